From an optimization exercise on the open Yosys and OpenROAD flow, aimed at small area; shortcuts taken in it are not production practice.
At most, simulation tests tie the RTL to the original design; equivalence was not proved.
Runs are listed by start time; runs that overlapped did not see each other's results, and the first one shown may already differ from the original design.
Not every run is shown, and edits may drop behaviour that the tests do not exercise.
The RTL of runs 3 to 7 was laid out without a check of its function.
No activity file was given, so power comes from the tool's default toggle rates.

## flow/config.mk

```make
export PLATFORM = sky130hd
export DESIGN_NAME = pi_loop_top
export DESIGN_NICKNAME = pi_loop_top
export VERILOG_FILES = /design/flow/design.v
export SDC_FILE = /design/flow/constraint.sdc
export NUM_CORES = 4
export LEC_CHECK = 0
export CAP_MARGIN = 20
export CORE_MARGIN = 2
export CORE_UTILIZATION = 30
export SLEW_MARGIN = 20
```

## flow/constraint.sdc

```tcl
create_clock -name core_clock -period 7.0 [get_ports {clk}]
set_input_delay 1.4000 -clock core_clock [delete_from_list [all_inputs] [get_ports {clk}]]
set_output_delay 1.4000 -clock core_clock [all_outputs]
set_load 0.01 [all_outputs]
```

## flow/design.v

```verilog
`timescale 1ns/1ns
package pi_pkg;
  localparam int adc_wid = 18;                        
  localparam int err_wid = adc_wid + 1;               
  localparam int consts_wid  = 48;
  localparam int consts_frac = 33;
  localparam int mul_wid     = consts_wid + err_wid;  
  localparam int sum_wid     = mul_wid + 1;           
  localparam int dac_data_wid  = 20;
  localparam int dac_frame_wid = 24;
  localparam logic [3:0] dac_code = 4'b0010;          
  localparam int keep_frac = dac_data_wid - adc_wid;  
  localparam int delay_wid = 16;                      
  typedef enum logic [2:0] {
    idle,    
    delay,   
    adc,     
    mul,     
    dac      
  } loop_state_t;
  typedef struct packed {
    logic signed [adc_wid-1:0]    setpt;   
    logic signed [consts_wid-1:0] alpha;   
    logic signed [consts_wid-1:0] p;
    logic [delay_wid-1:0]         delay;
  } loop_cfg_t;
  typedef struct packed {
    logic signed [err_wid-1:0] err_cur;
    logic signed [sum_wid-1:0] adj;    
  } loop_status_t;
endpackage
`timescale 1ns/1ns
module pi_loop_top (
  input  logic                 clk,
  input  logic                 rst_n,
  input  logic                 arm,
  input  logic signed [17:0]   cfg_setpt,    
  input  logic signed [47:0]   cfg_alpha,    
  input  logic signed [47:0]   cfg_p,        
  input  logic [15:0]          cfg_delay,    
  output logic                 adc_sck,
  output logic                 adc_conv,
  input  logic                 adc_in,
  output logic                 dac_sck,
  output logic                 dac_ss,
  output logic                 dac_out,
  output logic signed [18:0]   status_err_cur,
  output logic signed [67:0]   status_adj
);
  localparam logic [1:0] s_idle = 2'd0, s_dly = 2'd1, s_run = 2'd2, s_dac = 2'd3;
  logic [1:0]  st;
  logic        cap, clr;           
  logic [15:0] n;                  
  wire idle = (st == s_idle);
  wire dly  = (st == s_dly);
  wire run  = (st == s_run);       
  wire dacp = (st == s_dac);       
  wire [6:0] n7 = n[6:0];
  wire [7:0] n8 = n[7:0];
  wire tdone   = dly && !cap && (&n[15:1]);
  wire run_end = run && (n7 == 7'd96);
  wire dac_end = dacp && (n8 == 8'd192);
  always_ff @(posedge clk) begin
    if (!rst_n) begin
      st  <= s_idle;
      cap <= 1'b0;
      clr <= 1'b0;
    end else begin
      cap <= idle && arm;
      clr <= idle && !arm;
      case (st)
        s_idle:  if (arm) st <= s_dly;
        s_dly:   if (tdone) st <= s_run;
        s_run:   if (run_end) st <= s_dac;
        default: if (dac_end) st <= s_idle;
      endcase
    end
  end
  always_ff @(posedge clk) begin
    if (cap) n <= ~cfg_delay;      
    else if (tdone) n <= '1;
    else if (run_end) n <= '0;
    else n <= n + 1'b1;
  end
  logic signed [17:0] setpt_q;
  logic signed [47:0] alpha_q, p_q;
  logic [17:0]        sh;
  logic signed [18:0] err_q;
  logic signed [67:0] adj_q;
  logic               epz;         
  always_ff @(posedge clk) begin
    if (cap) begin
      setpt_q <= cfg_setpt;
      alpha_q <= cfg_alpha;
      p_q     <= cfg_p;
    end
  end
  wire samp = run && (n7[1:0] == 2'd3) && (n7 <= 7'd71);
  always_ff @(posedge clk) begin
    if (samp) sh <= {sh[16:0], adc_in};
  end
  always_ff @(posedge clk) begin
    if (run && n7 == 7'd75) err_q <= {sh[17], sh} - {setpt_q[17], setpt_q};
  end
  assign adc_conv = run && (n7 <= 7'd1);
  assign adc_sck  = run && !n7[1] && (n7 >= 7'd4) && (n7 <= 7'd73);
  logic [67:0] qr;                 
  logic        msb, c1, c2;        
  wire       act   = run && (n7 <= 7'd75);
  wire [1:0] j     = n7[1:0];
  wire [4:0] i     = n7[6:2];      
  wire       first = (i == 5'd0);
  logic t_b, ep_b, a_b;
  always_comb begin
    t_b = 1'b0; ep_b = 1'b0; a_b = 1'b0;
    for (int k = 0; k <= 18; k++) begin
      if (i == k[4:0]) begin
        if (k >= 1) t_b = setpt_q[18-k];
        if (k >= 1) a_b = adj_q[18-k];
        ep_b = err_q[18-k];
      end
    end
  end
  wire s_b  = sh[0];
  wire aen  = !first && (s_b ^ t_b);
  wire aneg = (i == 5'd1) ? s_b : t_b;
  wire pen  = ep_b && !epz;
  wire pneg = !first;
  wire [67:0] alpha_x = {{20{alpha_q[47]}}, alpha_q};
  wire [67:0] p_x     = {{20{p_q[47]}}, p_q};
  wire [67:0] ash_x   = {18'd0, adj_q[67:18]};
  logic [16:0] ach, pch, shch;
  always_comb begin
    case (j)
      2'd0: begin ach = alpha_x[16:0];  pch = p_x[16:0];  shch = ash_x[16:0];  end
      2'd1: begin ach = alpha_x[33:17]; pch = p_x[33:17]; shch = ash_x[33:17]; end
      2'd2: begin ach = alpha_x[50:34]; pch = p_x[50:34]; shch = ash_x[50:34]; end
      default: begin ach = alpha_x[67:51]; pch = p_x[67:51]; shch = ash_x[67:51]; end
    endcase
  end
  wire [16:0] u = first ? shch : {qr[15:0], (j == 2'd0) ? a_b : msb};
  wire [16:0] v = aen ? (ach ^ {17{aneg}}) : 17'd0;
  wire [16:0] w = pen ? (pch ^ {17{pneg}}) : 17'd0;
  wire [16:0] cs = u ^ v ^ w;
  wire [16:0] cc = (u & v) | (u & w) | (v & w);
  wire        k1 = (j == 2'd0) ? (aen & aneg) : c1;
  wire        k2 = (j == 2'd0) ? (pen & pneg) : c2;
  wire [17:0] r  = {1'b0, cs} + {1'b0, cc[15:0], k1} + {17'd0, k2};
  always_ff @(posedge clk) begin
    msb <= qr[16];
    c1  <= cc[16];
    c2  <= r[17];
    qr  <= {act ? r[16:0] : qr[16:0], qr[67:17]};
  end
  always_ff @(posedge clk) begin
    if (!rst_n || clr) begin
      adj_q <= '0;
      epz   <= 1'b1;
    end else if (run && n7 == 7'd95) begin
      adj_q <= {qr[16:0], qr[67:51], qr[50:34], qr[33:17]};
      epz   <= 1'b0;
    end
  end
  wire [36:0] rt   = adj_q[67:31];
  wire        fits = (&rt[36:19]) || !(|rt[36:19]);
  wire [19:0] dac_val = fits ? rt[19:0] : (rt[36] ? 20'h80000 : 20'h7ffff);
  wire [23:0] frame = {4'b0010, dac_val};
  always_comb begin
    dac_out = 1'b0;
    for (int k = 0; k < 24; k++)
      if (n8[7:3] == k[4:0]) dac_out = frame[23-k];
  end
  assign dac_ss  = !(dacp && (n8 < 8'd192));
  assign dac_sck = dacp && (n8 < 8'd192) && n8[2];
  assign status_err_cur = err_q;
  assign status_adj     = adj_q;
endmodule
```

## flow/run.sh

```bash
#!/bin/bash
# synth_recipe.tcl (not shown) runs the flow's synth.tcl, then flattens the netlist and writes it again
# the make line also repeats each setting of config.mk as NAME=value (left out here)
make -C /OpenROAD-flow-scripts/flow DESIGN_CONFIG=/design/flow/config.mk WORK_HOME=/design/flow/orfs CLKGATE_MAP_FILE= SYNTH_SCRIPT=/design/flow/synth_recipe.tcl finish
```

==> impl_metrics.yaml, run 1 <==
min_path:
  hp-class: "reg2reg"
  hp-start: "qr[67]"
cells_and_area:
  finalCoreUtilization: 0.392
  syn2layout_area_growth_pct: 28.7
  drive_above_1_share: 0.0679
  final_net_count: 1778
  stdcell_count: 2214
  design_area_um2: 18300
placed_design:
  dp_hpwl_um: 33500
  port_buffers: 225
  place_ws_ns: 0.688
  gp_congestion: 0.882
  dp_cells: 2149
  postPlaceCellArea_um2: 17100
status:
  status: "finished clean"
grt:
  first_global_vias: 11292
  track_usage: 0.180
  antenna_found_initial: 0
  grt_max_degree: 86
  grt-ovfl-total: 0
  grt_pass1_wl_um: 68300
worst_setup_path:
  crit_end: "qr[67]"
  critPathLaunch: "n[3]"
  rr_startpoint: "n[3]"
  r2r_cells: 20
  worstPathRequired_ns: 7.41
  end_kind: "register"
  r2r_setup_slack_ns: 0.68
  cp_max_fo: 20
  r2r-end: "qr[67]"
  arrival_ns: 6.74
  critical_path_class: "reg2reg"
  startpoint_type: "register"
routing:
  via_count: 11368
  drt-pass1-iter-count: 6
  via_per_inst: 5.13
  drtAntennaViolNets: 0
  drc: 0
  drtIter0Drc: 1225
  wl_um: 44800
  wire_per_inst_um: 20.2
clock_tree:
  path_clk_slew_ns: 0.06
  ctsResizeCount: 0
  cts_root_buffer: "clkbuf_16"
  clk_latency_ns: 0.56
  cts_inserted_buffers: 37
  cts_tree: "built"
  clk_path_buf_depth: 3
  cts_setup_buffers: 0
  cts.sinks: 311
  holdBufCountCts: 0
  htreeDepth: 2
run:
  maxCapViolCount: 0
synth:
  ys_seq_area_frac: 0.543
  ys.flop_type: "dfxtp_1"
  yosys.area.top_type_share: 0.318
  synth_edf_count: 151
  synth_area_leaders: "edfxtp_1, dfxtp_1, a21oi_1"
  syn_nets: 1572
  synth_area_um2: 14300
  yosys_warnings: 1
  async_reset_ff_frac: 0
  synth_area_per_cell_um2: 10.4
  synth_cell_types: 75
  synth_largest_area_cell: "edfxtp_1"
  synthCells: 1375
  ys_ff_latch: 311
timing:
  rsz0062_at_grt: "false"
  final_max_slew_viol_count: 0
  final.setup_skew_ns: 0.0261
  max_freq_mhz: 158
  tightest_slew_ns: 1.06
  relSlewSlack: 0.293
  setup_violations: 0
  timing.final.crit_share: 0.903
  fin_crit_ns: 6.32
  finalSetupTns_ns: 0
  finalHoldViolCount: 0
  setup_slack_ns: 0.679
  whs_ns: 0.338
pwr:
  power_mw: 7.30
  power_density_nw_per_um2: 398
  total_leakage_power_nw: 6.44
  vdd_drop_max_mv: 0.161
floorplan:
  pin_count: 226
  dieArea_um2: 49300
  num_rows: 79
  die_h_um: 222
  core-area_um2: 46800
  fp.dieW_um: 222
  start_util: 0.305
registers in the layout, indices dropped and copies added, names as in the netlist, 2 cells and up:
signal   flops
p_q         48
setpt_q     18
alpha_q     48
n           16
adj_q       68
err_q       19
st           2
qr          68
sh          18
report_power, final:
part	switching (mW)	total, mW	internal, mW
combinational	1.85	3.01	1.16
clock	0.771	1.88	1.11
sequential	0.217	2.41	2.19
total	2.84	7.30	4.46
synth_stat cells, types with 3 or more instances:
cell        n
a211o_1     3
a211oi_1    9
a21o_1      6
a21oi_1   157
a221oi_1    5
a222oi_1   17
a22o_1      3
a22oi_1    39
a31oi_1     5
and2_1      4
and3_1     10
buf_1       5
buf_2       6
clkbuf_1   70
dfxtp_1   160
edfxtp_1  151
fa_1       20
ha_1       43
inv_1      49
inv_2       3
mux2_2      7
mux2i_1     5
mux4_2      3
nand2_1   205
nand2b_1   15
nand3_1    25
nand4_1    10
nor2_1     78
nor2b_1    12
nor3_1     26
nor4_1      6
o21a_1      7
o21ai_0    37
o21ai_1    10
o21bai_1    4
o221ai_1   16
o31ai_1    18
or3_1       8
or4_1       4
xnor2_1    51
xor2_1     20
routing by layer:
layer	global-route usage	routed length, µm
met5	0	0
met3	0.0307	3050
met4	0.0704	1430
met2	0.274	19600
met1	0.256	20700
layout by cell type, fill, tap and decap left out, types with 5 or more instances in the layout:
cell type / n
a221oi_1: 5
o21ai_1: 9
dfxtp_1: 159
nor2_1: 78
edfxtp_1: 151
nor3_1: 24
nand2_1: 203
nor4_1: 6
nand3_1: 25
inv_1: 49
a211oi_1: 9
o21a_1: 7
o21ai_0: 37
buf_4: 25
ha_1: 40
nand2b_1: 14
xnor2_1: 51
clkbuf_16: 37
clkbuf_1: 8
o221ai_1: 16
a31oi_1: 5
and3_1: 10
clkdlybuf4s50_1: 225
mux2i_1: 5
a21o_1: 6
o31ai_1: 18
nand4_1: 10
a22oi_1: 39
a222oi_1: 17
or3_1: 7
clkbuf_8: 5
nor2b_1: 12
a21oi_1: 157
xor2_1: 20
mux2_2: 7
fa_1: 20
logic make-up after synthesis:
logic type | count (synthesis) | share of synthesized area
xor+xnor | 71 | 0.0436
buf+inv | 136 | 0.0371
mux | 18 | 0.0169
fa+ha+maj | 63 | 0.0658
compound gates | 366 | 0.166
flops | 311 | 0.543
simple gates | 410 | 0.128
worst max-delay path: stages, from the launching register on:
cell,delay (ns)
dfxtp_1,0.77
mux4_2,0.41
a211oi_1,0.27
a211oi_1,0.11
a311oi_2,0.56
xnor2_1,0.31
nand2_1,0.35
nor2_1,0.25
fa_1,0.43
inv_1,0.09
fa_1,0.21
fa_1,0.24
nor2b_1,0.08
o31a_1,0.27
o41ai_1,0.54
o2111ai_1,0.26
and3_1,0.26
a311o_1,0.36
a21oi_1,0.17
xor2_1,0.18
o21ai_1,0.07
worst min-delay path by stage:
stage	endpoint	depth (start not counted)	slack [ns]
global placement	qr[40]	0	0.33
detailed placement	qr[19]	0	0.34
CTS	qr[50]	0	0.34
finish	qr[50]	0	0.34
global route	qr[50]	0	0.34
floorplan	qr[0]	0	0.33
area by class of cell:
type | count | area [µm²]
Inverter | 53 | 199
Multi-Input combinational cell | 928 | 6010
Clock buffer | 50 | 1020
Clock inverter | 14 | 160
Timing Repair Buffer | 250 | 2440
Tap cell | 607 | 759
Fill cell | 4515 | 28400
Antenna cell | 1 | 2.50
Sequential cell | 311 | 7740
==> inputs of run 2 (changes only) <==
--- a/flow/config.mk
+++ b/flow/config.mk
@@ -7,5 +7,7 @@
 export LEC_CHECK = 0
 export CAP_MARGIN = 20
 export CORE_MARGIN = 2
-export CORE_UTILIZATION = 30
+export CORE_UTILIZATION = 50
+export CTS_BUF_LIST = sky130_fd_sc_hd__clkbuf_4
+export CTS_CLUSTER_SIZE = 30
 export SLEW_MARGIN = 20
==> run 2 against run 1 <==
Count of clock-buffer cells in the layout increased by 67. Largest cell class unchanged. First-iteration DRC count increased by 17%. Critical path depth increased by 1. Sequential power about the same. Area after synthesis unchanged. Via count increased by 2.6%. Sequential share of layout area increased by 0.98 points. Core utilization increased by 25 points.
==> impl_metrics.yaml, run 2 <==
worst_setup_path:
  crit_path_max_incr_delay_ns: 0.53
  worstPathRequired_ns: 7.55
  path_cells: "buf_4, mux4_2, o21ai_1, a211oi_1, a311oi_2, xnor2_1, nand2_1, nor2_1, fa_1, inv_1, fa_1, fa_1, nor2b_1, o31a_1, o41ai_1, o2111ai_1, and3_1, a311o_1, a21oi_1, xor2_1, o21ai_1"
  startpoint_type: "register"
  cp_common_cell: "fa_1"
  cp_max_fo: 15
  critical_path_class: "reg2reg"
  arrival_ns: 6.77
  end_kind: "register"
  critPathSlowestCell: "o41ai_1"
placed_design:
  dp_hpwl_um: 29500
  port_buffers: 225
  place_ws_ns: 0.934
  gp_congestion: 0.908
pwr:
  power_density_nw_per_um2: 388
  total_leakage_power_nw: 6.48
  vdd_drop_max_mv: 0.189
synth:
  synth_area_leaders: "edfxtp_1, dfxtp_1, a21oi_1"
  syn_nets: 1572
  yosys_warnings: 1
  synth_area_per_cell_um2: 10.4
  async_reset_ff_frac: 0
  synth_common_cells: "nand2_1, dfxtp_1, a21oi_1"
  synth_edf_count: 151
  ys_seq_area_frac: 0.543
  yosys.area.top_type_share: 0.318
  synth_largest_area_cell: "edfxtp_1"
  synth_cell_types: 75
  ys.flop_type: "dfxtp_1"
  synth_area_um2: 14300
  synthCells: 1375
  ys_ff_latch: 311
  yosysMostFrequentCell: "nand2_1"
floorplan:
  dieArea_um2: 29900
  core-area_um2: 27900
  pin_count: 226
  fp.dieW_um: 173
  start_util: 0.510
  die_h_um: 173
  num_rows: 61
clock_tree:
  clk_latency_ns: 0.70
  cts_root_buffer: "clkbuf_4"
  htreeDepth: 3
  holdBufCountCts: 0
  cts_tree: "built"
  clk_path_buf_depth: 3
  ctsResizeCount: 0
  path_clk_slew_ns: 0.07
  cts_inserted_buffers: 82
  cts.sinks: 311
  cts_setup_buffers: 0
timing:
  rsz0062_at_grt: "false"
  setup_violations: 0
  relSlewSlack: 0.277
  max_freq_mhz: 161
  tightest_slew_ns: 1.08
  finalSetupTns_ns: 0
  finalHoldViolCount: 0
  setup_slack_ns: 0.776
  fin_crit_ns: 6.22
  final_max_slew_viol_count: 0
  timing.final.crit_share: 0.889
  final.setup_skew_ns: 0.0592
cells_and_area:
  final_net_count: 1823
  syn2layout_area_growth_pct: 25.8
  drive_above_1_share: 0.107
  top_regs: "adj_q x68, qr x68"
  register_area_um2: 7740
  final_cell_mix: "clkdlybuf4s50_1, nand2_1, dfxtp_1"
  nFillCells: 2290
  multiInputGateArea_um2: 6010
  finalCoreUtilization: 0.642
  mostFrequentLayoutCell: "clkdlybuf4s50_1"
routing:
  drtIter0Drc: 1436
  via_count: 11668
  drt-pass1-iter-count: 7
  wl_um: 41000
  wire_per_inst_um: 19.9
  via_per_inst: 5.67
  drtAntennaViolNets: 0
  drc: 0
grt:
  grt_max_degree: 86
  grt-ovfl-total: 0
  first_global_vias: 11275
  grt_pass1_wl_um: 63700
  antenna_found_initial: 1
  track_usage: 0.271
status:
  status: "finished clean"
run:
  maxCapViolCount: 0
min_path:
  hp-class: "reg2reg"
-- run 2: cell counts after synthesis --
No cell type changed its count.
-- run 2: layout make-up --
cell class | instances | share of cell area
antenna | 1 | 0.000140
clock buffer | 117 | 0.0490
clock inverter | 20 | 0.00998
inverter | 53 | 0.0111
multi-input combinational | 928 | 0.335
sequential | 311 | 0.432
tap | 378 | 0.0264
timing repair buffer | 250 | 0.136
-- run 2: kinds of logic (layout without fill, tap and decap cells) --
group                    count (synthesis)  in the layout  share of synthesized area
AND/OR/NAND/NOR                        410            410                      0.128
AO/OA/AOI/OAI                          366            366                      0.166
flip-flops                             311            311                      0.543
buffers and inverters                  136            440                     0.0371
XOR/XNOR                                71             71                     0.0436
adder cells (fa/ha/maj)                 63             63                     0.0658
multiplexers                            18             18                     0.0169
other                                    0              1                          0
-- run 2: through the flow --
stage | total power, mW | hold slack (ns) | cell area [µm²] | cells
after floorplan | 4.50 | 0.331 | 14300 | 1375
after global placement | 5.33 | 0.334 | 16900 | 1920
after detailed placement | 5.34 | 0.335 | 16900 | 1920
after CTS | 6.98 | 0.343 | 17900 | 2057
after global routing | 7.45 | 0.344 | 17900 | 2058
final | 6.96 | 0.334 | 17900 | 2058
-- run 2: per-layer routing --
layer / global-route usage / share of wire / vias to the layer above
li1: - / - / 5528
met1: 0.398 / 0.46 / 5539
met2: 0.400 / 0.44 / 537
met3: 0.0512 / 0.076 / 64
met4: 0.0950 / 0.026 / 0
met5: 0 / 0 / -
-- run 2: path summary, 6_finish.rpt --
check	cells after the start	slack (ns)	startpoint	to
hold / removal	0	0.33	qr[48]	qr[31]
hold reg to reg	0	0.33	qr[48]	qr[31]
setup reg to reg	21	0.78	n[2]	qr[67]
setup / recovery	21	0.78	n[2]	qr[67]
-- run 2: report_power, final --
part | switching, mW | leakage [nW] | internal [mW]
registers | 0.210 | 2.70 | 2.19
logic | 1.78 | 3.17 | 1.15
clock network | 0.736 | 0.619 | 0.879
-- run 2: critical path: cells and delay by family, from the launching register on --
family          cells  cell delay (ns)
compound gates      9             2.40
xor+xnor            2             0.49
fa+ha+maj           3             0.85
buf+inv             2             0.36
flops               1             0.49
mux                 1             0.51
simple gates        4             0.96
==> inputs of run 3 (changes only) <==
--- a/flow/design.v
+++ b/flow/design.v
@@ -82,25 +82,40 @@
     else if (run_end) n <= '0;
     else n <= n + 1'b1;
   end
-  logic signed [17:0] setpt_q;
   logic signed [47:0] alpha_q, p_q;
-  logic [17:0]        sh;
+  logic [18:0]        ws;          
+  logic               tbit;        
   logic signed [18:0] err_q;
   logic signed [67:0] adj_q;
   logic               epz;         
   always_ff @(posedge clk) begin
     if (cap) begin
-      setpt_q <= cfg_setpt;
       alpha_q <= cfg_alpha;
       p_q     <= cfg_p;
     end
   end
-  wire samp = run && (n7[1:0] == 2'd3) && (n7 <= 7'd71);
-  always_ff @(posedge clk) begin
-    if (samp) sh <= {sh[16:0], adc_in};
+  wire       samp  = run && (n7[1:0] == 2'd3) && (n7 <= 7'd71);
+  wire [4:0] kb    = n7[6:2];      
+  wire       t_new = ws[18];
+  wire       nz    = adc_in ^ t_new;
+  wire       dneg  = nz && ((kb == 5'd0) ? adc_in : t_new);
+  logic [18:0] ws_next;
+  always_comb begin
+    logic bw;
+    bw = dneg;
+    ws_next[0] = nz;
+    for (int b = 0; b < 18; b++) begin
+      ws_next[b+1] = ws[b] ^ (bw && (b[4:0] <= kb));
+      bw = bw && !ws[b];
+    end
   end
   always_ff @(posedge clk) begin
-    if (run && n7 == 7'd75) err_q <= {sh[17], sh} - {setpt_q[17], setpt_q};
+    if (cap) ws <= {cfg_setpt, 1'b0};
+    else if (samp) ws <= ws_next;
+    if (samp) tbit <= t_new;
+  end
+  always_ff @(posedge clk) begin
+    if (run && n7 == 7'd75) err_q <= ws;
   end
   assign adc_conv = run && (n7 <= 7'd1);
   assign adc_sck  = run && !n7[1] && (n7 >= 7'd4) && (n7 <= 7'd73);
@@ -110,20 +125,18 @@
   wire [1:0] j     = n7[1:0];
   wire [4:0] i     = n7[6:2];      
   wire       first = (i == 5'd0);
-  logic t_b, ep_b, a_b;
+  logic ep_b, a_b;
   always_comb begin
-    t_b = 1'b0; ep_b = 1'b0; a_b = 1'b0;
+    ep_b = 1'b0; a_b = 1'b0;
     for (int k = 0; k <= 18; k++) begin
       if (i == k[4:0]) begin
-        if (k >= 1) t_b = setpt_q[18-k];
         if (k >= 1) a_b = adj_q[18-k];
         ep_b = err_q[18-k];
       end
     end
   end
-  wire s_b  = sh[0];
-  wire aen  = !first && (s_b ^ t_b);
-  wire aneg = (i == 5'd1) ? s_b : t_b;
+  wire aen  = !first && ws[0];      
+  wire aneg = tbit ^ (i == 5'd1);
   wire pen  = ep_b && !epz;
   wire pneg = !first;
   wire [67:0] alpha_x = {{20{alpha_q[47]}}, alpha_q};
==> flow/flow/run.sh (new file) <==
#!/bin/bash
# Standard ORFS layout (standard.sh, standard synthesis), with two changes:
# the port buffers use the smallest buffer cell, and clock tree synthesis inserts no
# dummy loads. Each make run writes its full output to a log file here.
set -euo pipefail
export BUFFER_PORTS_ARGS="-buffer_cell sky130_fd_sc_hd__buf_1"
export CTS_ARGS="-sink_clustering_enable -repair_clock_nets -dont_use_dummy_load"
bash standard.sh > flow_standard.log 2>&1
==> flow/standard.sh (new file) <==
#!/bin/bash
# synth_recipe.tcl (not shown) runs the flow's synth.tcl, then flattens the netlist and writes it again
# the make line also repeats each setting of config.mk as NAME=value (left out here)
make -C /OpenROAD-flow-scripts/flow DESIGN_CONFIG=/design/flow/config.mk WORK_HOME=/design/flow/orfs CLKGATE_MAP_FILE= SYNTH_SCRIPT=/design/flow/synth_recipe.tcl "${@:-finish}"
--- a/flow/config.mk
+++ b/flow/config.mk
@@ -7,7 +7,5 @@
 export LEC_CHECK = 0
 export CAP_MARGIN = 20
 export CORE_MARGIN = 2
-export CORE_UTILIZATION = 50
-export CTS_BUF_LIST = sky130_fd_sc_hd__clkbuf_4
-export CTS_CLUSTER_SIZE = 30
+export CORE_UTILIZATION = 30
 export SLEW_MARGIN = 20
removed: flow/run.sh
==> run 3 against run 2 <==
Clock skew is 0.0053 ns lower. Final cell count up 3.4%. Sequential power shrank 3%. Critical path depth unchanged. Flip-flop and latch count decreased by 16. Maximum frequency shrank 1.3%. Setup slack got worse by 0.085 ns. Clock power is 6% lower. Synthesized cell count fell by 2.3%. Wire length up 5.6%. Critical path type unchanged. Largest cell class unchanged. Highest routed layer unchanged.
==> impl_metrics.yaml, run 3 <==
status:
  status: "finished clean"
clock_tree:
  path_clk_slew_ns: 0.06
  cts_inserted_buffers: 34
  holdBufCountCts: 0
  cts_root_buffer: "clkbuf_16"
  cts.sinks: 295
  clk_latency_ns: 0.55
  clk_path_buf_depth: 3
  cts_tree: "built"
  ctsResizeCount: 0
  htreeDepth: 2
  cts_setup_buffers: 0
timing:
  max_freq_mhz: 159
  relSlewSlack: 0.349
  whs_ns: 0.328
  finalHoldViolCount: 0
  rsz0062_at_grt: "false"
  final_max_slew_viol_count: 0
  setup_violations: 0
  fin_crit_ns: 6.31
  tightest_slew_ns: 0.976
  finalSetupTns_ns: 0
  final.setup_skew_ns: 0.0539
  timing.final.crit_share: 0.901
cells_and_area:
  drive_above_1_share: 0.0618
  design_area_um2: 15800
  final_cell_mix: "buf_1, nand2_1, dfxtp_1"
  final_net_count: 1715
  antenna_cells: 0
  mostFrequentLayoutCell: "buf_1"
  nFillCells: 4567
  top_regs: "adj_q x68, qr x68"
  multiInputGateArea_um2: 5820
  register_area_um2: 7250
  syn2layout_area_growth_pct: 17.0
grt:
  track_usage: 0.183
  grt-ovfl-total: 0
  antenna_found_initial: 0
  first_global_vias: 10724
  grt_pass1_wl_um: 65300
  grt_max_degree: 76
worst_setup_path:
  arrival_ns: 6.70
  crit_path_max_incr_delay_ns: 0.83
  end_kind: "register"
  worstPathRequired_ns: 7.39
  startpoint_type: "register"
  critical_path_class: "reg2reg"
  critPathSlowestCell: "dfxtp_1"
  cp_common_cell: "o21ai_0"
  cp_max_fo: 20
  path_cells: "nor2b_1, nor2b_1, and2_1, a21oi_1, a21o_1, a32oi_1, o21ai_0, o311a_1, o21ai_0, fa_1, fa_1, fa_1, a211oi_1, o21bai_1, a31oi_1, o21ai_0, o41ai_1, o2111ai_1, a21oi_1, xor2_1, o21ai_0"
synth:
  synth_area_leaders: "edfxtp_1, dfxtp_1, nand2_1"
  ys_ff_latch: 295
  synth_area_um2: 13500
  syn_nets: 1520
  synth_area_per_cell_um2: 10.1
  yosysMostFrequentCell: "nand2_1"
  synth_largest_area_cell: "edfxtp_1"
  synth_cell_types: 72
  yosys_warnings: 1
  yosys.area.top_type_share: 0.298
  synth_common_cells: "nand2_1, dfxtp_1, a21oi_1"
  async_reset_ff_frac: 0
  ys_seq_area_frac: 0.536
  ys.flop_type: "dfxtp_1"
  synth_edf_count: 134
  synthCells: 1343
routing:
  wl_um: 43300
  via_per_inst: 5.14
  drc: 0
  drtIter0Drc: 1067
  via_count: 10938
  drt-pass1-iter-count: 6
  wire_per_inst_um: 20.3
  drtAntennaViolNets: 0
placed_design:
  port_buffers: 225
  postPlaceCellArea_um2: 15000
  gp_congestion: 0.879
  dp_hpwl_um: 32100
floorplan:
  pin_count: 226
  dieArea_um2: 46700
  die_h_um: 216
  start_util: 0.305
  fp.dieW_um: 216
  num_rows: 77
  core-area_um2: 44300
pwr:
  total_leakage_power_nw: 5.25
  power_mw: 5.76
  power_density_nw_per_um2: 364
  vdd_drop_max_mv: 0.199
run:
  maxCapViolCount: 0
min_path:
  hp-class: "reg2reg"
run 3: changes by cell type after synthesis, sizes merged, moves of 14 or more:
| cell | previous run | this run |
|---|---|---|
| inv | 52 | 23 |
| ha | 43 | 24 |
| xor2 | 20 | 39 |
| o21ai | 47 | 65 |
| edfxtp | 151 | 134 |
| buf | 13 | 27 |
run 3: path summary, 6_finish.rpt:
path	from	to	slack, ns	depth (start not counted)
setup / recovery	n[5]	qr[67]	0.69	21
hold / removal	qr[35]	qr[18]	0.33	0
setup reg to reg	n[5]	qr[67]	0.69	21
hold reg to reg	qr[35]	qr[18]	0.33	0
run 3: final cells by class:
cell class | instances | area share
sequential | 295 | 0.459
multi-input combinational | 930 | 0.368
tap | 592 | 0.0469
timing repair buffer | 253 | 0.0667
clock buffer | 34 | 0.0538
inverter | 24 | 0.00570
run 3: per-layer routing:
metal / wire length [µm] / track usage
met5: 0 / 0
met4: 1510 / 0.0712
met3: 2880 / 0.0340
met2: 18700 / 0.274
met1: 20200 / 0.262
run 3: cell families (layout without fill, tap and decap cells):
| kind of cell | Yosys count | after routing | synth area share |
|---|---|---|---|
| buffers and inverters | 118 | 311 | 0.0349 |
| muxes | 11 | 11 | 0.00861 |
| adders and majority gates | 43 | 43 | 0.0504 |
| and+or+nand+nor | 409 | 409 | 0.137 |
| xor gates and xnor gates | 81 | 81 | 0.0525 |
| DFF | 295 | 295 | 0.536 |
| AOI/OAI and AO/OA | 386 | 386 | 0.180 |
run 3: per-stage QoR:
step           setup slack (ns)  std cells  utilization
2_1_floorplan              1.76       1343            -
5_1_grt                   0.208       2128        0.357
6_report                  0.691       2128        0.357
3_5_place_dp              0.772       2094        0.337
4_1_cts                   0.728       2128        0.357
3_3_place_gp              0.904       2094        0.337
run 3: report_power, final:
part           internal (mW)  switching [mW]  total, mW
registers               2.07           0.257       2.33
clock network          0.852           0.654       1.51
logic                  0.693            1.23       1.93
total                   3.62            2.15       5.76
run 3: critical path: cells and delay by family (launching register included):
kind                       cells  cell delay, ns
AOI/OAI and AO/OA             14            2.83
adders and majority gates      3            1.41
and+or+nand+nor                3            0.93
DFF                            1            0.83
xor gates and xnor gates       1            0.17
==> inputs of run 4 (changes only) <==
==> flow/run.sh (new file) <==
#!/bin/bash
# synth_recipe.tcl (not shown) runs the flow's synth.tcl, then flattens the netlist and writes it again
# the make line also repeats each setting of config.mk as NAME=value (left out here)
make -C /OpenROAD-flow-scripts/flow DESIGN_CONFIG=/design/flow/config.mk WORK_HOME=/design/flow/orfs CLKGATE_MAP_FILE= SYNTH_SCRIPT=/design/flow/synth_recipe.tcl finish
removed: flow/flow/run.sh
removed: flow/standard.sh
==> run 4 against run 3 <==
Critical path type unchanged. Non-clock buffer count grew 1. Maximum frequency grew 5.9%. Area after synthesis is the same. Combinational power grew 4%. Wire length grew 3.1%. Global-route usage grew 0.27 points. Sequential share of layout area shrank 4.3 points. Still clean on timing, DRC and antenna. Cell area grew 10%.
==> impl_metrics.yaml, run 4 <==
worst_setup_path:
  r2r-end: "qr[67]"
  r2r_cells: 21
  worstPathRequired_ns: 7.41
  cp_max_fo: 22
  arrival_ns: 6.37
  critical_path_class: "reg2reg"
  startpoint_type: "register"
  rr_startpoint: "n[4]"
  end_kind: "register"
  r2r_setup_slack_ns: 1.04
synth:
  synth_area_um2: 13500
  yosys.area.top_type_share: 0.298
  yosys_warnings: 1
  ys_seq_area_frac: 0.536
  synthCells: 1343
  synth_edf_count: 134
  synth_common_cells: "nand2_1, dfxtp_1, a21oi_1"
  yosysMostFrequentCell: "nand2_1"
  async_reset_ff_frac: 0
  ys_ff_latch: 295
  synth_largest_area_cell: "edfxtp_1"
  syn_nets: 1520
  synth_area_per_cell_um2: 10.1
  synth_cell_types: 72
  synth_area_leaders: "edfxtp_1, dfxtp_1, nand2_1"
  ys.flop_type: "dfxtp_1"
cells_and_area:
  mostFrequentLayoutCell: "clkdlybuf4s50_1"
  top_regs: "adj_q x68, qr x68"
  stdcell_count: 2154
  drive_above_1_share: 0.0723
  syn2layout_area_growth_pct: 29.2
  antenna_cells: 0
  final_cell_mix: "clkdlybuf4s50_1, nand2_1, dfxtp_1"
  final_net_count: 1716
routing:
  drc: 0
  wl_um: 44600
  via_per_inst: 5.11
  drtAntennaViolNets: 0
  wire_per_inst_um: 20.7
  drtIter0Drc: 1083
  drt-pass1-iter-count: 5
  via_count: 10999
floorplan:
  fp.dieW_um: 216
  die_h_um: 216
  dieArea_um2: 46700
  core-area_um2: 44300
  pin_count: 226
  num_rows: 77
  start_util: 0.305
pwr:
  power_density_nw_per_um2: 346
  vdd_drop_max_mv: 0.167
  total_leakage_power_nw: 5.94
  power_mw: 6.04
placed_design:
  port_buffers: 225
  dp_cells: 2095
  dp_hpwl_um: 32400
  gp_congestion: 0.883
timing:
  tightest_slew_ns: 0.838
  max_freq_mhz: 168
  fin_crit_ns: 5.96
  finalSetupTns_ns: 0
  rsz0062_at_grt: "false"
  relSlewSlack: 0.440
  final_max_slew_viol_count: 0
  final.setup_skew_ns: 0.0170
  finalHoldViolCount: 0
  timing.final.crit_share: 0.851
  setup_violations: 0
clock_tree:
  cts_tree: "built"
  cts.sinks: 295
  path_clk_slew_ns: 0.06
  cts_root_buffer: "clkbuf_16"
  htreeDepth: 2
  cts_setup_buffers: 0
  holdBufCountCts: 0
  clk_latency_ns: 0.54
  clk_path_buf_depth: 3
  cts_inserted_buffers: 34
  ctsResizeCount: 0
grt:
  grt_pass1_wl_um: 66400
  track_usage: 0.186
  grt_max_degree: 70
  grt-ovfl-total: 0
  antenna_found_initial: 1
  first_global_vias: 10727
min_path:
  hp-start: "qr[34]"
  worstHoldEndpoint: "qr[17]"
  min_path_cells: 0
  hp-class: "reg2reg"
status:
  status: "finished clean"
run:
  maxCapViolCount: 0
run 4: changes by cell type in the layout (fill, tap and decap cells not counted), sizes merged:
cell | before | now
clkinv | 1 | 10
clkbuf | 34 | 46
inv | 23 | 26
clkdlybuf4s50 | 0 | 225
bufinv | 0 | 1
buf | 253 | 29
run 4: per-stage QoR:
step                setup slack [ns]  hold WS [ns]  utilization  instance area [µm²]
floorplan                       1.76         0.331            -                13500
global placement                1.09         0.335        0.369                16400
detailed placement              1.04         0.335        0.369                16400
CTS                             1.04         0.343        0.394                17400
global route                   0.353         0.354        0.394                17400
finish                          1.04         0.347        0.394                17400
run 4: worst max-delay path: stages, from the launching register on:
cell and delay, ns:
dfxtp_1 0.55, nor2b_1 0.47, nor2b_1 0.28, and2_1 0.20, a21oi_1 0.07, a21o_1 0.20
a32oi_1 0.19, o21ai_0 0.11, o311a_1 0.15, o21ai_0 0.28, fa_1 0.47, fa_1 0.48
fa_1 0.43, a211oi_1 0.24, o21bai_1 0.13, a31oi_1 0.22, o21ai_0 0.16, o41ai_1 0.58
o2111ai_1 0.21, a21oi_1 0.20, xor2_1 0.14, o21ai_0 0.07
run 4: power by group:
group | total, mW | switching (mW) | internal (mW)
sequential | 2.30 | 0.230 | 2.07
clock | 1.72 | 0.721 | 1.00
combinational | 2.01 | 1.26 | 0.753
run 4: area by class of cell:
cell class	count	area, µm²
multi-input cells	930	5820
clock inverters	13	114
fillers	4383	26900
well taps	592	741
repair buffers	254	2470
clock buffers	46	960
inverters	24	90.1
flip-flops and latches	295	7250
run 4: logic make-up (layout without fill, tap and decap cells):
logic type / after synthesis / after routing / share of synthesized area
AO/OA/AOI/OAI: 386 / 386 / 0.180
XOR/XNOR: 81 / 81 / 0.0525
adder cells (fa/ha/maj): 43 / 43 / 0.0504
buffers and inverters: 118 / 337 / 0.0349
flip-flops: 295 / 295 / 0.536
multiplexers: 11 / 11 / 0.00861
AND/OR/NAND/NOR: 409 / 409 / 0.137
run 4: metal layers:
layer,track usage,up-vias,wire [µm]
met2,0.287,411,20000
met4,0.0527,0,953
li1,-,5253,-
met3,0.0321,54,3130
met1,0.267,5281,20500
met5,0,-,0
run 4: worst max-delay path by stage:
| stage | cells past startpoint | start | end |
|---|---|---|---|
| 2_1_floorplan | 22 | n[3] | qr[67] |
| 3_3_place_gp | 21 | n[4] | qr[67] |
| 3_5_place_dp | 20 | n[4] | qr[67] |
| 4_1_cts | 20 | n[4] | qr[67] |
| 5_1_grt | 20 | n[4] | qr[67] |
| 6_report | 21 | n[4] | qr[67] |
==> inputs of run 5 (changes only) <==
==> flow/flow/run.sh (new file) <==
#!/bin/bash
# Standard ORFS layout (standard.sh, standard synthesis), with two changes:
# the port buffers use the smallest buffer cell, and clock tree synthesis inserts no
# dummy loads. Each make run writes its full output to a log file here.
set -euo pipefail
export BUFFER_PORTS_ARGS="-buffer_cell sky130_fd_sc_hd__buf_1"
export CTS_ARGS="-sink_clustering_enable -repair_clock_nets -dont_use_dummy_load -buf_list sky130_fd_sc_hd__clkbuf_4"
bash standard.sh > flow_standard.log 2>&1
==> flow/standard.sh (new file) <==
#!/bin/bash
# synth_recipe.tcl (not shown) runs the flow's synth.tcl, then flattens the netlist and writes it again
# the make line also repeats each setting of config.mk as NAME=value (left out here)
make -C /OpenROAD-flow-scripts/flow DESIGN_CONFIG=/design/flow/config.mk WORK_HOME=/design/flow/orfs CLKGATE_MAP_FILE= SYNTH_SCRIPT=/design/flow/synth_recipe.tcl "${@:-finish}"
removed: flow/run.sh
==> run 5 against run 4 <==
Still clean. Wire length is 2.5% lower. Register-to-register slack worse by 0.35 ns. First-iteration DRC count is 2.0% lower. Cell area is 11% lower. Non-clock buffer count is 1 lower. Synthesized cell count stayed put. Hold slack worse by 0.034 ns. Area after synthesis stayed put. Sequential share of layout area is 5.0 points higher. Critical path depth stayed put.
==> impl_metrics.yaml, run 5 <==
synth:
  ys_seq_area_frac: 0.536
  synth_common_cells: "nand2_1, dfxtp_1, a21oi_1"
  synth_comb_area_leader: "compound AO/OA/AOI/OAI gates"
  synth_largest_area_cell: "edfxtp_1"
  synth_fa_ha_area_frac: 0.0504
  synth_area_um2: 13500
  synth_area_leaders: "edfxtp_1, dfxtp_1, nand2_1"
  yosys.area.top_type_share: 0.298
  ys_ff_latch: 295
  synth_edf_count: 134
  synthCells: 1343
  syn_nets: 1520
  yosys.area_share.simple: 0.137
  ys.flop_type: "dfxtp_1"
  synth_cell_types: 72
  synth.mux.area_fraction: 0.00861
  yosys_warnings: 1
  synthXorXnorAreaFrac: 0.0525
  yosysMostFrequentCell: "nand2_1"
  async_reset_ff_frac: 0
  synth_area_per_cell_um2: 10.1
  synth-compound-area-share: 0.180
pwr:
  swShare: 0.393
  pwr-share-clk: 0.215
  combPwrFrac: 0.356
  vdd_drop_max_mv: 0.175
  total_leakage_power_nw: 5.21
  power_mw: 5.42
  power_density_nw_per_um2: 348
  pwr-share-seq: 0.429
  p_int_mw: 3.29
  p_sw_mw: 2.13
cells_and_area:
  top_regs: "adj_q x68, qr x68"
  drive_above_1_share: 0.0903
  final_net_count: 1763
  final_cell_mix: "buf_1, nand2_1, dfxtp_1"
  syn2layout_area_growth_pct: 15.3
  mostFrequentLayoutCell: "buf_1"
  stdcell_count: 2177
  nFillCells: 4612
grt:
  antenna_found_initial: 2
  grt-ovfl-total: 0
  first_global_vias: 11081
  grt_pass1_wl_um: 65800
  grt_max_degree: 76
  track_usage: 0.185
floorplan:
  dieArea_um2: 46700
  core-area_um2: 44300
  die_h_um: 216
  start_util: 0.305
  fp.dieW_um: 216
  num_rows: 77
  pin_count: 226
clock_tree:
  holdBufCountCts: 0
  cts_root_buffer: "clkbuf_4"
  path_clk_slew_ns: 0.07
  cts.sinks: 295
  htreeDepth: 3
  cts_setup_buffers: 0
  cts_tree: "built"
  clk_path_buf_depth: 3
  clk_latency_ns: 0.81
  cts_inserted_buffers: 82
  ctsResizeCount: 0
routing:
  via_per_inst: 5.10
  drc: 0
  drtAntennaViolNets: 0
  wl_um: 43500
  met1Wirelength_um: 20100
  dr_wl_met2_um: 19000
  wire_per_inst_um: 20.0
  drt-pass1-iter-count: 6
  drtIter0Drc: 1061
  wl_met3_um: 3250
  via_count: 11106
  highest_layer: "met4"
timing:
  final.setup_skew_ns: 0.125
  relSlewSlack: 0.346
  fin_crit_ns: 6.31
  timing.final.crit_share: 0.901
  finalHoldViolCount: 0
  setup_violations: 0
  max_freq_mhz: 159
  tightest_slew_ns: 0.981
  finalSetupTns_ns: 0
  setup_slack_ns: 0.692
  final_max_slew_viol_count: 0
  rsz0062_at_grt: "false"
min_path:
  hp-class: "reg2reg"
placed_design:
  dp_cells: 2094
  place_ws_ns: 0.772
  port_buffers: 225
  gp_congestion: 0.879
  dp_hpwl_um: 32100
worst_setup_path:
  critical_path_class: "reg2reg"
  cp_common_cell: "o21ai_0"
  end_kind: "register"
  startpoint_type: "register"
  crit_path_max_incr_delay_ns: 0.83
  critPathSlowestCell: "dfxtp_1"
  cp_max_fo: 20
  r2r_setup_slack_ns: 0.69
  critical-path-top-delay-family: "compound AO/OA/AOI/OAI gates"
  worstPathRequired_ns: 7.64
  arrival_ns: 6.95
  path_cells: "nor2b_1, nor2b_1, and2_1, a21oi_1, a21o_1, a32oi_1, o21ai_0, o311a_1, o21ai_0, fa_1, fa_1, fa_1, a211oi_1, o21bai_1, a31oi_1, o21ai_0, o41ai_1, o2111ai_1, a21oi_1, xor2_1, o21ai_0"
  path_buf_inv: 0
run:
  maxCapViolCount: 0
status:
  status: "finished clean"
==> run 5: path summary, 6_finish.rpt <==
check	start	to	cells past startpoint
setup / recovery	n[5]	qr[67]	21
hold / removal	qr[63]	qr[46]	0
setup reg to reg	n[5]	qr[67]	21
hold reg to reg	qr[63]	qr[46]	0
==> run 5: metrics by stage <==
step	instance area, µm²	util	hold slack [ns]
after floorplan	13500	-	0.331
after global placement	15000	0.337	0.336
after detailed placement	15000	0.337	0.336
after CTS	15600	0.351	0.297
after global routing	15600	0.351	0.298
final	15600	0.351	0.313
==> run 5: metal layers <==
layer | up-vias | GRT usage
met5 | - | 0
met4 | 0 | 0.0735
met3 | 63 | 0.0445
met2 | 456 | 0.277
met1 | 5258 | 0.258
li1 | 5329 | -
==> run 5: cells by family after synthesis <==
| kind of cell | count (synthesis) |
|---|---|
| AND/OR/NAND/NOR | 409 |
| multiplexers | 11 |
| adder cells (fa/ha/maj) | 43 |
| flip-flops | 295 |
| XOR/XNOR | 81 |
| AO/OA/AOI/OAI | 386 |
| buffers and inverters | 118 |
==> run 5: area by class of cell <==
class,count,area [µm²],share of cell area
antenna,1,2.50,0.000161
clock buffer,82,616,0.0395
inverter,24,90.1,0.00578
multi-input combinational,930,5820,0.374
sequential,295,7250,0.465
tap,592,741,0.0476
timing repair buffer,253,1050,0.0677
==> run 5: power by group through the flow <==
stage	combinational, mW	clock [mW]	sequential, mW
final	1.93	1.17	2.33
after global routing	2.13	1.29	2.36
after CTS	1.92	1.21	2.32
after detailed placement	1.91	0	2.36
after global placement	1.90	0	2.35
after floorplan	1.39	0	2.23
==> run 5: worst reg2reg max path, stage by stage (launching register included) <==
cell and delay [ns]:
dfxtp_1 0.83, nor2b_1 0.47, nor2b_1 0.27, and2_1 0.20, a21oi_1 0.08, a21o_1 0.20
a32oi_1 0.21, o21ai_0 0.10, o311a_1 0.13, o21ai_0 0.29, fa_1 0.48, fa_1 0.49
fa_1 0.44, a211oi_1 0.24, o21bai_1 0.12, a31oi_1 0.22, o21ai_0 0.16, o41ai_1 0.58
o2111ai_1 0.23, a21oi_1 0.21, xor2_1 0.18, o21ai_0 0.09
==> inputs of run 6 (changes only) <==
==> flow/flow/run.sh (replaced) <==
#!/bin/bash
# Standard ORFS layout (standard.sh, standard synthesis), with two changes:
# the port buffers use the smallest buffer cell, and clock tree synthesis inserts no
# dummy loads. Each make run writes its full output to a log file here.
set -euo pipefail
export BUFFER_PORTS_ARGS="-buffer_cell sky130_fd_sc_hd__buf_1"
export CTS_ARGS="-sink_clustering_enable -repair_clock_nets -dont_use_dummy_load -buf_list sky130_fd_sc_hd__clkbuf_16 -sink_clustering_size 30 -sink_clustering_max_diameter 80"
bash standard.sh > flow_standard.log 2>&1
==> run 6 against run 5 <==
Still clean. Synthesized cell count stayed put. Via count is 2.6% lower. Die area stayed put. Critical endpoint unchanged.
==> impl_metrics.yaml, run 6 <==
placed_design:
  port_buffers: 225
  gp_congestion: 0.879
  dp_hpwl_um: 32100
synth:
  synth-compound-area-share: 0.180
  synth_largest_area_cell: "edfxtp_1"
  ys.flop_type: "dfxtp_1"
  synth_fa_ha_area_frac: 0.0504
  ys_seq_area_frac: 0.536
  synthCells: 1343
  synthXorXnorAreaFrac: 0.0525
  synth_comb_area_leader: "compound AO/OA/AOI/OAI gates"
  async_reset_ff_frac: 0
  yosysMostFrequentCell: "nand2_1"
  yosys.area_share.simple: 0.137
  synth_area_um2: 13500
  syn_nets: 1520
  yosys.area.top_type_share: 0.298
  synth_area_leaders: "edfxtp_1, dfxtp_1, nand2_1"
  synth.mux.area_fraction: 0.00861
  synth_cell_types: 72
  yosys_warnings: 1
  ys_ff_latch: 295
  synth_edf_count: 134
  synth_common_cells: "nand2_1, dfxtp_1, a21oi_1"
  synth_area_per_cell_um2: 10.1
floorplan:
  start_util: 0.305
  die_h_um: 216
  core-area_um2: 44300
  pin_count: 226
  num_rows: 77
  dieArea_um2: 46700
  fp.dieW_um: 216
worst_setup_path:
  path_cells: "nor2b_1, nor2b_1, and2_1, a21oi_1, a21o_1, a32oi_1, o21ai_0, o311a_1, o21ai_0, fa_1, fa_1, fa_1, a211oi_1, o21bai_1, a31oi_1, o21ai_0, o41ai_1, o2111ai_1, a21oi_1, xor2_1, o21ai_0"
  r2r_cells: 21
  critical-path-top-delay-family: "compound AO/OA/AOI/OAI gates"
  worstPathRequired_ns: 7.38
  arrival_ns: 6.73
  rr_startpoint: "n[5]"
  startpoint_type: "register"
  r2r-end: "qr[67]"
  r2r_setup_slack_ns: 0.65
  end_kind: "register"
  critPathSlowestCell: "dfxtp_1"
  path_buf_inv: 0
  critical_path_class: "reg2reg"
  cp.depth: 21
  cp_common_cell: "o21ai_0"
  cp_max_fo: 20
  crit_path_max_incr_delay_ns: 0.84
grt:
  grt-ovfl-total: 0
  first_global_vias: 10618
  grt_max_degree: 76
  track_usage: 0.179
  grt_pass1_wl_um: 64500
  antenna_found_initial: 0
routing:
  wire_per_inst_um: 20.2
  drtAntennaViolNets: 0
  wl_um: 42800
  via_count: 10812
  drt-pass1-iter-count: 5
  via_per_inst: 5.12
  drc: 0
  drtIter0Drc: 1152
run:
  maxCapViolCount: 0
pwr:
  combPwrFrac: 0.364
  power_density_nw_per_um2: 343
  p_sw_mw: 2.05
  p_int_mw: 3.24
  total_leakage_power_nw: 5.06
  vdd_drop_max_mv: 0.235
  power_mw: 5.30
  swShare: 0.387
  pwr-share-clk: 0.197
  pwr-share-seq: 0.439
timing:
  rsz0062_at_grt: "false"
  final.setup_skew_ns: 0.0730
  setup_violations: 0
  tightest_slew_ns: 0.993
  timing.final.crit_share: 0.907
  whs_ns: 0.277
  fin_crit_ns: 6.35
  finalHoldViolCount: 0
  final_max_slew_viol_count: 0
  finalSetupTns_ns: 0
  relSlewSlack: 0.338
  max_freq_mhz: 157
cells_and_area:
  mostFrequentLayoutCell: "buf_1"
  top_regs: "adj_q x68, qr x68"
  antenna_cells: 0
  multiInputGateArea_um2: 5820
  final_cell_mix: "buf_1, nand2_1, dfxtp_1"
  nFillCells: 4603
  drive_above_1_share: 0.0526
  syn2layout_area_growth_pct: 14.3
  register_area_um2: 7250
  final_net_count: 1700
  finalCoreUtilization: 0.348
min_path:
  worstHoldEndpoint: "qr[37]"
  hp-start: "qr[54]"
  hp-class: "reg2reg"
  min_path_cells: 0
status:
  status: "finished clean"
clock_tree:
  htreeDepth: 1
  path_clk_slew_ns: 0.11
  ctsResizeCount: 0
  clk_path_buf_depth: 3
  cts_setup_buffers: 0
  clk_latency_ns: 0.55
  holdBufCountCts: 0
  cts_tree: "built"
  cts.sinks: 295
  cts_root_buffer: "clkbuf_16"
  cts_inserted_buffers: 19
-- run 6: stage by stage --
stage / area (µm²) / cells / setup slack, ns
3_3_place_gp: 15000 / 2094 / 0.904
5_1_grt: 15400 / 2113 / 0.163
3_5_place_dp: 15000 / 2094 / 0.772
6_report: 15400 / 2113 / 0.651
4_1_cts: 15400 / 2113 / 0.692
2_1_floorplan: 13500 / 1343 / 1.76
-- run 6: cell families (layout without fill, tap and decap cells) --
kind of cell | after synthesis | count (layout)
fa+ha+maj | 43 | 43
xor+xnor | 81 | 81
mux | 11 | 11
buf+inv | 118 | 296
flops | 295 | 295
simple gates | 409 | 409
compound gates | 386 | 386
-- run 6: how the worst max path moves through the flow --
stage / from / endpoint / slack [ns]
after floorplan: n[3] / qr[67] / 1.76
after detailed placement: n[5] / qr[67] / 0.77
after global placement: n[5] / qr[67] / 0.90
final: n[5] / qr[67] / 0.65
after CTS: n[5] / qr[67] / 0.69
after global routing: n[5] / qr[67] / 0.16
-- run 6: final cells by class --
cell class,instances,area share
Timing Repair Buffer,253,0.0683
Multi-Input combinational cell,930,0.377
Tap cell,592,0.0480
Sequential cell,295,0.470
Inverter,24,0.00584
Clock buffer,19,0.0308
-- run 6: power groups by stage --
stage          Sequential, mW  Clock, mW  Combinational, mW
4_1_cts                  2.32       1.07               1.92
6_report                 2.32       1.04               1.93
2_1_floorplan            2.23          0               1.39
5_1_grt                  2.36       1.12               2.13
3_3_place_gp             2.35          0               1.90
3_5_place_dp             2.36          0               1.91
-- run 6: per-layer routing --
layer,track usage,vias to the layer above,part of all wire
met2,0.272,408,0.43
met1,0.260,5158,0.47
met3,0.0279,63,0.068
li1,-,5183,-
met5,0,-,0
met4,0.0596,0,0.032
==> inputs of run 7 (changes only) <==
==> flow/flow/run.sh (replaced) <==
#!/bin/bash
# Standard ORFS layout (standard.sh, standard synthesis), with two changes:
# the port buffers use the smallest buffer cell, and clock tree synthesis inserts no
# dummy loads. Each make run writes its full output to a log file here.
set -euo pipefail
export BUFFER_PORTS_ARGS="-buffer_cell sky130_fd_sc_hd__buf_1"
export CTS_ARGS="-sink_clustering_enable -repair_clock_nets -dont_use_dummy_load -buf_list sky130_fd_sc_hd__clkbuf_8 -sink_clustering_size 16 -sink_clustering_max_diameter 60"
bash standard.sh > flow_standard.log 2>&1
==> run 7 against run 6 <==
Still clean. Cell area is 0.58% lower. Synthesized cell count stayed put. Clock skew is 0.0062 ns lower. Die area stayed put. Setup slack better by 0.026 ns. Wire length is 0.22% higher. Core utilization is 0.20 points lower. Flip-flop and latch count stayed put. Total power is 2.5% lower. Largest power group unchanged.
==> impl_metrics.yaml, run 7 <==
grt:
  track_usage: 0.180
  antenna_found_initial: 0
  grt-ovfl-total: 0
  grt_pass1_wl_um: 64900
  first_global_vias: 10633
  grt_max_degree: 76
placed_design:
  gp_congestion: 0.879
  port_buffers: 225
  place_ws_ns: 0.772
  dp_hpwl_um: 32100
  dp_cells: 2094
  postPlaceCellArea_um2: 15000
clock_tree:
  cts.sinks: 295
  cts_inserted_buffers: 28
  cts_tree: "built"
  htreeDepth: 1
  clk_path_buf_depth: 3
  holdBufCountCts: 0
  cts_root_buffer: "clkbuf_8"
  cts_setup_buffers: 0
  clk_latency_ns: 0.63
  path_clk_slew_ns: 0.09
  ctsResizeCount: 0
floorplan:
  fp.dieW_um: 216
  die_h_um: 216
  core-area_um2: 44300
  start_util: 0.305
  num_rows: 77
  dieArea_um2: 46700
  pin_count: 226
synth:
  synth_common_cells: "nand2_1, dfxtp_1, a21oi_1"
  async_reset_ff_frac: 0
  synth_area_leaders: "edfxtp_1, dfxtp_1, nand2_1"
  synthCells: 1343
  ys_seq_area_frac: 0.536
  synth_area_um2: 13500
  synth_area_per_cell_um2: 10.1
  synth_cell_types: 72
  synth_edf_count: 134
  ys_ff_latch: 295
  synth_largest_area_cell: "edfxtp_1"
  yosys_warnings: 1
  yosys.area.top_type_share: 0.298
  yosysMostFrequentCell: "nand2_1"
  ys.flop_type: "dfxtp_1"
  syn_nets: 1520
routing:
  wl_um: 42900
  drtAntennaViolNets: 0
  drtIter0Drc: 983
  wire_per_inst_um: 20.2
  drc: 0
  via_count: 10773
  via_per_inst: 5.08
  drt-pass1-iter-count: 5
timing:
  setup_violations: 0
  rsz0062_at_grt: "false"
  final.setup_skew_ns: 0.0668
  tightest_slew_ns: 0.999
  setup_slack_ns: 0.677
  finalSetupTns_ns: 0
  max_freq_mhz: 158
  finalHoldViolCount: 0
  timing.final.crit_share: 0.903
  final_max_slew_viol_count: 0
  whs_ns: 0.298
  fin_crit_ns: 6.32
  relSlewSlack: 0.334
worst_setup_path:
  end_kind: "register"
  arrival_ns: 6.80
  cp_max_fo: 20
  r2r_setup_slack_ns: 0.68
  critical_path_class: "reg2reg"
  worstPathRequired_ns: 7.48
  startpoint_type: "register"
cells_and_area:
  design_area_um2: 15300
  nFillCells: 4613
  mostFrequentLayoutCell: "buf_1"
  stdcell_count: 2122
  top_regs: "adj_q x68, qr x68"
  final_net_count: 1709
  finalCoreUtilization: 0.346
  drive_above_1_share: 0.0582
  antenna_cells: 0
  syn2layout_area_growth_pct: 13.6
  final_cell_mix: "buf_1, nand2_1, dfxtp_1"
pwr:
  power_mw: 5.17
  vdd_drop_max_mv: 0.196
  total_leakage_power_nw: 5.03
  power_density_nw_per_um2: 337
min_path:
  hp-class: "reg2reg"
status:
  status: "finished clean"
run:
  maxCapViolCount: 0
## run 7: cell counts after synthesis
No cell type changed its count.
## run 7: layout make-up
cell class | instances | area (µm²) | area share
inverters | 24 | 90.1 | 0.00587
multi-input cells | 930 | 5820 | 0.379
well taps | 592 | 741 | 0.0483
repair buffers | 253 | 1050 | 0.0687
clock buffers | 28 | 385 | 0.0251
flip-flops and latches | 295 | 7250 | 0.473
## run 7: metal layers
metal  track usage  wire (µm)  vias to the layer above
met4        0.0495       1090                        0
met2         0.278      18800                      368
met1         0.261      20100                     5151
met3        0.0284       2820                       62
li1              -          -                     5192
met5             0          0                        -
## run 7: path summary, 6_finish.rpt
kind,from,end,cells past startpoint
max,n[5],qr[67],21
min,qr[57],qr[40],0
max reg2reg,n[5],qr[67],21
min reg2reg,qr[57],qr[40],0
## run 7: cell families after synthesis
family / share of synthesized area
AO/OA/AOI/OAI: 0.180
buffers and inverters: 0.0349
multiplexers: 0.00861
XOR/XNOR: 0.0525
AND/OR/NAND/NOR: 0.137
flip-flops: 0.536
adder cells (fa/ha/maj): 0.0504
## run 7: critical path, cell delays in order (launching register included)
cell and delay, ns:
dfxtp_1 0.82, nor2b_1 0.47, nor2b_1 0.27, and2_1 0.21, a21oi_1 0.08, a21o_1 0.20
a32oi_1 0.21, o21ai_0 0.10, o311a_1 0.13, o21ai_0 0.30, fa_1 0.48, fa_1 0.49
fa_1 0.44, a211oi_1 0.23, o21bai_1 0.12, a31oi_1 0.22, o21ai_0 0.16, o41ai_1 0.58
o2111ai_1 0.23, a21oi_1 0.21, xor2_1 0.17, o21ai_0 0.08
## run 7: power breakdown
group	switching (mW)	total [mW]	leakage (nW)	internal, mW
Combinational	1.24	1.93	2.28	0.693
Sequential	0.257	2.33	2.55	2.07
Clock	0.559	0.913	0.201	0.354
Total	2.05	5.17	5.03	3.12
==> inputs of run 8 (changes only) <==
--- a/flow/design.v
+++ b/flow/design.v
@@ -57,7 +57,7 @@
   wire dacp = (st == s_dac);       
   wire [6:0] n7 = n[6:0];
   wire [7:0] n8 = n[7:0];
-  wire tdone   = dly && !cap && (&n[15:1]);
+  wire tdone   = dly && !cap && (&n[15:1]);  
   wire run_end = run && (n7 == 7'd96);
   wire dac_end = dacp && (n8 == 8'd192);
   always_ff @(posedge clk) begin
@@ -77,8 +77,7 @@
     end
   end
   always_ff @(posedge clk) begin
-    if (cap) n <= ~cfg_delay;      
-    else if (tdone) n <= '1;
+    if (cap) n <= ~{cfg_delay[15:1], cfg_delay[0] | ~|cfg_delay};  
     else if (run_end) n <= '0;
     else n <= n + 1'b1;
   end
@@ -105,17 +104,17 @@
     bw = dneg;
     ws_next[0] = nz;
     for (int b = 0; b < 18; b++) begin
-      ws_next[b+1] = ws[b] ^ (bw && (b[4:0] <= kb));
+      ws_next[b+1] = ws[b] ^ bw;
       bw = bw && !ws[b];
     end
   end
   always_ff @(posedge clk) begin
-    if (cap) ws <= {cfg_setpt, 1'b0};
+    if (cap) ws <= {cfg_setpt, 1'b1};
     else if (samp) ws <= ws_next;
     if (samp) tbit <= t_new;
   end
   always_ff @(posedge clk) begin
-    if (run && n7 == 7'd75) err_q <= ws;
+    if (run && n7 == 7'd75) err_q <= {~ws[18], ws[17:0]};
   end
   assign adc_conv = run && (n7 <= 7'd1);
   assign adc_sck  = run && !n7[1] && (n7 >= 7'd4) && (n7 <= 7'd73);
@@ -178,11 +177,12 @@
   wire        fits = (&rt[36:19]) || !(|rt[36:19]);
   wire [19:0] dac_val = fits ? rt[19:0] : (rt[36] ? 20'h80000 : 20'h7ffff);
   wire [23:0] frame = {4'b0010, dac_val};
+  logic [31:0] frame_msb;          
   always_comb begin
-    dac_out = 1'b0;
-    for (int k = 0; k < 24; k++)
-      if (n8[7:3] == k[4:0]) dac_out = frame[23-k];
+    frame_msb = '0;
+    for (int k = 0; k < 24; k++) frame_msb[k] = frame[23-k];
   end
+  assign dac_out = frame_msb[n8[7:3]];
   assign dac_ss  = !(dacp && (n8 < 8'd192));
   assign dac_sck = dacp && (n8 < 8'd192) && n8[2];
   assign status_err_cur = err_q;
==> run 8 against run 7 <==
Still clean on timing, DRC and antenna. Hold slack better by 0.0018 ns. First-iteration DRC count down 8.6%. Count of clock-buffer cells in the layout did not move. Register-to-register slack improved by 0.55 ns. Critical endpoint is now qr[65].
==> impl_metrics.yaml, run 8 <==
status:
  status: "finished clean"
pwr:
  power_mw: 6.16
  vdd_drop_max_mv: 0.188
  swShare: 0.422
  p_int_mw: 3.56
  combPwrFrac: 0.463
  power_density_nw_per_um2: 413
  pwr-share-seq: 0.390
  total_leakage_power_nw: 5.07
  pwr-share-clk: 0.147
  p_sw_mw: 2.60
worst_setup_path:
  cp.depth: 19
  cp_max_fo: 23
  crit_path_max_incr_delay_ns: 0.85
  critical_path_class: "reg2reg"
  r2r_cells: 19
  path_cells: "nor2_1, nand2_1, o22ai_1, a221o_1, a22oi_1, nor3_1, o32a_1, a21o_1, fa_1, fa_1, fa_1, a211oi_1, o21ai_0, a21bo_2, o31ai_1, nand2b_1, a21oi_1, xor2_1, o21ai_0"
  cp_common_cell: "fa_1"
  worstPathRequired_ns: 7.51
  arrival_ns: 6.28
  critical-path-top-delay-family: "compound AO/OA/AOI/OAI gates"
  critPathSlowestCell: "dfxtp_1"
  path_buf_inv: 0
  end_kind: "register"
  startpoint_type: "register"
  r2r_setup_slack_ns: 1.23
timing:
  final_max_slew_viol_count: 0
  setup_slack_ns: 1.23
  rsz0062_at_grt: "false"
  timing.final.crit_share: 0.825
  tightest_slew_ns: 1.05
  max_freq_mhz: 173
  final.setup_skew_ns: 0.119
  whs_ns: 0.300
  setup_violations: 0
  finalHoldViolCount: 0
  finalSetupTns_ns: 0
  relSlewSlack: 0.294
  fin_crit_ns: 5.77
floorplan:
  fp.dieW_um: 213
  num_rows: 76
  start_util: 0.304
  dieArea_um2: 45400
  die_h_um: 213
  pin_count: 226
  core-area_um2: 43200
cells_and_area:
  final_cell_mix: "buf_1, nand2_1, dfxtp_1"
  syn2layout_area_growth_pct: 13.6
  nFillCells: 4462
  drive_above_1_share: 0.0418
  design_area_um2: 14900
  mostFrequentLayoutCell: "buf_1"
  top_regs: "adj_q x68, qr x68"
  antenna_cells: 0
  final_net_count: 1655
grt:
  track_usage: 0.167
  grt_max_degree: 97
  first_global_vias: 9614
  antenna_found_initial: 0
  grt_pass1_wl_um: 57700
  grt-ovfl-total: 0
synth:
  syn_nets: 1466
  synth_largest_area_cell: "edfxtp_1"
  synth_edf_count: 134
  synthCells: 1272
  ys_seq_area_frac: 0.552
  synth_area_um2: 13100
  synth_cell_types: 57
  yosys_warnings: 1
  synth_common_cells: "nand2_1, dfxtp_1, a21oi_1"
  synth_area_leaders: "edfxtp_1, dfxtp_1, nand2_1"
  async_reset_ff_frac: 0
  synth_area_per_cell_um2: 10.3
  ys.flop_type: "dfxtp_1"
  yosysMostFrequentCell: "nand2_1"
  ys_ff_latch: 295
  yosys.area.top_type_share: 0.307
clock_tree:
  clk_path_buf_depth: 3
  htreeDepth: 1
  cts.sinks: 295
  holdBufCountCts: 0
  cts_root_buffer: "clkbuf_8"
  cts_setup_buffers: 0
  path_clk_slew_ns: 0.09
  cts_inserted_buffers: 28
  ctsResizeCount: 0
  cts_tree: "built"
  clk_latency_ns: 0.65
routing:
  via_per_inst: 5.06
  drc: 0
  drt-pass1-iter-count: 7
  drtAntennaViolNets: 0
  drtIter0Drc: 898
  wire_per_inst_um: 19.1
  wl_um: 39000
  via_count: 10336
run:
  maxCapViolCount: 0
placed_design:
  port_buffers: 225
  gp_congestion: 0.902
  place_ws_ns: 1.28
  postPlaceCellArea_um2: 14500
  dp_hpwl_um: 29000
min_path:
  min_path_cells: 0
  hp-class: "reg2reg"
-- run 8: cell types whose count changed after synthesis, sizes merged, moves of 12 or more --
cell / change
o21ai: -20
ha: +17
xnor2: -13
inv: +20
nor2: -17
o221ai: -16
a21oi: -13
buf: -12
-- run 8: routing by layer --
metal / up-vias / global-route usage / routed length [µm]
met5: - / 0 / 0
met4: 0 / 0.0424 / 998
met3: 60 / 0.0281 / 2780
met2: 416 / 0.255 / 17100
met1: 4951 / 0.244 / 18200
li1: 4909 / - / -
-- run 8: metrics by stage --
step | util | std cells
final | 0.345 | 2044
after global routing | 0.345 | 2044
after CTS | 0.345 | 2044
after detailed placement | 0.336 | 2016
after global placement | 0.336 | 2016
after floorplan | - | 1272
-- run 8: area by class of cell --
class	instances	area, µm²	area share
multi-input combinational	851	5410	0.363
tap	585	732	0.0491
inverter	43	161	0.0108
sequential	295	7250	0.486
clock buffer	28	385	0.0258
timing repair buffer	242	976	0.0654
-- run 8: kinds of logic (layout without fill, tap and decap cells) --
| kind of cell | Yosys count | in the layout | share of synthesized area |
|---|---|---|---|
| compound gates | 344 | 344 | 0.163 |
| fa+ha+maj | 60 | 60 | 0.0681 |
| flops | 295 | 295 | 0.552 |
| mux | 21 | 21 | 0.0181 |
| buf+inv | 126 | 313 | 0.0374 |
| xor+xnor | 61 | 61 | 0.0413 |
| simple gates | 365 | 365 | 0.120 |
-- run 8: path summary, 6_finish.rpt --
path           from     end
max            n[5]  qr[65]
min          qr[39]  qr[22]
max reg2reg    n[5]  qr[65]
min reg2reg  qr[39]  qr[22]
-- run 8: power by group through the flow --
stage	Clock [mW]	Combinational, mW	Sequential, mW
floorplan	0	2.14	2.31
global placement	0	2.78	2.42
detailed placement	0	2.83	2.43
CTS	0.934	2.85	2.39
global route	1.00	3.19	2.44
finish	0.908	2.85	2.40
==> inputs of run 9 (changes only) <==
--- a/flow/config.mk
+++ b/flow/config.mk
@@ -7,5 +7,5 @@
 export LEC_CHECK = 0
 export CAP_MARGIN = 20
 export CORE_MARGIN = 2
-export CORE_UTILIZATION = 30
+export CORE_UTILIZATION = 55
 export SLEW_MARGIN = 20
==> run 9 against run 8 <==
Critical path type unchanged. Critical path depth unchanged. Final cell count down 13%. Combinational power about the same. Highest routed layer unchanged. Sequential power about the same. Synthesized cell count unchanged. Critical endpoint unchanged. Global-route usage up 10 points. Flip-flop and latch count unchanged. Wire length down 12%. Via count down 1.7%.
==> impl_metrics.yaml, run 9 <==
synth:
  async_reset_ff_frac: 0
  synthCells: 1272
  ys_seq_area_frac: 0.552
  synth_cell_types: 57
  synth_edf_count: 134
  synth_common_cells: "nand2_1, dfxtp_1, a21oi_1"
  syn_nets: 1466
  yosys.area.top_type_share: 0.307
  ys_ff_latch: 295
  yosysMostFrequentCell: "nand2_1"
  synth_area_leaders: "edfxtp_1, dfxtp_1, nand2_1"
  synth_area_per_cell_um2: 10.3
  ys.flop_type: "dfxtp_1"
  synth_area_um2: 13100
  synth_largest_area_cell: "edfxtp_1"
  yosys_warnings: 1
timing:
  finalHoldViolCount: 0
  fin_crit_ns: 5.73
  final.setup_skew_ns: 0.0503
  relSlewSlack: 0.256
  timing.final.crit_share: 0.818
  finalSetupTns_ns: 0
  final_max_slew_viol_count: 0
  rsz0062_at_grt: "false"
  max_freq_mhz: 175
  tightest_slew_ns: 1.11
  whs_ns: 0.315
  setup_violations: 0
placed_design:
  port_buffers: 225
  gp_congestion: 0.887
  dp_hpwl_um: 24700
clock_tree:
  cts.sinks: 295
  cts_setup_buffers: 0
  cts_root_buffer: "clkbuf_8"
  clk_path_buf_depth: 3
  cts_tree: "built"
  cts_inserted_buffers: 26
  holdBufCountCts: 0
  path_clk_slew_ns: 0.10
  clk_latency_ns: 0.58
  ctsResizeCount: 0
  htreeDepth: 1
pwr:
  power_mw: 6.06
  vdd_drop_max_mv: 0.219
  total_leakage_power_nw: 5.05
  power_density_nw_per_um2: 416
floorplan:
  num_rows: 56
  die_h_um: 158
  start_util: 0.559
  pin_count: 226
  fp.dieW_um: 158
  core-area_um2: 23500
  dieArea_um2: 25100
worst_setup_path:
  critical_path_class: "reg2reg"
  startpoint_type: "register"
  arrival_ns: 6.12
  end_kind: "register"
  cp_max_fo: 16
  worstPathRequired_ns: 7.39
cells_and_area:
  final_net_count: 1654
  antenna_cells: 0
  drive_above_1_share: 0.0412
  top_regs: "adj_q x68, qr x68"
  nFillCells: 2028
  final_cell_mix: "buf_1, nand2_1, dfxtp_1"
  mostFrequentLayoutCell: "buf_1"
  syn2layout_area_growth_pct: 10.9
  register_area_um2: 7250
  multiInputGateArea_um2: 5410
grt:
  grt-ovfl-total: 0
  grt_pass1_wl_um: 52200
  first_global_vias: 9395
  antenna_found_initial: 0
  track_usage: 0.270
  grt_max_degree: 74
routing:
  wire_per_inst_um: 19.3
  drc: 0
  drt-pass1-iter-count: 7
  via_count: 10161
  wl_um: 34200
  drtAntennaViolNets: 0
  via_per_inst: 5.72
  drtIter0Drc: 911
min_path:
  hp-class: "reg2reg"
status:
  status: "finished clean"
run:
  maxCapViolCount: 0
-- run 9: cell types whose count changed in the layout (fill, tap and decap cells not counted) --
cell and change:
ha_1 -1, a21o_2 -1, a21o_1 +1, ha_2 +1, clkbuf_8 -2, buf_4 +2, buf_6 -1
-- run 9: per-stage QoR --
stage | util | setup slack (ns) | area, µm² | std cells
finish | 0.620 | 1.27 | 14600 | 1777
global route | 0.620 | 0.833 | 14600 | 1777
CTS | 0.620 | 1.27 | 14600 | 1777
detailed placement | 0.605 | 1.34 | 14200 | 1751
global placement | 0.605 | 1.38 | 14200 | 1751
floorplan | - | 1.96 | 13100 | 1272
-- run 9: worst paths after layout --
kind / from / end / slack, ns / cells past startpoint
worst max-delay path: n[4] / qr[65] / 1.27 / 19
worst min-delay path: qr[65] / qr[48] / 0.32 / 0
worst max register to register: n[4] / qr[65] / 1.27 / 19
worst min register to register: qr[65] / qr[48] / 0.32 / 0
-- run 9: layer usage --
layer / wire [µm] / vias up / track usage
met5: 0 / - / 0
met4: 850 / 0 / 0.0704
met3: 2320 / 54 / 0.0324
met2: 14900 / 380 / 0.408
met1: 16100 / 4808 / 0.413
li1: - / 4919 / -
-- run 9: cell type report --
class | instances | area share
Inverter | 43 | 0.0111
Sequential cell | 295 | 0.498
Multi-Input combinational cell | 851 | 0.372
Timing Repair Buffer | 243 | 0.0673
Clock buffer | 26 | 0.0246
Tap cell | 319 | 0.0274
-- run 9: worst max-delay path, stage by stage (launching register included) --
cell	delay, ns
dfxtp_1	0.70
inv_1	0.28
a32oi_1	0.27
o22ai_1	0.10
a221o_1	0.33
a22oi_1	0.17
nor3_1	0.07
o32a_1	0.39
a21o_1	0.21
fa_1	0.51
fa_1	0.49
fa_1	0.44
a211oi_1	0.29
o21ai_0	0.19
a21bo_2	0.24
o31ai_1	0.33
nand2b_1	0.10
a21oi_1	0.19
xor2_1	0.15
o21ai_0	0.07
-- run 9: cells by family (layout without fill, tap and decap cells) --
group                    after synthesis  count (layout)  synth area share
adder cells (fa/ha/maj)               60              60            0.0681
multiplexers                          21              21            0.0181
flip-flops                           295             295             0.552
buffers and inverters                126             312            0.0374
AND/OR/NAND/NOR                      365             365             0.120
XOR/XNOR                              61              61            0.0413
AO/OA/AOI/OAI                        344             344             0.163
-- run 9: power breakdown --
part           total (mW)  internal [mW]  leakage (nW)  switching (mW)
Sequential           2.38           2.13          2.56           0.256
Clock               0.852          0.330         0.187           0.522
Combinational        2.82           1.09          2.31            1.74
Total                6.06           3.54          5.05            2.52
==> inputs of run 10 (changes only) <==
--- a/flow/config.mk
+++ b/flow/config.mk
@@ -7,5 +7,5 @@
 export LEC_CHECK = 0
 export CAP_MARGIN = 20
 export CORE_MARGIN = 2
-export CORE_UTILIZATION = 55
+export CORE_UTILIZATION = 70
 export SLEW_MARGIN = 20
==> run 10 against run 9 <==
Core utilization grew 16 points. Still clean. First-iteration DRC count grew 11%. Via count grew 1.7%. Area after synthesis is the same. Largest cell class unchanged. Total power shrank 1.5%.
==> impl_metrics.yaml, run 10 <==
timing:
  final.setup_skew_ns: 0.0790
  fin_crit_ns: 6.01
  finalSetupTns_ns: 0
  timing.final.crit_share: 0.858
  setup_slack_ns: 0.995
  tightest_slew_ns: 1.01
  relSlewSlack: 0.325
  max_freq_mhz: 167
  final_max_slew_viol_count: 0
  finalHoldViolCount: 0
  rsz0062_at_grt: "false"
  setup_violations: 0
clock_tree:
  ctsResizeCount: 0
  cts_tree: "built"
  cts_setup_buffers: 0
  holdBufCountCts: 0
  path_clk_slew_ns: 0.10
  cts.sinks: 295
  cts_inserted_buffers: 23
  cts_root_buffer: "clkbuf_8"
  htreeDepth: 1
  clk_latency_ns: 0.58
  clk_path_buf_depth: 3
worst_setup_path:
  r2r_setup_slack_ns: 0.99
  rr_startpoint: "n[2]"
  end_kind: "register"
  startpoint_type: "register"
  critical_path_class: "reg2reg"
  critical-path-top-delay-family: "compound AO/OA/AOI/OAI gates"
  worstPathRequired_ns: 7.45
  cp_max_fo: 26
  r2r_cells: 19
  arrival_ns: 6.45
  critPathSlowestCell: "dfxtp_1"
  path_cells: "nor2b_1, a32oi_1, o22ai_1, a221o_1, a22oi_1, nor3_1, o32a_1, a21o_1, fa_1, fa_1, fa_1, a211oi_1, o21ai_0, a21bo_2, o31ai_1, nand2b_1, a21oi_1, xor2_1, o21ai_0"
  r2r-end: "qr[65]"
  path_buf_inv: 0
  crit_path_max_incr_delay_ns: 1.00
  cp_common_cell: "fa_1"
pwr:
  swShare: 0.414
  power_density_nw_per_um2: 414
  vdd_drop_max_mv: 0.249
  pwr-share-seq: 0.401
  p_sw_mw: 2.47
  total_leakage_power_nw: 5.03
  pwr-share-clk: 0.134
  combPwrFrac: 0.465
  p_int_mw: 3.50
floorplan:
  core-area_um2: 18600
  dieArea_um2: 19900
  pin_count: 226
  num_rows: 50
  die_h_um: 141
  start_util: 0.707
  fp.dieW_um: 141
synth:
  ys_seq_area_frac: 0.552
  ys_ff_latch: 295
  yosysMostFrequentCell: "nand2_1"
  ys.flop_type: "dfxtp_1"
  synthCells: 1272
  syn_nets: 1466
  synth_area_leaders: "edfxtp_1, dfxtp_1, nand2_1"
  yosys.area.top_type_share: 0.307
  synth_area_per_cell_um2: 10.3
  async_reset_ff_frac: 0
  synth_area_um2: 13100
  synth_edf_count: 134
  synth_cell_types: 57
  yosys_warnings: 1
  synth_largest_area_cell: "edfxtp_1"
  synth_common_cells: "nand2_1, dfxtp_1, a21oi_1"
run:
  maxCapViolCount: 0
cells_and_area:
  drive_above_1_share: 0.0385
  antenna_cells: 0
  register_area_um2: 7250
  syn2layout_area_growth_pct: 9.75
  final_cell_mix: "buf_1, nand2_1, dfxtp_1"
  final_net_count: 1650
  stdcell_count: 1688
  top_regs: "adj_q x68, qr x68"
  multiInputGateArea_um2: 5410
  nFillCells: 1311
  mostFrequentLayoutCell: "buf_1"
  design_area_um2: 14400
  finalCoreUtilization: 0.775
status:
  status: "finished clean"
min_path:
  worstHoldEndpoint: "qr[39]"
  hp-start: "qr[56]"
  min_path_cells: 0
  hp-class: "reg2reg"
routing:
  drtAntennaViolNets: 0
  wl_um: 32700
  wire_per_inst_um: 19.4
  drc: 0
  via_count: 10330
  drt-pass1-iter-count: 8
  via_per_inst: 6.12
  drtIter0Drc: 1010
grt:
  antenna_found_initial: 0
  first_global_vias: 9434
  grt-ovfl-total: 0
  grt_pass1_wl_um: 50600
  track_usage: 0.324
  grt_max_degree: 99
placed_design:
  gp_congestion: 0.906
  dp_cells: 1665
  place_ws_ns: 1.05
  postPlaceCellArea_um2: 14100
  dp_hpwl_um: 23600
  port_buffers: 225
==> run 10: through the flow <==
| step | total power [mW] | hold slack, ns |
|---|---|---|
| 6_report | 5.97 | 0.313 |
| 5_1_grt | 6.38 | 0.339 |
| 4_1_cts | 5.94 | 0.318 |
| 3_5_place_dp | 5.16 | 0.336 |
| 3_3_place_gp | 5.09 | 0.334 |
| 2_1_floorplan | 4.45 | 0.331 |
==> run 10: layout make-up <==
type / count / share of cell area
Sequential cell: 295 / 0.503
Multi-Input combinational cell: 851 / 0.376
Clock buffer: 23 / 0.0220
Inverter: 43 / 0.0112
Timing Repair Buffer: 242 / 0.0677
Tap cell: 234 / 0.0203
==> run 10: worst max-delay path by stage <==
stage,from,to,slack (ns),cells past startpoint
finish,n[2],qr[65],0.99,19
global route,n[2],qr[67],0.43,19
CTS,n[2],qr[65],0.96,19
detailed placement,n[2],qr[65],1.05,19
global placement,n[2],qr[65],1.14,19
floorplan,n[6],ws[18],1.96,24
==> run 10: metal layers <==
metal,GRT usage,share of wire
met1,0.487,0.43
met2,0.486,0.44
met3,0.0533,0.095
met4,0.110,0.035
met5,0,0
==> run 10: cell families after synthesis <==
kind of cell | Yosys count | synth area share
xor gates and xnor gates | 61 | 0.0413
muxes | 21 | 0.0181
buffers and inverters | 126 | 0.0374
AOI/OAI and AO/OA | 344 | 0.163
DFF | 295 | 0.552
adders and majority gates | 60 | 0.0681
and+or+nand+nor | 365 | 0.120
==> run 10: power groups by stage <==
stage,logic (mW),registers [mW],clock network [mW]
4_1_cts,2.76,2.38,0.805
6_report,2.78,2.39,0.801
2_1_floorplan,2.14,2.31,0
5_1_grt,3.10,2.42,0.855
3_5_place_dp,2.74,2.42,0
3_3_place_gp,2.68,2.41,0
==> run 10: worst reg2reg max path, delay by kind of cell, from the launching register on <==
kind	cells	cell delay (ns)
xor+xnor	1	0.14
flops	1	1.00
compound gates	12	2.84
fa+ha+maj	3	1.42
simple gates	3	0.45
==> inputs of run 11 (changes only) <==
--- a/flow/design.v
+++ b/flow/design.v
@@ -164,14 +164,13 @@
     c2  <= r[17];
     qr  <= {act ? r[16:0] : qr[16:0], qr[67:17]};
   end
+  wire a_ld   = rst_n && run && (n7 == 7'd95);
+  wire a_hold = rst_n && !clr && !(run && (n7 == 7'd95));
+  wire [67:0] qperm = {qr[16:0], qr[67:51], qr[50:34], qr[33:17]};
   always_ff @(posedge clk) begin
-    if (!rst_n || clr) begin
-      adj_q <= '0;
-      epz   <= 1'b1;
-    end else if (run && n7 == 7'd95) begin
-      adj_q <= {qr[16:0], qr[67:51], qr[50:34], qr[33:17]};
-      epz   <= 1'b0;
-    end
+    adj_q <= (qperm & {68{a_ld}}) | (adj_q & {68{a_hold}});
+    if (!rst_n || clr) epz <= 1'b1;
+    else if (a_ld) epz <= 1'b0;
   end
   wire [36:0] rt   = adj_q[67:31];
   wire        fits = (&rt[36:19]) || !(|rt[36:19]);
==> flow/flow/run.sh (replaced) <==
#!/bin/bash
# Standard ORFS layout (standard.sh, standard synthesis), with two changes:
# the port buffers use the smallest buffer cell, and clock tree synthesis inserts no
# dummy loads. Each make run writes its full output to a log file here.
set -euo pipefail
export BUFFER_PORTS_ARGS="-buffer_cell sky130_fd_sc_hd__buf_1"
export CTS_ARGS="-sink_clustering_enable -repair_clock_nets -dont_use_dummy_load -buf_list sky130_fd_sc_hd__clkbuf_8 -sink_clustering_size 24 -sink_clustering_max_diameter 50"
bash standard.sh > flow_standard.log 2>&1
--- a/flow/config.mk
+++ b/flow/config.mk
@@ -7,5 +7,5 @@
 export LEC_CHECK = 0
 export CAP_MARGIN = 20
 export CORE_MARGIN = 2
-export CORE_UTILIZATION = 70
+export CORE_UTILIZATION = 55
 export SLEW_MARGIN = 20
==> run 11 against run 10 <==
Still clean. Wire length grew 0.62%. Via count shrank 7.0%. Cell area grew 0.54%. Count of clock-buffer cells in the layout grew 5. Clock power grew 8.9%. Setup slack gained 0.40 ns. Critical path depth grew 3. Register-to-register slack gained 0.40 ns.
==> impl_metrics.yaml, run 11 <==
status:
  status: "finished clean"
routing:
  drt-pass1-iter-count: 5
  wl_um: 32900
  wire_per_inst_um: 19.9
  drc: 0
  via_per_inst: 5.82
  via_count: 9603
  drtIter0Drc: 817
  wl_met3_um: 2590
  highest_layer: "met4"
  dr_wl_met2_um: 14400
  met1Wirelength_um: 15100
  drtAntennaViolNets: 0
floorplan:
  pin_count: 226
  fp.dieW_um: 158
  num_rows: 56
  start_util: 0.559
  die_h_um: 158
  dieArea_um2: 25000
  core-area_um2: 23400
timing:
  setup_violations: 0
  final.setup_skew_ns: 0.0727
  whs_ns: 0.330
  finalSetupTns_ns: 0
  final_max_slew_viol_count: 0
  max_freq_mhz: 178
  fin_crit_ns: 5.60
  rsz0062_at_grt: "false"
  relSlewSlack: 0.343
  tightest_slew_ns: 0.986
  timing.final.crit_share: 0.800
  finalHoldViolCount: 0
clock_tree:
  cts.sinks: 295
  path_clk_slew_ns: 0.11
  ctsResizeCount: 0
  cts_inserted_buffers: 28
  cts_root_buffer: "clkbuf_8"
  clk_path_buf_depth: 3
  holdBufCountCts: 0
  cts_setup_buffers: 0
  htreeDepth: 1
  cts_tree: "built"
  clk_latency_ns: 0.60
worst_setup_path:
  critical_path_class: "reg2reg"
  end_kind: "register"
  arrival_ns: 5.96
  cp_max_fo: 25
  startpoint_type: "register"
  worstPathRequired_ns: 7.36
pwr:
  total_leakage_power_nw: 5.23
  vdd_drop_max_mv: 0.238
  power_density_nw_per_um2: 417
synth:
  synth_area_per_cell_um2: 11.5
  ys_ff_latch: 295
  yosys_warnings: 1
  async_reset_ff_frac: 0
  synth_area_leaders: "edfxtp_1, dfxtp_1, a22o_1"
  yosysMostFrequentCell: "dfxtp_1"
  syn_nets: 1334
  synth_cell_types: 74
  synth_largest_area_cell: "edfxtp_1"
  synth_common_cells: "dfxtp_1, edfxtp_1, nand2_1"
  synthCells: 1140
  synth_area_um2: 13100
  ys_seq_area_frac: 0.554
  yosys.area.top_type_share: 0.307
  synth_edf_count: 134
  ys.flop_type: "dfxtp_1"
grt:
  first_global_vias: 8922
  track_usage: 0.258
  grt_max_degree: 72
  grt_pass1_wl_um: 49500
  grt-ovfl-total: 0
  antenna_found_initial: 0
cells_and_area:
  antenna_cells: 0
  drive_above_1_share: 0.0534
  final_cell_mix: "buf_1, dfxtp_1, edfxtp_1"
  top_regs: "adj_q x68, qr x68"
  mostFrequentLayoutCell: "buf_1"
  syn2layout_area_growth_pct: 10.7
  nFillCells: 2052
  finalCoreUtilization: 0.619
  final_net_count: 1526
  stdcell_count: 1649
min_path:
  hp-class: "reg2reg"
placed_design:
  dp_cells: 1621
  gp_congestion: 0.856
  dp_hpwl_um: 24000
  port_buffers: 225
run:
  maxCapViolCount: 0
==> run 11: changes by cell type after synthesis, moves of 11 or more <==
| cell | delta |
|---|---|
| nand2_1 | -134 |
| a22o_1 | +68 |
| nor2_1 | -11 |
| clkbuf_1 | -26 |
| a21oi_1 | -75 |
==> run 11: area by class of cell <==
type / count / area (µm²) / share of cell area
Sequential cell: 295 / 7250 / 0.501
Multi-Input combinational cell: 726 / 5340 / 0.368
Timing Repair Buffer: 241 / 965 / 0.0666
Tap cell: 319 / 399 / 0.0276
Clock buffer: 28 / 385 / 0.0266
Inverter: 40 / 150 / 0.0104
==> run 11: per-stage QoR <==
step / power, mW / worst slack (ns) / area, µm²
finish: 6.03 / 1.40 / 14500
global route: 6.48 / 0.985 / 14500
CTS: 6.06 / 1.37 / 14500
detailed placement: 5.18 / 1.50 / 14100
global placement: 5.15 / 1.58 / 14100
floorplan: 4.47 / 2.03 / 13100
==> run 11: where the power goes <==
| group | switching, mW | total [mW] | internal (mW) |
|---|---|---|---|
| clock | 0.517 | 0.872 | 0.354 |
| sequential | 0.289 | 2.41 | 2.12 |
| combinational | 1.70 | 2.75 | 1.05 |
==> run 11: logic make-up after synthesis <==
| kind of cell | share of synthesized area |
|---|---|
| AO/OA/AOI/OAI | 0.186 |
| flip-flops | 0.554 |
| AND/OR/NAND/NOR | 0.0950 |
| buffers and inverters | 0.0406 |
| adder cells (fa/ha/maj) | 0.0683 |
| XOR/XNOR | 0.0394 |
| multiplexers | 0.0172 |
==> run 11: worst max-delay path, stage by stage (launching register included) <==
cell and delay [ns]:
dfxtp_1 0.75, buf_4 0.34, nor2_1 0.09, nand2_2 0.57
mux2i_1 0.18, ha_1 0.22, ha_1 0.18, ha_1 0.18
ha_1 0.18, ha_1 0.18, ha_1 0.18, ha_1 0.18
ha_1 0.18, ha_1 0.18, ha_1 0.18, ha_1 0.18
ha_1 0.18, ha_1 0.18, ha_1 0.18, ha_1 0.17
ha_1 0.18, ha_1 0.27, o31ai_1 0.28
==> run 11: per-layer routing <==
metal	up-vias	track usage
li1	4634	-
met1	4512	0.385
met2	406	0.387
met3	51	0.0449
met4	0	0.0751
met5	-	0
==> run 11: final timing paths <==
path | start | to | slack (ns) | cells past startpoint
worst max-delay path | n[2] | ws[17] | 1.40 | 22
worst min-delay path | qr[28] | qr[11] | 0.33 | 0
worst max register to register | n[2] | ws[17] | 1.40 | 22
worst min register to register | qr[28] | qr[11] | 0.33 | 0
==> inputs of run 12 (changes only) <==
==> flow/flow/run.sh (replaced) <==
#!/bin/bash
# Standard ORFS layout (standard.sh, standard synthesis), with two changes:
# the port buffers use the smallest buffer cell, and clock tree synthesis inserts no
# dummy loads. Each make run writes its full output to a log file here.
set -euo pipefail
export BUFFER_PORTS_ARGS="-buffer_cell sky130_fd_sc_hd__buf_1"
export CTS_ARGS="-sink_clustering_enable -repair_clock_nets -dont_use_dummy_load -buf_list sky130_fd_sc_hd__clkbuf_8 -sink_clustering_size 16 -sink_clustering_max_diameter 60"
export RECOVER_POWER=100
bash standard.sh > flow_standard.log 2>&1
==> run 12 against run 11 <==
Now fails the layout checks on capacitance limit, slew limit. Area after synthesis is the same. Sequential power about the same. Cell area decreased by 0.55%. Non-clock buffer count unchanged. Final cell count is 0.18% lower. Highest routed layer unchanged.
==> impl_metrics.yaml, run 12 <==
status:
  status: "finished with violations"
  so_faults: "capacitance limit, slew limit"
worst_setup_path:
  startpoint_type: "register"
  crit_path_max_incr_delay_ns: 0.99
  cp_max_fo: 25
  arrival_ns: 6.18
  path_cells: "nor3_1, nand2_1, mux2i_1, ha_1, ha_1, ha_1, ha_1, ha_1, ha_1, ha_1, ha_1, ha_1, ha_1, ha_1, ha_1, ha_1, ha_1, ha_1, ha_1, ha_1, xnor2_1, o31ai_1"
  r2r_setup_slack_ns: 1.04
  worstPathRequired_ns: 7.22
  cp_common_cell: "ha_1"
  critical_path_class: "reg2reg"
  r2r_cells: 22
  r2r-end: "ws[18]"
  end_kind: "register"
  critical-path-top-delay-family: "adder cells"
  path_buf_inv: 0
  rr_startpoint: "n[4]"
  critPathSlowestCell: "nand2_1"
pwr:
  total_leakage_power_nw: 5.18
  power_mw: 5.99
  pwr-share-seq: 0.403
  combPwrFrac: 0.458
  vdd_drop_max_mv: 0.220
  power_density_nw_per_um2: 416
  p_sw_mw: 2.50
  pwr-share-clk: 0.139
  p_int_mw: 3.49
  swShare: 0.417
grt:
  grt_pass1_wl_um: 49300
  antenna_found_initial: 0
  first_global_vias: 8850
  track_usage: 0.257
  grt-ovfl-total: 0
  grt_max_degree: 72
min_path:
  hp-start: "qr[36]"
  hp-class: "reg2reg"
  min_path_cells: 0
  worstHoldEndpoint: "qr[19]"
synth:
  synth_largest_area_cell: "edfxtp_1"
  syn_nets: 1334
  synth_area_leaders: "edfxtp_1, dfxtp_1, a22o_1"
  ys.flop_type: "dfxtp_1"
  yosysMostFrequentCell: "dfxtp_1"
  yosys_warnings: 1
  synth_common_cells: "dfxtp_1, edfxtp_1, nand2_1"
  ys_seq_area_frac: 0.554
  async_reset_ff_frac: 0
  synth_area_um2: 13100
  synth_area_per_cell_um2: 11.5
  synth_edf_count: 134
  synthCells: 1140
  ys_ff_latch: 295
  yosys.area.top_type_share: 0.307
  synth_cell_types: 74
timing:
  final.setup_skew_ns: 0.0604
  timing.final.crit_share: 0.852
  fin_crit_ns: 5.96
  rsz0062_at_grt: "false"
  setup_violations: 0
  finalSetupTns_ns: 0
  setup_slack_ns: 1.04
  finalHoldViolCount: 0
  tightest_slew_ns: 3.23
  final_max_slew_viol_count: 221
  max_freq_mhz: 168
  relSlewSlack: -1.16
cells_and_area:
  top_regs: "adj_q x68, qr x68"
  final_cell_mix: "buf_1, dfxtp_1, edfxtp_1"
  drive_above_1_share: 0.0437
  mostFrequentLayoutCell: "buf_1"
  final_net_count: 1523
  nFillCells: 2064
  antenna_cells: 0
  syn2layout_area_growth_pct: 10.1
run:
  maxCapViolCount: 4
floorplan:
  num_rows: 56
  start_util: 0.559
  die_h_um: 158
  dieArea_um2: 25000
  pin_count: 226
  core-area_um2: 23400
  fp.dieW_um: 158
routing:
  drtIter0Drc: 747
  drt-pass1-iter-count: 8
  wire_per_inst_um: 20.0
  via_per_inst: 5.82
  via_count: 9578
  drc: 0
  wl_um: 32900
  drtAntennaViolNets: 0
clock_tree:
  clk_path_buf_depth: 3
  cts.sinks: 295
  cts_setup_buffers: 0
  path_clk_slew_ns: 0.10
  ctsResizeCount: 0
  holdBufCountCts: 0
  htreeDepth: 1
  cts_tree: "built"
  cts_root_buffer: "clkbuf_8"
  cts_inserted_buffers: 25
  clk_latency_ns: 0.57
placed_design:
  dp_hpwl_um: 24000
  gp_congestion: 0.856
  place_ws_ns: 1.50
  port_buffers: 225
[run 12: changes by cell type in the layout (fill, tap and decap cells not counted), sizes merged]
cell	change
buf	-5
clkbuf	+2
[run 12: area by class of cell]
| class | instances | area [µm²] | area share |
|---|---|---|---|
| Sequential cell | 295 | 7250 | 0.503 |
| Multi-Input combinational cell | 726 | 5320 | 0.369 |
| Timing Repair Buffer | 241 | 950 | 0.0659 |
| Tap cell | 319 | 399 | 0.0277 |
| Clock buffer | 25 | 344 | 0.0239 |
| Inverter | 40 | 150 | 0.0104 |
[run 12: per-layer routing]
layer	GRT usage	share of wire	up-vias
met3	0.0425	0.069	44
met1	0.385	0.47	4533
met4	0.0734	0.023	0
met5	0	0	-
met2	0.386	0.44	370
li1	-	-	4631
[run 12: per-stage QoR]
| stage | instance area [µm²] | util | hold WS (ns) | std cells |
|---|---|---|---|---|
| finish | 14400 | 0.616 | 0.316 | 1646 |
| global route | 14400 | 0.616 | 0.318 | 1646 |
| CTS | 14400 | 0.617 | 0.318 | 1646 |
| detailed placement | 14100 | 0.602 | 0.338 | 1621 |
| global placement | 14100 | 0.602 | 0.333 | 1621 |
| floorplan | 13100 | - | 0.332 | 1140 |
[run 12: how the worst max path moves through the flow]
| stage | startpoint | endpoint | cells past startpoint |
|---|---|---|---|
| 2_1_floorplan | adc_in | ws[18] | 21 |
| 3_3_place_gp | n[4] | ws[18] | 22 |
| 3_5_place_dp | n[4] | ws[18] | 22 |
| 4_1_cts | n[2] | ws[18] | 23 |
| 5_1_grt | n[4] | ws[17] | 21 |
| 6_report | n[4] | ws[18] | 22 |
[run 12: power groups by stage]
stage / combinational [mW] / sequential [mW] / clock, mW
6_report: 2.75 / 2.42 / 0.831
4_1_cts: 2.75 / 2.40 / 0.853
3_5_place_dp: 2.74 / 2.44 / 0
5_1_grt: 3.06 / 2.45 / 0.917
3_3_place_gp: 2.72 / 2.44 / 0
2_1_floorplan: 2.17 / 2.30 / 0
[run 12: logic make-up (layout without fill, tap and decap cells)]
logic type      Yosys count  count (layout)  share of synthesized area
mux                      16              16                     0.0172
flops                   295             295                      0.554
buf+inv                 119             306                     0.0406
xor+xnor                 58              58                     0.0394
fa+ha+maj                60              60                     0.0683
simple gates            250             250                     0.0950
compound gates          342             342                      0.186
==> inputs of run 13 (changes only) <==
==> flow/flow/run.sh (replaced) <==
#!/bin/bash
# Standard ORFS layout (standard.sh, standard synthesis), with two changes:
# the port buffers use the smallest buffer cell, and clock tree synthesis inserts no
# dummy loads. Each make run writes its full output to a log file here.
set -euo pipefail
export BUFFER_PORTS_ARGS="-buffer_cell sky130_fd_sc_hd__buf_1"
export CTS_ARGS="-sink_clustering_enable -repair_clock_nets -dont_use_dummy_load -buf_list sky130_fd_sc_hd__clkbuf_8 -sink_clustering_size 20 -sink_clustering_max_diameter 55"
bash standard.sh > flow_standard.log 2>&1
--- a/flow/config.mk
+++ b/flow/config.mk
@@ -5,7 +5,7 @@
 export SDC_FILE = /design/flow/constraint.sdc
 export NUM_CORES = 4
 export LEC_CHECK = 0
-export CAP_MARGIN = 20
+export CAP_MARGIN = 0
 export CORE_MARGIN = 2
 export CORE_UTILIZATION = 55
-export SLEW_MARGIN = 20
+export SLEW_MARGIN = 0
==> run 13 against run 12 <==
The run now finishes clean. Hold slack gained 0.014 ns. Count of clock-buffer cells in the layout grew 1. Setup slack gained 0.44 ns. Clock skew shrank 0.0055 ns. Cell area grew 0.34%. Critical path depth is the same. Highest routed layer unchanged.
==> impl_metrics.yaml, run 13 <==
clock_tree:
  holdBufCountCts: 0
  clk_latency_ns: 0.57
  cts.sinks: 295
  cts_tree: "built"
  ctsResizeCount: 0
  clk_path_buf_depth: 3
  cts_root_buffer: "clkbuf_8"
  cts_setup_buffers: 0
  path_clk_slew_ns: 0.08
  cts_inserted_buffers: 26
  htreeDepth: 1
grt:
  grt-ovfl-total: 0
  track_usage: 0.257
  first_global_vias: 8878
  grt_pass1_wl_um: 49500
  antenna_found_initial: 0
  grt_max_degree: 72
timing:
  timing.final.crit_share: 0.788
  finalSetupTns_ns: 0
  final_max_slew_viol_count: 0
  finalHoldViolCount: 0
  fin_crit_ns: 5.52
  tightest_slew_ns: 1.10
  max_freq_mhz: 181
  relSlewSlack: 0.259
  final.setup_skew_ns: 0.0549
  rsz0062_at_grt: "false"
  setup_violations: 0
synth:
  yosys_warnings: 1
  ys.flop_type: "dfxtp_1"
  synth_edf_count: 134
  synth_largest_area_cell: "edfxtp_1"
  synth_area_um2: 13100
  yosys.area_share.simple: 0.0950
  ys_seq_area_frac: 0.554
  synthCells: 1140
  synth_area_per_cell_um2: 11.5
  yosys.area.top_type_share: 0.307
  synth_area_leaders: "edfxtp_1, dfxtp_1, a22o_1"
  synth_cell_types: 74
  synth_comb_area_leader: "compound AO/OA/AOI/OAI gates"
  synth_common_cells: "dfxtp_1, edfxtp_1, nand2_1"
  syn_nets: 1334
  synth_fa_ha_area_frac: 0.0683
  synth-compound-area-share: 0.186
  async_reset_ff_frac: 0
  synthXorXnorAreaFrac: 0.0394
  yosysMostFrequentCell: "dfxtp_1"
  synth.mux.area_fraction: 0.0172
  ys_ff_latch: 295
worst_setup_path:
  path_cells: "nor3_1, nand2_2, mux2i_1, ha_1, ha_1, ha_1, ha_1, ha_1, ha_1, ha_1, ha_1, ha_1, ha_1, ha_1, ha_1, ha_1, ha_1, ha_1, ha_1, ha_1, xnor2_1, o31ai_1"
  worstPathRequired_ns: 7.26
  rr_startpoint: "n[4]"
  r2r_cells: 22
  cp_common_cell: "ha_1"
  r2r-end: "ws[18]"
  critical_path_class: "reg2reg"
  arrival_ns: 5.78
  end_kind: "register"
  crit_path_max_incr_delay_ns: 0.92
  critPathLaunch: "n[4]"
  r2r_setup_slack_ns: 1.48
  cp_max_fo: 25
  startpoint_type: "register"
  critPathSlowestCell: "dfxtp_1"
floorplan:
  pin_count: 226
  start_util: 0.559
  fp.dieW_um: 158
  num_rows: 56
  dieArea_um2: 25000
  core-area_um2: 23400
  die_h_um: 158
cells_and_area:
  multiInputGateArea_um2: 5330
  syn2layout_area_growth_pct: 10.5
  final_net_count: 1524
  final_cell_mix: "buf_1, dfxtp_1, edfxtp_1"
  register_area_um2: 7250
  drive_above_1_share: 0.0512
  mostFrequentLayoutCell: "buf_1"
  antenna_cells: 0
  finalCoreUtilization: 0.618
  top_regs: "adj_q x68, qr x68"
  nFillCells: 2048
run:
  maxCapViolCount: 0
routing:
  via_count: 9578
  drt-pass1-iter-count: 8
  highest_layer: "met4"
  drtAntennaViolNets: 0
  drc: 0
  wl_um: 32800
  wl_met3_um: 2340
  met1Wirelength_um: 15300
  dr_wl_met2_um: 14300
  via_per_inst: 5.82
  drtIter0Drc: 760
  wire_per_inst_um: 19.9
placed_design:
  gp_congestion: 0.856
  port_buffers: 225
  dp_hpwl_um: 24000
min_path:
  min_path_cells: 0
  hp-class: "reg2reg"
  hp-start: "qr[55]"
  worstHoldEndpoint: "qr[38]"
pwr:
  total_leakage_power_nw: 5.21
  p_sw_mw: 2.51
  pwr-share-seq: 0.401
  power_density_nw_per_um2: 416
  swShare: 0.418
  pwr-share-clk: 0.141
  combPwrFrac: 0.458
  p_int_mw: 3.50
  vdd_drop_max_mv: 0.245
status:
  status: "finished clean"
==> run 13: critical path, delay by kind of cell, from the launching register on <==
family	cells	cell delay, ns
AND/OR/NAND/NOR	2	0.85
adder cells (fa/ha/maj)	17	3.08
AO/OA/AOI/OAI	1	0.07
flip-flops	1	0.92
multiplexers	1	0.17
XOR/XNOR	1	0.15
==> run 13: worst max-delay path by stage <==
stage               endpoint  slack [ns]  depth (start not counted)
floorplan             ws[18]        2.03                         21
global placement      ws[18]        1.58                         22
detailed placement    ws[18]        1.50                         22
CTS                   ws[18]        1.47                         22
global route          ws[17]        1.04                         21
finish                ws[18]        1.48                         22
==> run 13: area by class of cell <==
cell class,count,area share
clock buffers,26,0.0248
inverters,40,0.0104
multi-input cells,726,0.369
flip-flops and latches,295,0.502
well taps,319,0.0276
repair buffers,241,0.0667
==> run 13: cell families after synthesis <==
kind of cell / Yosys count
buf+inv: 119
simple gates: 250
compound gates: 342
flops: 295
fa+ha+maj: 60
mux: 16
xor+xnor: 58
==> run 13: through the flow <==
step / power, mW / area (µm²) / hold slack (ns) / setup WS [ns] / instances
global route: 6.45 / 14500 / 0.344 / 1.04 / 1647
CTS: 6.03 / 14500 / 0.331 / 1.47 / 1647
floorplan: 4.47 / 13100 / 0.332 / 2.03 / 1140
detailed placement: 5.18 / 14100 / 0.338 / 1.50 / 1621
global placement: 5.15 / 14100 / 0.333 / 1.58 / 1621
finish: 6.01 / 14500 / 0.330 / 1.48 / 1647
==> run 13: per-layer routing <==
layer  up-vias  GRT usage
met2       368      0.387
met1      4524      0.387
li1       4633          -
met3        53     0.0425
met5         -          0
met4         0     0.0729
==> run 13: power by group through the flow <==
stage	logic (mW)	registers (mW)	clock network (mW)
after detailed placement	2.74	2.44	0
after global routing	3.07	2.44	0.937
final	2.75	2.41	0.849
after global placement	2.72	2.44	0
after CTS	2.75	2.40	0.874
after floorplan	2.17	2.30	0
==> inputs of run 14 (changes only) <==
==> flow/flow/run.sh (replaced) <==
#!/bin/bash
# Standard ORFS layout (standard.sh, standard synthesis), with two changes:
# the port buffers use the smallest buffer cell, and clock tree synthesis inserts no
# dummy loads. Each make run writes its full output to a log file here.
set -euo pipefail
export BUFFER_PORTS_ARGS="-buffer_cell sky130_fd_sc_hd__buf_1"
export CTS_ARGS="-sink_clustering_enable -repair_clock_nets -dont_use_dummy_load -buf_list sky130_fd_sc_hd__clkbuf_8 -sink_clustering_size 16 -sink_clustering_max_diameter 60"
bash standard.sh > flow_standard.log 2>&1
==> run 14 against run 13 <==
Global-route usage is 0.059 points lower. Still clean on timing, DRC and antenna. Maximum frequency rose by 0.71%. Largest power group unchanged. Critical path depth increased by 1. Synthesized cell count is the same. Sequential share of layout area hardly changed. Die area unchanged.
==> impl_metrics.yaml, run 14 <==
cells_and_area:
  multiInputGateArea_um2: 5330
  top_regs: "adj_q x68, qr x68"
  finalCoreUtilization: 0.617
  antenna_cells: 0
  nFillCells: 2057
  drive_above_1_share: 0.0505
  stdcell_count: 1646
  final_net_count: 1523
  final_cell_mix: "buf_1, dfxtp_1, edfxtp_1"
  mostFrequentLayoutCell: "buf_1"
  register_area_um2: 7250
  design_area_um2: 14400
  syn2layout_area_growth_pct: 10.3
timing:
  setup_slack_ns: 1.52
  finalSetupTns_ns: 0
  fin_crit_ns: 5.48
  whs_ns: 0.316
  tightest_slew_ns: 1.07
  max_freq_mhz: 182
  relSlewSlack: 0.282
  timing.final.crit_share: 0.783
  rsz0062_at_grt: "false"
  final_max_slew_viol_count: 0
  final.setup_skew_ns: 0.0643
  setup_violations: 0
  finalHoldViolCount: 0
synth:
  synth_area_um2: 13100
  ys.flop_type: "dfxtp_1"
  synthCells: 1140
  yosysMostFrequentCell: "dfxtp_1"
  yosys_warnings: 1
  yosys.area.top_type_share: 0.307
  ys_seq_area_frac: 0.554
  synth_common_cells: "dfxtp_1, edfxtp_1, nand2_1"
  synth_area_leaders: "edfxtp_1, dfxtp_1, a22o_1"
  synth_cell_types: 74
  ys_ff_latch: 295
  synth_largest_area_cell: "edfxtp_1"
  synth_area_per_cell_um2: 11.5
  syn_nets: 1334
  async_reset_ff_frac: 0
  synth_edf_count: 134
worst_setup_path:
  critPathSlowestCell: "dfxtp_1"
  worstPathRequired_ns: 7.28
  arrival_ns: 5.76
  cp_common_cell: "ha_1"
  cp_max_fo: 25
  path_cells: "buf_4, nor2_1, nand2_2, mux2i_1, ha_1, ha_1, ha_1, ha_1, ha_1, ha_1, ha_1, ha_1, ha_1, ha_1, ha_1, ha_1, ha_1, ha_1, ha_1, ha_1, ha_1, xnor2_1, o31ai_1"
  crit_path_max_incr_delay_ns: 0.74
  critical_path_class: "reg2reg"
  startpoint_type: "register"
  end_kind: "register"
floorplan:
  start_util: 0.559
  dieArea_um2: 25000
  num_rows: 56
  core-area_um2: 23400
  fp.dieW_um: 158
  pin_count: 226
  die_h_um: 158
grt:
  grt_max_degree: 72
  track_usage: 0.257
  antenna_found_initial: 0
  gr-usage-met2: 0.386
  grt-ovfl-total: 0
  met1_usage: 0.385
  met3_usage: 0.0425
  grt_pass1_wl_um: 49300
  top_usage_layer: "met2"
  first_global_vias: 8850
clock_tree:
  cts_setup_buffers: 0
  cts.sinks: 295
  htreeDepth: 1
  cts_tree: "built"
  holdBufCountCts: 0
  clk_path_buf_depth: 3
  path_clk_slew_ns: 0.10
  clk_latency_ns: 0.57
  cts_root_buffer: "clkbuf_8"
  cts_inserted_buffers: 25
  ctsResizeCount: 0
run:
  maxCapViolCount: 0
placed_design:
  place_ws_ns: 1.50
  port_buffers: 225
  dp_cells: 1621
  dp_hpwl_um: 24000
  gp_congestion: 0.856
  postPlaceCellArea_um2: 14100
routing:
  via_count: 9557
  wire_per_inst_um: 20.0
  via_per_inst: 5.81
  wl_um: 32900
  drtAntennaViolNets: 0
  drt-pass1-iter-count: 8
  drtIter0Drc: 807
  drc: 0
min_path:
  hp-class: "reg2reg"
pwr:
  power_density_nw_per_um2: 415
  total_leakage_power_nw: 5.20
  vdd_drop_max_mv: 0.220
  power_mw: 5.99
status:
  status: "finished clean"
==> run 14: cell count changes in the layout (fill, tap and decap cells not counted) <==
| cell | before | now |
|---|---|---|
| clkbuf_8 | 26 | 25 |
==> run 14: path summary, 6_finish.rpt <==
kind / from / end / slack (ns) / depth (start not counted)
max: n[2] / ws[18] / 1.52 / 23
min: qr[36] / qr[19] / 0.32 / 0
max reg2reg: n[2] / ws[18] / 1.52 / 23
min reg2reg: qr[36] / qr[19] / 0.32 / 0
==> run 14: area by class of cell <==
cell class              instances  area share
clock buffers                  25      0.0238
inverters                      40      0.0104
multi-input cells             726       0.369
flip-flops and latches        295       0.502
well taps                     319      0.0276
repair buffers                241      0.0668
==> run 14: kinds of logic after synthesis <==
family          synth area share
fa+ha+maj                 0.0683
flops                      0.554
compound gates             0.186
simple gates              0.0950
mux                       0.0172
xor+xnor                  0.0394
buf+inv                   0.0406
==> run 14: routing by layer <==
layer / up-vias / wire length (µm) / part of all wire
li1: 4631 / - / -
met1: 4496 / 15200 / 0.46
met2: 383 / 14400 / 0.44
met3: 47 / 2400 / 0.073
met4: 0 / 772 / 0.023
met5: - / 0 / 0
==> run 14: worst max-delay path, delay by kind of cell, from the launching register on <==
| family | cells | cell delay [ns] |
|---|---|---|
| buf+inv | 1 | 0.34 |
| simple gates | 2 | 0.65 |
| mux | 1 | 0.17 |
| fa+ha+maj | 17 | 3.08 |
| xor+xnor | 1 | 0.15 |
| flops | 1 | 0.74 |
| compound gates | 1 | 0.07 |
==> run 14: power by group <==
group / internal (mW) / leakage, nW / switching (mW)
Combinational: 1.05 / 2.46 / 1.70
Sequential: 2.12 / 2.56 / 0.289
Clock: 0.319 / 0.180 / 0.512
Total: 3.49 / 5.20 / 2.50
==> inputs of run 15 (changes only) <==
==> flow/flow/run.sh (replaced) <==
#!/bin/bash
# Standard ORFS layout (standard.sh, standard synthesis), with two changes:
# the port buffers use the smallest buffer cell, and clock tree synthesis inserts no
# dummy loads. Each make run writes its full output to a log file here.
set -euo pipefail
export BUFFER_PORTS_ARGS="-buffer_cell sky130_fd_sc_hd__buf_1"
export CTS_ARGS="-sink_clustering_enable -repair_clock_nets -dont_use_dummy_load -buf_list {sky130_fd_sc_hd__clkbuf_8 sky130_fd_sc_hd__clkbuf_16} -sink_clustering_size 30 -sink_clustering_max_diameter 60"
bash standard.sh > flow_standard.log 2>&1
==> run 15 against run 14 <==
Setup slack improved by 0.0096 ns. Register-to-register slack about the same. First-iteration DRC count decreased by 13%. Maximum frequency increased by 0.18%. Hold slack got worse by 0.021 ns. Count of clock-buffer cells in the layout decreased by 4. Synthesized cell count unchanged. Still clean on timing, DRC and antenna. Critical endpoint unchanged. Global-route usage about the same. Via count about the same. Clock power increased by 29%. Highest routed layer unchanged.
==> impl_metrics.yaml, run 15 <==
status:
  status: "finished clean"
worst_setup_path:
  startpoint_type: "register"
  arrival_ns: 5.72
  path_cells: "nor3_1, nand2_2, mux2i_1, ha_1, ha_1, ha_1, ha_1, ha_1, ha_1, ha_1, ha_1, ha_1, ha_1, ha_1, ha_1, ha_1, ha_1, ha_1, ha_1, ha_1, xnor2_1, o31ai_1"
  r2r_setup_slack_ns: 1.53
  end_kind: "register"
  path_buf_inv: 0
  r2r-end: "ws[18]"
  r2r_cells: 22
  critical-path-top-delay-family: "adder cells"
  rr_startpoint: "n[4]"
  critical_path_class: "reg2reg"
  crit_path_max_incr_delay_ns: 0.90
  cp_common_cell: "ha_1"
  cp_max_fo: 25
  worstPathRequired_ns: 7.25
  critPathSlowestCell: "dfxtp_1"
timing:
  relSlewSlack: 0.282
  finalSetupTns_ns: 0
  fin_crit_ns: 5.47
  whs_ns: 0.295
  final.setup_skew_ns: 0.0721
  final_max_slew_viol_count: 0
  tightest_slew_ns: 1.07
  rsz0062_at_grt: "false"
  finalHoldViolCount: 0
  setup_violations: 0
  setup_slack_ns: 1.53
  timing.final.crit_share: 0.782
  max_freq_mhz: 183
floorplan:
  start_util: 0.559
  pin_count: 226
  num_rows: 56
  core-area_um2: 23400
  die_h_um: 158
  fp.dieW_um: 158
  dieArea_um2: 25000
grt:
  grt_max_degree: 72
  first_global_vias: 8852
  antenna_found_initial: 0
  grt-ovfl-total: 0
  track_usage: 0.257
  grt_pass1_wl_um: 49400
placed_design:
  place_ws_ns: 1.50
  dp_cells: 1621
  gp_congestion: 0.856
  dp_hpwl_um: 24000
  port_buffers: 225
cells_and_area:
  final_cell_mix: "buf_1, dfxtp_1, edfxtp_1"
  final_net_count: 1519
  top_regs: "adj_q x68, qr x68"
  drive_above_1_share: 0.0476
  syn2layout_area_growth_pct: 11.7
  antenna_cells: 0
  mostFrequentLayoutCell: "buf_1"
  stdcell_count: 1642
synth:
  synth_common_cells: "dfxtp_1, edfxtp_1, nand2_1"
  synth_cell_types: 74
  synthCells: 1140
  synth_area_leaders: "edfxtp_1, dfxtp_1, a22o_1"
  synth_area_per_cell_um2: 11.5
  synth_edf_count: 134
  ys.flop_type: "dfxtp_1"
  yosys_warnings: 1
  ys_ff_latch: 295
  synth_area_um2: 13100
  async_reset_ff_frac: 0
  yosysMostFrequentCell: "dfxtp_1"
  ys_seq_area_frac: 0.554
  syn_nets: 1334
  synth_largest_area_cell: "edfxtp_1"
  yosys.area.top_type_share: 0.307
clock_tree:
  ctsResizeCount: 0
  path_clk_slew_ns: 0.09
  cts_setup_buffers: 0
  cts.sinks: 295
  clk_path_buf_depth: 3
  cts_inserted_buffers: 21
  cts_root_buffer: "clkbuf_16"
  htreeDepth: 1
  clk_latency_ns: 0.54
  cts_tree: "built"
  holdBufCountCts: 0
min_path:
  min_path_cells: 0
  hp-class: "reg2reg"
  hp-start: "qr[59]"
  worstHoldEndpoint: "qr[42]"
routing:
  drtIter0Drc: 703
  drt-pass1-iter-count: 6
  via_per_inst: 5.82
  wire_per_inst_um: 19.9
  drtAntennaViolNets: 0
  drc: 0
  wl_um: 32700
  via_count: 9553
pwr:
  vdd_drop_max_mv: 0.274
  power_mw: 6.23
  power_density_nw_per_um2: 426
  total_leakage_power_nw: 5.28
run:
  maxCapViolCount: 0
==> run 15: area by class of cell <==
| cell class | count | area, µm² |
|---|---|---|
| inverters | 40 | 150 |
| clock buffers | 21 | 526 |
| fillers | 2042 | 8780 |
| well taps | 319 | 399 |
| multi-input cells | 726 | 5330 |
| flip-flops and latches | 295 | 7250 |
| repair buffers | 241 | 965 |
==> run 15: power breakdown <==
part | internal, mW | switching [mW]
clock network | 0.530 | 0.536
logic | 1.05 | 1.70
registers | 2.12 | 0.289
total | 3.70 | 2.53
==> run 15: cell families (layout without fill, tap and decap cells) <==
| kind of cell | after synthesis | count (layout) | share of synthesized area |
|---|---|---|---|
| adder cells (fa/ha/maj) | 60 | 60 | 0.0683 |
| buffers and inverters | 119 | 302 | 0.0406 |
| flip-flops | 295 | 295 | 0.554 |
| AND/OR/NAND/NOR | 250 | 250 | 0.0950 |
| XOR/XNOR | 58 | 58 | 0.0394 |
| AO/OA/AOI/OAI | 342 | 342 | 0.186 |
| multiplexers | 16 | 16 | 0.0172 |
==> run 15: worst reg2reg max path, stage by stage (launching register included) <==
cell and delay (ns):
dfxtp_1 0.90, nor3_1 0.24, nand2_2 0.61, mux2i_1 0.18
ha_1 0.21, ha_1 0.18, ha_1 0.18, ha_1 0.18
ha_1 0.18, ha_1 0.18, ha_1 0.18, ha_1 0.18
ha_1 0.18, ha_1 0.18, ha_1 0.18, ha_1 0.18
ha_1 0.18, ha_1 0.18, ha_1 0.17, ha_1 0.18
ha_1 0.18, xnor2_1 0.15, o31ai_1 0.07
==> run 15: worst max path at each step <==
stage / startpoint / endpoint / slack, ns / cells past startpoint
3_5_place_dp: n[4] / ws[18] / 1.50 / 22
4_1_cts: n[4] / ws[18] / 1.51 / 22
6_report: n[4] / ws[18] / 1.53 / 22
3_3_place_gp: n[4] / ws[18] / 1.58 / 22
2_1_floorplan: adc_in / ws[18] / 2.03 / 21
5_1_grt: n[4] / ws[17] / 1.07 / 21
==> run 15: routing by layer <==
layer  share of wire  global-route usage
met5               0                   0
met4           0.025              0.0712
met3           0.068              0.0359
met2            0.45               0.391
met1            0.46               0.386
==> run 15: stage by stage <==
stage	area, µm²	utilization
after floorplan	13100	-
after global placement	14100	0.602
after detailed placement	14100	0.602
after CTS	14600	0.625
after global routing	14600	0.625
final	14600	0.625
==> inputs of run 16 (changes only) <==
==> flow/flow/run.sh (replaced) <==
#!/bin/bash
# Standard ORFS layout (standard.sh, standard synthesis), with two changes:
# the port buffers use the smallest buffer cell, and clock tree synthesis inserts no
# dummy loads. Each make run writes its full output to a log file here.
set -euo pipefail
export BUFFER_PORTS_ARGS="-buffer_cell sky130_fd_sc_hd__buf_1"
export CTS_ARGS="-sink_clustering_enable -repair_clock_nets -dont_use_dummy_load -buf_list sky130_fd_sc_hd__clkbuf_8 -sink_clustering_size 16 -sink_clustering_max_diameter 60"
bash standard.sh > flow_standard.log 2>&1
--- a/flow/config.mk
+++ b/flow/config.mk
@@ -7,5 +7,5 @@
 export LEC_CHECK = 0
 export CAP_MARGIN = 0
 export CORE_MARGIN = 2
-export CORE_UTILIZATION = 55
+export CORE_UTILIZATION = 65
 export SLEW_MARGIN = 0
==> run 16 against run 15 <==
Still clean. Die area decreased by 15%. Wire length decreased by 1.8%. Area after synthesis unchanged. Via count increased by 2.8%. Sequential share of layout area increased by 0.89 points. Total power decreased by 3.7%. Count of clock-buffer cells in the layout increased by 4.
==> impl_metrics.yaml, run 16 <==
pwr:
  power_density_nw_per_um2: 417
  power_mw: 6.00
  vdd_drop_max_mv: 0.213
  total_leakage_power_nw: 5.20
floorplan:
  core-area_um2: 19600
  dieArea_um2: 21300
  num_rows: 51
  start_util: 0.668
  fp.dieW_um: 146
  pin_count: 226
  die_h_um: 146
cells_and_area:
  nFillCells: 1440
  top_regs: "adj_q x68, qr x68"
  register_area_um2: 7250
  drive_above_1_share: 0.0498
  antenna_cells: 0
  mostFrequentLayoutCell: "buf_1"
  design_area_um2: 14400
  final_net_count: 1522
  syn2layout_area_growth_pct: 9.77
  multiInputGateArea_um2: 5330
  final_cell_mix: "buf_1, dfxtp_1, edfxtp_1"
  finalCoreUtilization: 0.733
placed_design:
  port_buffers: 225
  postPlaceCellArea_um2: 14000
  gp_congestion: 0.948
  dp_hpwl_um: 23600
synth:
  yosys_warnings: 1
  yosys.area.top_type_share: 0.307
  synth_area_um2: 13100
  ys.flop_type: "dfxtp_1"
  synthCells: 1140
  synth_edf_count: 134
  synth_common_cells: "dfxtp_1, edfxtp_1, nand2_1"
  syn_nets: 1334
  ys_seq_area_frac: 0.554
  synth_area_leaders: "edfxtp_1, dfxtp_1, a22o_1"
  synth_area_per_cell_um2: 11.5
  async_reset_ff_frac: 0
  synth_cell_types: 74
  yosysMostFrequentCell: "dfxtp_1"
  synth_largest_area_cell: "edfxtp_1"
  ys_ff_latch: 295
clock_tree:
  clk_latency_ns: 0.58
  cts_tree: "built"
  holdBufCountCts: 0
  cts_inserted_buffers: 25
  path_clk_slew_ns: 0.10
  htreeDepth: 1
  clk_path_buf_depth: 3
  cts.sinks: 295
  cts_setup_buffers: 0
  ctsResizeCount: 0
  cts_root_buffer: "clkbuf_8"
worst_setup_path:
  critPathSlowestCell: "nand2_2"
  crit_path_max_incr_delay_ns: 0.54
  rr_startpoint: "n[5]"
  crit_end: "ws[18]"
  cp.depth: 22
  arrival_ns: 5.65
  critPathLaunch: "n[5]"
  r2r_cells: 22
  critical_path_class: "reg2reg"
  cp_max_fo: 36
  r2r-end: "ws[18]"
  worstPathRequired_ns: 7.27
  path_buf_inv: 0
  startpoint_type: "register"
  critical-path-top-delay-family: "adder cells"
  r2r_setup_slack_ns: 1.62
  path_cells: "nor3_1, nand2_2, mux2i_1, ha_1, ha_1, ha_1, ha_1, ha_1, ha_1, ha_1, ha_1, ha_1, ha_1, ha_1, ha_1, ha_1, ha_1, ha_1, ha_1, ha_1, xnor2_1, o31ai_1"
  cp_common_cell: "ha_1"
  end_kind: "register"
timing:
  tightest_slew_ns: 1.09
  final.setup_skew_ns: 0.0584
  timing.final.crit_share: 0.768
  finalSetupTns_ns: 0
  finalHoldViolCount: 0
  setup_violations: 0
  relSlewSlack: 0.267
  max_freq_mhz: 186
  fin_crit_ns: 5.38
  final_max_slew_viol_count: 0
  rsz0062_at_grt: "false"
grt:
  first_global_vias: 9111
  grt-ovfl-total: 0
  track_usage: 0.294
  grt_max_degree: 71
  grt_pass1_wl_um: 49600
  antenna_found_initial: 0
routing:
  drtAntennaViolNets: 0
  drc: 0
  drtIter0Drc: 812
  via_per_inst: 6.17
  wire_per_inst_um: 20.2
  drt-pass1-iter-count: 5
  via_count: 9820
  wl_um: 32100
status:
  status: "finished clean"
run:
  maxCapViolCount: 0
min_path:
  hp-class: "reg2reg"
## run 16: metrics by stage
step / hold WS, ns / std cells / setup slack, ns
after floorplan: 0.332 / 1140 / 2.03
after global placement: 0.334 / 1566 / 1.73
after detailed placement: 0.337 / 1566 / 1.64
after CTS: 0.296 / 1591 / 1.63
after global routing: 0.292 / 1591 / 1.27
final: 0.297 / 1591 / 1.62
## run 16: worst min-delay path by stage
stage | cells after the start | slack, ns | startpoint | to
CTS | 0 | 0.30 | qr[39] | qr[22]
detailed placement | 0 | 0.34 | qr[42] | qr[25]
global route | 0 | 0.29 | qr[39] | qr[22]
floorplan | 0 | 0.33 | qr[17] | qr[0]
finish | 0 | 0.30 | qr[39] | qr[22]
global placement | 0 | 0.33 | qr[41] | qr[24]
## run 16: final cells by class
cell class | instances | share of cell area
Multi-Input combinational cell | 726 | 0.371
Timing Repair Buffer | 240 | 0.0666
Clock buffer | 25 | 0.0240
Tap cell | 265 | 0.0231
Inverter | 40 | 0.0105
Sequential cell | 295 | 0.505
## run 16: where the power goes
group	internal [mW]	leakage (nW)	switching, mW
combinational	1.05	2.46	1.74
clock	0.318	0.180	0.509
sequential	2.12	2.56	0.254
## run 16: cells by family after synthesis
| family | synth area share |
|---|---|
| AO/OA/AOI/OAI | 0.186 |
| XOR/XNOR | 0.0394 |
| adder cells (fa/ha/maj) | 0.0683 |
| buffers and inverters | 0.0406 |
| flip-flops | 0.554 |
| multiplexers | 0.0172 |
| AND/OR/NAND/NOR | 0.0950 |
## run 16: layer usage
layer,up-vias,track usage,part of all wire
li1,4619,-,-
met3,69,0.0411,0.082
met5,-,0,0
met1,4674,0.427,0.43
met4,0,0.121,0.045
met2,458,0.448,0.44
## run 16: worst reg2reg max path, delay by kind of cell, from the launching register on
family,cells,cell delay [ns]
adders and majority gates,17,3.08
and+or+nand+nor,2,1.00
DFF,1,0.51
muxes,1,0.25
xor gates and xnor gates,1,0.16
AOI/OAI and AO/OA,1,0.07
==> inputs of run 17 (changes only) <==
--- a/flow/design.v
+++ b/flow/design.v
@@ -174,14 +174,15 @@
   end
   wire [36:0] rt   = adj_q[67:31];
   wire        fits = (&rt[36:19]) || !(|rt[36:19]);
-  wire [19:0] dac_val = fits ? rt[19:0] : (rt[36] ? 20'h80000 : 20'h7ffff);
-  wire [23:0] frame = {4'b0010, dac_val};
-  logic [31:0] frame_msb;          
+  wire [4:0]  fb   = n8[7:3];      
+  logic [31:0] word_msb;           
   always_comb begin
-    frame_msb = '0;
-    for (int k = 0; k < 24; k++) frame_msb[k] = frame[23-k];
+    word_msb = '0;
+    for (int k = 4; k < 24; k++) word_msb[k] = rt[23-k];
   end
-  assign dac_out = frame_msb[n8[7:3]];
+  wire code_bit = (fb == 5'd2);    
+  wire sat_bit  = rt[36] ^ (fb != 5'd4);  
+  assign dac_out = (fb < 5'd4) ? code_bit : (fits ? word_msb[fb] : sat_bit);
   assign dac_ss  = !(dacp && (n8 < 8'd192));
   assign dac_sck = dacp && (n8 < 8'd192) && n8[2];
   assign status_err_cur = err_q;
--- a/flow/config.mk
+++ b/flow/config.mk
@@ -7,5 +7,5 @@
 export LEC_CHECK = 0
 export CAP_MARGIN = 0
 export CORE_MARGIN = 2
-export CORE_UTILIZATION = 65
+export CORE_UTILIZATION = 55
 export SLEW_MARGIN = 0
==> run 17 against run 16 <==
Core utilization decreased by 11 points. Global-route usage decreased by 2.3 points. Still clean. Flip-flop and latch count unchanged. First-iteration DRC count increased by 21%. Critical path type unchanged. Maximum frequency decreased by 5.3%.
==> impl_metrics.yaml, run 17 <==
status:
  status: "finished clean"
grt:
  grt_max_degree: 97
  first_global_vias: 9109
  grt-ovfl-total: 0
  met1_usage: 0.391
  grt_pass1_wl_um: 51300
  track_usage: 0.271
  met3_usage: 0.0435
  top_usage_layer: "met2"
  gr-usage-met2: 0.424
  antenna_found_initial: 0
routing:
  wire_per_inst_um: 20.6
  drt-pass1-iter-count: 7
  via_per_inst: 5.84
  drtIter0Drc: 982
  via_count: 9474
  drtAntennaViolNets: 0
  drc: 0
  wl_um: 33400
run:
  maxCapViolCount: 0
worst_setup_path:
  r2r_setup_slack_ns: 1.32
  critical_path_class: "reg2reg"
  cp_max_fo: 25
  startpoint_type: "register"
  arrival_ns: 6.06
  r2r_cells: 15
  r2r-end: "qr[63]"
  worstPathRequired_ns: 7.38
  critPathLaunch: "n[2]"
  end_kind: "register"
  rr_startpoint: "n[2]"
synth:
  ys_ff_latch: 295
  synth_area_per_cell_um2: 11.5
  ys.flop_type: "dfxtp_1"
  synthCells: 1117
  synth.mux.area_fraction: 0.0195
  synth_cell_types: 61
  synth_area_leaders: "edfxtp_1, dfxtp_1, a22o_1"
  yosys_warnings: 1
  synth_edf_count: 134
  synthXorXnorAreaFrac: 0.0435
  synth_comb_area_leader: "compound AO/OA/AOI/OAI gates"
  synth_largest_area_cell: "edfxtp_1"
  synth_fa_ha_area_frac: 0.0695
  synth_common_cells: "dfxtp_1, edfxtp_1, nand2_1"
  async_reset_ff_frac: 0
  yosysMostFrequentCell: "dfxtp_1"
  synth-compound-area-share: 0.189
  syn_nets: 1311
  synth_area_um2: 12900
  ys_seq_area_frac: 0.564
  yosys.area_share.simple: 0.0805
  yosys.area.top_type_share: 0.313
clock_tree:
  cts.sinks: 295
  cts_setup_buffers: 0
  clk_latency_ns: 0.60
  cts_root_buffer: "clkbuf_8"
  path_clk_slew_ns: 0.10
  htreeDepth: 1
  cts_tree: "built"
  cts_inserted_buffers: 27
  ctsResizeCount: 0
  holdBufCountCts: 0
  clk_path_buf_depth: 3
cells_and_area:
  finalCoreUtilization: 0.628
  nFillCells: 1948
  final_net_count: 1504
  antenna_cells: 0
  final_cell_mix: "buf_1, dfxtp_1, edfxtp_1"
  multiInputGateArea_um2: 5190
  top_regs: "adj_q x68, qr x68"
  drive_above_1_share: 0.0489
  design_area_um2: 14300
  register_area_um2: 7250
  mostFrequentLayoutCell: "buf_1"
  syn2layout_area_growth_pct: 11.2
min_path:
  hp-start: "qr[61]"
  hp-class: "reg2reg"
  min_path_cells: 0
  worstHoldEndpoint: "qr[44]"
timing:
  max_freq_mhz: 176
  finalHoldViolCount: 0
  tightest_slew_ns: 1.16
  rsz0062_at_grt: "false"
  relSlewSlack: 0.224
  fin_crit_ns: 5.68
  finalSetupTns_ns: 0
  setup_violations: 0
  final_max_slew_viol_count: 0
  final.setup_skew_ns: 0.0797
  timing.final.crit_share: 0.811
  setup_slack_ns: 1.32
placed_design:
  gp_congestion: 0.935
  port_buffers: 225
  dp_hpwl_um: 24100
  place_ws_ns: 1.48
  postPlaceCellArea_um2: 13900
pwr:
  vdd_drop_max_mv: 0.233
  power_density_nw_per_um2: 432
  total_leakage_power_nw: 5.17
floorplan:
  pin_count: 226
  dieArea_um2: 24600
  num_rows: 55
  start_util: 0.564
  fp.dieW_um: 157
  die_h_um: 157
  core-area_um2: 22800
==> run 17: changes by cell type after synthesis, moves of 7 or more <==
cell	before	now
clkbuf_1	42	57
nand2b_1	16	7
buf_4	9	2
nor2_1	50	59
buf_2	23	8
a21oi_1	70	77
==> run 17: per-stage QoR <==
stage                     instances  hold slack [ns]  power (mW)
after floorplan                1117            0.332        4.50
after global placement         1594            0.334        5.30
final                          1621            0.315        6.18
after CTS                      1621            0.321        6.19
after detailed placement       1594            0.336        5.33
after global routing           1621            0.313        6.64
==> run 17: layout make-up <==
| cell class | instances | share of cell area |
|---|---|---|
| multi-input combinational | 708 | 0.363 |
| inverter | 40 | 0.0105 |
| timing repair buffer | 238 | 0.0659 |
| sequential | 295 | 0.507 |
| clock buffer | 27 | 0.0260 |
| tap | 313 | 0.0274 |
==> run 17: metal layers <==
metal | vias up | routed length, µm
met5 | - | 0
met4 | 0 | 927
met3 | 52 | 2470
met2 | 375 | 14900
met1 | 4510 | 15100
li1 | 4537 | -
==> run 17: worst max-delay path by stage <==
stage / to / slack [ns] / depth (start not counted)
floorplan: ws[18] / 2.02 / 21
global placement: qr[63] / 1.52 / 16
detailed placement: qr[63] / 1.48 / 16
CTS: qr[63] / 1.41 / 15
global route: qr[63] / 0.91 / 15
finish: qr[63] / 1.32 / 15
==> run 17: kinds of logic after synthesis <==
kind of cell | count (synthesis)
xor gates and xnor gates | 63
DFF | 295
adders and majority gates | 60
muxes | 18
and+or+nand+nor | 224
buffers and inverters | 114
AOI/OAI and AO/OA | 343
==> run 17: power breakdown <==
| part | leakage [nW] | switching [mW] | internal (mW) | total [mW] |
|---|---|---|---|---|
| clock network | 0.194 | 0.531 | 0.342 | 0.873 |
| logic | 2.41 | 1.80 | 1.07 | 2.87 |
| registers | 2.56 | 0.303 | 2.14 | 2.44 |
==> run 17: critical path: stages (launching register included) <==
cell and delay, ns:
dfxtp_1 0.88, inv_1 0.36, nand2_1 0.17, a2111oi_0 0.12, or3_1 0.44, o221ai_2 0.70, nor2_1 0.15, fa_1 0.49
fa_1 0.49, fa_1 0.45, a211oi_1 0.43, o211ai_1 0.19, a21oi_1 0.24, o21bai_1 0.12, xnor2_1 0.13, o21ai_0 0.08
==> inputs of run 18 (changes only) <==
==> flow/flow/run.sh (replaced) <==
#!/bin/bash
# Standard ORFS layout (standard.sh, standard synthesis), with two changes:
# the port buffers use the smallest buffer cell, and clock tree synthesis inserts no
# dummy loads. Each make run writes its full output to a log file here.
set -euo pipefail
export BUFFER_PORTS_ARGS="-buffer_cell sky130_fd_sc_hd__buf_1"
export CTS_ARGS="-sink_clustering_enable -repair_clock_nets -dont_use_dummy_load -buf_list sky130_fd_sc_hd__clkbuf_8 -sink_clustering_size 20 -sink_clustering_max_diameter 60"
bash standard.sh > flow_standard.log 2>&1
==> run 18 against run 17 <==
Maximum frequency up 0.75%. Synthesized cell count is the same. Die area unchanged. Cell area is 0.38% lower. Largest cell class unchanged. Still clean. Via count about the same. Critical path type unchanged. Global-route usage shrank 0.18 points. Count of clock-buffer cells in the layout shrank 4. Clock power is 7.9% lower.
==> impl_metrics.yaml, run 18 <==
status:
  status: "finished clean"
synth:
  yosys.area.top_type_share: 0.313
  synth_area_per_cell_um2: 11.5
  ys_seq_area_frac: 0.564
  ys_ff_latch: 295
  synth_cell_types: 61
  syn_nets: 1311
  ys.flop_type: "dfxtp_1"
  synth_area_leaders: "edfxtp_1, dfxtp_1, a22o_1"
  synth_largest_area_cell: "edfxtp_1"
  synth_area_um2: 12900
  yosys_warnings: 1
  synth_edf_count: 134
  yosysMostFrequentCell: "dfxtp_1"
  async_reset_ff_frac: 0
  synthCells: 1117
  synth_common_cells: "dfxtp_1, edfxtp_1, nand2_1"
routing:
  via_count: 9477
  via_per_inst: 5.86
  drt-pass1-iter-count: 6
  wire_per_inst_um: 20.6
  drtAntennaViolNets: 0
  wl_um: 33200
  drc: 0
  drtIter0Drc: 858
cells_and_area:
  finalCoreUtilization: 0.625
  syn2layout_area_growth_pct: 10.8
  drive_above_1_share: 0.0460
  final_cell_mix: "buf_1, dfxtp_1, edfxtp_1"
  final_net_count: 1500
  mostFrequentLayoutCell: "buf_1"
  antenna_cells: 0
  top_regs: "adj_q x68, qr x68"
grt:
  first_global_vias: 9087
  grt-ovfl-total: 0
  grt_max_degree: 97
  antenna_found_initial: 0
  track_usage: 0.269
  grt_pass1_wl_um: 50900
clock_tree:
  path_clk_slew_ns: 0.12
  ctsResizeCount: 0
  htreeDepth: 1
  cts_root_buffer: "clkbuf_8"
  holdBufCountCts: 0
  clk_path_buf_depth: 3
  cts_inserted_buffers: 23
  cts_setup_buffers: 0
  cts.sinks: 295
  cts_tree: "built"
  clk_latency_ns: 0.60
timing:
  tightest_slew_ns: 1.16
  max_freq_mhz: 177
  final_max_slew_viol_count: 0
  finalHoldViolCount: 0
  relSlewSlack: 0.227
  rsz0062_at_grt: "false"
  setup_violations: 0
  finalSetupTns_ns: 0
  timing.final.crit_share: 0.805
  whs_ns: 0.278
  fin_crit_ns: 5.64
  final.setup_skew_ns: 0.122
floorplan:
  core-area_um2: 22800
  die_h_um: 157
  num_rows: 55
  dieArea_um2: 24600
  fp.dieW_um: 157
  pin_count: 226
  start_util: 0.564
worst_setup_path:
  critical_path_class: "reg2reg"
  cp_max_fo: 25
  arrival_ns: 5.98
  startpoint_type: "register"
  worstPathRequired_ns: 7.35
  end_kind: "register"
placed_design:
  gp_congestion: 0.935
  port_buffers: 225
  dp_hpwl_um: 24100
min_path:
  hp-class: "reg2reg"
pwr:
  vdd_drop_max_mv: 0.232
  power_density_nw_per_um2: 429
  total_leakage_power_nw: 5.14
run:
  maxCapViolCount: 0
==> run 18: cell counts after synthesis <==
No cell type changed its count.
==> run 18: per-stage QoR <==
step / instances / worst slack, ns / cell area [µm²] / total power, mW
detailed placement: 1594 / 1.48 / 13900 / 5.33
global placement: 1594 / 1.52 / 13900 / 5.30
global route: 1617 / 0.981 / 14200 / 6.56
CTS: 1617 / 1.44 / 14200 / 6.13
floorplan: 1117 / 2.02 / 12900 / 4.50
finish: 1617 / 1.36 / 14200 / 6.11
==> run 18: routing by layer <==
metal  vias to the layer above  GRT usage  wire length, µm
li1                       4524          -                -
met4                         0     0.0778              946
met2                       398      0.420            14900
met3                        49     0.0382             2450
met5                         -          0                0
met1                      4506      0.393            15000
==> run 18: final timing paths <==
kind               start     end  slack [ns]  cells after the start
hold reg to reg   qr[52]  qr[35]        0.28                      0
setup reg to reg    n[2]  qr[59]        1.36                     15
hold / removal    qr[52]  qr[35]        0.28                      0
setup / recovery    n[2]  qr[59]        1.36                     15
==> run 18: logic make-up after synthesis <==
family	synth area share
AOI/OAI and AO/OA	0.189
xor gates and xnor gates	0.0435
adders and majority gates	0.0695
buffers and inverters	0.0346
DFF	0.564
muxes	0.0195
and+or+nand+nor	0.0805
==> run 18: area by class of cell <==
type	instances	area, µm²
well taps	313	392
repair buffers	238	942
clock buffers	23	317
multi-input cells	708	5190
inverters	40	150
flip-flops and latches	295	7250
fillers	1958	8540
==> run 18: critical path, stage by stage, from the launching register on <==
cell and delay (ns):
dfxtp_1 0.88, inv_1 0.36, nand2_1 0.17, a2111oi_0 0.12, or3_1 0.44, o221ai_2 0.68
nor2_1 0.15, fa_1 0.49, fa_1 0.49, fa_1 0.45, a211oi_1 0.43, o21a_1 0.20
o21bai_1 0.06, a21oi_1 0.19, xor2_1 0.18, o21ai_0 0.08
==> run 18: power breakdown <==
part	internal [mW]	total (mW)	leakage [nW]	switching [mW]
clock	0.294	0.804	0.165	0.510
combinational	1.07	2.87	2.41	1.80
sequential	2.14	2.44	2.56	0.304
==> inputs of run 19 (changes only) <==
==> flow/flow/run.sh (replaced) <==
#!/bin/bash
# Standard ORFS layout (standard.sh, standard synthesis), with two changes:
# the port buffers use the smallest buffer cell, and clock tree synthesis inserts no
# dummy loads. Each make run writes its full output to a log file here.
set -euo pipefail
export BUFFER_PORTS_ARGS="-buffer_cell sky130_fd_sc_hd__buf_1"
export CTS_ARGS="-sink_clustering_enable -repair_clock_nets -dont_use_dummy_load -buf_list sky130_fd_sc_hd__clkbuf_8 -sink_clustering_size 16 -sink_clustering_max_diameter 60"
bash standard.sh > flow_standard.log 2>&1
--- a/flow/config.mk
+++ b/flow/config.mk
@@ -7,5 +7,5 @@
 export LEC_CHECK = 0
 export CAP_MARGIN = 0
 export CORE_MARGIN = 2
-export CORE_UTILIZATION = 55
+export CORE_UTILIZATION = 65
 export SLEW_MARGIN = 0
==> run 19 against run 18 <==
Clock skew decreased by 0.053 ns. Setup slack worse by 0.0088 ns. Hold slack gained 0.0030 ns. Core utilization rose by 10 points. Sequential power about the same. Sequential share of layout area grew 0.22 points. Die area decreased by 15%. Still clean.
==> impl_metrics.yaml, run 19 <==
status:
  status: "finished clean"
timing:
  finalHoldViolCount: 0
  fin_crit_ns: 5.65
  rsz0062_at_grt: "false"
  final_max_slew_viol_count: 0
  max_freq_mhz: 177
  timing.final.crit_share: 0.806
  tightest_slew_ns: 1.11
  relSlewSlack: 0.260
  final.setup_skew_ns: 0.0683
  finalSetupTns_ns: 0
  setup_violations: 0
floorplan:
  dieArea_um2: 20900
  die_h_um: 145
  num_rows: 51
  start_util: 0.661
  pin_count: 226
  fp.dieW_um: 145
  core-area_um2: 19500
synth:
  synth_edf_count: 134
  ys.flop_type: "dfxtp_1"
  yosysMostFrequentCell: "dfxtp_1"
  yosys.area.top_type_share: 0.313
  syn_nets: 1311
  synth_area_um2: 12900
  synth_area_per_cell_um2: 11.5
  synthCells: 1117
  synth_common_cells: "dfxtp_1, edfxtp_1, nand2_1"
  synth_cell_types: 61
  yosys_warnings: 1
  synth_area_leaders: "edfxtp_1, dfxtp_1, a22o_1"
  ys_ff_latch: 295
  async_reset_ff_frac: 0
  ys_seq_area_frac: 0.564
  synth_largest_area_cell: "edfxtp_1"
routing:
  drtIter0Drc: 948
  drtAntennaViolNets: 0
  wl_um: 31700
  drt-pass1-iter-count: 6
  via_count: 9538
  via_per_inst: 6.08
  wire_per_inst_um: 20.2
  drc: 0
clock_tree:
  htreeDepth: 1
  cts.sinks: 295
  clk_latency_ns: 0.57
  cts_inserted_buffers: 24
  holdBufCountCts: 0
  cts_setup_buffers: 0
  cts_root_buffer: "clkbuf_8"
  cts_tree: "built"
  clk_path_buf_depth: 3
  path_clk_slew_ns: 0.10
  ctsResizeCount: 0
pwr:
  vdd_drop_max_mv: 0.250
  total_leakage_power_nw: 5.14
  power_density_nw_per_um2: 428
  power_mw: 6.07
worst_setup_path:
  worstPathRequired_ns: 7.41
  r2r_setup_slack_ns: 1.35
  r2r-end: "qr[63]"
  arrival_ns: 6.06
  rr_startpoint: "n[2]"
  end_kind: "register"
  critPathLaunch: "n[2]"
  startpoint_type: "register"
  r2r_cells: 15
  critical_path_class: "reg2reg"
  cp_max_fo: 25
placed_design:
  postPlaceCellArea_um2: 13800
  gp_congestion: 0.905
  port_buffers: 225
  dp_hpwl_um: 23100
cells_and_area:
  antenna_cells: 0
  mostFrequentLayoutCell: "buf_1"
  design_area_um2: 14200
  final_net_count: 1499
  syn2layout_area_growth_pct: 10.3
  drive_above_1_share: 0.0453
  top_regs: "adj_q x68, qr x68"
  nFillCells: 1469
  final_cell_mix: "buf_1, dfxtp_1, edfxtp_1"
grt:
  grt_pass1_wl_um: 48500
  grt_max_degree: 97
  grt-ovfl-total: 0
  antenna_found_initial: 0
  track_usage: 0.304
  first_global_vias: 8978
min_path:
  min_path_cells: 0
  hp-start: "qr[20]"
  worstHoldEndpoint: "qr[3]"
  hp-class: "reg2reg"
run:
  maxCapViolCount: 0
-- run 19: worst max path at each step --
stage	to	slack, ns	cells past startpoint
6_report	qr[63]	1.35	15
5_1_grt	qr[63]	0.97	15
4_1_cts	qr[63]	1.41	15
3_5_place_dp	qr[63]	1.44	15
3_3_place_gp	qr[63]	1.64	16
2_1_floorplan	ws[18]	2.02	21
-- run 19: power by group --
group | internal (mW) | leakage (nW) | switching, mW
clock | 0.307 | 0.173 | 0.512
combinational | 1.07 | 2.40 | 1.76
sequential | 2.14 | 2.56 | 0.297
-- run 19: layout make-up --
cell class,count,area [µm²],area share
inverter,40,150,0.0106
timing repair buffer,236,927,0.0654
tap,265,332,0.0234
sequential,295,7250,0.511
multi-input combinational,708,5190,0.366
clock buffer,24,330,0.0233
-- run 19: cells by family (layout without fill, tap and decap cells) --
family                   count (synthesis)  count (layout)  synth area share
flip-flops                             295             295             0.564
AO/OA/AOI/OAI                          343             343             0.189
multiplexers                            18              18            0.0195
AND/OR/NAND/NOR                        224             224            0.0805
buffers and inverters                  114             300            0.0346
adder cells (fa/ha/maj)                 60              60            0.0695
XOR/XNOR                                63              63            0.0435
-- run 19: per-layer routing --
metal	vias to the layer above	GRT usage	routed length (µm)
met2	451	0.477	14400
met3	65	0.0490	2510
met4	0	0.0981	1060
li1	4526	-	-
met1	4496	0.437	13700
met5	-	0	0
-- run 19: critical path, cell delays in order (launching register included) --
cell       delay, ns
dfxtp_1         0.90
inv_1           0.34
nand2_1         0.15
a2111oi_0       0.10
or3_1           0.45
o221ai_2        0.72
nor2_1          0.16
fa_1            0.50
fa_1            0.51
fa_1            0.45
a211oi_1        0.39
o211ai_1        0.20
a21oi_1         0.25
o21bai_1        0.13
xnor2_1         0.14
o21ai_0         0.08
-- run 19: through the flow --
| step | setup slack [ns] | hold slack [ns] | util | std cells |
|---|---|---|---|---|
| finish | 1.35 | 0.281 | 0.728 | 1568 |
| global route | 0.973 | 0.284 | 0.728 | 1568 |
| CTS | 1.41 | 0.289 | 0.728 | 1568 |
| detailed placement | 1.44 | 0.337 | 0.711 | 1544 |
| global placement | 1.64 | 0.334 | 0.711 | 1544 |
| floorplan | 2.02 | 0.332 | - | 1117 |
==> inputs of run 20 (changes only) <==
==> flow/flow/run.sh (replaced) <==
#!/bin/bash
# Standard ORFS layout (standard.sh, standard synthesis), with two changes:
# the port buffers use the smallest buffer cell, and clock tree synthesis inserts no
# dummy loads. Each make run writes its full output to a log file here.
set -euo pipefail
export BUFFER_PORTS_ARGS="-buffer_cell sky130_fd_sc_hd__buf_1"
export CTS_ARGS="-sink_clustering_enable -repair_clock_nets -dont_use_dummy_load -buf_list sky130_fd_sc_hd__clkbuf_4 -sink_clustering_size 10 -sink_clustering_max_diameter 40"
bash standard.sh > flow_standard.log 2>&1
==> run 20 against run 19 <==
Clock power is 3.1% lower. Die area stayed put. Critical path type unchanged. Wire length is 0.40% higher. Via count is 0.96% higher. Critical path depth stayed put. Hold slack worse by 0.033 ns.
==> impl_metrics.yaml, run 20 <==
cells_and_area:
  top_regs: "adj_q x68, qr x68"
  mostFrequentLayoutCell: "buf_1"
  drive_above_1_share: 0.0576
  finalCoreUtilization: 0.727
  final_cell_mix: "buf_1, dfxtp_1, edfxtp_1"
  final_net_count: 1516
  syn2layout_area_growth_pct: 10.1
worst_setup_path:
  arrival_ns: 6.10
  worstPathRequired_ns: 7.43
  r2r_cells: 15
  critical_path_class: "reg2reg"
  startpoint_type: "register"
  end_kind: "register"
  cp_max_fo: 25
routing:
  via_count: 9630
  drc: 0
  drtIter0Drc: 949
  drt-pass1-iter-count: 5
  drtAntennaViolNets: 0
  via_per_inst: 6.07
  wire_per_inst_um: 20.1
  wl_um: 31800
timing:
  final.setup_skew_ns: 0.103
  finalSetupTns_ns: 0
  finalHoldViolCount: 0
  relSlewSlack: 0.251
  setup_violations: 0
  setup_slack_ns: 1.33
  tightest_slew_ns: 1.12
  max_freq_mhz: 176
  timing.final.crit_share: 0.810
  fin_crit_ns: 5.67
  final_max_slew_viol_count: 0
  rsz0062_at_grt: "false"
clock_tree:
  htreeDepth: 2
  cts_root_buffer: "clkbuf_4"
  path_clk_slew_ns: 0.10
  clk_latency_ns: 0.69
  cts_setup_buffers: 0
  cts.sinks: 295
  clk_path_buf_depth: 3
  ctsResizeCount: 0
  cts_inserted_buffers: 41
  cts_tree: "built"
  holdBufCountCts: 0
floorplan:
  dieArea_um2: 20900
  fp.dieW_um: 145
  num_rows: 51
  die_h_um: 145
  start_util: 0.661
  core-area_um2: 19500
  pin_count: 226
pwr:
  power_density_nw_per_um2: 427
  swShare: 0.426
  total_leakage_power_nw: 5.15
  pwr-share-clk: 0.131
  power_mw: 6.05
  pwr-share-seq: 0.402
  p_int_mw: 3.47
  vdd_drop_max_mv: 0.275
  combPwrFrac: 0.467
  p_sw_mw: 2.57
min_path:
  min_path_cells: 0
  hp-class: "reg2reg"
grt:
  first_global_vias: 9109
  grt_max_degree: 97
  antenna_found_initial: 1
  grt-ovfl-total: 0
  track_usage: 0.308
  grt_pass1_wl_um: 48700
synth:
  synth_area_um2: 12900
  ys_ff_latch: 295
  yosys_warnings: 1
  synth_cell_types: 61
  synth_area_leaders: "edfxtp_1, dfxtp_1, a22o_1"
  synth_edf_count: 134
  synthCells: 1117
  async_reset_ff_frac: 0
  syn_nets: 1311
  synth_common_cells: "dfxtp_1, edfxtp_1, nand2_1"
  yosys.area.top_type_share: 0.313
  ys.flop_type: "dfxtp_1"
  synth_largest_area_cell: "edfxtp_1"
  ys_seq_area_frac: 0.564
  yosysMostFrequentCell: "dfxtp_1"
  synth_area_per_cell_um2: 11.5
placed_design:
  gp_congestion: 0.905
  port_buffers: 225
  place_ws_ns: 1.44
  dp_hpwl_um: 23100
status:
  status: "finished clean"
run:
  maxCapViolCount: 0
==> run 20: cell count changes in the layout (fill, tap and decap cells not counted) <==
cell	delta
clkbuf_4	+41
diode_2	+1
clkbuf_8	-24
==> run 20: kinds of logic after synthesis <==
logic type               Yosys count  synth area share
AO/OA/AOI/OAI                    343             0.189
adder cells (fa/ha/maj)           60            0.0695
AND/OR/NAND/NOR                  224            0.0805
XOR/XNOR                          63            0.0435
buffers and inverters            114            0.0346
multiplexers                      18            0.0195
flip-flops                       295             0.564
==> run 20: final cells by class <==
class | instances | area [µm²]
multi-input combinational | 708 | 5190
fill | 1477 | 5310
clock buffer | 41 | 308
inverter | 40 | 150
antenna | 1 | 2.50
timing repair buffer | 236 | 927
tap | 265 | 332
sequential | 295 | 7250
==> run 20: final timing paths <==
check / start / end / slack [ns]
setup / recovery: n[2] / qr[67] / 1.33
hold / removal: qr[67] / qr[50] / 0.25
setup reg to reg: n[2] / qr[67] / 1.33
hold reg to reg: qr[67] / qr[50] / 0.25
==> run 20: critical path: stages (launching register included) <==
cell and delay, ns:
dfxtp_1 0.90, inv_1 0.34, nand2_1 0.15, a2111oi_0 0.11
or3_1 0.45, o221ai_2 0.72, nor2_1 0.16, fa_1 0.50
fa_1 0.51, fa_1 0.45, a211oi_1 0.39, o211ai_1 0.20
a21oi_1 0.20, o21ai_0 0.13, xnor2_1 0.15, o21ai_0 0.09
==> run 20: layer usage <==
layer  vias up  GRT usage  share of wire
met5         -          0              0
met4         0      0.122          0.037
met3        72     0.0530          0.083
met2       455      0.474           0.45
met1      4522      0.437           0.43
li1       4581          -              -
==> run 20: through the flow <==
step | instances | area [µm²] | hold slack, ns
2_1_floorplan | 1117 | 12900 | 0.332
3_5_place_dp | 1544 | 13800 | 0.337
3_3_place_gp | 1544 | 13800 | 0.334
4_1_cts | 1585 | 14200 | 0.276
6_report | 1586 | 14200 | 0.248
5_1_grt | 1586 | 14200 | 0.285
==> run 20: power by group through the flow <==
stage	clock (mW)	combinational [mW]	sequential (mW)
final	0.794	2.82	2.43
after global routing	0.872	3.14	2.46
after CTS	0.804	2.81	2.42
after detailed placement	0	2.80	2.46
after global placement	0	2.75	2.44
after floorplan	0	2.18	2.33
==> inputs of run 21 (changes only) <==
==> flow/flow/run.sh (replaced) <==
#!/bin/bash
# Standard ORFS layout (standard.sh, standard synthesis), with two changes:
# the port buffers use the smallest buffer cell, and clock tree synthesis inserts no
# dummy loads. Each make run writes its full output to a log file here.
set -euo pipefail
export BUFFER_PORTS_ARGS="-buffer_cell sky130_fd_sc_hd__buf_1"
export CTS_ARGS="-sink_clustering_enable -repair_clock_nets -dont_use_dummy_load -buf_list sky130_fd_sc_hd__clkbuf_4 -sink_clustering_size 12 -sink_clustering_max_diameter 45"
bash standard.sh > flow_standard.log 2>&1
==> run 21 against run 20 <==
Combinational power is essentially flat. Synthesized cell count did not move. Largest power group unchanged. Sequential share of layout area is 0.16 points higher. Still clean. Largest cell class unchanged. Via count hardly changed. Core utilization down 0.23 points.
==> impl_metrics.yaml, run 21 <==
synth:
  ys.flop_type: "dfxtp_1"
  yosys_warnings: 1
  synth_area_per_cell_um2: 11.5
  synth_area_um2: 12900
  yosysMostFrequentCell: "dfxtp_1"
  ys_ff_latch: 295
  syn_nets: 1311
  synth_area_leaders: "edfxtp_1, dfxtp_1, a22o_1"
  synth_cell_types: 61
  synth_common_cells: "dfxtp_1, edfxtp_1, nand2_1"
  ys_seq_area_frac: 0.564
  synth_edf_count: 134
  synth_largest_area_cell: "edfxtp_1"
  yosys.area.top_type_share: 0.313
  async_reset_ff_frac: 0
  synthCells: 1117
grt:
  grt_pass1_wl_um: 48800
  grt_max_degree: 97
  antenna_found_initial: 1
  grt-ovfl-total: 0
  first_global_vias: 9029
  track_usage: 0.309
timing:
  final.setup_skew_ns: 0.0953
  rsz0062_at_grt: "false"
  setup_violations: 0
  finalSetupTns_ns: 0
  final_max_slew_viol_count: 0
  tightest_slew_ns: 1.13
  setup_slack_ns: 1.40
  fin_crit_ns: 5.60
  timing.final.crit_share: 0.801
  max_freq_mhz: 178
  relSlewSlack: 0.249
  whs_ns: 0.247
  finalHoldViolCount: 0
pwr:
  vdd_drop_max_mv: 0.253
  power_density_nw_per_um2: 424
  total_leakage_power_nw: 5.13
  p_int_mw: 3.43
  pwr-share-clk: 0.124
  pwr-share-seq: 0.406
  swShare: 0.427
  p_sw_mw: 2.56
  combPwrFrac: 0.470
placed_design:
  gp_congestion: 0.905
  port_buffers: 225
  place_ws_ns: 1.44
  dp_hpwl_um: 23100
  postPlaceCellArea_um2: 13800
floorplan:
  die_h_um: 145
  fp.dieW_um: 145
  start_util: 0.661
  core-area_um2: 19500
  dieArea_um2: 20900
  num_rows: 51
  pin_count: 226
clock_tree:
  clk_path_buf_depth: 3
  cts_root_buffer: "clkbuf_4"
  htreeDepth: 2
  cts_tree: "built"
  cts.sinks: 295
  ctsResizeCount: 0
  cts_inserted_buffers: 35
  path_clk_slew_ns: 0.12
  holdBufCountCts: 0
  clk_latency_ns: 0.67
  cts_setup_buffers: 0
status:
  status: "finished clean"
run:
  maxCapViolCount: 0
cells_and_area:
  finalCoreUtilization: 0.725
  top_regs: "adj_q x68, qr x68"
  final_cell_mix: "buf_1, dfxtp_1, edfxtp_1"
  syn2layout_area_growth_pct: 9.77
  design_area_um2: 14100
  final_net_count: 1510
  mostFrequentLayoutCell: "buf_1"
  drive_above_1_share: 0.0533
routing:
  via_per_inst: 6.09
  wire_per_inst_um: 20.1
  via_count: 9629
  drtAntennaViolNets: 0
  drtIter0Drc: 903
  drt-pass1-iter-count: 7
  drc: 0
  wl_um: 31800
worst_setup_path:
  cp_common_cell: "fa_1"
  startpoint_type: "register"
  arrival_ns: 6.05
  critPathLaunch: "n[2]"
  end_kind: "register"
  worstPathRequired_ns: 7.44
  critical-path-top-delay-family: "compound AO/OA/AOI/OAI gates"
  path_cells: "inv_1, nand2_1, a2111oi_0, or3_1, o221ai_2, nor2_1, fa_1, fa_1, fa_1, a211oi_1, o211ai_1, a21oi_1, o21ai_0, xnor2_1, o21ai_0"
  crit_path_max_incr_delay_ns: 0.89
  critPathSlowestCell: "dfxtp_1"
  rr_startpoint: "n[2]"
  critical_path_class: "reg2reg"
  path_buf_inv: 1
  cp_max_fo: 25
min_path:
  hp-class: "reg2reg"
  hp-start: "qr[27]"
## run 21: cell types whose count changed in the layout (fill, tap and decap cells not counted)
cell | previous run | this run
clkbuf_4 | 41 | 35
## run 21: cell type report
class / instances / area [µm²]
antenna: 1 / 2.50
inverter: 40 / 150
fill: 1498 / 5350
timing repair buffer: 236 / 927
clock buffer: 35 / 263
tap: 265 / 332
multi-input combinational: 708 / 5190
sequential: 295 / 7250
## run 21: final timing paths
check,endpoint,slack (ns),cells after the start
setup / recovery,qr[67],1.40,15
hold / removal,qr[10],0.25,0
setup reg to reg,qr[67],1.40,15
hold reg to reg,qr[10],0.25,0
## run 21: layer usage
metal  track usage  part of all wire  routed length, µm
met1         0.444              0.42              13400
met5             0                 0                  0
met2         0.472              0.46              14500
met4         0.115             0.035               1100
met3        0.0543             0.087               2770
## run 21: power by group through the flow
| stage | sequential, mW | clock (mW) | combinational, mW |
|---|---|---|---|
| CTS | 2.42 | 0.753 | 2.81 |
| detailed placement | 2.46 | 0 | 2.80 |
| floorplan | 2.33 | 0 | 2.18 |
| global placement | 2.44 | 0 | 2.75 |
| finish | 2.43 | 0.744 | 2.82 |
| global route | 2.46 | 0.825 | 3.15 |
## run 21: metrics by stage
| stage | std cells | total power [mW] |
|---|---|---|
| floorplan | 1117 | 4.50 |
| finish | 1580 | 5.99 |
| global placement | 1544 | 5.20 |
| detailed placement | 1544 | 5.25 |
| CTS | 1579 | 5.98 |
| global route | 1580 | 6.43 |
## run 21: cell families (layout without fill, tap and decap cells)
| group | after synthesis | after routing | synth area share |
|---|---|---|---|
| AOI/OAI and AO/OA | 343 | 343 | 0.189 |
| xor gates and xnor gates | 63 | 63 | 0.0435 |
| adders and majority gates | 60 | 60 | 0.0695 |
| buffers and inverters | 114 | 311 | 0.0346 |
| DFF | 295 | 295 | 0.564 |
| muxes | 18 | 18 | 0.0195 |
| other | 0 | 1 | 0 |
| and+or+nand+nor | 224 | 224 | 0.0805 |
## run 21: worst register-to-register path, cell delays in order, from the launching register on
cell	delay, ns
dfxtp_1	0.89
inv_1	0.35
nand2_1	0.15
a2111oi_0	0.11
or3_1	0.45
o221ai_2	0.71
nor2_1	0.16
fa_1	0.50
fa_1	0.51
fa_1	0.45
a211oi_1	0.39
o211ai_1	0.20
a21oi_1	0.20
o21ai_0	0.13
xnor2_1	0.15
o21ai_0	0.09

==> port drivers added, routing unchanged <==
The flow's constraints put no driver on any port. The routed layouts listed below were extracted and timed again, unchanged, in two steps. Step 1 (the two cells are an assumption about what drives the block):
set clk [get_ports {clk}]
set_driving_cell -lib_cell sky130_fd_sc_hd__clkbuf_16 $clk
set_driving_cell -lib_cell sky130_fd_sc_hd__buf_2 [delete_from_list [all_inputs] $clk]
Step 2 also shifts input and output timing later by t, the mid clock arrival at the registers, as if the neighbouring blocks saw the same clock. Slacks: ideal / step 1 / step 2; pairs: ideal / step 1.
| run | t (ns) | setup slack, ns | slew at the worst register clock pin (ns) |
|---|---|---|---|
| run 1 | 0.602 | 0.679 / 0.679 / 0.679 | 0.06 / 0.06 |
| run 2 | 0.724 | 0.776 / 0.776 / 0.776 | 0.07 / 0.07 |
| run 3 | 0.571 | 0.691 / 0.691 / 0.691 | 0.06 / 0.06 |
| run 4 | 0.587 | 1.041 / 1.041 / 1.041 | 0.06 / 0.06 |
| run 5 | 0.801 | 0.692 / 0.692 / 0.692 | 0.07 / 0.07 |
| run 6 | 0.569 | 0.651 / 0.651 / 0.651 | 0.12 / 0.12 |
| run 7 | 0.643 | 0.677 / 0.677 / 0.677 | 0.11 / 0.11 |
| run 8 | 0.639 | 1.227 / 1.227 / 1.227 | 0.11 / 0.11 |
| run 9 | 0.601 | 1.274 / 1.274 / 1.274 | 0.10 / 0.10 |
| run 10 | 0.584 | 0.995 / 0.995 / 0.995 | 0.10 / 0.10 |
| run 11 | 0.607 | 1.397 / 1.397 / 1.397 | 0.12 / 0.12 |
| run 12 | 0.581 | 1.037 / 1.037 / 1.037 | 0.11 / 0.11 |
| run 13 | 0.597 | 1.481 / 1.481 / 1.481 | 0.11 / 0.11 |
| run 14 | 0.581 | 1.520 / 1.520 / 1.520 | 0.10 / 0.10 |
| run 15 | 0.551 | 1.529 / 1.529 / 1.529 | 0.10 / 0.10 |
| run 16 | 0.597 | 1.623 / 1.623 / 1.623 | 0.10 / 0.10 |
| run 17 | 0.605 | 1.321 / 1.321 / 1.321 | 0.10 / 0.10 |
| run 18 | 0.583 | 1.364 / 1.364 / 1.364 | 0.12 / 0.12 |
| run 19 | 0.574 | 1.355 / 1.355 / 1.355 | 0.10 / 0.10 |
| run 20 | 0.680 | 1.330 / 1.330 / 1.330 | 0.11 / 0.11 |
| run 21 | 0.667 | 1.396 / 1.396 / 1.396 | 0.12 / 0.12 |
